Source: an optimization exercise on an open RTL-to-GDS flow (aim: small area, a short achievable clock period and few clock cycles per item). Production flows keep margins and buffers that such runs may drop. Only simulation tests tie the RTL to the original design; equivalence was not proved. Order is by start time. A run may have started before the one above it ended, and the first run may already hold edits. Some runs may be left out. An edit can pass the tests and still lose a function that they never use.

## flow/run.sh

```bash
#!/bin/bash
# synth_recipe.tcl (not shown) runs the flow's synth.tcl, then flattens the netlist and writes it again
# the make line also repeats each setting of config.mk as NAME=value (left out here)
make -C /OpenROAD-flow-scripts/flow DESIGN_CONFIG=/design/flow/config.mk WORK_HOME=/design/flow/orfs CLKGATE_MAP_FILE= SYNTH_SCRIPT=/design/flow/synth_recipe.tcl finish
```

## flow/constraint.sdc

```tcl
create_clock -name core_clock -period 10.0 [get_ports {clock}]
set_input_delay 2.0000 -clock core_clock [delete_from_list [all_inputs] [get_ports {clock}]]
set_output_delay 2.0000 -clock core_clock [all_outputs]
set_load 0.01 [all_outputs]
```

## flow/design.v

```verilog
`timescale 1ns / 1ps
package grcd_pkg;
   localparam int MapDimDefault = 32;
   localparam int FracBits      = 16;
   localparam int VecFrac       = 14;
   localparam int RecipShift    = 46;
   localparam int PosW      = 22;
   localparam int VecW      = 16;
   localparam int SwW       = 13;
   localparam int MwW       = 7;
   localparam int ColW      = 12;
   localparam int CellAddrW = 12;
   localparam int DistW     = 24;
   localparam int HitW      = 6;
   localparam int CsrAddrW  = 5;
   localparam int CsrDataW  = 32;
   localparam int DivNW = RecipShift + 1;
   localparam int DivDW = 31;
   localparam int CamW  = 32;
   localparam int RayW  = 32;
   localparam int ProdW = VecW + CamW;
   localparam logic [DistW-1:0] DistMax = '1;
   localparam logic [2:0] REG_POS_X    = 3'd0;
   localparam logic [2:0] REG_POS_Y    = 3'd1;
   localparam logic [2:0] REG_DIR_X    = 3'd2;
   localparam logic [2:0] REG_DIR_Y    = 3'd3;
   localparam logic [2:0] REG_PLANE_X  = 3'd4;
   localparam logic [2:0] REG_PLANE_Y  = 3'd5;
   localparam logic [2:0] REG_SCREEN_W = 3'd6;
   localparam logic [2:0] REG_MAP_W    = 3'd7;
   typedef logic [2:0] div_op_type;
   localparam div_op_type DIV_CAM  = 3'd0;
   localparam div_op_type DIV_DX   = 3'd1;
   localparam div_op_type DIV_DY   = 3'd2;
   localparam div_op_type DIV_SX   = 3'd3;
   localparam div_op_type DIV_SY   = 3'd4;
   localparam div_op_type DIV_PERP = 3'd5;
   typedef struct packed {
      logic [PosW-1:0]        pos_x;
      logic [PosW-1:0]        pos_y;
      logic signed [VecW-1:0] dir_x;
      logic signed [VecW-1:0] dir_y;
      logic signed [VecW-1:0] plane_x;
      logic signed [VecW-1:0] plane_y;
      logic [SwW-1:0]         screen_width;
      logic [MwW-1:0]         map_width;
   } cfg_type;
   typedef struct packed {
      logic       clr_step;
      logic       map_we;
      logic       load_col;
      logic       div_start;
      div_op_type div_op;
      logic       mul;
      logic       ray;
      logic       walk_step;
      logic       walk_chk;
      logic       out_load;
      logic       out_hit;
   } cmd_type;
   typedef struct packed {
      logic clr_last;
      logic div_done;
      logic ray_zero;
      logic in_map;
      logic wall;
      logic steps_done;
   } stat_type;
endpackage
`timescale 1ns / 1ps
module grcd_div (
   input  logic                       clock,
   input  logic                       reset,
   input  logic                       start,
   input  logic [grcd_pkg::DivNW-1:0] dividend,
   input  logic [grcd_pkg::DivDW-1:0] divisor,
   output logic                       done,
   output logic [grcd_pkg::DivNW-1:0] quotient
);
   localparam int NW   = grcd_pkg::DivNW;
   localparam int DW   = grcd_pkg::DivDW;
   localparam int CntW = $clog2(NW + 1);
   logic [DW-1:0]   rem_ff, rem_in;
   logic [NW-1:0]   quo_ff, quo_in;
   logic [CntW-1:0] cnt_ff, cnt_in;
   logic            done_ff, done_in;
   logic [DW:0]     trial;
   logic [DW:0]     diff;
   logic            ge;
   assign trial = {rem_ff, quo_ff[NW-1]};
   assign ge    = trial >= {1'b0, divisor};
   assign diff  = trial - {1'b0, divisor};
   always_comb begin
      rem_in  = rem_ff;
      quo_in  = quo_ff;
      cnt_in  = cnt_ff;
      done_in = 1'b0;
      if (start) begin
         rem_in = '0;
         quo_in = dividend;
         cnt_in = CntW'(NW);
      end else if (cnt_ff != '0) begin
         rem_in  = ge ? diff[DW-1:0] : trial[DW-1:0];
         quo_in  = {quo_ff[NW-2:0], ge};
         cnt_in  = cnt_ff - CntW'(1);
         done_in = cnt_ff == CntW'(1);
      end
   end
   always_ff @(posedge clock) begin
      if (reset) begin
         cnt_ff  <= '0;
         done_ff <= 1'b0;
      end else begin
         cnt_ff  <= cnt_in;
         done_ff <= done_in;
      end
      rem_ff <= rem_in;
      quo_ff <= quo_in;
   end
   assign done     = done_ff;
   assign quotient = quo_ff;
endmodule
`timescale 1ns / 1ps
module grcd_ram #(
   parameter int WIDTH = 1,
   parameter int DEPTH = 4096
) (
   input  logic                     clock,
   input  logic                     we,
   input  logic [$clog2(DEPTH)-1:0] waddr,
   input  logic [WIDTH-1:0]         wdata,
   input  logic                     re,
   input  logic [$clog2(DEPTH)-1:0] raddr,
   output logic [WIDTH-1:0]         rdata
);
   logic [WIDTH-1:0] mem [DEPTH];
   logic [WIDTH-1:0] rdata_ff;
   logic [WIDTH-1:0] rdata_in;
   assign rdata_in = re ? mem[raddr] : rdata_ff;
   assign rdata    = rdata_ff;
   always_ff @(posedge clock) begin
      if (we) begin
         mem[waddr] <= wdata;
      end
      rdata_ff <= rdata_in;
   end
endmodule
`timescale 1ns / 1ps
module grcd_ctrl (
   input  logic               clock,
   input  logic               reset,
   input  logic               req_valid,
   input  logic               req_kind,
   output logic               req_ready,
   output logic               rsp_valid,
   input  logic               rsp_ready,
   input  grcd_pkg::stat_type stat_i,
   output grcd_pkg::cmd_type  cmd_o
);
   localparam logic [3:0] S_CLEAR = 4'd0;
   localparam logic [3:0] S_IDLE  = 4'd1;
   localparam logic [3:0] S_CAM   = 4'd2;
   localparam logic [3:0] S_MUL   = 4'd3;
   localparam logic [3:0] S_RAY   = 4'd4;
   localparam logic [3:0] S_DX    = 4'd5;
   localparam logic [3:0] S_DY    = 4'd6;
   localparam logic [3:0] S_SX    = 4'd7;
   localparam logic [3:0] S_SY    = 4'd8;
   localparam logic [3:0] S_STEP  = 4'd9;
   localparam logic [3:0] S_CHK   = 4'd10;
   localparam logic [3:0] S_TEST  = 4'd11;
   localparam logic [3:0] S_PERP  = 4'd12;
   localparam logic [3:0] S_DONE  = 4'd13;
   logic [3:0] state_ff, state_in;
   logic       go_ff, go_in;
   logic       hit_ff, hit_in;
   logic       rsp_valid_ff, rsp_valid_in;
   logic       in_div, next_div;
   assign in_div   = (state_ff == S_CAM) || (state_ff == S_DX) || (state_ff == S_DY)
                     || (state_ff == S_SX) || (state_ff == S_SY) || (state_ff == S_PERP);
   assign next_div = (state_in == S_CAM) || (state_in == S_DX) || (state_in == S_DY)
                     || (state_in == S_SX) || (state_in == S_SY) || (state_in == S_PERP);
   assign go_in    = next_div && (state_in != state_ff);
   always_comb begin
      state_in = state_ff;
      hit_in   = hit_ff;
      cmd_o    = '0;
      cmd_o.div_start = go_ff & in_div;
      cmd_o.div_op    = grcd_pkg::DIV_CAM;
      unique case (state_ff)
         S_CLEAR: begin
            cmd_o.clr_step = 1'b1;
            if (stat_i.clr_last) begin
               state_in = S_IDLE;
            end
         end
         S_IDLE: begin
            if (req_valid) begin
               if (req_kind) begin
                  cmd_o.load_col = 1'b1;
                  state_in       = S_CAM;
               end else begin
                  cmd_o.map_we = 1'b1;
               end
            end
         end
         S_CAM: begin
            cmd_o.div_op = grcd_pkg::DIV_CAM;
            if (stat_i.div_done) begin
               state_in = S_MUL;
            end
         end
         S_MUL: begin
            cmd_o.mul = 1'b1;
            state_in  = S_RAY;
         end
         S_RAY: begin
            cmd_o.ray = 1'b1;
            state_in  = S_DX;
         end
         S_DX: begin
            cmd_o.div_op = grcd_pkg::DIV_DX;
            if (stat_i.div_done) begin
               state_in = S_DY;
            end
         end
         S_DY: begin
            cmd_o.div_op = grcd_pkg::DIV_DY;
            if (stat_i.div_done) begin
               state_in = S_SX;
            end
         end
         S_SX: begin
            cmd_o.div_op = grcd_pkg::DIV_SX;
            if (stat_i.div_done) begin
               state_in = S_SY;
            end
         end
         S_SY: begin
            cmd_o.div_op = grcd_pkg::DIV_SY;
            if (stat_i.div_done) begin
               hit_in   = 1'b0;
               state_in = stat_i.ray_zero ? S_DONE : S_STEP;
            end
         end
         S_STEP: begin
            cmd_o.walk_step = 1'b1;
            state_in        = S_CHK;
         end
         S_CHK: begin
            cmd_o.walk_chk = 1'b1;
            state_in       = stat_i.in_map ? S_TEST : S_DONE;
         end
         S_TEST: begin
            priority if (stat_i.wall) begin
               hit_in   = 1'b1;
               state_in = S_PERP;
            end else if (stat_i.steps_done) begin
               state_in = S_DONE;
            end else begin
               state_in = S_STEP;
            end
         end
         S_PERP: begin
            cmd_o.div_op = grcd_pkg::DIV_PERP;
            if (stat_i.div_done) begin
               state_in = S_DONE;
            end
         end
         S_DONE: begin
            if (!rsp_valid_ff || rsp_ready) begin
               cmd_o.out_load = 1'b1;
               cmd_o.out_hit  = hit_ff;
               state_in       = S_IDLE;
            end
         end
         default: begin
            state_in = S_IDLE;
         end
      endcase
   end
   always_comb begin
      rsp_valid_in = rsp_valid_ff;
      if (cmd_o.out_load) begin
         rsp_valid_in = 1'b1;
      end else if (rsp_ready) begin
         rsp_valid_in = 1'b0;
      end
   end
   always_ff @(posedge clock) begin
      if (reset) begin
         state_ff     <= S_CLEAR;
         go_ff        <= 1'b0;
         hit_ff       <= 1'b0;
         rsp_valid_ff <= 1'b0;
      end else begin
         state_ff     <= state_in;
         go_ff        <= go_in;
         hit_ff       <= hit_in;
         rsp_valid_ff <= rsp_valid_in;
      end
   end
   assign req_ready = state_ff == S_IDLE;
   assign rsp_valid = rsp_valid_ff;
endmodule
`timescale 1ns / 1ps
module grcd_dp #(
   parameter int MAP_DIM = grcd_pkg::MapDimDefault
) (
   input  logic                           clock,
   input  logic                           reset,
   input  grcd_pkg::cfg_type              cfg_i,
   input  grcd_pkg::cmd_type              cmd_i,
   output grcd_pkg::stat_type             stat_o,
   input  logic [grcd_pkg::ColW-1:0]      column_i,
   input  logic [grcd_pkg::CellAddrW-1:0] cell_addr_i,
   input  logic                           cell_wall_i,
   output logic [grcd_pkg::DistW-1:0]     perp_dist_o,
   output logic                           hit_side_o,
   output logic [grcd_pkg::HitW-1:0]      hit_x_o,
   output logic [grcd_pkg::HitW-1:0]      hit_y_o,
   output logic                           hit_found_o
);
   localparam int MapCells = MAP_DIM * MAP_DIM;
   localparam int AddrW    = $clog2(MapCells);
   localparam int CoordW   = $clog2(2 * MAP_DIM + 64) + 2;
   localparam int LinW     = CoordW + grcd_pkg::MwW + 1;
   localparam int CntW     = $clog2(2 * MAP_DIM) + 1;
   localparam int SideW    = grcd_pkg::DivNW + CntW;
   localparam int NumW     = CoordW + grcd_pkg::FracBits + 2;
   localparam int FB       = grcd_pkg::FracBits;
   localparam int NW       = grcd_pkg::DivNW;
   localparam int DW       = grcd_pkg::DivDW;
   localparam int FracW    = FB + 1;
   localparam logic [FracW-1:0] One = FracW'(1) << FB;
   logic [AddrW-1:0] clr_ff, clr_in;
   logic [LinW-1:0]  cell_lin;
   logic             cell_ok;
   logic             ram_we;
   logic [AddrW-1:0] ram_waddr;
   logic             ram_wdata;
   logic             ram_rdata;
   assign clr_in    = cmd_i.clr_step ? clr_ff + AddrW'(1) : clr_ff;
   assign cell_lin  = LinW'(cell_addr_i);
   assign cell_ok   = cell_lin < LinW'(MapCells);
   assign ram_we    = cmd_i.clr_step | (cmd_i.map_we & cell_ok);
   assign ram_waddr = cmd_i.clr_step ? clr_ff : cell_lin[AddrW-1:0];
   assign ram_wdata = cmd_i.clr_step ? 1'b0 : cell_wall_i;
   logic [grcd_pkg::ColW-1:0]   col_ff, col_in;
   logic signed [grcd_pkg::CamW-1:0]  cam_ff, cam_in;
   logic signed [grcd_pkg::ProdW-1:0] prod_x_ff, prod_x_in, prod_y_ff, prod_y_in;
   logic signed [grcd_pkg::RayW-1:0]  rx_ff, rx_in, ry_ff, ry_in;
   logic signed [grcd_pkg::RayW-1:0]  rx_neg, ry_neg;
   logic [DW-1:0]    ax, ay;
   logic [FracW-1:0] fx, fy;
   logic [FB-1:0]    frac_x, frac_y;
   logic [grcd_pkg::SwW-1:0] sw_eff;
   assign rx_neg = -rx_ff;
   assign ry_neg = -ry_ff;
   assign ax     = rx_ff[grcd_pkg::RayW-1] ? rx_neg[DW-1:0] : rx_ff[DW-1:0];
   assign ay     = ry_ff[grcd_pkg::RayW-1] ? ry_neg[DW-1:0] : ry_ff[DW-1:0];
   assign frac_x = cfg_i.pos_x[FB-1:0];
   assign frac_y = cfg_i.pos_y[FB-1:0];
   assign fx     = rx_ff[grcd_pkg::RayW-1] ? FracW'(frac_x) : One - FracW'(frac_x);
   assign fy     = ry_ff[grcd_pkg::RayW-1] ? FracW'(frac_y) : One - FracW'(frac_y);
   assign sw_eff = (cfg_i.screen_width == '0) ? grcd_pkg::SwW'(1) : cfg_i.screen_width;
   logic [NW-1:0]    dx_ff, dx_in, dy_ff, dy_in;
   logic [SideW-1:0] sx_ff, sx_in, sy_ff, sy_in;
   logic signed [CoordW-1:0] mx_ff, mx_in, my_ff, my_in;
   logic             side_ff, side_in;
   logic [CntW-1:0]  cnt_ff, cnt_in;
   logic             take_x;
   logic [LinW-1:0]  walk_lin;
   logic             in_map;
   assign take_x   = (ax != '0) && ((ay == '0) || (sx_ff < sy_ff));
   assign walk_lin = LinW'($unsigned(mx_ff))
                     + LinW'($unsigned(my_ff)) * LinW'(cfg_i.map_width);
   assign in_map   = !mx_ff[CoordW-1] && !my_ff[CoordW-1]
                     && (LinW'($unsigned(mx_ff)) < LinW'(cfg_i.map_width))
                     && (walk_lin < LinW'(MapCells));
   logic signed [CoordW:0]  edge_c;
   logic [grcd_pkg::PosW-1:0] pos_sel;
   logic signed [NumW-1:0]  num;
   logic signed [NumW-1:0]  num_neg;
   logic [NumW-1:0]         num_mag;
   always_comb begin
      if (side_ff) begin
         edge_c  = (CoordW+1)'(my_ff) + (CoordW+1)'(ry_ff[grcd_pkg::RayW-1]);
         pos_sel = cfg_i.pos_y;
      end else begin
         edge_c  = (CoordW+1)'(mx_ff) + (CoordW+1)'(rx_ff[grcd_pkg::RayW-1]);
         pos_sel = cfg_i.pos_x;
      end
   end
   assign num     = (NumW'(edge_c) <<< FB) - $signed(NumW'(pos_sel));
   assign num_neg = -num;
   assign num_mag = num[NumW-1] ? num_neg : num;
   logic          div_done;
   logic [NW-1:0] quo;
   logic [NW-1:0] dividend;
   logic [DW-1:0] divisor;
   always_comb begin
      unique case (cmd_i.div_op)
         grcd_pkg::DIV_CAM: begin
            dividend = NW'(col_ff) << (FB + 1);
            divisor  = DW'(sw_eff);
         end
         grcd_pkg::DIV_DX: begin
            dividend = NW'(1) << grcd_pkg::RecipShift;
            divisor  = ax;
         end
         grcd_pkg::DIV_DY: begin
            dividend = NW'(1) << grcd_pkg::RecipShift;
            divisor  = ay;
         end
         grcd_pkg::DIV_SX: begin
            dividend = NW'(fx) << (grcd_pkg::RecipShift - FB);
            divisor  = ax;
         end
         grcd_pkg::DIV_SY: begin
            dividend = NW'(fy) << (grcd_pkg::RecipShift - FB);
            divisor  = ay;
         end
         default: begin
            dividend = NW'(num_mag) << grcd_pkg::VecFrac;
            divisor  = side_ff ? ay : ax;
         end
      endcase
   end
   grcd_div u_div (
      .clock    (clock),
      .reset    (reset),
      .start    (cmd_i.div_start),
      .dividend (dividend),
      .divisor  (divisor),
      .done     (div_done),
      .quotient (quo)
   );
   logic [grcd_pkg::DistW-1:0] perp_ff, perp_in;
   logic [grcd_pkg::DistW-1:0] rsp_perp_ff, rsp_perp_in;
   logic                       rsp_side_ff, rsp_side_in;
   logic [grcd_pkg::HitW-1:0]  rsp_x_ff, rsp_x_in, rsp_y_ff, rsp_y_in;
   logic                       rsp_found_ff, rsp_found_in;
   always_comb begin
      col_in    = cmd_i.load_col ? column_i : col_ff;
      cam_in    = cam_ff;
      prod_x_in = prod_x_ff;
      prod_y_in = prod_y_ff;
      rx_in     = rx_ff;
      ry_in     = ry_ff;
      dx_in     = dx_ff;
      dy_in     = dy_ff;
      sx_in     = sx_ff;
      sy_in     = sy_ff;
      mx_in     = mx_ff;
      my_in     = my_ff;
      side_in   = side_ff;
      cnt_in    = cnt_ff;
      perp_in   = perp_ff;
      if (div_done) begin
         unique case (cmd_i.div_op)
            grcd_pkg::DIV_CAM:
               cam_in = $signed(quo[grcd_pkg::CamW-1:0])
                        - $signed(grcd_pkg::CamW'(One));
            grcd_pkg::DIV_DX: dx_in = quo;
            grcd_pkg::DIV_DY: dy_in = quo;
            grcd_pkg::DIV_SX: sx_in = SideW'(quo);
            grcd_pkg::DIV_SY: sy_in = SideW'(quo);
            default:
               perp_in = (quo > NW'(grcd_pkg::DistMax)) ? grcd_pkg::DistMax
                                                         : quo[grcd_pkg::DistW-1:0];
         endcase
      end
      if (cmd_i.mul) begin
         prod_x_in = cfg_i.plane_x * cam_ff;
         prod_y_in = cfg_i.plane_y * cam_ff;
      end
      if (cmd_i.ray) begin
         rx_in   = grcd_pkg::RayW'(cfg_i.dir_x) + grcd_pkg::RayW'(prod_x_ff >>> FB);
         ry_in   = grcd_pkg::RayW'(cfg_i.dir_y) + grcd_pkg::RayW'(prod_y_ff >>> FB);
         mx_in   = $signed(CoordW'(cfg_i.pos_x[grcd_pkg::PosW-1:FB]));
         my_in   = $signed(CoordW'(cfg_i.pos_y[grcd_pkg::PosW-1:FB]));
         side_in = 1'b0;
         cnt_in  = '0;
      end
      if (cmd_i.walk_step) begin
         cnt_in = cnt_ff + CntW'(1);
         if (take_x) begin
            sx_in   = sx_ff + SideW'(dx_ff);
            mx_in   = rx_ff[grcd_pkg::RayW-1] ? mx_ff - CoordW'(1) : mx_ff + CoordW'(1);
            side_in = 1'b0;
         end else begin
            sy_in   = sy_ff + SideW'(dy_ff);
            my_in   = ry_ff[grcd_pkg::RayW-1] ? my_ff - CoordW'(1) : my_ff + CoordW'(1);
            side_in = 1'b1;
         end
      end
   end
   always_comb begin
      rsp_perp_in  = rsp_perp_ff;
      rsp_side_in  = rsp_side_ff;
      rsp_x_in     = rsp_x_ff;
      rsp_y_in     = rsp_y_ff;
      rsp_found_in = rsp_found_ff;
      if (cmd_i.out_load) begin
         rsp_found_in = cmd_i.out_hit;
         if (cmd_i.out_hit) begin
            rsp_perp_in = perp_ff;
            rsp_side_in = side_ff;
            rsp_x_in    = mx_ff[grcd_pkg::HitW-1:0];
            rsp_y_in    = my_ff[grcd_pkg::HitW-1:0];
         end else begin
            rsp_perp_in = '0;
            rsp_side_in = 1'b0;
            rsp_x_in    = '0;
            rsp_y_in    = '0;
         end
      end
   end
   always_ff @(posedge clock) begin
      if (reset) begin
         clr_ff <= '0;
      end else begin
         clr_ff <= clr_in;
      end
      col_ff       <= col_in;
      cam_ff       <= cam_in;
      prod_x_ff    <= prod_x_in;
      prod_y_ff    <= prod_y_in;
      rx_ff        <= rx_in;
      ry_ff        <= ry_in;
      dx_ff        <= dx_in;
      dy_ff        <= dy_in;
      sx_ff        <= sx_in;
      sy_ff        <= sy_in;
      mx_ff        <= mx_in;
      my_ff        <= my_in;
      side_ff      <= side_in;
      cnt_ff       <= cnt_in;
      perp_ff      <= perp_in;
      rsp_perp_ff  <= rsp_perp_in;
      rsp_side_ff  <= rsp_side_in;
      rsp_x_ff     <= rsp_x_in;
      rsp_y_ff     <= rsp_y_in;
      rsp_found_ff <= rsp_found_in;
   end
   grcd_ram #(
      .WIDTH (1),
      .DEPTH (MapCells)
   ) u_map (
      .clock (clock),
      .we    (ram_we),
      .waddr (ram_waddr),
      .wdata (ram_wdata),
      .re    (cmd_i.walk_chk),
      .raddr (walk_lin[AddrW-1:0]),
      .rdata (ram_rdata)
   );
   assign stat_o.clr_last   = clr_ff == '1;
   assign stat_o.div_done   = div_done;
   assign stat_o.ray_zero   = (ax == '0) && (ay == '0);
   assign stat_o.in_map     = in_map;
   assign stat_o.wall       = ram_rdata;
   assign stat_o.steps_done = cnt_ff == CntW'(2 * MAP_DIM);
   assign perp_dist_o = rsp_perp_ff;
   assign hit_side_o  = rsp_side_ff;
   assign hit_x_o     = rsp_x_ff;
   assign hit_y_o     = rsp_y_ff;
   assign hit_found_o = rsp_found_ff;
endmodule
`timescale 1ns / 1ps
module grid_ray_caster_dda_unit #(
   parameter int MAP_DIM = grcd_pkg::MapDimDefault
) (
   input  logic                           clock,
   input  logic                           reset,
   input  logic                           req_valid,
   output logic                           req_ready,
   input  logic                           req_kind,
   input  logic [grcd_pkg::ColW-1:0]      req_column,
   input  logic [grcd_pkg::CellAddrW-1:0] req_cell_addr,
   input  logic                           req_cell_wall,
   output logic                           rsp_valid,
   input  logic                           rsp_ready,
   output logic [grcd_pkg::DistW-1:0]     rsp_perp_dist,
   output logic                           rsp_hit_side,
   output logic [grcd_pkg::HitW-1:0]      rsp_hit_x,
   output logic [grcd_pkg::HitW-1:0]      rsp_hit_y,
   output logic                           rsp_hit_found,
   input  logic                           csr_psel,
   input  logic                           csr_penable,
   input  logic                           csr_pwrite,
   input  logic [grcd_pkg::CsrAddrW-1:0]  csr_paddr,
   input  logic [grcd_pkg::CsrDataW-1:0]  csr_pwdata,
   output logic [grcd_pkg::CsrDataW-1:0]  csr_prdata,
   output logic                           csr_pready
);
   localparam int DW = grcd_pkg::CsrDataW;
   grcd_pkg::cfg_type cfg_ff, cfg_in;
   logic              csr_wr;
   logic [2:0]        csr_idx;
   assign csr_pready = 1'b1;
   assign csr_wr     = csr_psel & csr_penable & csr_pwrite;
   assign csr_idx    = csr_paddr[4:2];
   always_comb begin
      cfg_in = cfg_ff;
      if (csr_wr) begin
         unique case (csr_idx)
            grcd_pkg::REG_POS_X:    cfg_in.pos_x   = csr_pwdata[grcd_pkg::PosW-1:0];
            grcd_pkg::REG_POS_Y:    cfg_in.pos_y   = csr_pwdata[grcd_pkg::PosW-1:0];
            grcd_pkg::REG_DIR_X:    cfg_in.dir_x   = $signed(csr_pwdata[grcd_pkg::VecW-1:0]);
            grcd_pkg::REG_DIR_Y:    cfg_in.dir_y   = $signed(csr_pwdata[grcd_pkg::VecW-1:0]);
            grcd_pkg::REG_PLANE_X:  cfg_in.plane_x = $signed(csr_pwdata[grcd_pkg::VecW-1:0]);
            grcd_pkg::REG_PLANE_Y:  cfg_in.plane_y = $signed(csr_pwdata[grcd_pkg::VecW-1:0]);
            grcd_pkg::REG_SCREEN_W: cfg_in.screen_width = csr_pwdata[grcd_pkg::SwW-1:0];
            grcd_pkg::REG_MAP_W:    cfg_in.map_width    = csr_pwdata[grcd_pkg::MwW-1:0];
            default: cfg_in = cfg_ff;
         endcase
      end
   end
   always_comb begin
      unique case (csr_idx)
         grcd_pkg::REG_POS_X:    csr_prdata = DW'(cfg_ff.pos_x);
         grcd_pkg::REG_POS_Y:    csr_prdata = DW'(cfg_ff.pos_y);
         grcd_pkg::REG_DIR_X:    csr_prdata = DW'(cfg_ff.dir_x);
         grcd_pkg::REG_DIR_Y:    csr_prdata = DW'(cfg_ff.dir_y);
         grcd_pkg::REG_PLANE_X:  csr_prdata = DW'(cfg_ff.plane_x);
         grcd_pkg::REG_PLANE_Y:  csr_prdata = DW'(cfg_ff.plane_y);
         grcd_pkg::REG_SCREEN_W: csr_prdata = DW'(cfg_ff.screen_width);
         grcd_pkg::REG_MAP_W:    csr_prdata = DW'(cfg_ff.map_width);
         default:                csr_prdata = '0;
      endcase
   end
   always_ff @(posedge clock) begin
      if (reset) begin
         cfg_ff.pos_x        <= '0;
         cfg_ff.pos_y        <= '0;
         cfg_ff.dir_x        <= -16'sd16384;
         cfg_ff.dir_y        <= '0;
         cfg_ff.plane_x      <= '0;
         cfg_ff.plane_y      <= 16'sd10813;
         cfg_ff.screen_width <= 13'd640;
         cfg_ff.map_width    <= 7'd24;
      end else begin
         cfg_ff <= cfg_in;
      end
   end
   grcd_pkg::cmd_type  cmd;
   grcd_pkg::stat_type stat;
   grcd_ctrl u_ctrl (
      .clock     (clock),
      .reset     (reset),
      .req_valid (req_valid),
      .req_kind  (req_kind),
      .req_ready (req_ready),
      .rsp_valid (rsp_valid),
      .rsp_ready (rsp_ready),
      .stat_i    (stat),
      .cmd_o     (cmd)
   );
   grcd_dp #(
      .MAP_DIM (MAP_DIM)
   ) u_dp (
      .clock       (clock),
      .reset       (reset),
      .cfg_i       (cfg_ff),
      .cmd_i       (cmd),
      .stat_o      (stat),
      .column_i    (req_column),
      .cell_addr_i (req_cell_addr),
      .cell_wall_i (req_cell_wall),
      .perp_dist_o (rsp_perp_dist),
      .hit_side_o  (rsp_hit_side),
      .hit_x_o     (rsp_hit_x),
      .hit_y_o     (rsp_hit_y),
      .hit_found_o (rsp_hit_found)
   );
endmodule
```

## flow/config.mk

```make
export PLATFORM = sky130hd
export DESIGN_NAME = grid_ray_caster_dda_unit
export DESIGN_NICKNAME = grid_ray_caster_dda_unit
export VERILOG_FILES = /design/flow/design.v
export SDC_FILE = /design/flow/constraint.sdc
export NUM_CORES = 4
export LEC_CHECK = 0
export CAP_MARGIN = 20
export CORE_MARGIN = 2
export CORE_UTILIZATION = 40
export SLEW_MARGIN = 20
```

==> results.sh, run 1 <==
export IMPL_yosysMostFrequentCell="nor2_1"
export IMPL_core_um2=306000
export IMPL_critical_path_class="reg -> reg"
export IMPL_antenna_found_initial=11
export IMPL_path_clk_slew_ns=0.06
export IMPL_post_route_period_util=0.825
export IMPL_setup_tns_ns=0
export IMPL_die_w_um=559
export IMPL_outcome="timing/DRC/antenna clean"
export IMPL_die_y_um=559
export IMPL_hold_path_class="reg -> reg"
export IMPL_post_drt_via_cell_ratio=5.61
export IMPL_cp_arrival_ns=8.85
export IMPL_num_io_pins=143
export IMPL_crit_chain="buf_4, nand2_1, fa_1, inv_1, fa_1, inv_1, fa_1, fa_1, fa_1, inv_1, fa_1, ha_1, a21o_1, a21o_1, a21oi_1, nor2_1, a31oi_1, a21oi_1, a21oi_1, o21ai_0, or2_2, a311oi_1, xnor2_1"
export IMPL_wirelength_mm=357
export IMPL_ant_nets=0
export IMPL_grt_pass1_vias=88600
export IMPL_place_ws_ns=1.82
export IMPL_slowest_delay_ns=0.92
export IMPL_cts_setup_buffers=0
export IMPL_post_cts_resize_count=0
export IMPL_vias=87300
export IMPL_clock_sinks=1717
export IMPL_maxCapViolations=0
export IMPL_numCtsBuffers=191
export IMPL_place_congestion=0.940
export IMPL_dieArea_um2=312000
export IMPL_tritoncts="built"
export IMPL_critPathRequiredTime_ns=10.59
export IMPL_cts_htree_levels=4
export IMPL_dp_hpwl_mm=251
export IMPL_cp_end_kind="flip-flop"
export IMPL_timing_critical_path_mode_cell="fa_1"
export IMPL_synth_top_cell_by_area="edfxtp_1"
export IMPL_grt_max_degree=216
export IMPL_period_needed_ns=8.25
export IMPL_synth_edf_count=1408
export IMPL_tightest_slew_ns=1.17
export IMPL_setup_violations=0
export IMPL_yosysWarningCount=5
export IMPL_row_count=203
export IMPL_max_slew_margin_rel=0.213
export IMPL_drv_slew=0
export IMPL_ys_flop_type="edfxtp_1"
export IMPL_slowest_stage="edfxtp_1"
export IMPL_fin_skew_ns=0.132
export IMPL_yosysSeqAreaShare=0.394
export IMPL_routedWlPerCell_um=22.9
export IMPL_async_flop_share=0
export IMPL_drt_pass1_iter_count=6
export IMPL_ys_seq_elements=1717
export IMPL_io_buffer_count=129
export IMPL_route_detailed_drc=0
export IMPL_nFillCells=28300
export IMPL_netlist_instances=11500
export IMPL_fin_nets=13000
export IMPL_start_util=0.402
export IMPL_hold_violations=0
export IMPL_max_freq_mhz=121
export IMPL_drt_iter0_drc=8596
export IMPL_synth_area_leaders="edfxtp_1, fa_1, mux4_2"
export IMPL_grtUsageTotal=0.227
export IMPL_synth_area_um2=123000
export IMPL_cp_max_fo=20
export IMPL_dp_cells=15200
export IMPL_area_growth_syn_to_layout_pct=9.60
export IMPL_syn_num_nets=13200
export IMPL_cts_path_max_buffers=4
export IMPL_rsz0062_at_grt="no"
export IMPL_grt_overflow=0
export IMPL_synth_top_cell_area_share=0.344
export IMPL_clk_latency_ns=0.92
export IMPL_startpoint_type="flip-flop"
export IMPL_ys_top_cells_by_count="nor2_1, edfxtp_1, nand2_1, inv_1, fa_1"
export IMPL_cts_root_buf="clkbuf_16"
export IMPL_instances_no_fill=15600
export IMPL_ys_types=88
export IMPL_grt_pass1_wl_mm=539
export IMPL_setup_slack_ns=1.75
export IMPL_drive_gt1_frac=0.0843
export IMPL_cts_hold_buf=0
export IMPL_avgSynthCellArea_um2=10.7
-- critical path, delay by kind of cell (launching register included) --
| kind | cells | cell delay [ns] |
|---|---|---|
| xor+xnor | 1 | 0.09 |
| fa+ha+maj | 7 | 3.35 |
| buf+inv | 4 | 0.63 |
| simple gates | 3 | 0.59 |
| flops | 1 | 0.92 |
| compound gates | 8 | 2.39 |
-- cell type report --
class,instances,area [um2],share of cell area
Multi-Input combinational cell,7865,67500,0.501
Clock inverter,92,1120,0.00829
Clock buffer,245,5110,0.0379
Inverter,1218,4580,0.0339
Antenna cell,4,10.0,0.0000742
Tap cell,4100,5130,0.0380
Sequential cell,1717,48500,0.359
Timing Repair Buffer,328,2920,0.0216
-- cell families (layout without fill, tap and decap cells) --
family,Yosys count,after routing,share of synthesized area
AO/OA/AOI/OAI,1444,1444,0.0733
XOR/XNOR,426,426,0.0303
adder cells (fa/ha/maj),1565,1565,0.221
buffers and inverters,1937,1883,0.0599
flip-flops,1717,1717,0.394
multiplexers,561,561,0.0810
other,1,5,0.0000305
AND/OR/NAND/NOR,3868,3868,0.140
-- cells in the final DEF, fill, tap and decap left out, types with 184 or more instances in the layout --
| cell | instances |
|---|---|
| buf_4 | 184 |
| inv_1 | 1215 |
| a21oi_1 | 488 |
| edfxtp_1 | 1408 |
| fa_1 | 1019 |
| nor2_1 | 1411 |
| ha_1 | 542 |
| mux4_2 | 345 |
| mux2i_1 | 189 |
| xnor2_1 | 286 |
| dfxtp_1 | 306 |
| nand2_1 | 1281 |
| and2_1 | 388 |
| clkbuf_16 | 194 |
| o21ai_0 | 309 |
-- layer usage --
| metal | vias to the layer above | track usage | routed length (um) |
|---|---|---|---|
| met5 | - | 0 | 64 |
| met2 | 3509 | 0.375 | 169000 |
| met3 | 669 | 0.0344 | 28800 |
| li1 | 38500 | - | - |
| met4 | 10 | 0.0785 | 13700 |
| met1 | 44600 | 0.303 | 145000 |
-- through the flow --
| step | utilization | hold slack [ns] | area, um2 |
|---|---|---|---|
| after floorplan | - | 0.433 | 123000 |
| after global placement | 0.420 | 0.444 | 128000 |
| after detailed placement | 0.420 | 0.448 | 128000 |
| after CTS | 0.440 | 0.455 | 135000 |
| after global routing | 0.441 | 0.484 | 135000 |
| final | 0.441 | 0.461 | 135000 |
-- sequential cells by signal, summed over array words and instances (netlist names), 31 cells and up --
name and count:
u_dp.dx_ff 47, u_dp.sy_ff 54, u_dp.u_map.mem 1024, u_dp.u_div.rem_ff 31, u_dp.rx_ff 32, u_dp.sx_ff 54
u_dp.ry_ff 32, u_dp.prod_x_ff 32, cfg_ff 128, u_dp.prod_y_ff 32, u_dp.dy_ff 47, u_dp.u_div.quo_ff 47
u_dp.cam_ff 32
-- final timing paths --
check / start / end / slack (ns) / cells after the start
hold reg to reg: cfg_ff[35] / cfg_ff[35] / 0.46 / 2
setup reg to reg: u_dp.cam_ff[13] / u_dp.prod_x_ff[40] / 1.75 / 23
setup / recovery: u_dp.cam_ff[13] / u_dp.prod_x_ff[40] / 1.75 / 23
hold / removal: cfg_ff[35] / cfg_ff[35] / 0.46 / 2
Testbench counts, summed over its fixed seeds: cycles 488,599, casts 1,536.
Power of run 1 is not shown: the default activity estimate is doubtful for this run.
==> run 2: changes to the inputs <==
==> flow/design.v (replaced) <==
`timescale 1ns / 1ps
package grcd_pkg;
   localparam int MapDimDefault = 32;
   localparam int FracBits      = 16;
   localparam int VecFrac       = 14;
   localparam int RecipShift    = 46;
   localparam int PosW      = 22;
   localparam int VecW      = 16;
   localparam int SwW       = 13;
   localparam int MwW       = 7;
   localparam int ColW      = 12;
   localparam int CellAddrW = 12;
   localparam int DistW     = 24;
   localparam int HitW      = 6;
   localparam int CsrAddrW  = 5;
   localparam int CsrDataW  = 32;
   localparam int AbsW  = 29;
   localparam int CamQW = ColW + FracBits + 1;
   localparam int RecW  = RecipShift + 1;
   localparam int DiffW = RecW + 8;
   localparam int KCam  = 3;
   localparam int KRec  = 3;
   localparam int KPerp = 3;
   localparam logic [2:0] REG_POS_X    = 3'd0;
   localparam logic [2:0] REG_POS_Y    = 3'd1;
   localparam logic [2:0] REG_DIR_X    = 3'd2;
   localparam logic [2:0] REG_DIR_Y    = 3'd3;
   localparam logic [2:0] REG_PLANE_X  = 3'd4;
   localparam logic [2:0] REG_PLANE_Y  = 3'd5;
   localparam logic [2:0] REG_SCREEN_W = 3'd6;
   localparam logic [2:0] REG_MAP_W    = 3'd7;
   typedef struct packed {
      logic [PosW-1:0]        pos_x;
      logic [PosW-1:0]        pos_y;
      logic signed [VecW-1:0] dir_x;
      logic signed [VecW-1:0] dir_y;
      logic signed [VecW-1:0] plane_x;
      logic signed [VecW-1:0] plane_y;
      logic [SwW-1:0]         screen_width;
      logic [MwW-1:0]         map_width;
   } cfg_type;
endpackage
`timescale 1ns / 1ps
module grcd_div #(
   parameter int RW = 29,
   parameter int K  = 4
) (
   input  logic [RW-1:0] r_i,
   input  logic [K-1:0]  nbits_i,
   input  logic [RW-1:0] d_i,
   output logic [RW-1:0] r_o,
   output logic [K-1:0]  q_o
);
   logic [RW-1:0] r [K+1];
   logic [RW:0]   t [K];
   logic [RW+1:0] s [K];
   assign r[0] = r_i;
   for (genvar i = 0; i < K; i++) begin : g_step
      assign t[i] = {r[i], nbits_i[K-1-i]};
      assign s[i] = {1'b0, t[i]} - {2'b00, d_i};
      assign q_o[K-1-i] = !s[i][RW+1];
      assign r[i+1] = s[i][RW+1] ? t[i][RW-1:0] : s[i][RW-1:0];
   end
   assign r_o = r[K];
endmodule
`timescale 1ns / 1ps
module grcd_ram #(
   parameter int DEPTH = 1024
) (
   input  logic                     clock,
   input  logic                     we,
   input  logic [$clog2(DEPTH)-1:0] waddr,
   input  logic                     wdata,
   input  logic [$clog2(DEPTH)-1:0] raddr,
   output logic                     rdata
);
   localparam int AW = $clog2(DEPTH);
   localparam int LW = AW / 2;
   localparam int HW = AW - LW;
   logic [DEPTH-1:0]    cells;
   logic [(1<<HW)-1:0]  hsel;
   logic [(1<<LW)-1:0]  lsel;
   for (genvar h = 0; h < (1 << HW); h++) begin : g_h
      assign hsel[h] = we && (waddr[AW-1:LW] == HW'(h));
   end
   for (genvar l = 0; l < (1 << LW); l++) begin : g_l
      assign lsel[l] = waddr[LW-1:0] == LW'(l);
   end
   always_ff @(posedge clock) begin
      for (int i = 0; i < DEPTH; i++) begin
         if (hsel[i >> LW] && lsel[i % (1 << LW)]) begin
            cells[i] <= wdata;
         end
      end
   end
   assign rdata = cells[raddr];
endmodule
`timescale 1ns / 1ps
module grcd_ctrl (
   input  logic                       clock,
   input  logic                       reset,
   input  grcd_pkg::cfg_type          cfg_i,
   input  logic                       c_done_i,
   output logic                       take_o,
   input  logic [grcd_pkg::AbsW-1:0]  ax_i,
   input  logic [grcd_pkg::AbsW-1:0]  ay_i,
   input  logic                       negx_i,
   input  logic                       negy_i,
   input  logic [grcd_pkg::RecW-1:0]  dx_i,
   input  logic [grcd_pkg::RecW-1:0]  dy_i,
   input  logic [grcd_pkg::RecW-1:0]  sx_i,
   input  logic [grcd_pkg::RecW-1:0]  sy_i,
   output logic [9:0]                 map_raddr_o,
   input  logic                       map_rdata_i,
   output logic                       walk_busy_o,
   output logic                       rsp_valid_o,
   input  logic                       rsp_ready_i,
   output logic [grcd_pkg::DistW-1:0] perp_dist_o,
   output logic                       hit_side_o,
   output logic [grcd_pkg::HitW-1:0]  hit_x_o,
   output logic [grcd_pkg::HitW-1:0]  hit_y_o,
   output logic                       hit_found_o
);
   localparam int FB    = grcd_pkg::FracBits;
   localparam int AW    = grcd_pkg::AbsW;
   localparam int RecW  = grcd_pkg::RecW;
   localparam int DiffW = grcd_pkg::DiffW;
   localparam int KP    = grcd_pkg::KPerp;
   localparam int ItP   = (grcd_pkg::DistW + KP - 1) / KP;
   localparam int NP    = ItP * KP;
   localparam int MW    = grcd_pkg::MwW;
   logic                    w_busy, w_done;
   logic [6:0]              w_cnt;
   logic signed [DiffW-1:0] w_diff;
   logic [RecW-1:0]         w_dx, w_dy;
   logic [AW-1:0]           w_ax, w_ay;
   logic                    w_negx, w_negy, w_ax0, w_ay0;
   logic signed [8:0]       w_mx, w_my;
   logic signed [15:0]      w_lin;
   logic                    w_side;
   logic [6:0]              r_mx, r_my;
   logic                    r_side, r_hit;
   logic                    take_x, in_map, stop, w_xfer;
   logic [5:0]              mx0, my0;
   logic signed [15:0]      mwv;
   assign mx0   = cfg_i.pos_x[grcd_pkg::PosW-1:FB];
   assign my0   = cfg_i.pos_y[grcd_pkg::PosW-1:FB];
   assign mwv   = 16'(cfg_i.map_width);
   assign take_x = !w_ax0 && (w_ay0 || w_diff[DiffW-1]);
   assign in_map = !w_mx[8] && !w_my[8] && (w_mx < $signed({2'b00, cfg_i.map_width}))
                   && (w_lin[15:10] == 6'd0);
   assign stop   = (w_cnt != 7'd0) && (!in_map || map_rdata_i || (w_cnt == 7'd64));
   assign map_raddr_o = w_lin[9:0];
   assign take_o = c_done_i && (!w_busy || w_xfer);
   logic                p_busy, p_done, p_hit, p_side, p_ovf;
   logic [3:0]          p_ph;
   logic [5:0]          p_hx, p_hy;
   logic [7:0]          p_edge;
   logic [AW-1:0]       p_a, p_r, p_r_nx;
   logic [NP-1:0]       p_nq;
   logic [KP-1:0]       p_q;
   logic [23:0]         p_num;
   logic signed [24:0]  num;
   logic [grcd_pkg::PosW-1:0] pos_sel;
   logic                p_xfer, out_free;
   assign pos_sel = p_side ? cfg_i.pos_y : cfg_i.pos_x;
   assign num     = $signed({1'b0, p_edge, 16'd0}) - $signed({3'b000, pos_sel});
   assign p_done  = p_busy && (p_ph == 4'(ItP + 2));
   assign w_xfer  = w_done && (!p_busy || p_xfer);
   assign out_free = !rsp_valid_o || rsp_ready_i;
   assign p_xfer  = p_done && out_free;
   assign walk_busy_o = w_busy;
   grcd_div #(.RW(AW), .K(KP)) u_div_p (
      .r_i(p_r), .nbits_i(p_nq[NP-1 -: KP]), .d_i(p_a), .r_o(p_r_nx), .q_o(p_q));
   always_ff @(posedge clock) begin
      if (reset) begin
         w_busy      <= 1'b0;
         w_done      <= 1'b0;
         p_busy      <= 1'b0;
         rsp_valid_o <= 1'b0;
      end else begin
         if (take_o) begin
            w_busy <= 1'b1;
            w_done <= (ax_i == '0) && (ay_i == '0);
         end else if (w_xfer) begin
            w_busy <= 1'b0;
            w_done <= 1'b0;
         end else if (w_busy && stop) begin
            w_done <= 1'b1;
         end
         if (w_xfer)      p_busy <= 1'b1;
         else if (p_xfer) p_busy <= 1'b0;
         if (p_xfer)          rsp_valid_o <= 1'b1;
         else if (rsp_ready_i) rsp_valid_o <= 1'b0;
      end
      if (take_o) begin
         w_cnt  <= '0;
         w_diff <= DiffW'(sx_i) - DiffW'(sy_i);
         w_dx   <= dx_i;
         w_dy   <= dy_i;
         w_ax   <= ax_i;
         w_ay   <= ay_i;
         w_ax0  <= ax_i == '0;
         w_ay0  <= ay_i == '0;
         w_negx <= negx_i;
         w_negy <= negy_i;
         w_mx   <= 9'(mx0);
         w_my   <= 9'(my0);
         w_lin  <= 16'(mx0) + 16'(my0) * 16'(cfg_i.map_width);
         w_side <= 1'b0;
         r_hit  <= 1'b0;
      end else if (w_busy && !w_done) begin
         r_mx   <= w_mx[6:0];
         r_my   <= w_my[6:0];
         r_side <= w_side;
         r_hit  <= in_map && map_rdata_i;
         w_cnt  <= w_cnt + 7'd1;
         if (take_x) begin
            w_diff <= w_diff + DiffW'(w_dx);
            w_mx   <= w_negx ? w_mx - 9'sd1 : w_mx + 9'sd1;
            w_lin  <= w_negx ? w_lin - 16'sd1 : w_lin + 16'sd1;
            w_side <= 1'b0;
         end else begin
            w_diff <= w_diff - DiffW'(w_dy);
            w_my   <= w_negy ? w_my - 9'sd1 : w_my + 9'sd1;
            w_lin  <= w_negy ? w_lin - mwv : w_lin + mwv;
            w_side <= 1'b1;
         end
      end
      if (w_xfer) begin
         p_ph   <= '0;
         p_hit  <= r_hit;
         p_side <= r_side;
         p_hx   <= r_mx[5:0];
         p_hy   <= r_my[5:0];
         p_edge <= r_side ? 8'(r_my) + 8'(w_negy) : 8'(r_mx) + 8'(w_negx);
         p_a    <= r_side ? w_ay : w_ax;
      end else if (p_busy && !p_done) begin
         p_ph <= p_ph + 4'd1;
         if (p_ph == 4'd0) begin
            p_num <= num[24] ? 24'(-num) : 24'(num);
         end else if (p_ph == 4'd1) begin
            p_ovf <= AW'(p_num[23:10]) >= p_a;
            p_r   <= AW'(p_num[23:10]);
            p_nq  <= NP'({p_num[9:0], 14'd0});
         end else begin
            p_r  <= p_r_nx;
            p_nq <= {p_nq[NP-KP-1:0], p_q};
         end
      end
      if (p_xfer) begin
         hit_found_o <= p_hit;
         hit_side_o  <= p_hit && p_side;
         hit_x_o     <= p_hit ? p_hx : '0;
         hit_y_o     <= p_hit ? p_hy : '0;
         perp_dist_o <= !p_hit ? '0 : p_ovf ? '1 : p_nq[grcd_pkg::DistW-1:0];
      end
   end
endmodule
`timescale 1ns / 1ps
module grcd_dp (
   input  logic                       clock,
   input  logic                       reset,
   input  grcd_pkg::cfg_type          cfg_i,
   input  logic                       load_i,
   input  logic [grcd_pkg::ColW-1:0]  column_i,
   input  logic                       take_i,       
   output logic                       a_free_o,     
   output logic                       busy_o,       
   output logic                       done_o,       
   output logic [grcd_pkg::AbsW-1:0]  ax_o,
   output logic [grcd_pkg::AbsW-1:0]  ay_o,
   output logic                       negx_o,
   output logic                       negy_o,
   output logic [grcd_pkg::RecW-1:0]  dx_o,
   output logic [grcd_pkg::RecW-1:0]  dy_o,
   output logic [grcd_pkg::RecW-1:0]  sx_o,
   output logic [grcd_pkg::RecW-1:0]  sy_o
);
   localparam int FB   = grcd_pkg::FracBits;
   localparam int AW   = grcd_pkg::AbsW;
   localparam int SwW  = grcd_pkg::SwW;
   localparam int QW   = grcd_pkg::CamQW;
   localparam int RecW = grcd_pkg::RecW;
   localparam int KA   = grcd_pkg::KCam;
   localparam int KC   = grcd_pkg::KRec;
   localparam int ItA  = (QW + KA - 1) / KA;
   localparam int NA   = ItA * KA;
   localparam int ItC  = (RecW + KC - 1) / KC;
   localparam int NC   = ItC * KC;
   localparam int AccW = QW + 5;
   logic          a_busy, a_done;
   logic [3:0]    a_cnt;
   logic [SwW-1:0] a_r, a_r_nx, sw_eff;
   logic [NA-1:0] a_nq;
   logic [KA-1:0] a_q;
   logic          a_xfer;
   assign sw_eff = (cfg_i.screen_width == '0) ? SwW'(1) : cfg_i.screen_width;
   assign a_done = a_busy && (a_cnt == 4'(ItA));
   grcd_div #(.RW(SwW), .K(KA)) u_div_a (
      .r_i     (a_r),
      .nbits_i (a_nq[NA-1 -: KA]),
      .d_i     (sw_eff),
      .r_o     (a_r_nx),
      .q_o     (a_q)
   );
   logic                   b_busy, b_done;
   logic [2:0]             b_cnt;
   logic [QW-1:0]          b_q;
   logic signed [AccW-1:0] b_accx, b_accy;
   logic [16:0]            b_plx, b_ply;     
   logic                   b_xfer;
   assign b_done = b_busy && (b_cnt == 3'd6);
   logic signed [AccW-1:0] b_q1, b_q2;
   logic signed [AccW-1:0] b_accx_nx, b_accy_nx;
   logic signed [AccW-1:0] bx_m0, bx_m1, by_m0, by_m1, bx_s0, by_s0, bx_s1, by_s1;
   assign b_q1 = $signed({5'b00000, b_q});
   assign b_q2 = $signed({4'b0000, b_q, 1'b0});
   always_comb begin
      unique case (b_plx[2:0])
         3'b001, 3'b010: bx_m0 = b_q1;
         3'b011:         bx_m0 = b_q2;
         3'b100:         bx_m0 = -b_q2;
         3'b101, 3'b110: bx_m0 = -b_q1;
         default:        bx_m0 = '0;
      endcase
      unique case (b_plx[4:2])
         3'b001, 3'b010: bx_m1 = b_q1;
         3'b011:         bx_m1 = b_q2;
         3'b100:         bx_m1 = -b_q2;
         3'b101, 3'b110: bx_m1 = -b_q1;
         default:        bx_m1 = '0;
      endcase
      unique case (b_ply[2:0])
         3'b001, 3'b010: by_m0 = b_q1;
         3'b011:         by_m0 = b_q2;
         3'b100:         by_m0 = -b_q2;
         3'b101, 3'b110: by_m0 = -b_q1;
         default:        by_m0 = '0;
      endcase
      unique case (b_ply[4:2])
         3'b001, 3'b010: by_m1 = b_q1;
         3'b011:         by_m1 = b_q2;
         3'b100:         by_m1 = -b_q2;
         3'b101, 3'b110: by_m1 = -b_q1;
         default:        by_m1 = '0;
      endcase
      bx_s0     = b_accx + bx_m0;
      by_s0     = b_accy + by_m0;
      bx_s1     = (bx_s0 >>> 2) + bx_m1;
      by_s1     = (by_s0 >>> 2) + by_m1;
      b_accx_nx = bx_s1 >>> 2;
      b_accy_nx = by_s1 >>> 2;
   end
   logic                c_busy, c_done;
   logic [4:0]          c_cnt;
   logic [AW-1:0]       c_ax, c_ay;
   logic                c_negx, c_negy;
   logic [AW-1:0]       c_rdx, c_rsx, c_rdy, c_rsy;
   logic [AW-1:0]       c_rdx_nx, c_rsx_nx, c_rdy_nx, c_rsy_nx;
   logic [NC-1:0]       c_dx, c_sx, c_dy, c_sy;
   logic [KC-1:0]       c_qdx, c_qsx, c_qdy, c_qsy;
   logic [FB:0]         fx, fy;
   assign c_done = c_busy && (c_cnt == 5'(ItC));
   grcd_div #(.RW(AW), .K(KC)) u_div_dx (
      .r_i(c_rdx), .nbits_i(c_dx[NC-1 -: KC]), .d_i(c_ax), .r_o(c_rdx_nx), .q_o(c_qdx));
   grcd_div #(.RW(AW), .K(KC)) u_div_sx (
      .r_i(c_rsx), .nbits_i(c_sx[NC-1 -: KC]), .d_i(c_ax), .r_o(c_rsx_nx), .q_o(c_qsx));
   grcd_div #(.RW(AW), .K(KC)) u_div_dy (
      .r_i(c_rdy), .nbits_i(c_dy[NC-1 -: KC]), .d_i(c_ay), .r_o(c_rdy_nx), .q_o(c_qdy));
   grcd_div #(.RW(AW), .K(KC)) u_div_sy (
      .r_i(c_rsy), .nbits_i(c_sy[NC-1 -: KC]), .d_i(c_ay), .r_o(c_rsy_nx), .q_o(c_qsy));
   assign fx = b_accx[AccW-1] ? (FB+1)'(cfg_i.pos_x[FB-1:0])
                              : (FB+1)'(1 << FB) - (FB+1)'(cfg_i.pos_x[FB-1:0]);
   assign fy = b_accy[AccW-1] ? (FB+1)'(cfg_i.pos_y[FB-1:0])
                              : (FB+1)'(1 << FB) - (FB+1)'(cfg_i.pos_y[FB-1:0]);
   logic c_xfer;
   assign c_xfer = c_done && take_i;
   assign b_xfer = b_done && (!c_busy || c_xfer);
   assign a_xfer = a_done && (!b_busy || b_xfer);
   assign a_free_o = !a_busy || a_xfer;
   assign busy_o   = a_busy || b_busy || c_busy;
   assign done_o   = c_done;
   logic signed [AccW-1:0] b_rx, b_ry;
   logic [AccW-1:0]        b_absx, b_absy;
   assign b_rx   = b_accx + {{(AccW-16){cfg_i.dir_x[15]}}, cfg_i.dir_x}
                          - {{(AccW-16){cfg_i.plane_x[15]}}, cfg_i.plane_x};
   assign b_ry   = b_accy + {{(AccW-16){cfg_i.dir_y[15]}}, cfg_i.dir_y}
                          - {{(AccW-16){cfg_i.plane_y[15]}}, cfg_i.plane_y};
   assign b_absx = b_accx[AccW-1] ? -b_accx : b_accx;
   assign b_absy = b_accy[AccW-1] ? -b_accy : b_accy;
   always_ff @(posedge clock) begin
      if (reset) begin
         a_busy <= 1'b0;
         b_busy <= 1'b0;
         c_busy <= 1'b0;
      end else begin
         if (load_i)      a_busy <= 1'b1;
         else if (a_xfer) a_busy <= 1'b0;
         if (a_xfer)      b_busy <= 1'b1;
         else if (b_xfer) b_busy <= 1'b0;
         if (b_xfer)      c_busy <= 1'b1;
         else if (c_xfer) c_busy <= 1'b0;
      end
      if (load_i) begin
         a_cnt <= '0;
         a_r   <= '0;
         a_nq  <= NA'({column_i, (FB + 1)'(0)});
      end else if (a_busy && !a_done) begin
         a_cnt <= a_cnt + 4'd1;
         a_r   <= a_r_nx;
         a_nq  <= {a_nq[NA-KA-1:0], a_q};
      end
      if (a_xfer) begin
         b_cnt  <= '0;
         b_q    <= a_nq[QW-1:0];
         b_accx <= '0;
         b_accy <= '0;
         b_plx  <= {cfg_i.plane_x, 1'b0};
         b_ply  <= {cfg_i.plane_y, 1'b0};
      end else if (b_busy && !b_done) begin
         b_cnt <= b_cnt + 3'd1;
         if (b_cnt < 3'd4) begin
            b_accx <= b_accx_nx;
            b_accy <= b_accy_nx;
            b_plx  <= {{4{b_plx[16]}}, b_plx[16:4]};
            b_ply  <= {{4{b_ply[16]}}, b_ply[16:4]};
         end else if (b_cnt == 3'd4) begin
            b_accx <= b_rx;
            b_accy <= b_ry;
         end else begin
            b_accx <= {b_accx[AccW-1], b_absx[AccW-2:0]};
            b_accy <= {b_accy[AccW-1], b_absy[AccW-2:0]};
         end
      end
      if (b_xfer) begin
         c_cnt  <= '0;
         c_ax   <= b_accx[AW-1:0];
         c_ay   <= b_accy[AW-1:0];
         c_negx <= b_accx[AccW-1];
         c_negy <= b_accy[AccW-1];
         c_rdx  <= '0;
         c_rsx  <= '0;
         c_rdy  <= '0;
         c_rsy  <= '0;
         c_dx   <= NC'(1) << grcd_pkg::RecipShift;
         c_dy   <= NC'(1) << grcd_pkg::RecipShift;
         c_sx   <= NC'(fx) << (grcd_pkg::RecipShift - FB);
         c_sy   <= NC'(fy) << (grcd_pkg::RecipShift - FB);
      end else if (c_busy && !c_done) begin
         c_cnt <= c_cnt + 5'd1;
         c_rdx <= c_rdx_nx;
         c_rsx <= c_rsx_nx;
         c_rdy <= c_rdy_nx;
         c_rsy <= c_rsy_nx;
         c_dx  <= {c_dx[NC-KC-1:0], c_qdx};
         c_sx  <= {c_sx[NC-KC-1:0], c_qsx};
         c_dy  <= {c_dy[NC-KC-1:0], c_qdy};
         c_sy  <= {c_sy[NC-KC-1:0], c_qsy};
      end
   end
   assign ax_o   = c_ax;
   assign ay_o   = c_ay;
   assign negx_o = c_negx;
   assign negy_o = c_negy;
   assign dx_o   = c_dx[RecW-1:0];
   assign dy_o   = c_dy[RecW-1:0];
   assign sx_o   = c_sx[RecW-1:0];
   assign sy_o   = c_sy[RecW-1:0];
endmodule
`timescale 1ns / 1ps
module grid_ray_caster_dda_unit #(
   parameter int MAP_DIM = grcd_pkg::MapDimDefault
) (
   input  logic                           clock,
   input  logic                           reset,
   input  logic                           req_valid,
   output logic                           req_ready,
   input  logic                           req_kind,
   input  logic [grcd_pkg::ColW-1:0]      req_column,
   input  logic [grcd_pkg::CellAddrW-1:0] req_cell_addr,
   input  logic                           req_cell_wall,
   output logic                           rsp_valid,
   input  logic                           rsp_ready,
   output logic [grcd_pkg::DistW-1:0]     rsp_perp_dist,
   output logic                           rsp_hit_side,
   output logic [grcd_pkg::HitW-1:0]      rsp_hit_x,
   output logic [grcd_pkg::HitW-1:0]      rsp_hit_y,
   output logic                           rsp_hit_found,
   input  logic                           csr_psel,
   input  logic                           csr_penable,
   input  logic                           csr_pwrite,
   input  logic [grcd_pkg::CsrAddrW-1:0]  csr_paddr,
   input  logic [grcd_pkg::CsrDataW-1:0]  csr_pwdata,
   output logic [grcd_pkg::CsrDataW-1:0]  csr_prdata,
   output logic                           csr_pready
);
   localparam int DW       = grcd_pkg::CsrDataW;
   localparam int MapCells = MAP_DIM * MAP_DIM;
   localparam int AddrW    = $clog2(MapCells);
   grcd_pkg::cfg_type cfg_ff, cfg_in;
   logic              csr_wr;
   logic [2:0]        csr_idx;
   logic [DW-1:0]     rdata_ff, rdata_in;
   assign csr_pready = 1'b1;
   assign csr_wr     = csr_psel & csr_penable & csr_pwrite;
   assign csr_idx    = csr_paddr[4:2];
   always_comb begin
      cfg_in = cfg_ff;
      if (csr_wr) begin
         unique case (csr_idx)
            grcd_pkg::REG_POS_X:    cfg_in.pos_x   = csr_pwdata[grcd_pkg::PosW-1:0];
            grcd_pkg::REG_POS_Y:    cfg_in.pos_y   = csr_pwdata[grcd_pkg::PosW-1:0];
            grcd_pkg::REG_DIR_X:    cfg_in.dir_x   = $signed(csr_pwdata[grcd_pkg::VecW-1:0]);
            grcd_pkg::REG_DIR_Y:    cfg_in.dir_y   = $signed(csr_pwdata[grcd_pkg::VecW-1:0]);
            grcd_pkg::REG_PLANE_X:  cfg_in.plane_x = $signed(csr_pwdata[grcd_pkg::VecW-1:0]);
            grcd_pkg::REG_PLANE_Y:  cfg_in.plane_y = $signed(csr_pwdata[grcd_pkg::VecW-1:0]);
            grcd_pkg::REG_SCREEN_W: cfg_in.screen_width = csr_pwdata[grcd_pkg::SwW-1:0];
            grcd_pkg::REG_MAP_W:    cfg_in.map_width    = csr_pwdata[grcd_pkg::MwW-1:0];
            default: cfg_in = cfg_ff;
         endcase
      end
   end
   always_comb begin
      unique case (csr_idx)
         grcd_pkg::REG_POS_X:    rdata_in = DW'(cfg_ff.pos_x);
         grcd_pkg::REG_POS_Y:    rdata_in = DW'(cfg_ff.pos_y);
         grcd_pkg::REG_DIR_X:    rdata_in = DW'(cfg_ff.dir_x);
         grcd_pkg::REG_DIR_Y:    rdata_in = DW'(cfg_ff.dir_y);
         grcd_pkg::REG_PLANE_X:  rdata_in = DW'(cfg_ff.plane_x);
         grcd_pkg::REG_PLANE_Y:  rdata_in = DW'(cfg_ff.plane_y);
         grcd_pkg::REG_SCREEN_W: rdata_in = DW'(cfg_ff.screen_width);
         grcd_pkg::REG_MAP_W:    rdata_in = DW'(cfg_ff.map_width);
         default:                rdata_in = '0;
      endcase
   end
   assign csr_prdata = rdata_ff;
   always_ff @(posedge clock) begin
      if (reset) begin
         cfg_ff.pos_x        <= '0;
         cfg_ff.pos_y        <= '0;
         cfg_ff.dir_x        <= -16'sd16384;
         cfg_ff.dir_y        <= '0;
         cfg_ff.plane_x      <= '0;
         cfg_ff.plane_y      <= 16'sd10813;
         cfg_ff.screen_width <= 13'd640;
         cfg_ff.map_width    <= 7'd24;
      end else begin
         cfg_ff <= cfg_in;
      end
      rdata_ff <= rdata_in;
   end
   logic             clr_busy;
   logic [AddrW-1:0] clr_ff;
   logic             wr_pend, wr_ok, wr_wall;
   logic [AddrW-1:0] wr_addr;
   logic             a_free, setup_busy, walk_busy, c_done, take;
   logic             accept, cast_in, wr_apply;
   logic             map_we, map_wdata, map_rdata;
   logic [AddrW-1:0] map_waddr, map_raddr;
   assign req_ready = !clr_busy && !wr_pend && a_free;
   assign accept    = req_valid && req_ready;
   assign cast_in   = accept && req_kind;
   assign wr_apply  = wr_pend && !setup_busy && !walk_busy;
   assign map_we    = clr_busy || (wr_apply && wr_ok);
   assign map_waddr = clr_busy ? clr_ff : wr_addr;
   assign map_wdata = !clr_busy && wr_wall;
   always_ff @(posedge clock) begin
      if (reset) begin
         clr_busy <= 1'b1;
         clr_ff   <= '0;
         wr_pend  <= 1'b0;
      end else begin
         if (clr_busy) begin
            clr_ff <= clr_ff + AddrW'(1);
            if (clr_ff == '1) clr_busy <= 1'b0;
         end
         if (accept && !req_kind) wr_pend <= 1'b1;
         else if (wr_apply)       wr_pend <= 1'b0;
      end
      if (accept && !req_kind) begin
         wr_ok   <= req_cell_addr < grcd_pkg::CellAddrW'(MapCells);
         wr_addr <= req_cell_addr[AddrW-1:0];
         wr_wall <= req_cell_wall;
      end
   end
   grcd_ram #(
      .DEPTH (MapCells)
   ) u_map (
      .clock (clock),
      .we    (map_we),
      .waddr (map_waddr),
      .wdata (map_wdata),
      .raddr (map_raddr),
      .rdata (map_rdata)
   );
   logic [grcd_pkg::AbsW-1:0] ax, ay;
   logic                      negx, negy;
   logic [grcd_pkg::RecW-1:0] dx, dy, sx, sy;
   grcd_dp u_dp (
      .clock    (clock),
      .reset    (reset),
      .cfg_i    (cfg_ff),
      .load_i   (cast_in),
      .column_i (req_column),
      .take_i   (take),
      .a_free_o (a_free),
      .busy_o   (setup_busy),
      .done_o   (c_done),
      .ax_o     (ax),
      .ay_o     (ay),
      .negx_o   (negx),
      .negy_o   (negy),
      .dx_o     (dx),
      .dy_o     (dy),
      .sx_o     (sx),
      .sy_o     (sy)
   );
   grcd_ctrl u_ctrl (
      .clock       (clock),
      .reset       (reset),
      .cfg_i       (cfg_ff),
      .c_done_i    (c_done),
      .take_o      (take),
      .ax_i        (ax),
      .ay_i        (ay),
      .negx_i      (negx),
      .negy_i      (negy),
      .dx_i        (dx),
      .dy_i        (dy),
      .sx_i        (sx),
      .sy_i        (sy),
      .map_raddr_o (map_raddr),
      .map_rdata_i (map_rdata),
      .walk_busy_o (walk_busy),
      .rsp_valid_o (rsp_valid),
      .rsp_ready_i (rsp_ready),
      .perp_dist_o (rsp_perp_dist),
      .hit_side_o  (rsp_hit_side),
      .hit_x_o     (rsp_hit_x),
      .hit_y_o     (rsp_hit_y),
      .hit_found_o (rsp_hit_found)
   );
endmodule
==> results.sh, run 2 <==
export IMPL_ff_latch_area_um2=60300
export IMPL_max_slew_margin_rel=0.247
export IMPL_drt_iter0_drc=11300
export IMPL_nFillCells=33500
export IMPL_synth_compound_area_frac=0.156
export IMPL_crit_path_end="u_dp.c_rsy[5]"
export IMPL_async_flop_share=0
export IMPL_hold_violations=0
export IMPL_post_drt_via_cell_ratio=5.67
export IMPL_cts_htree_levels=4
export IMPL_drt_pass1_iter_count=8
export IMPL_tritoncts="built"
export IMPL_antenna_found_initial=39
export IMPL_synth_area_leaders="edfxtp_1, dfxtp_1, ha_1"
export IMPL_slowest_delay_ns=0.51
export IMPL_netlist_instances=14600
export IMPL_ys_top_cells_by_count="nor2_1, edfxtp_1, nand2_1, a21oi_1, o21ai_0"
export IMPL_grt_max_degree=273
export IMPL_yosysSeqAreaShare=0.427
export IMPL_die_y_um=598
export IMPL_critPathRequiredTime_ns=10.82
export IMPL_startpoint="u_dp.c_sy[47]"
export IMPL_synth_top_cell_by_area="edfxtp_1"
export IMPL_place_ws_ns=-0.540
export IMPL_startpoint_type="flip-flop"
export IMPL_fin_nets=15900
export IMPL_grt_use_met1=0.335
export IMPL_cp_end_kind="flip-flop"
export IMPL_multi_input_area_um2=75800
export IMPL_ys_flop_type="edfxtp_1"
export IMPL_dp_hpwl_mm=311
export IMPL_r2r_end="u_dp.c_rsy[5]"
export IMPL_grtUsageTotal=0.240
export IMPL_synth_comb_area_leader="compound AO/OA/AOI/OAI gates"
export IMPL_hold_depth=0
export IMPL_critical_path_class="reg -> reg"
export IMPL_synth_area_um2=141000
export IMPL_vias=112000
export IMPL_hold_path_class="reg -> reg"
export IMPL_grt_pass1_wl_mm=661
export IMPL_top_regs="u_map.cells x1024, cfg_ff x128, u_ctrl.w_diff x55"
export IMPL_clock_sinks=2200
export IMPL_avgSynthCellArea_um2=9.69
export IMPL_utilization=0.454
export IMPL_grt_overflow=0
export IMPL_cts_hold_buf=0
export IMPL_wirelength_mm=444
export IMPL_cts_root_buf="clkbuf_16"
export IMPL_synthSimpleGateAreaFrac=0.143
export IMPL_reg2reg_depth=41
export IMPL_routedWlPerCell_um=22.4
export IMPL_maxCapViolations=0
export IMPL_io_buffer_count=129
export IMPL_dieArea_um2=358000
export IMPL_timing_rr_start="u_dp.c_sy[47]"
export IMPL_final_area_um2=160000
export IMPL_cp_arrival_ns=10.43
export IMPL_post_route_period_util=0.961
export IMPL_max_freq_mhz=104
export IMPL_use_met2=0.380
export IMPL_drv_slew=0
export IMPL_grt_pass1_vias=105000
export IMPL_numCtsBuffers=240
export IMPL_ant_nets=0
export IMPL_grt_use_met3=0.0320
export IMPL_synth_mux_area_frac=0.0809
export IMPL_setup_violations=0
export IMPL_drive_gt1_frac=0.122
export IMPL_busiest_layer="met2"
export IMPL_largest_register_ffs=1024
export IMPL_cp_max_fo=13
export IMPL_num_io_pins=143
export IMPL_syn_num_nets=15600
export IMPL_cts_path_max_buffers=4
export IMPL_path_clk_slew_ns=0.06
export IMPL_final_common_cell="nor2_1"
export IMPL_place_area_um2=151000
export IMPL_row_count=218
export IMPL_area_growth_syn_to_layout_pct=13.1
export IMPL_yosysMostFrequentCell="nor2_1"
export IMPL_place_congestion=0.967
export IMPL_synth_edf_count=1624
export IMPL_layout_common_cells="nor2_1, edfxtp_1, nand2_1"
export IMPL_ys_seq_elements=2200
export IMPL_synth_fa_ha_area_frac=0.0939
export IMPL_start_util=0.401
export IMPL_die_w_um=598
export IMPL_setup_slack_ns=0.391
export IMPL_ys_types=105
export IMPL_period_needed_ns=9.61
export IMPL_route_detailed_drc=0
export IMPL_fin_skew_ns=0.115
export IMPL_synth_top_cell_area_share=0.345
export IMPL_reg2reg_slack_ns=0.39
export IMPL_tightest_slew_ns=1.13
export IMPL_clk_latency_ns=0.97
export IMPL_slowest_stage="or4_4"
export IMPL_yosysWarningCount=12
export IMPL_max_flop_register="u_map.cells"
export IMPL_core_um2=352000
export IMPL_synth_xor_area_frac=0.0568
export IMPL_outcome="timing/DRC/antenna clean"
run 2: cell types whose count changed in the layout (fill, tap and decap cells not counted), moves of 266 or more:
cell     previous run  this run
a21oi_1           488      1029
xnor2_1           286       597
o21ai_0           309       923
and2_1            388        84
nor2_1           1411      1947
ha_1              542       880
inv_1            1215       729
fa_1             1019       108
buf_4             184       682
dfxtp_1           306       572
run 2: cells by family after synthesis:
group | Yosys count
simple gates | 4658
compound gates | 3552
flops | 2200
buf+inv | 1562
fa+ha+maj | 994
xor+xnor | 917
mux | 693
other cells | 1
run 2: repair_timing:
| item | CTS | global route |
|---|---|---|
| setup endpoints to repair | 90 | 164 |
| cloned | 0 | 1 |
| endpoints found under the hold margin | 0 | 0 |
| gates resized for setup | 12 | 103 |
| setup buffers | 1 | 20 |
| pin swaps | 2 | 30 |
run 2: cell type report:
cell class                      count  area share
Tap cell                         4730      0.0370
Multi-Input combinational cell  10800       0.474
Antenna cell                       23    0.000360
Inverter                          745      0.0176
Timing Repair Buffer              848      0.0441
Sequential cell                  2200       0.378
Clock inverter                    134     0.00877
Clock buffer                      313      0.0404
run 2: through the flow:
stage	cells	hold WS, ns	setup TNS (ns)
floorplan	14600	0.400	-598.83
global placement	19300	0.416	-19.08
detailed placement	19300	0.417	-18.70
CTS	19800	0.380	0
global route	19800	0.398	-0.757
finish	19800	0.389	0
run 2: worst min path at each step:
| stage | startpoint | end | slack [ns] |
|---|---|---|---|
| 3_5_place_dp | u_ctrl.w_side | u_ctrl.r_side | 0.42 |
| 2_1_floorplan | u_dp.c_negx | u_ctrl.w_negx | 0.40 |
| 6_report | u_dp.c_dx[19] | u_ctrl.w_dx[19] | 0.39 |
| 5_1_grt | u_dp.c_dx[19] | u_ctrl.w_dx[19] | 0.40 |
| 4_1_cts | u_dp.c_dx[19] | u_ctrl.w_dx[19] | 0.38 |
| 3_3_place_gp | u_ctrl.w_side | u_ctrl.r_side | 0.42 |
run 2: worst max-delay path, delay by kind of cell (launching register included):
family                     cells  cell delay, ns
and+or+nand+nor                9            2.33
AOI/OAI and AO/OA             20            4.23
muxes                          2            0.66
adders and majority gates      4            1.11
buffers and inverters          6            0.87
DFF                            1            0.31
run 2: layer usage:
layer | routed length, um | part of all wire
met1 | 193000 | 0.44
met2 | 202000 | 0.45
met3 | 31800 | 0.072
met4 | 16900 | 0.038
met5 | 40 | 0.000090
Testbench counts for the RTL of run 2, summed over its fixed seeds: cycles 27,460, casts 1,536.
Power of run 2 is not shown: the default activity estimate is doubtful for this run.
==> run 3: changes to the inputs <==
--- a/flow/design.v
+++ b/flow/design.v
@@ -20,5 +20,5 @@
    localparam int DiffW = RecW + 8;
-   localparam int KCam  = 3;
-   localparam int KRec  = 3;
-   localparam int KPerp = 3;
+   localparam int SCam  = 2;
+   localparam int KRec  = 2;
+   localparam int SPerp = 2;
    localparam logic [2:0] REG_POS_X    = 3'd0;
@@ -65,2 +65,31 @@
 endmodule
+module grcd_div4 #(
+   parameter int RW = 29,
+   parameter int S  = 2
+) (
+   input  logic [RW-1:0]  r_i,
+   input  logic [2*S-1:0] nbits_i,
+   input  logic [RW-1:0]  d_i,
+   input  logic [RW+1:0]  d3_i,
+   output logic [RW-1:0]  r_o,
+   output logic [2*S-1:0] q_o
+);
+   logic [RW-1:0] r [S+1];
+   assign r[0] = r_i;
+   for (genvar i = 0; i < S; i++) begin : g_step
+      logic [RW+1:0] t;
+      logic [RW+2:0] s1, s2, s3;
+      logic          ge1, ge2, ge3;
+      assign t   = {r[i], nbits_i[2*S-1-2*i -: 2]};
+      assign s1  = {1'b0, t} - {3'b000, d_i};
+      assign s2  = {1'b0, t} - {2'b00, d_i, 1'b0};
+      assign s3  = {1'b0, t} - {1'b0, d3_i};
+      assign ge1 = !s1[RW+2];
+      assign ge2 = !s2[RW+2];
+      assign ge3 = !s3[RW+2];
+      assign q_o[2*S-1-2*i -: 2] = ge3 ? 2'd3 : ge2 ? 2'd2 : ge1 ? 2'd1 : 2'd0;
+      assign r[i+1] = ge3 ? s3[RW-1:0] : ge2 ? s2[RW-1:0] : ge1 ? s1[RW-1:0] : t[RW-1:0];
+   end
+   assign r_o = r[S];
+endmodule
 `timescale 1ns / 1ps
@@ -127,3 +156,3 @@
    localparam int DiffW = grcd_pkg::DiffW;
-   localparam int KP    = grcd_pkg::KPerp;
+   localparam int KP    = 2 * grcd_pkg::SPerp;
    localparam int ItP   = (grcd_pkg::DistW + KP - 1) / KP;
@@ -159,2 +188,3 @@
    logic [AW-1:0]       p_a, p_r, p_r_nx;
+   logic [AW+1:0]       p_a3;
    logic [NP-1:0]       p_nq;
@@ -172,4 +202,4 @@
    assign walk_busy_o = w_busy;
-   grcd_div #(.RW(AW), .K(KP)) u_div_p (
-      .r_i(p_r), .nbits_i(p_nq[NP-1 -: KP]), .d_i(p_a), .r_o(p_r_nx), .q_o(p_q));
+   grcd_div4 #(.RW(AW), .S(grcd_pkg::SPerp)) u_div_p (
+      .r_i(p_r), .nbits_i(p_nq[NP-1 -: KP]), .d_i(p_a), .d3_i(p_a3), .r_o(p_r_nx), .q_o(p_q));
    always_ff @(posedge clock) begin
@@ -243,2 +273,3 @@
             p_ovf <= AW'(p_num[23:10]) >= p_a;
+            p_a3  <= (AW+2)'(p_a) + (AW+2)'({p_a, 1'b0});
             p_r   <= AW'(p_num[23:10]);
@@ -284,3 +315,3 @@
    localparam int RecW = grcd_pkg::RecW;
-   localparam int KA   = grcd_pkg::KCam;
+   localparam int KA   = 2 * grcd_pkg::SCam;
    localparam int KC   = grcd_pkg::KRec;
@@ -288,14 +319,15 @@
    localparam int NA   = ItA * KA;
-   localparam int ItC  = (RecW + KC - 1) / KC;
-   localparam int NC   = ItC * KC;
+   localparam int HC   = 24;                
+   localparam int ItC  = HC / KC;
    localparam int AccW = QW + 5;
-   logic          a_busy, a_done;
-   logic [3:0]    a_cnt;
+   logic           a_busy, a_done;
+   logic [3:0]     a_cnt;
    logic [SwW-1:0] a_r, a_r_nx, sw_eff;
-   logic [NA-1:0] a_nq;
-   logic [KA-1:0] a_q;
-   logic          a_xfer;
+   logic [SwW+1:0] sw3_ff;
+   logic [NA-1:0]  a_nq;
+   logic [KA-1:0]  a_q;
+   logic           a_xfer;
    assign sw_eff = (cfg_i.screen_width == '0) ? SwW'(1) : cfg_i.screen_width;
    assign a_done = a_busy && (a_cnt == 4'(ItA));
-   grcd_div #(.RW(SwW), .K(KA)) u_div_a (
+   grcd_div4 #(.RW(SwW), .S(grcd_pkg::SCam)) u_div_a (
       .r_i     (a_r),
@@ -303,2 +335,3 @@
       .d_i     (sw_eff),
+      .d3_i    (sw3_ff),
       .r_o     (a_r_nx),
@@ -307,3 +340,3 @@
    logic                   b_busy, b_done;
-   logic [2:0]             b_cnt;
+   logic [3:0]             b_cnt;
    logic [QW-1:0]          b_q;
@@ -312,73 +345,24 @@
    logic                   b_xfer;
-   assign b_done = b_busy && (b_cnt == 3'd6);
-   logic signed [AccW-1:0] b_q1, b_q2;
-   logic signed [AccW-1:0] b_accx_nx, b_accy_nx;
-   logic signed [AccW-1:0] bx_m0, bx_m1, by_m0, by_m1, bx_s0, by_s0, bx_s1, by_s1;
-   assign b_q1 = $signed({5'b00000, b_q});
-   assign b_q2 = $signed({4'b0000, b_q, 1'b0});
+   logic signed [AccW-1:0] b_q1, b_q2, bx_m, by_m, bx_s, by_s;
+   assign b_done = b_busy && (b_cnt == 4'd10);
+   assign b_q1   = $signed({5'b00000, b_q});
+   assign b_q2   = $signed({4'b0000, b_q, 1'b0});
    always_comb begin
       unique case (b_plx[2:0])
-         3'b001, 3'b010: bx_m0 = b_q1;
-         3'b011:         bx_m0 = b_q2;
-         3'b100:         bx_m0 = -b_q2;
-         3'b101, 3'b110: bx_m0 = -b_q1;
-         default:        bx_m0 = '0;
-      endcase
-      unique case (b_plx[4:2])
-         3'b001, 3'b010: bx_m1 = b_q1;
-         3'b011:         bx_m1 = b_q2;
-         3'b100:         bx_m1 = -b_q2;
-         3'b101, 3'b110: bx_m1 = -b_q1;
-         default:        bx_m1 = '0;
+         3'b001, 3'b010: bx_m = b_q1;
+         3'b011:         bx_m = b_q2;
+         3'b100:         bx_m = -b_q2;
+         3'b101, 3'b110: bx_m = -b_q1;
+         default:        bx_m = '0;
       endcase
       unique case (b_ply[2:0])
-         3'b001, 3'b010: by_m0 = b_q1;
-         3'b011:         by_m0 = b_q2;
-         3'b100:         by_m0 = -b_q2;
-         3'b101, 3'b110: by_m0 = -b_q1;
-         default:        by_m0 = '0;
-      endcase
-      unique case (b_ply[4:2])
-         3'b001, 3'b010: by_m1 = b_q1;
-         3'b011:         by_m1 = b_q2;
-         3'b100:         by_m1 = -b_q2;
-         3'b101, 3'b110: by_m1 = -b_q1;
-         default:        by_m1 = '0;
+         3'b001, 3'b010: by_m = b_q1;
+         3'b011:         by_m = b_q2;
+         3'b100:         by_m = -b_q2;
+         3'b101, 3'b110: by_m = -b_q1;
+         default:        by_m = '0;
       endcase
-      bx_s0     = b_accx + bx_m0;
-      by_s0     = b_accy + by_m0;
-      bx_s1     = (bx_s0 >>> 2) + bx_m1;
-      by_s1     = (by_s0 >>> 2) + by_m1;
-      b_accx_nx = bx_s1 >>> 2;
-      b_accy_nx = by_s1 >>> 2;
-   end
-   logic                c_busy, c_done;
-   logic [4:0]          c_cnt;
-   logic [AW-1:0]       c_ax, c_ay;
-   logic                c_negx, c_negy;
-   logic [AW-1:0]       c_rdx, c_rsx, c_rdy, c_rsy;
-   logic [AW-1:0]       c_rdx_nx, c_rsx_nx, c_rdy_nx, c_rsy_nx;
-   logic [NC-1:0]       c_dx, c_sx, c_dy, c_sy;
-   logic [KC-1:0]       c_qdx, c_qsx, c_qdy, c_qsy;
-   logic [FB:0]         fx, fy;
-   assign c_done = c_busy && (c_cnt == 5'(ItC));
-   grcd_div #(.RW(AW), .K(KC)) u_div_dx (
-      .r_i(c_rdx), .nbits_i(c_dx[NC-1 -: KC]), .d_i(c_ax), .r_o(c_rdx_nx), .q_o(c_qdx));
-   grcd_div #(.RW(AW), .K(KC)) u_div_sx (
-      .r_i(c_rsx), .nbits_i(c_sx[NC-1 -: KC]), .d_i(c_ax), .r_o(c_rsx_nx), .q_o(c_qsx));
-   grcd_div #(.RW(AW), .K(KC)) u_div_dy (
-      .r_i(c_rdy), .nbits_i(c_dy[NC-1 -: KC]), .d_i(c_ay), .r_o(c_rdy_nx), .q_o(c_qdy));
-   grcd_div #(.RW(AW), .K(KC)) u_div_sy (
-      .r_i(c_rsy), .nbits_i(c_sy[NC-1 -: KC]), .d_i(c_ay), .r_o(c_rsy_nx), .q_o(c_qsy));
-   assign fx = b_accx[AccW-1] ? (FB+1)'(cfg_i.pos_x[FB-1:0])
-                              : (FB+1)'(1 << FB) - (FB+1)'(cfg_i.pos_x[FB-1:0]);
-   assign fy = b_accy[AccW-1] ? (FB+1)'(cfg_i.pos_y[FB-1:0])
-                              : (FB+1)'(1 << FB) - (FB+1)'(cfg_i.pos_y[FB-1:0]);
-   logic c_xfer;
-   assign c_xfer = c_done && take_i;
-   assign b_xfer = b_done && (!c_busy || c_xfer);
-   assign a_xfer = a_done && (!b_busy || b_xfer);
-   assign a_free_o = !a_busy || a_xfer;
-   assign busy_o   = a_busy || b_busy || c_busy;
-   assign done_o   = c_done;
+      bx_s = b_accx + bx_m;
+      by_s = b_accy + by_m;
+   end
    logic signed [AccW-1:0] b_rx, b_ry;
@@ -391,15 +375,68 @@
    assign b_absy = b_accy[AccW-1] ? -b_accy : b_accy;
+   logic                c1_busy, c1_done;
+   logic [3:0]          c1_cnt;
+   logic [AW-1:0]       c1_ax, c1_ay;
+   logic                c1_negx, c1_negy;
+   logic [AW-1:0]       c1_rdx, c1_rsx, c1_rdy, c1_rsy;
+   logic [AW-1:0]       c1_rdx_nx, c1_rsx_nx, c1_rdy_nx, c1_rsy_nx;
+   logic [HC-1:0]       c1_dx, c1_sx, c1_dy, c1_sy;
+   logic [KC-1:0]       c1_qdx, c1_qsx, c1_qdy, c1_qsy;
+   logic [FB:0]         fx, fy;
+   logic                c1_xfer;
+   assign c1_done = c1_busy && (c1_cnt == 4'(ItC));
+   grcd_div #(.RW(AW), .K(KC)) u_div_dx1 (
+      .r_i(c1_rdx), .nbits_i(c1_dx[HC-1 -: KC]), .d_i(c1_ax), .r_o(c1_rdx_nx), .q_o(c1_qdx));
+   grcd_div #(.RW(AW), .K(KC)) u_div_sx1 (
+      .r_i(c1_rsx), .nbits_i(c1_sx[HC-1 -: KC]), .d_i(c1_ax), .r_o(c1_rsx_nx), .q_o(c1_qsx));
+   grcd_div #(.RW(AW), .K(KC)) u_div_dy1 (
+      .r_i(c1_rdy), .nbits_i(c1_dy[HC-1 -: KC]), .d_i(c1_ay), .r_o(c1_rdy_nx), .q_o(c1_qdy));
+   grcd_div #(.RW(AW), .K(KC)) u_div_sy1 (
+      .r_i(c1_rsy), .nbits_i(c1_sy[HC-1 -: KC]), .d_i(c1_ay), .r_o(c1_rsy_nx), .q_o(c1_qsy));
+   assign fx = b_accx[AccW-1] ? (FB+1)'(cfg_i.pos_x[FB-1:0])
+                              : (FB+1)'(1 << FB) - (FB+1)'(cfg_i.pos_x[FB-1:0]);
+   assign fy = b_accy[AccW-1] ? (FB+1)'(cfg_i.pos_y[FB-1:0])
+                              : (FB+1)'(1 << FB) - (FB+1)'(cfg_i.pos_y[FB-1:0]);
+   logic                c2_busy, c2_done;
+   logic [3:0]          c2_cnt;
+   logic [AW-1:0]       c2_ax, c2_ay;
+   logic                c2_negx, c2_negy;
+   logic [AW-1:0]       c2_rdx, c2_rsx, c2_rdy, c2_rsy;
+   logic [AW-1:0]       c2_rdx_nx, c2_rsx_nx, c2_rdy_nx, c2_rsy_nx;
+   logic [HC-1:0]       c2_hdx, c2_hsx, c2_hdy, c2_hsy;    
+   logic [HC-1:0]       c2_dx, c2_sx, c2_dy, c2_sy;        
+   logic [KC-1:0]       c2_qdx, c2_qsx, c2_qdy, c2_qsy;
+   logic                c2_xfer;
+   assign c2_done = c2_busy && (c2_cnt == 4'(ItC));
+   grcd_div #(.RW(AW), .K(KC)) u_div_dx2 (
+      .r_i(c2_rdx), .nbits_i('0), .d_i(c2_ax), .r_o(c2_rdx_nx), .q_o(c2_qdx));
+   grcd_div #(.RW(AW), .K(KC)) u_div_sx2 (
+      .r_i(c2_rsx), .nbits_i('0), .d_i(c2_ax), .r_o(c2_rsx_nx), .q_o(c2_qsx));
+   grcd_div #(.RW(AW), .K(KC)) u_div_dy2 (
+      .r_i(c2_rdy), .nbits_i('0), .d_i(c2_ay), .r_o(c2_rdy_nx), .q_o(c2_qdy));
+   grcd_div #(.RW(AW), .K(KC)) u_div_sy2 (
+      .r_i(c2_rsy), .nbits_i('0), .d_i(c2_ay), .r_o(c2_rsy_nx), .q_o(c2_qsy));
+   assign c2_xfer  = c2_done && take_i;
+   assign c1_xfer  = c1_done && (!c2_busy || c2_xfer);
+   assign b_xfer   = b_done && (!c1_busy || c1_xfer);
+   assign a_xfer   = a_done && (!b_busy || b_xfer);
+   assign a_free_o = !a_busy || a_xfer;
+   assign busy_o   = a_busy || b_busy || c1_busy || c2_busy;
+   assign done_o   = c2_done;
    always_ff @(posedge clock) begin
       if (reset) begin
-         a_busy <= 1'b0;
-         b_busy <= 1'b0;
-         c_busy <= 1'b0;
+         a_busy  <= 1'b0;
+         b_busy  <= 1'b0;
+         c1_busy <= 1'b0;
+         c2_busy <= 1'b0;
       end else begin
-         if (load_i)      a_busy <= 1'b1;
-         else if (a_xfer) a_busy <= 1'b0;
-         if (a_xfer)      b_busy <= 1'b1;
-         else if (b_xfer) b_busy <= 1'b0;
-         if (b_xfer)      c_busy <= 1'b1;
-         else if (c_xfer) c_busy <= 1'b0;
+         if (load_i)       a_busy <= 1'b1;
+         else if (a_xfer)  a_busy <= 1'b0;
+         if (a_xfer)       b_busy <= 1'b1;
+         else if (b_xfer)  b_busy <= 1'b0;
+         if (b_xfer)       c1_busy <= 1'b1;
+         else if (c1_xfer) c1_busy <= 1'b0;
+         if (c1_xfer)      c2_busy <= 1'b1;
+         else if (c2_xfer) c2_busy <= 1'b0;
       end
+      sw3_ff <= (SwW+2)'(sw_eff) + (SwW+2)'({sw_eff, 1'b0});
       if (load_i) begin
@@ -421,9 +458,9 @@
       end else if (b_busy && !b_done) begin
-         b_cnt <= b_cnt + 3'd1;
-         if (b_cnt < 3'd4) begin
-            b_accx <= b_accx_nx;
-            b_accy <= b_accy_nx;
-            b_plx  <= {{4{b_plx[16]}}, b_plx[16:4]};
-            b_ply  <= {{4{b_ply[16]}}, b_ply[16:4]};
-         end else if (b_cnt == 3'd4) begin
+         b_cnt <= b_cnt + 4'd1;
+         if (b_cnt < 4'd8) begin
+            b_accx <= bx_s >>> 2;
+            b_accy <= by_s >>> 2;
+            b_plx  <= {{2{b_plx[16]}}, b_plx[16:2]};
+            b_ply  <= {{2{b_ply[16]}}, b_ply[16:2]};
+         end else if (b_cnt == 4'd8) begin
             b_accx <= b_rx;
@@ -436,35 +473,60 @@
       if (b_xfer) begin
-         c_cnt  <= '0;
-         c_ax   <= b_accx[AW-1:0];
-         c_ay   <= b_accy[AW-1:0];
-         c_negx <= b_accx[AccW-1];
-         c_negy <= b_accy[AccW-1];
-         c_rdx  <= '0;
-         c_rsx  <= '0;
-         c_rdy  <= '0;
-         c_rsy  <= '0;
-         c_dx   <= NC'(1) << grcd_pkg::RecipShift;
-         c_dy   <= NC'(1) << grcd_pkg::RecipShift;
-         c_sx   <= NC'(fx) << (grcd_pkg::RecipShift - FB);
-         c_sy   <= NC'(fy) << (grcd_pkg::RecipShift - FB);
-      end else if (c_busy && !c_done) begin
-         c_cnt <= c_cnt + 5'd1;
-         c_rdx <= c_rdx_nx;
-         c_rsx <= c_rsx_nx;
-         c_rdy <= c_rdy_nx;
-         c_rsy <= c_rsy_nx;
-         c_dx  <= {c_dx[NC-KC-1:0], c_qdx};
-         c_sx  <= {c_sx[NC-KC-1:0], c_qsx};
-         c_dy  <= {c_dy[NC-KC-1:0], c_qdy};
-         c_sy  <= {c_sy[NC-KC-1:0], c_qsy};
-      end
-   end
-   assign ax_o   = c_ax;
-   assign ay_o   = c_ay;
-   assign negx_o = c_negx;
-   assign negy_o = c_negy;
-   assign dx_o   = c_dx[RecW-1:0];
-   assign dy_o   = c_dy[RecW-1:0];
-   assign sx_o   = c_sx[RecW-1:0];
-   assign sy_o   = c_sy[RecW-1:0];
+         c1_cnt  <= '0;
+         c1_ax   <= b_accx[AW-1:0];
+         c1_ay   <= b_accy[AW-1:0];
+         c1_negx <= b_accx[AccW-1];
+         c1_negy <= b_accy[AccW-1];
+         c1_rdx  <= '0;
+         c1_rsx  <= '0;
+         c1_rdy  <= '0;
+         c1_rsy  <= '0;
+         c1_dx   <= HC'(1) << (grcd_pkg::RecipShift - HC);
+         c1_dy   <= HC'(1) << (grcd_pkg::RecipShift - HC);
+         c1_sx   <= HC'(fx) << (grcd_pkg::RecipShift - FB - HC);
+         c1_sy   <= HC'(fy) << (grcd_pkg::RecipShift - FB - HC);
+      end else if (c1_busy && !c1_done) begin
+         c1_cnt <= c1_cnt + 4'd1;
+         c1_rdx <= c1_rdx_nx;
+         c1_rsx <= c1_rsx_nx;
+         c1_rdy <= c1_rdy_nx;
+         c1_rsy <= c1_rsy_nx;
+         c1_dx  <= {c1_dx[HC-KC-1:0], c1_qdx};
+         c1_sx  <= {c1_sx[HC-KC-1:0], c1_qsx};
+         c1_dy  <= {c1_dy[HC-KC-1:0], c1_qdy};
+         c1_sy  <= {c1_sy[HC-KC-1:0], c1_qsy};
+      end
+      if (c1_xfer) begin
+         c2_cnt  <= '0;
+         c2_ax   <= c1_ax;
+         c2_ay   <= c1_ay;
+         c2_negx <= c1_negx;
+         c2_negy <= c1_negy;
+         c2_rdx  <= c1_rdx;
+         c2_rsx  <= c1_rsx;
+         c2_rdy  <= c1_rdy;
+         c2_rsy  <= c1_rsy;
+         c2_hdx  <= c1_dx;
+         c2_hsx  <= c1_sx;
+         c2_hdy  <= c1_dy;
+         c2_hsy  <= c1_sy;
+      end else if (c2_busy && !c2_done) begin
+         c2_cnt <= c2_cnt + 4'd1;
+         c2_rdx <= c2_rdx_nx;
+         c2_rsx <= c2_rsx_nx;
+         c2_rdy <= c2_rdy_nx;
+         c2_rsy <= c2_rsy_nx;
+         c2_dx  <= {c2_dx[HC-KC-1:0], c2_qdx};
+         c2_sx  <= {c2_sx[HC-KC-1:0], c2_qsx};
+         c2_dy  <= {c2_dy[HC-KC-1:0], c2_qdy};
+         c2_sy  <= {c2_sy[HC-KC-1:0], c2_qsy};
+      end
+   end
+   assign ax_o   = c2_ax;
+   assign ay_o   = c2_ay;
+   assign negx_o = c2_negx;
+   assign negy_o = c2_negy;
+   assign dx_o   = RecW'({c2_hdx, c2_dx});
+   assign dy_o   = RecW'({c2_hdy, c2_dy});
+   assign sx_o   = RecW'({c2_hsx, c2_sx});
+   assign sy_o   = RecW'({c2_hsy, c2_sy});
 endmodule
@@ -503,3 +565,3 @@
    logic [2:0]        csr_idx;
-   logic [DW-1:0]     rdata_ff, rdata_in;
+   logic [DW-1:0]     rdata_in;
    assign csr_pready = 1'b1;
@@ -536,3 +598,3 @@
    end
-   assign csr_prdata = rdata_ff;
+   assign csr_prdata = rdata_in;
    always_ff @(posedge clock) begin
@@ -550,3 +612,2 @@
       end
-      rdata_ff <= rdata_in;
    end
==> results.sh, run 3 <==
export IMPL_drt_iter0_drc=12200
export IMPL_path_delay_family="compound AO/OA/AOI/OAI gates"
export IMPL_yosysMostFrequentCell="nor2_1"
export IMPL_start_util=0.401
export IMPL_yosysWarningCount=12
export IMPL_wirelength_mm=483
export IMPL_place_congestion=0.916
export IMPL_setup_violations=0
export IMPL_timing_rr_start="u_dp.c2_ay[1]"
export IMPL_yosysSeqAreaShare=0.435
export IMPL_row_count=233
export IMPL_reg2reg_slack_ns=1.34
export IMPL_hold_violations=0
export IMPL_cts_root_buf="clkbuf_16"
export IMPL_post_drt_via_cell_ratio=5.73
export IMPL_fin_skew_ns=0.0673
export IMPL_post_route_period_util=0.866
export IMPL_cts_path_max_buffers=4
export IMPL_slowest_delay_ns=0.66
export IMPL_cts_setup_buffers=0
export IMPL_cp_num_buf_inv=2
export IMPL_startpoint_type="flip-flop"
export IMPL_max_freq_mhz=115
export IMPL_grt_overflow=0
export IMPL_cp_end_kind="flip-flop"
export IMPL_dieArea_um2=408000
export IMPL_dp_cells=21100
export IMPL_num_io_pins=143
export IMPL_vias=124000
export IMPL_numCtsBuffers=294
export IMPL_grt_pass1_wl_mm=727
export IMPL_ys_types=112
export IMPL_async_flop_share=0
export IMPL_fin_nets=17400
export IMPL_drt_pass1_iter_count=6
export IMPL_grtUsageTotal=0.230
export IMPL_hold_ws_ns=0.412
export IMPL_maxCapViolations=0
export IMPL_tritoncts="built"
export IMPL_area_growth_syn_to_layout_pct=10.4
export IMPL_drv_slew=0
export IMPL_critical_path_class="reg -> reg"
export IMPL_cts_htree_levels=5
export IMPL_largest_register_ffs=1024
export IMPL_synth_edf_count=2019
export IMPL_hold_path_class="reg -> reg"
export IMPL_final_common_cell="nor2_1"
export IMPL_max_flop_register="u_map.cells"
export IMPL_ys_flop_type="edfxtp_1"
export IMPL_cp_depth=26
export IMPL_tightest_slew_ns=1.32
export IMPL_antenna_found_initial=10
export IMPL_synth_area_leaders="edfxtp_1, ha_1, dfxtp_1"
export IMPL_clock_sinks=2498
export IMPL_grt_use_met3=0.0327
export IMPL_ant_nets=0
export IMPL_netlist_instances=16300
export IMPL_hold_start="u_dp.c2_hdy[10]"
export IMPL_ys_seq_elements=2498
export IMPL_ys_top_cells_by_count="nor2_1, edfxtp_1, nand2_1, a21oi_1, ha_1"
export IMPL_grt_use_met1=0.323
export IMPL_path_clk_slew_ns=0.06
export IMPL_top_regs="u_map.cells x1024, cfg_ff x128, u_ctrl.w_diff x55"
export IMPL_synth_top_cell_area_share=0.376
export IMPL_post_cts_resize_count=0
export IMPL_grt_pass1_vias=118000
export IMPL_timing_critical_path_mode_cell="a21o_1"
export IMPL_clk_latency_ns=0.95
export IMPL_use_met2=0.369
export IMPL_drive_gt1_frac=0.0820
export IMPL_layout_common_cells="nor2_1, edfxtp_1, nand2_1"
export IMPL_synth_top_cell_by_area="edfxtp_1"
export IMPL_io_buffer_count=129
export IMPL_crit_path_end="u_dp.c2_rdy[10]"
export IMPL_r2r_end="u_dp.c2_rdy[10]"
export IMPL_rsz0062_at_grt="no"
export IMPL_busiest_layer="met2"
export IMPL_cp_arrival_ns=9.27
export IMPL_grt_max_degree=303
export IMPL_dp_hpwl_mm=341
export IMPL_synth_area_um2=161000
export IMPL_slowest_stage="edfxtp_1"
export IMPL_syn_num_nets=17600
export IMPL_utilization=0.443
export IMPL_cts_hold_buf=0
export IMPL_cp_max_fo=49
export IMPL_outcome="timing/DRC/antenna clean"
export IMPL_core_um2=402000
export IMPL_reg2reg_depth=26
export IMPL_route_detailed_drc=0
export IMPL_max_slew_margin_rel=0.117
export IMPL_routedWlPerCell_um=22.3
export IMPL_die_w_um=639
export IMPL_critPathRequiredTime_ns=10.61
export IMPL_die_y_um=639
export IMPL_period_needed_ns=8.66
export IMPL_instances_no_fill=21600
export IMPL_avgSynthCellArea_um2=9.91
export IMPL_startpoint="u_dp.c2_ay[1]"
run 3: kinds of logic after synthesis:
logic type,after synthesis,synth area share
buffers and inverters,1631,0.0391
muxes,630,0.0657
and+or+nand+nor,5111,0.140
adders and majority gates,1242,0.102
DFF,2498,0.435
xor gates and xnor gates,1049,0.0570
other,1,0.0000233
AOI/OAI and AO/OA,4117,0.161
run 3: area by class of cell:
| class | count | area (um2) |
|---|---|---|
| Fill cell | 37900 | 224000 |
| Multi-Input combinational cell | 12200 | 85200 |
| Sequential cell | 2498 | 70200 |
| Clock buffer | 381 | 8020 |
| Tap cell | 5287 | 6620 |
| Timing Repair Buffer | 343 | 3130 |
| Inverter | 824 | 3110 |
| Clock inverter | 149 | 1650 |
| Antenna cell | 6 | 15.0 |
run 3: stage by stage:
stage	area [um2]	setup slack [ns]	setup TNS, ns
2_1_floorplan	161000	-0.592	-606.39
3_3_place_gp	168000	1.44	0
3_5_place_dp	168000	1.34	0
4_1_cts	178000	1.30	0
5_1_grt	178000	0.660	0
6_report	178000	1.34	0
run 3: how the worst min path moves through the flow:
stage	cells past startpoint	endpoint
6_report	0	u_ctrl.w_dy[34]
5_1_grt	0	u_ctrl.w_dx[44]
4_1_cts	0	u_ctrl.w_dy[34]
3_5_place_dp	0	u_ctrl.w_dx[31]
3_3_place_gp	0	u_ctrl.w_dx[31]
2_1_floorplan	0	u_ctrl.w_dx[22]
run 3: layer usage:
layer | wire length, um | vias to the layer above
li1 | - | 58900
met1 | 216000 | 60500
met5 | 13 | -
met3 | 34200 | 678
met4 | 14500 | 2
met2 | 219000 | 3972
Testbench counts for the RTL of run 3, summed over its fixed seeds: cycles 22,283, casts 1,536.
Power of run 3 is not shown: the default activity estimate is doubtful for this run.
==> run 4: changes to the inputs <==
--- a/flow/design.v
+++ b/flow/design.v
@@ -162,3 +162,5 @@
    logic [6:0]              w_cnt;
-   logic signed [DiffW-1:0] w_diff;
+   logic signed [DiffW-1:0] w_diff;      
+   logic [grcd_pkg::RecW-1:0] w_sy;      
+   logic                    w_init;      
    logic [RecW-1:0]         w_dx, w_dy;
@@ -171,3 +173,5 @@
    logic                    r_side, r_hit;
-   logic                    take_x, in_map, stop, w_xfer;
+   logic                    take_x, in_map, stop, w_xfer, w_fin;
+   logic                    s_hit, s_side;
+   logic [6:0]              s_mx, s_my;
    logic [5:0]              mx0, my0;
@@ -180,3 +184,3 @@
                    && (w_lin[15:10] == 6'd0);
-   assign stop   = (w_cnt != 7'd0) && (!in_map || map_rdata_i || (w_cnt == 7'd64));
+   assign stop   = !w_init && (w_cnt != 7'd0) && (!in_map || map_rdata_i || (w_cnt == 7'd64));
    assign map_raddr_o = w_lin[9:0];
@@ -198,3 +202,8 @@
    assign p_done  = p_busy && (p_ph == 4'(ItP + 2));
-   assign w_xfer  = w_done && (!p_busy || p_xfer);
+   assign w_fin   = w_busy && !w_done && stop;
+   assign w_xfer  = w_done && !p_busy;
+   assign s_hit   = r_hit;
+   assign s_side  = r_side;
+   assign s_mx    = r_mx;
+   assign s_my    = r_my;
    assign out_free = !rsp_valid_o || rsp_ready_i;
@@ -217,3 +226,3 @@
             w_done <= 1'b0;
-         end else if (w_busy && stop) begin
+         end else if (w_fin) begin
             w_done <= 1'b1;
@@ -227,3 +236,5 @@
          w_cnt  <= '0;
-         w_diff <= DiffW'(sx_i) - DiffW'(sy_i);
+         w_diff <= DiffW'(sx_i);
+         w_sy   <= sy_i;
+         w_init <= 1'b1;
          w_dx   <= dx_i;
@@ -241,2 +252,5 @@
          r_hit  <= 1'b0;
+      end else if (w_busy && w_init) begin
+         w_diff <= w_diff - DiffW'(w_sy);
+         w_init <= 1'b0;
       end else if (w_busy && !w_done) begin
@@ -261,8 +275,8 @@
          p_ph   <= '0;
-         p_hit  <= r_hit;
-         p_side <= r_side;
-         p_hx   <= r_mx[5:0];
-         p_hy   <= r_my[5:0];
-         p_edge <= r_side ? 8'(r_my) + 8'(w_negy) : 8'(r_mx) + 8'(w_negx);
-         p_a    <= r_side ? w_ay : w_ax;
+         p_hit  <= s_hit;
+         p_side <= s_side;
+         p_hx   <= s_mx[5:0];
+         p_hy   <= s_my[5:0];
+         p_edge <= s_side ? 8'(s_my) + 8'(w_negy) : 8'(s_mx) + 8'(w_negx);
+         p_a    <= s_side ? w_ay : w_ax;
       end else if (p_busy && !p_done) begin
@@ -330,3 +344,5 @@
    assign sw_eff = (cfg_i.screen_width == '0) ? SwW'(1) : cfg_i.screen_width;
-   assign a_done = a_busy && (a_cnt == 4'(ItA));
+   assign a_done = a_busy && (a_cnt == 4'(ItA - 1));
+   logic [NA-1:0] a_nq_nx;
+   assign a_nq_nx = {a_nq[NA-KA-1:0], a_q};
    grcd_div4 #(.RW(SwW), .S(grcd_pkg::SCam)) u_div_a (
@@ -346,3 +362,3 @@
    logic signed [AccW-1:0] b_q1, b_q2, bx_m, by_m, bx_s, by_s;
-   assign b_done = b_busy && (b_cnt == 4'd10);
+   assign b_done = b_busy && (b_cnt == 4'd9);
    assign b_q1   = $signed({5'b00000, b_q});
@@ -385,3 +401,8 @@
    logic                c1_xfer;
-   assign c1_done = c1_busy && (c1_cnt == 4'(ItC));
+   assign c1_done = c1_busy && (c1_cnt == 4'(ItC - 1));
+   logic [HC-1:0] c1_dx_nx, c1_sx_nx, c1_dy_nx, c1_sy_nx;
+   assign c1_dx_nx = {c1_dx[HC-KC-1:0], c1_qdx};
+   assign c1_sx_nx = {c1_sx[HC-KC-1:0], c1_qsx};
+   assign c1_dy_nx = {c1_dy[HC-KC-1:0], c1_qdy};
+   assign c1_sy_nx = {c1_sy[HC-KC-1:0], c1_qsy};
    grcd_div #(.RW(AW), .K(KC)) u_div_dx1 (
@@ -408,3 +429,8 @@
    logic                c2_xfer;
-   assign c2_done = c2_busy && (c2_cnt == 4'(ItC));
+   assign c2_done = c2_busy && (c2_cnt == 4'(ItC - 1));
+   logic [HC-1:0] c2_dx_nx, c2_sx_nx, c2_dy_nx, c2_sy_nx;
+   assign c2_dx_nx = {c2_dx[HC-KC-1:0], c2_qdx};
+   assign c2_sx_nx = {c2_sx[HC-KC-1:0], c2_qsx};
+   assign c2_dy_nx = {c2_dy[HC-KC-1:0], c2_qdy};
+   assign c2_sy_nx = {c2_sy[HC-KC-1:0], c2_qsy};
    grcd_div #(.RW(AW), .K(KC)) u_div_dx2 (
@@ -421,3 +447,3 @@
    assign a_xfer   = a_done && (!b_busy || b_xfer);
-   assign a_free_o = !a_busy || a_xfer;
+   assign a_free_o = !a_busy;
    assign busy_o   = a_busy || b_busy || c1_busy || c2_busy;
@@ -448,3 +474,3 @@
          a_r   <= a_r_nx;
-         a_nq  <= {a_nq[NA-KA-1:0], a_q};
+         a_nq  <= a_nq_nx;
       end
@@ -452,3 +478,3 @@
          b_cnt  <= '0;
-         b_q    <= a_nq[QW-1:0];
+         b_q    <= a_nq_nx[QW-1:0];
          b_accx <= '0;
@@ -464,8 +490,5 @@
             b_ply  <= {{2{b_ply[16]}}, b_ply[16:2]};
-         end else if (b_cnt == 4'd8) begin
+         end else begin
             b_accx <= b_rx;
             b_accy <= b_ry;
-         end else begin
-            b_accx <= {b_accx[AccW-1], b_absx[AccW-2:0]};
-            b_accy <= {b_accy[AccW-1], b_absy[AccW-2:0]};
          end
@@ -474,4 +497,4 @@
          c1_cnt  <= '0;
-         c1_ax   <= b_accx[AW-1:0];
-         c1_ay   <= b_accy[AW-1:0];
+         c1_ax   <= b_absx[AW-1:0];
+         c1_ay   <= b_absy[AW-1:0];
          c1_negx <= b_accx[AccW-1];
@@ -492,6 +515,6 @@
          c1_rsy <= c1_rsy_nx;
-         c1_dx  <= {c1_dx[HC-KC-1:0], c1_qdx};
-         c1_sx  <= {c1_sx[HC-KC-1:0], c1_qsx};
-         c1_dy  <= {c1_dy[HC-KC-1:0], c1_qdy};
-         c1_sy  <= {c1_sy[HC-KC-1:0], c1_qsy};
+         c1_dx  <= c1_dx_nx;
+         c1_sx  <= c1_sx_nx;
+         c1_dy  <= c1_dy_nx;
+         c1_sy  <= c1_sy_nx;
       end
@@ -503,10 +526,10 @@
          c2_negy <= c1_negy;
-         c2_rdx  <= c1_rdx;
-         c2_rsx  <= c1_rsx;
-         c2_rdy  <= c1_rdy;
-         c2_rsy  <= c1_rsy;
-         c2_hdx  <= c1_dx;
-         c2_hsx  <= c1_sx;
-         c2_hdy  <= c1_dy;
-         c2_hsy  <= c1_sy;
+         c2_rdx  <= c1_rdx_nx;
+         c2_rsx  <= c1_rsx_nx;
+         c2_rdy  <= c1_rdy_nx;
+         c2_rsy  <= c1_rsy_nx;
+         c2_hdx  <= c1_dx_nx;
+         c2_hsx  <= c1_sx_nx;
+         c2_hdy  <= c1_dy_nx;
+         c2_hsy  <= c1_sy_nx;
       end else if (c2_busy && !c2_done) begin
@@ -517,6 +540,6 @@
          c2_rsy <= c2_rsy_nx;
-         c2_dx  <= {c2_dx[HC-KC-1:0], c2_qdx};
-         c2_sx  <= {c2_sx[HC-KC-1:0], c2_qsx};
-         c2_dy  <= {c2_dy[HC-KC-1:0], c2_qdy};
-         c2_sy  <= {c2_sy[HC-KC-1:0], c2_qsy};
+         c2_dx  <= c2_dx_nx;
+         c2_sx  <= c2_sx_nx;
+         c2_dy  <= c2_dy_nx;
+         c2_sy  <= c2_sy_nx;
       end
@@ -527,6 +550,6 @@
    assign negy_o = c2_negy;
-   assign dx_o   = RecW'({c2_hdx, c2_dx});
-   assign dy_o   = RecW'({c2_hdy, c2_dy});
-   assign sx_o   = RecW'({c2_hsx, c2_sx});
-   assign sy_o   = RecW'({c2_hsy, c2_sy});
+   assign dx_o   = RecW'({c2_hdx, c2_dx_nx});
+   assign dy_o   = RecW'({c2_hdy, c2_dy_nx});
+   assign sx_o   = RecW'({c2_hsx, c2_sx_nx});
+   assign sy_o   = RecW'({c2_hsy, c2_sy_nx});
 endmodule
--- a/flow/config.mk
+++ b/flow/config.mk
@@ -7,2 +7,3 @@
 export LEC_CHECK = 0
+export ABC_AREA = 1
 export CAP_MARGIN = 20
==> results.sh, run 4 <==
export IMPL_final_common_cell="nand2_1"
export IMPL_largest_register_ffs=1024
export IMPL_syn_num_nets=23200
export IMPL_outcome="timing/DRC/antenna clean"
export IMPL_core_um2=426000
export IMPL_setup_slack_ns=2.40
export IMPL_drv_slew=0
export IMPL_yosysWarningCount=12
export IMPL_max_freq_mhz=132
export IMPL_synth_top_cell_by_area="edfxtp_1"
export IMPL_clock_sinks=2538
export IMPL_startpoint_type="input port"
export IMPL_rsz0062_at_grt="no"
export IMPL_ys_flop_type="edfxtp_1"
export IMPL_place_ws_ns=2.59
export IMPL_crit_chain="clkdlybuf4s50_1, inv_1, nand2_1, nor2_1, inv_1, o22ai_1, a221oi_1, o211ai_1, clkdlybuf4s50_1"
export IMPL_synth_edf_count=2050
export IMPL_wl_met2_mm=268
export IMPL_place_congestion=0.952
export IMPL_cts_htree_levels=5
export IMPL_post_drt_via_cell_ratio=5.47
export IMPL_critPathRequiredTime_ns=8.00
export IMPL_grt_max_degree=247
export IMPL_reg2reg_slack_ns=2.49
export IMPL_synthSimpleGateAreaFrac=0.253
export IMPL_dieArea_um2=432000
export IMPL_hold_ws_ns=0.399
export IMPL_cp_max_fo=14
export IMPL_ant_nets=0
export IMPL_vias=151000
export IMPL_critical_path_class="in -> out"
export IMPL_antenna_found_initial=21
export IMPL_grt_pass1_wl_mm=877
export IMPL_setup_violations=0
export IMPL_period_needed_ns=7.60
export IMPL_numCtsBuffers=300
export IMPL_reg2reg_depth=31
export IMPL_routedWlPerCell_um=21.3
export IMPL_synth_compound_area_frac=0.127
export IMPL_grt_overflow=0
export IMPL_synth_area_leaders="edfxtp_1, nand2_1, ha_1"
export IMPL_fin_nets=23000
export IMPL_synth_top_cell_area_share=0.360
export IMPL_drt_pass1_iter_count=8
export IMPL_top_layer="met5"
export IMPL_yosysMostFrequentCell="nand2_1"
export IMPL_hold_violations=0
export IMPL_synth_mux_area_frac=0.0000586
export IMPL_tritoncts="built"
export IMPL_wl_met1_mm=261
export IMPL_synth_area_um2=171000
export IMPL_drive_gt1_frac=0.0434
export IMPL_synth_fa_ha_area_frac=0.0924
export IMPL_hold_depth=0
export IMPL_num_io_pins=143
export IMPL_post_route_period_util=0.760
export IMPL_area_growth_syn_to_layout_pct=10.0
export IMPL_nFillCells=43200
export IMPL_cts_setup_buffers=0
export IMPL_synth_comb_area_leader="simple AND/OR/NAND/NOR gates"
export IMPL_ys_types=69
export IMPL_cp_arrival_ns=5.60
export IMPL_max_slew_margin_rel=0.152
export IMPL_maxCapViolations=0
export IMPL_async_flop_share=0
export IMPL_io_buffer_count=129
export IMPL_utilization=0.441
export IMPL_cts_hold_buf=0
export IMPL_tightest_slew_ns=1.27
export IMPL_cts_root_buf="clkbuf_16"
export IMPL_slowest_delay_ns=0.83
export IMPL_dp_hpwl_mm=428
export IMPL_clk_latency_ns=0.96
export IMPL_grtUsageTotal=0.262
export IMPL_ys_seq_elements=2538
export IMPL_dp_cells=27100
export IMPL_grt_pass1_vias=141000
export IMPL_route_detailed_drc=0
export IMPL_drt_iter0_drc=14200
export IMPL_avgSynthCellArea_um2=7.79
export IMPL_yosysSeqAreaShare=0.417
export IMPL_post_cts_resize_count=0
export IMPL_cp_end_kind="output port"
export IMPL_fin_skew_ns=0.0936
export IMPL_ys_top_cells_by_count="nand2_1, nor2_1, inv_1, edfxtp_1, nand3_1"
export IMPL_layout_common_cells="nand2_1, nor2_1, inv_1"
export IMPL_slowest_stage="clkdlybuf4s50_1"
export IMPL_netlist_instances=21900
export IMPL_row_count=240
export IMPL_cts_path_max_buffers=4
export IMPL_wirelength_mm=588
export IMPL_instances_no_fill=27700
export IMPL_wl_met3_mm=37.6
export IMPL_die_y_um=658
export IMPL_max_flop_register="u_map.cells"
export IMPL_start_util=0.401
export IMPL_path_clk_slew_ns=0.07
export IMPL_top_regs="u_map.cells x1024, cfg_ff x128, u_ctrl.w_diff x55"
export IMPL_hold_path_class="reg -> reg"
export IMPL_die_w_um=658
export IMPL_synth_xor_area_frac=0.0408
run 4: final cells by class:
type,instances,area [um2],share of cell area
flip-flops and latches,2538,71300,0.379
inverters,2273,8580,0.0456
clock inverters,176,1910,0.0102
diodes,21,52.6,0.000280
clock buffers,371,7960,0.0424
multi-input cells,16300,88000,0.468
repair buffers,339,3010,0.0160
well taps,5687,7120,0.0379
run 4: critical path: cells and delay by family:
family | cells | cell delay (ns)
compound gates | 3 | 1.34
buf+inv | 4 | 2.04
simple gates | 2 | 0.18
run 4: metrics by stage:
step / setup TNS, ns / cell area (um2)
3_3_place_gp: 0 / 178000
4_1_cts: 0 / 188000
2_1_floorplan: -320.37 / 171000
5_1_grt: 0 / 188000
6_report: 0 / 188000
3_5_place_dp: 0 / 178000
run 4: kinds of logic after synthesis:
| kind of cell | after synthesis |
|---|---|
| buffers and inverters | 3122 |
| adders and majority gates | 1191 |
| other | 1 |
| xor gates and xnor gates | 795 |
| muxes | 1 |
| DFF | 2538 |
| and+or+nand+nor | 10400 |
| AOI/OAI and AO/OA | 3868 |
run 4: path summary, 6_finish.rpt:
kind / startpoint / to
setup / recovery: csr_paddr[2] / csr_prdata[5]
hold / removal: u_dp.c2_sx[10] / u_dp.c2_sx[12]
setup reg to reg: u_dp.c1_ay[0] / u_dp.c2_rdy[10]
hold reg to reg: u_dp.c2_sx[10] / u_dp.c2_sx[12]
run 4: routing by layer:
layer / vias to the layer above / global-route usage
li1: 73600 / -
met1: 71700 / 0.361
met2: 5077 / 0.429
met3: 867 / 0.0293
met4: 14 / 0.0882
met5: - / 0
Testbench counts for the RTL of run 4, summed over its fixed seeds: cycles 21,338, casts 1,536.
Power of run 4 is not shown: the default activity estimate is doubtful for this run.
==> run 5: changes to the inputs <==
--- a/flow/design.v
+++ b/flow/design.v
@@ -190,3 +190,2 @@
    logic [5:0]          p_hx, p_hy;
-   logic [7:0]          p_edge;
    logic [AW-1:0]       p_a, p_r, p_r_nx;
@@ -199,7 +198,9 @@
    logic                p_xfer, out_free;
-   assign pos_sel = p_side ? cfg_i.pos_y : cfg_i.pos_x;
-   assign num     = $signed({1'b0, p_edge, 16'd0}) - $signed({3'b000, pos_sel});
-   assign p_done  = p_busy && (p_ph == 4'(ItP + 2));
+   logic [7:0]          edge_l;
+   assign edge_l  = s_side ? 8'(s_my) + 8'(w_negy) : 8'(s_mx) + 8'(w_negx);
+   assign pos_sel = s_side ? cfg_i.pos_y : cfg_i.pos_x;
+   assign num     = $signed({1'b0, edge_l, 16'd0}) - $signed({3'b000, pos_sel});
+   assign p_done  = p_busy && (p_ph == 4'(ItP + 1));
    assign w_fin   = w_busy && !w_done && stop;
-   assign w_xfer  = w_done && !p_busy;
+   assign w_xfer  = w_done && (!p_busy || (p_done && !rsp_valid_o));
    assign s_hit   = r_hit;
@@ -279,4 +280,4 @@
          p_hy   <= s_my[5:0];
-         p_edge <= s_side ? 8'(s_my) + 8'(w_negy) : 8'(s_mx) + 8'(w_negx);
          p_a    <= s_side ? w_ay : w_ax;
+         p_num  <= num[24] ? 24'(-num) : 24'(num);
       end else if (p_busy && !p_done) begin
@@ -284,4 +285,2 @@
          if (p_ph == 4'd0) begin
-            p_num <= num[24] ? 24'(-num) : 24'(num);
-         end else if (p_ph == 4'd1) begin
             p_ovf <= AW'(p_num[23:10]) >= p_a;
@@ -330,8 +329,7 @@
    localparam int KA   = 2 * grcd_pkg::SCam;
-   localparam int KC   = grcd_pkg::KRec;
+   localparam int KC   = grcd_pkg::KRec;       
    localparam int ItA  = (QW + KA - 1) / KA;
    localparam int NA   = ItA * KA;
-   localparam int HC   = 24;                
-   localparam int ItC  = HC / KC;
-   localparam int AccW = QW + 5;
+   localparam int NC   = 48;                   
+   localparam int AccW = 36;
    logic           a_busy, a_done;
@@ -340,8 +338,7 @@
    logic [SwW+1:0] sw3_ff;
-   logic [NA-1:0]  a_nq;
+   logic [NA-1:0]  a_nq, a_nq_nx;
    logic [KA-1:0]  a_q;
    logic           a_xfer;
-   assign sw_eff = (cfg_i.screen_width == '0) ? SwW'(1) : cfg_i.screen_width;
-   assign a_done = a_busy && (a_cnt == 4'(ItA - 1));
-   logic [NA-1:0] a_nq_nx;
+   assign sw_eff  = (cfg_i.screen_width == '0) ? SwW'(1) : cfg_i.screen_width;
+   assign a_done  = a_busy && (a_cnt == 4'(ItA - 1));
    assign a_nq_nx = {a_nq[NA-KA-1:0], a_q};
@@ -362,5 +359,8 @@
    logic signed [AccW-1:0] b_q1, b_q2, bx_m, by_m, bx_s, by_s;
-   assign b_done = b_busy && (b_cnt == 4'd9);
-   assign b_q1   = $signed({5'b00000, b_q});
-   assign b_q2   = $signed({4'b0000, b_q, 1'b0});
+   logic signed [16:0]     cx, cy;           
+   assign b_done = b_busy && (b_cnt == 4'd8);
+   assign b_q1   = $signed({{(AccW-QW){1'b0}}, b_q});
+   assign b_q2   = $signed({{(AccW-QW-1){1'b0}}, b_q, 1'b0});
+   assign cx     = $signed({cfg_i.dir_x[15], cfg_i.dir_x}) - $signed({cfg_i.plane_x[15], cfg_i.plane_x});
+   assign cy     = $signed({cfg_i.dir_y[15], cfg_i.dir_y}) - $signed({cfg_i.plane_y[15], cfg_i.plane_y});
    always_comb begin
@@ -383,12 +383,34 @@
    end
-   logic signed [AccW-1:0] b_rx, b_ry;
-   logic [AccW-1:0]        b_absx, b_absy;
-   assign b_rx   = b_accx + {{(AccW-16){cfg_i.dir_x[15]}}, cfg_i.dir_x}
-                          - {{(AccW-16){cfg_i.plane_x[15]}}, cfg_i.plane_x};
-   assign b_ry   = b_accy + {{(AccW-16){cfg_i.dir_y[15]}}, cfg_i.dir_y}
-                          - {{(AccW-16){cfg_i.plane_y[15]}}, cfg_i.plane_y};
-   assign b_absx = b_accx[AccW-1] ? -b_accx : b_accx;
-   assign b_absy = b_accy[AccW-1] ? -b_accy : b_accy;
-   logic                c1_busy, c1_done;
-   logic [3:0]          c1_cnt;
+   logic            sgx, sgy;
+   logic [AccW-1:0] absx, absy, onex, oney;
+   logic [4:0]      mx_b, my_b, m_b;
+   logic [3:0]      jh_b;                  
+   logic [4:0]      it_b;                  
+   logic [FB:0]     fx, fy;
+   logic [16:0]     fxp_ff, fyp_ff;        
+   assign sgx  = b_accx[AccW-1];
+   assign sgy  = b_accy[AccW-1];
+   assign absx = sgx ? -b_accx : b_accx;
+   assign absy = sgy ? -b_accy : b_accy;
+   assign onex = b_accx ^ {AccW{sgx}};
+   assign oney = b_accy ^ {AccW{sgy}};
+   function automatic logic [4:0] msb29(input logic [AW-1:0] v);
+      msb29 = 5'd0;
+      for (int i = 0; i < AW; i++) if (v[i]) msb29 = 5'(i);
+   endfunction
+   assign mx_b = (b_accx == '0) ? 5'd28 : msb29(onex[AW-1:0]);
+   assign my_b = (b_accy == '0) ? 5'd28 : msb29(oney[AW-1:0]);
+   assign m_b  = (mx_b < my_b) ? mx_b : my_b;
+   assign jh_b = m_b[4:1];
+   assign it_b = 5'd24 - 5'(jh_b);
+   assign fx   = sgx ? (FB+1)'(cfg_i.pos_x[FB-1:0]) : fxp_ff;
+   assign fy   = sgy ? (FB+1)'(cfg_i.pos_y[FB-1:0]) : fyp_ff;
+   logic [44:0] tdx, tsx, tdy, tsy;
+   assign tdx = 45'(17'h10000) << {jh_b, 1'b0};
+   assign tsx = 45'(fx) << {jh_b, 1'b0};
+   assign tdy = tdx;
+   assign tsy = 45'(fy) << {jh_b, 1'b0};
+   logic                c1_busy, c1_done, c1_xfer;
+   logic [3:0]          c1_rem;
+   logic [3:0]          c1_n2;                  
    logic [AW-1:0]       c1_ax, c1_ay;
@@ -397,26 +419,20 @@
    logic [AW-1:0]       c1_rdx_nx, c1_rsx_nx, c1_rdy_nx, c1_rsy_nx;
-   logic [HC-1:0]       c1_dx, c1_sx, c1_dy, c1_sy;
+   logic [NC-1:0]       c1_dx, c1_sx, c1_dy, c1_sy;
+   logic [NC-1:0]       c1_dx_nx, c1_sx_nx, c1_dy_nx, c1_sy_nx;
    logic [KC-1:0]       c1_qdx, c1_qsx, c1_qdy, c1_qsy;
-   logic [FB:0]         fx, fy;
-   logic                c1_xfer;
-   assign c1_done = c1_busy && (c1_cnt == 4'(ItC - 1));
-   logic [HC-1:0] c1_dx_nx, c1_sx_nx, c1_dy_nx, c1_sy_nx;
-   assign c1_dx_nx = {c1_dx[HC-KC-1:0], c1_qdx};
-   assign c1_sx_nx = {c1_sx[HC-KC-1:0], c1_qsx};
-   assign c1_dy_nx = {c1_dy[HC-KC-1:0], c1_qdy};
-   assign c1_sy_nx = {c1_sy[HC-KC-1:0], c1_qsy};
+   assign c1_done  = c1_busy && (c1_rem == 4'd0);
+   assign c1_dx_nx = {c1_dx[NC-KC-1:0], c1_qdx};
+   assign c1_sx_nx = {c1_sx[NC-KC-1:0], c1_qsx};
+   assign c1_dy_nx = {c1_dy[NC-KC-1:0], c1_qdy};
+   assign c1_sy_nx = {c1_sy[NC-KC-1:0], c1_qsy};
    grcd_div #(.RW(AW), .K(KC)) u_div_dx1 (
-      .r_i(c1_rdx), .nbits_i(c1_dx[HC-1 -: KC]), .d_i(c1_ax), .r_o(c1_rdx_nx), .q_o(c1_qdx));
+      .r_i(c1_rdx), .nbits_i(c1_dx[NC-1 -: KC]), .d_i(c1_ax), .r_o(c1_rdx_nx), .q_o(c1_qdx));
    grcd_div #(.RW(AW), .K(KC)) u_div_sx1 (
-      .r_i(c1_rsx), .nbits_i(c1_sx[HC-1 -: KC]), .d_i(c1_ax), .r_o(c1_rsx_nx), .q_o(c1_qsx));
+      .r_i(c1_rsx), .nbits_i(c1_sx[NC-1 -: KC]), .d_i(c1_ax), .r_o(c1_rsx_nx), .q_o(c1_qsx));
    grcd_div #(.RW(AW), .K(KC)) u_div_dy1 (
-      .r_i(c1_rdy), .nbits_i(c1_dy[HC-1 -: KC]), .d_i(c1_ay), .r_o(c1_rdy_nx), .q_o(c1_qdy));
+      .r_i(c1_rdy), .nbits_i(c1_dy[NC-1 -: KC]), .d_i(c1_ay), .r_o(c1_rdy_nx), .q_o(c1_qdy));
    grcd_div #(.RW(AW), .K(KC)) u_div_sy1 (
-      .r_i(c1_rsy), .nbits_i(c1_sy[HC-1 -: KC]), .d_i(c1_ay), .r_o(c1_rsy_nx), .q_o(c1_qsy));
-   assign fx = b_accx[AccW-1] ? (FB+1)'(cfg_i.pos_x[FB-1:0])
-                              : (FB+1)'(1 << FB) - (FB+1)'(cfg_i.pos_x[FB-1:0]);
-   assign fy = b_accy[AccW-1] ? (FB+1)'(cfg_i.pos_y[FB-1:0])
-                              : (FB+1)'(1 << FB) - (FB+1)'(cfg_i.pos_y[FB-1:0]);
-   logic                c2_busy, c2_done;
-   logic [3:0]          c2_cnt;
+      .r_i(c1_rsy), .nbits_i(c1_sy[NC-1 -: KC]), .d_i(c1_ay), .r_o(c1_rsy_nx), .q_o(c1_qsy));
+   logic                c2_busy, c2_done, c2_xfer;
+   logic [3:0]          c2_rem;
    logic [AW-1:0]       c2_ax, c2_ay;
@@ -425,20 +441,18 @@
    logic [AW-1:0]       c2_rdx_nx, c2_rsx_nx, c2_rdy_nx, c2_rsy_nx;
-   logic [HC-1:0]       c2_hdx, c2_hsx, c2_hdy, c2_hsy;    
-   logic [HC-1:0]       c2_dx, c2_sx, c2_dy, c2_sy;        
+   logic [NC-1:0]       c2_dx, c2_sx, c2_dy, c2_sy;
+   logic [NC-1:0]       c2_dx_nx, c2_sx_nx, c2_dy_nx, c2_sy_nx;
    logic [KC-1:0]       c2_qdx, c2_qsx, c2_qdy, c2_qsy;
-   logic                c2_xfer;
-   assign c2_done = c2_busy && (c2_cnt == 4'(ItC - 1));
-   logic [HC-1:0] c2_dx_nx, c2_sx_nx, c2_dy_nx, c2_sy_nx;
-   assign c2_dx_nx = {c2_dx[HC-KC-1:0], c2_qdx};
-   assign c2_sx_nx = {c2_sx[HC-KC-1:0], c2_qsx};
-   assign c2_dy_nx = {c2_dy[HC-KC-1:0], c2_qdy};
-   assign c2_sy_nx = {c2_sy[HC-KC-1:0], c2_qsy};
+   assign c2_done  = c2_busy && (c2_rem == 4'd0);
+   assign c2_dx_nx = {c2_dx[NC-KC-1:0], c2_qdx};
+   assign c2_sx_nx = {c2_sx[NC-KC-1:0], c2_qsx};
+   assign c2_dy_nx = {c2_dy[NC-KC-1:0], c2_qdy};
+   assign c2_sy_nx = {c2_sy[NC-KC-1:0], c2_qsy};
    grcd_div #(.RW(AW), .K(KC)) u_div_dx2 (
-      .r_i(c2_rdx), .nbits_i('0), .d_i(c2_ax), .r_o(c2_rdx_nx), .q_o(c2_qdx));
+      .r_i(c2_rdx), .nbits_i(c2_dx[NC-1 -: KC]), .d_i(c2_ax), .r_o(c2_rdx_nx), .q_o(c2_qdx));
    grcd_div #(.RW(AW), .K(KC)) u_div_sx2 (
-      .r_i(c2_rsx), .nbits_i('0), .d_i(c2_ax), .r_o(c2_rsx_nx), .q_o(c2_qsx));
+      .r_i(c2_rsx), .nbits_i(c2_sx[NC-1 -: KC]), .d_i(c2_ax), .r_o(c2_rsx_nx), .q_o(c2_qsx));
    grcd_div #(.RW(AW), .K(KC)) u_div_dy2 (
-      .r_i(c2_rdy), .nbits_i('0), .d_i(c2_ay), .r_o(c2_rdy_nx), .q_o(c2_qdy));
+      .r_i(c2_rdy), .nbits_i(c2_dy[NC-1 -: KC]), .d_i(c2_ay), .r_o(c2_rdy_nx), .q_o(c2_qdy));
    grcd_div #(.RW(AW), .K(KC)) u_div_sy2 (
-      .r_i(c2_rsy), .nbits_i('0), .d_i(c2_ay), .r_o(c2_rsy_nx), .q_o(c2_qsy));
+      .r_i(c2_rsy), .nbits_i(c2_sy[NC-1 -: KC]), .d_i(c2_ay), .r_o(c2_rsy_nx), .q_o(c2_qsy));
    assign c2_xfer  = c2_done && take_i;
@@ -467,2 +481,4 @@
       sw3_ff <= (SwW+2)'(sw_eff) + (SwW+2)'({sw_eff, 1'b0});
+      fxp_ff <= 17'h10000 - 17'(cfg_i.pos_x[FB-1:0]);
+      fyp_ff <= 17'h10000 - 17'(cfg_i.pos_y[FB-1:0]);
       if (load_i) begin
@@ -479,4 +495,4 @@
          b_q    <= a_nq_nx[QW-1:0];
-         b_accx <= '0;
-         b_accy <= '0;
+         b_accx <= {{(AccW-33){cx[16]}}, cx, 16'd0};
+         b_accy <= {{(AccW-33){cy[16]}}, cy, 16'd0};
          b_plx  <= {cfg_i.plane_x, 1'b0};
@@ -484,29 +500,25 @@
       end else if (b_busy && !b_done) begin
-         b_cnt <= b_cnt + 4'd1;
-         if (b_cnt < 4'd8) begin
-            b_accx <= bx_s >>> 2;
-            b_accy <= by_s >>> 2;
-            b_plx  <= {{2{b_plx[16]}}, b_plx[16:2]};
-            b_ply  <= {{2{b_ply[16]}}, b_ply[16:2]};
-         end else begin
-            b_accx <= b_rx;
-            b_accy <= b_ry;
-         end
+         b_cnt  <= b_cnt + 4'd1;
+         b_accx <= bx_s >>> 2;
+         b_accy <= by_s >>> 2;
+         b_plx  <= {{2{b_plx[16]}}, b_plx[16:2]};
+         b_ply  <= {{2{b_ply[16]}}, b_ply[16:2]};
       end
       if (b_xfer) begin
-         c1_cnt  <= '0;
-         c1_ax   <= b_absx[AW-1:0];
-         c1_ay   <= b_absy[AW-1:0];
-         c1_negx <= b_accx[AccW-1];
-         c1_negy <= b_accy[AccW-1];
-         c1_rdx  <= '0;
-         c1_rsx  <= '0;
-         c1_rdy  <= '0;
-         c1_rsy  <= '0;
-         c1_dx   <= HC'(1) << (grcd_pkg::RecipShift - HC);
-         c1_dy   <= HC'(1) << (grcd_pkg::RecipShift - HC);
-         c1_sx   <= HC'(fx) << (grcd_pkg::RecipShift - FB - HC);
-         c1_sy   <= HC'(fy) << (grcd_pkg::RecipShift - FB - HC);
+         c1_rem  <= 4'((it_b + 5'd1) >> 1) - 4'd1;
+         c1_n2   <= 4'(it_b >> 1) - 4'd1;
+         c1_ax   <= absx[AW-1:0];
+         c1_ay   <= absy[AW-1:0];
+         c1_negx <= sgx;
+         c1_negy <= sgy;
+         c1_rdx  <= AW'(tdx[44:18]);
+         c1_rsx  <= AW'(tsx[44:18]);
+         c1_rdy  <= AW'(tdy[44:18]);
+         c1_rsy  <= AW'(tsy[44:18]);
+         c1_dx   <= {tdx[17:0], 30'd0};
+         c1_sx   <= {tsx[17:0], 30'd0};
+         c1_dy   <= {tdy[17:0], 30'd0};
+         c1_sy   <= {tsy[17:0], 30'd0};
       end else if (c1_busy && !c1_done) begin
-         c1_cnt <= c1_cnt + 4'd1;
+         c1_rem <= c1_rem - 4'd1;
          c1_rdx <= c1_rdx_nx;
@@ -521,3 +533,3 @@
       if (c1_xfer) begin
-         c2_cnt  <= '0;
+         c2_rem  <= c1_n2;
          c2_ax   <= c1_ax;
@@ -530,8 +542,8 @@
          c2_rsy  <= c1_rsy_nx;
-         c2_hdx  <= c1_dx_nx;
-         c2_hsx  <= c1_sx_nx;
-         c2_hdy  <= c1_dy_nx;
-         c2_hsy  <= c1_sy_nx;
+         c2_dx   <= c1_dx_nx;
+         c2_sx   <= c1_sx_nx;
+         c2_dy   <= c1_dy_nx;
+         c2_sy   <= c1_sy_nx;
       end else if (c2_busy && !c2_done) begin
-         c2_cnt <= c2_cnt + 4'd1;
+         c2_rem <= c2_rem - 4'd1;
          c2_rdx <= c2_rdx_nx;
@@ -550,6 +562,6 @@
    assign negy_o = c2_negy;
-   assign dx_o   = RecW'({c2_hdx, c2_dx_nx});
-   assign dy_o   = RecW'({c2_hdy, c2_dy_nx});
-   assign sx_o   = RecW'({c2_hsx, c2_sx_nx});
-   assign sy_o   = RecW'({c2_hsy, c2_sy_nx});
+   assign dx_o   = c2_dx_nx[RecW-1:0];
+   assign dy_o   = c2_dy_nx[RecW-1:0];
+   assign sx_o   = c2_sx_nx[RecW-1:0];
+   assign sy_o   = c2_sy_nx[RecW-1:0];
 endmodule
--- a/flow/config.mk
+++ b/flow/config.mk
@@ -11,2 +11,4 @@
 export CORE_UTILIZATION = 40
+export SETUP_SLACK_MARGIN = 4
 export SLEW_MARGIN = 20
+export TNS_END_PERCENT = 100
==> results.sh, run 5 <==
export IMPL_period_needed_ns=6.94
export IMPL_startpoint="u_ctrl.p_a[0]"
export IMPL_netlist_instances=19300
export IMPL_setup_tns_ns=0
export IMPL_critPathRequiredTime_ns=10.79
export IMPL_area_growth_syn_to_layout_pct=22.9
export IMPL_final_common_cell="nand2_1"
export IMPL_yosysWarningCount=12
export IMPL_synth_top_cell_by_area="edfxtp_1"
export IMPL_core_um2=410000
export IMPL_slowest_stage="edfxtp_1"
export IMPL_io_buffer_count=129
export IMPL_clock_sinks=2676
export IMPL_hold_violations=0
export IMPL_yosysMostFrequentCell="nand2_1"
export IMPL_critical_path_class="reg -> reg"
export IMPL_route_detailed_drc=0
export IMPL_grt_pass1_vias=134000
export IMPL_layout_common_cells="nand2_1, nor2_1, edfxtp_1"
export IMPL_setup_slack_ns=3.06
export IMPL_final_area_um2=202000
export IMPL_grt_overflow=0
export IMPL_max_slew_margin_rel=0.158
export IMPL_largest_register_ffs=1024
export IMPL_tightest_slew_ns=1.25
export IMPL_reg2reg_slack_ns=3.06
export IMPL_top_regs="u_map.cells x1024, cfg_ff x128, u_ctrl.w_diff x55"
export IMPL_slowest_delay_ns=0.52
export IMPL_crit_path_end="u_ctrl.p_r[14]"
export IMPL_wirelength_mm=574
export IMPL_synth_edf_count=2248
export IMPL_cts_root_buf="clkbuf_16"
export IMPL_r2r_end="u_ctrl.p_r[14]"
export IMPL_place_ws_ns=1.44
export IMPL_hold_path_class="reg -> reg"
export IMPL_cp_max_fo=6
export IMPL_cts_htree_levels=5
export IMPL_cts_path_max_buffers=4
export IMPL_num_io_pins=143
export IMPL_post_route_period_util=0.694
export IMPL_ys_top_cells_by_count="nand2_1, nor2_1, edfxtp_1, o21ai_0, inv_1"
export IMPL_start_util=0.402
export IMPL_reg2reg_depth=47
export IMPL_antenna_found_initial=26
export IMPL_ys_types=80
export IMPL_drive_gt1_frac=0.179
export IMPL_die_w_um=646
export IMPL_drt_pass1_iter_count=8
export IMPL_vias=147000
export IMPL_die_y_um=646
export IMPL_outcome="timing/DRC/antenna clean"
export IMPL_dieArea_um2=417000
export IMPL_cp_end_kind="flip-flop"
export IMPL_numCtsBuffers=312
export IMPL_synth_top_cell_area_share=0.410
export IMPL_fin_skew_ns=0.0602
export IMPL_tritoncts="built"
export IMPL_place_congestion=0.950
export IMPL_row_count=235
export IMPL_maxCapViolations=0
export IMPL_hold_start="cfg_ff[106]"
export IMPL_drt_iter0_drc=16600
export IMPL_path_clk_slew_ns=0.06
export IMPL_cp_arrival_ns=7.73
export IMPL_grt_max_degree=243
export IMPL_fin_nets=21500
export IMPL_setup_violations=0
export IMPL_timing_rr_start="u_ctrl.p_a[0]"
export IMPL_routedWlPerCell_um=22.1
export IMPL_startpoint_type="flip-flop"
export IMPL_max_freq_mhz=144
export IMPL_yosysSeqAreaShare=0.462
export IMPL_ys_seq_elements=2676
export IMPL_synth_area_leaders="edfxtp_1, ha_1, nand2_1"
export IMPL_grt_pass1_wl_mm=830
export IMPL_clk_latency_ns=0.97
export IMPL_timing_critical_path_mode_cell="a21oi_2"
export IMPL_ys_flop_type="edfxtp_1"
export IMPL_grtUsageTotal=0.258
export IMPL_avgSynthCellArea_um2=8.52
export IMPL_async_flop_share=0
export IMPL_syn_num_nets=20500
export IMPL_rsz0062_at_grt="yes"
export IMPL_max_flop_register="u_map.cells"
export IMPL_drv_slew=0
export IMPL_synth_area_um2=165000
export IMPL_place_area_um2=171000
export IMPL_post_drt_via_cell_ratio=5.67
export IMPL_dp_hpwl_mm=363
export IMPL_ant_nets=0
-- run 5: cell types whose count changed after synthesis, sizes merged, moves of 135 or more --
cell    previous run  this run
nand3           2023       701
nor2            2392      2768
o22ai            148       557
nand2           5303      3143
o21ai           1367      2146
edfxtp          2050      2248
a21oi           1507      1372
inv             2259      1795
-- run 5: cell type report --
cell class	count	area [um2]
antenna	13	32.5
clock buffer	406	8540
clock inverter	159	1520
fill	37800	208000
inverter	1803	7110
multi-input combinational	14000	87300
sequential	2676	76100
tap	5451	6820
timing repair buffer	1525	14800
timing repair inverter	16	171
-- run 5: cells by family (layout without fill, tap and decap cells) --
family / count (synthesis) / after routing / synth area share
XOR/XNOR: 943 / 943 / 0.0502
flip-flops: 2676 / 2676 / 0.462
other: 1 / 14 / 0.0000228
adder cells (fa/ha/maj): 1118 / 1118 / 0.0876
buffers and inverters: 2711 / 3909 / 0.0630
multiplexers: 13 / 13 / 0.000912
AO/OA/AOI/OAI: 4753 / 4756 / 0.160
AND/OR/NAND/NOR: 7101 / 7125 / 0.176
-- run 5: how the worst min path moves through the flow --
stage                endpoint  cells past startpoint
6_report       u_dp.fxp_ff[0]                      0
5_1_grt        u_dp.fxp_ff[0]                      0
4_1_cts        u_dp.fxp_ff[0]                      0
3_5_place_dp   u_dp.fxp_ff[0]                      0
3_3_place_gp   u_dp.fxp_ff[0]                      0
2_1_floorplan  u_dp.fxp_ff[0]                      0
-- run 5: critical path, delay by kind of cell (launching register included) --
family,cells,cell delay (ns)
flops,1,0.52
simple gates,14,1.51
fa+ha+maj,3,0.64
buf+inv,10,1.24
compound gates,20,2.76
-- run 5: metal layers --
layer	up-vias	routed length (um)	global-route usage
met4	16	28800	0.106
met3	1375	54800	0.0444
met5	-	99	0
met2	6706	245000	0.387
li1	68600	-	-
met1	70600	246000	0.368
-- run 5: what timing repair did --
| item | 4_1_cts | 5_1_grt |
|---|---|---|
| setup endpoints to repair | 401 | 632 |
| hold buffers | 0 | 0 |
| gates cloned | 75 | 19 |
| setup buffers | 806 | 337 |
| pin swaps | 424 | 605 |
| resized for setup | 1520 | 1257 |
-- run 5: per-stage QoR --
stage / hold slack [ns] / instances / util
4_1_cts: 0.369 / 25600 / 0.474
2_1_floorplan: 0.352 / 19300 / -
3_5_place_dp: 0.360 / 24200 / 0.418
6_report: 0.371 / 26000 / 0.494
5_1_grt: 0.377 / 26000 / 0.494
3_3_place_gp: 0.364 / 24200 / 0.418
Testbench counts for the RTL of run 5, summed over its fixed seeds: cycles 18,517, casts 1,536.
Power of run 5 is not shown: the default activity estimate is doubtful for this run.
==> run 6: changes to the inputs <==
--- a/flow/design.v
+++ b/flow/design.v
@@ -198,13 +198,13 @@
    logic                p_xfer, out_free;
-   logic [7:0]          edge_l;
+   logic [7:0]          edge_l, p_edge;
    assign edge_l  = s_side ? 8'(s_my) + 8'(w_negy) : 8'(s_mx) + 8'(w_negx);
-   assign pos_sel = s_side ? cfg_i.pos_y : cfg_i.pos_x;
-   assign num     = $signed({1'b0, edge_l, 16'd0}) - $signed({3'b000, pos_sel});
-   assign p_done  = p_busy && (p_ph == 4'(ItP + 1));
+   assign pos_sel = p_side ? cfg_i.pos_y : cfg_i.pos_x;
+   assign num     = $signed({1'b0, p_edge, 16'd0}) - $signed({3'b000, pos_sel});
+   assign p_done  = p_busy && (p_ph == 4'(ItP + 2));
    assign w_fin   = w_busy && !w_done && stop;
-   assign w_xfer  = w_done && (!p_busy || (p_done && !rsp_valid_o));
-   assign s_hit   = r_hit;
-   assign s_side  = r_side;
-   assign s_mx    = r_mx;
-   assign s_my    = r_my;
+   assign w_xfer  = (w_done || w_fin) && (!p_busy || (p_done && !rsp_valid_o));
+   assign s_hit   = w_done ? r_hit  : (in_map && map_rdata_i);
+   assign s_side  = w_done ? r_side : w_side;
+   assign s_mx    = w_done ? r_mx   : w_mx[6:0];
+   assign s_my    = w_done ? r_my   : w_my[6:0];
    assign out_free = !rsp_valid_o || rsp_ready_i;
@@ -281,3 +281,3 @@
          p_a    <= s_side ? w_ay : w_ax;
-         p_num  <= num[24] ? 24'(-num) : 24'(num);
+         p_edge <= edge_l;
       end else if (p_busy && !p_done) begin
@@ -285,2 +285,4 @@
          if (p_ph == 4'd0) begin
+            p_num <= num[24] ? 24'(-num) : 24'(num);
+         end else if (p_ph == 4'd1) begin
             p_ovf <= AW'(p_num[23:10]) >= p_a;
==> results.sh, run 6 <==
export IMPL_outcome="timing/DRC/antenna clean"
export IMPL_synth_area_um2=166000
export IMPL_ys_seq_elements=2684
export IMPL_cp_depth=44
export IMPL_row_count=236
export IMPL_timing_critical_path_mode_cell="buf_4"
export IMPL_wl_met3_mm=56.5
export IMPL_wirelength_mm=586
export IMPL_max_flop_register="u_map.cells"
export IMPL_route_detailed_drc=0
export IMPL_utilization=0.495
export IMPL_critPathRequiredTime_ns=10.64
export IMPL_yosysWarningCount=12
export IMPL_setup_violations=0
export IMPL_grt_overflow=0
export IMPL_synth_top_cell_area_share=0.409
export IMPL_dieArea_um2=419000
export IMPL_hold_end="u_dp.fxp_ff[0]"
export IMPL_ys_top_cells_by_count="nand2_1, nor2_1, edfxtp_1, o21ai_0, inv_1"
export IMPL_cts_path_max_buffers=4
export IMPL_layout_common_cells="nand2_1, nor2_1, edfxtp_1"
export IMPL_reg2reg_slack_ns=2.90
export IMPL_fin_nets=21600
export IMPL_ff_latch_area_um2=76300
export IMPL_cp_num_buf_inv=15
export IMPL_vias=148000
export IMPL_final_common_cell="nand2_1"
export IMPL_top_layer="met5"
export IMPL_r2r_end="u_dp.c2_rsx[12]"
export IMPL_timing_rr_start="u_dp.c2_ax[5]"
export IMPL_grt_pass1_vias=137000
export IMPL_drt_iter0_drc=16200
export IMPL_tightest_slew_ns=1.30
export IMPL_post_drt_via_cell_ratio=5.66
export IMPL_grt_max_degree=266
export IMPL_yosysMostFrequentCell="nand2_1"
export IMPL_top_regs="u_map.cells x1024, cfg_ff x128, u_ctrl.w_diff x55"
export IMPL_die_y_um=648
export IMPL_tritoncts="built"
export IMPL_clock_sinks=2684
export IMPL_core_um2=413000
export IMPL_largest_register_ffs=1024
export IMPL_synth_edf_count=2256
export IMPL_avgSynthCellArea_um2=8.56
export IMPL_hold_violations=0
export IMPL_drt_pass1_iter_count=8
export IMPL_max_freq_mhz=141
export IMPL_grt_pass1_wl_mm=843
export IMPL_hold_path_class="reg -> reg"
export IMPL_die_w_um=648
export IMPL_place_congestion=0.966
export IMPL_ys_types=91
export IMPL_wl_met2_mm=256
export IMPL_drive_gt1_frac=0.183
export IMPL_setup_slack_ns=2.90
export IMPL_hold_depth=0
export IMPL_area_growth_syn_to_layout_pct=23.4
export IMPL_async_flop_share=0
export IMPL_max_slew_margin_rel=0.131
export IMPL_synth_area_leaders="edfxtp_1, ha_1, nand2_1"
export IMPL_cts_htree_levels=5
export IMPL_nFillCells=37700
export IMPL_slowest_delay_ns=0.45
export IMPL_rsz0062_at_grt="yes"
export IMPL_antenna_found_initial=23
export IMPL_maxCapViolations=0
export IMPL_path_delay_family="compound AO/OA/AOI/OAI gates"
export IMPL_post_route_period_util=0.710
export IMPL_place_ws_ns=1.44
export IMPL_ys_flop_type="edfxtp_1"
export IMPL_critical_path_class="reg -> reg"
export IMPL_cp_end_kind="flip-flop"
export IMPL_clk_latency_ns=1.00
export IMPL_wl_met1_mm=244
export IMPL_cp_max_fo=13
export IMPL_numCtsBuffers=311
export IMPL_fin_skew_ns=0.111
export IMPL_startpoint_type="flip-flop"
export IMPL_cp_arrival_ns=7.74
export IMPL_num_io_pins=143
export IMPL_drv_slew=0
export IMPL_io_buffer_count=129
export IMPL_syn_num_nets=20500
export IMPL_setup_tns_ns=0
export IMPL_routedWlPerCell_um=22.4
export IMPL_cts_root_buf="clkbuf_16"
export IMPL_path_clk_slew_ns=0.06
export IMPL_start_util=0.401
export IMPL_reg2reg_depth=44
export IMPL_grtUsageTotal=0.262
export IMPL_multi_input_area_um2=88000
export IMPL_synth_top_cell_by_area="edfxtp_1"
export IMPL_netlist_instances=19400
export IMPL_dp_hpwl_mm=357
export IMPL_slowest_stage="inv_1"
export IMPL_period_needed_ns=7.10
export IMPL_yosysSeqAreaShare=0.461
export IMPL_startpoint="u_dp.c2_ax[5]"
export IMPL_ant_nets=0
export IMPL_hold_ws_ns=0.377
export IMPL_hold_start="cfg_ff[106]"
-- run 6: timing repair --
| action | CTS | global route |
|---|---|---|
| resized for setup | 1693 | 1245 |
| setup buffers | 829 | 356 |
| hold endpoints to repair | 0 | 0 |
| hold buffers | 0 | 0 |
| pin swaps | 445 | 635 |
| setup endpoints to repair | 1812 | 713 |
| gates cloned | 94 | 16 |
-- run 6: cells by family (layout without fill, tap and decap cells) --
family | after synthesis | count (layout) | synth area share
AO/OA/AOI/OAI | 4583 | 4584 | 0.154
other | 1 | 11 | 0.0000226
buffers and inverters | 2644 | 3902 | 0.0636
adder cells (fa/ha/maj) | 1119 | 1119 | 0.0871
AND/OR/NAND/NOR | 7315 | 7334 | 0.182
flip-flops | 2684 | 2684 | 0.461
XOR/XNOR | 997 | 997 | 0.0527
multiplexers | 11 | 11 | 0.000680
-- run 6: worst max path at each step --
stage	endpoint	slack, ns
after floorplan	u_map.cells[0]	-0.33
after global placement	u_dp.c1_rsx[9]	1.52
after detailed placement	u_dp.c1_rsx[9]	1.44
after CTS	u_ctrl.p_r[2]	3.22
after global routing	u_dp.c2_rsx[23]	2.71
final	u_dp.c2_rsx[12]	2.90
-- run 6: final cells by class --
type,instances,share of cell area
antenna,10,0.000122
clock buffer,420,0.0421
clock inverter,149,0.00644
inverter,1736,0.0339
multi-input combinational,14000,0.430
sequential,2684,0.373
tap,5474,0.0335
timing repair buffer,1568,0.0781
timing repair inverter,29,0.00243
-- run 6: metal layers --
metal	vias to the layer above	GRT usage
met4	8	0.107
met3	1447	0.0440
met5	-	0
met1	70800	0.362
met2	6801	0.407
li1	68800	-
-- run 6: worst register-to-register path: cells and delay by family (launching register included) --
| kind | cells | cell delay (ns) |
|---|---|---|
| buf+inv | 15 | 2.29 |
| compound gates | 16 | 2.59 |
| fa+ha+maj | 2 | 0.63 |
| simple gates | 10 | 0.79 |
| flops | 1 | 0.40 |
| xor+xnor | 1 | 0.15 |
-- run 6: through the flow --
| step | area [um2] | instances |
|---|---|---|
| 2_1_floorplan | 166000 | 19400 |
| 3_3_place_gp | 172000 | 24200 |
| 3_5_place_dp | 172000 | 24200 |
| 4_1_cts | 196000 | 25700 |
| 5_1_grt | 204000 | 26100 |
| 6_report | 205000 | 26100 |
Testbench counts for the RTL of run 6, summed over its fixed seeds: cycles 17,930, casts 1,536.
Power of run 6 is not shown: the default activity estimate is doubtful for this run.
==> run 7: changes to the inputs <==
--- a/flow/config.mk
+++ b/flow/config.mk
@@ -10,3 +10,3 @@
 export CORE_MARGIN = 2
-export CORE_UTILIZATION = 40
+export CORE_UTILIZATION = 55
 export SETUP_SLACK_MARGIN = 4
==> results.sh, run 7 <==
export IMPL_outcome="timing/DRC/antenna clean"
export IMPL_antenna_found_initial=36
export IMPL_critPathRequiredTime_ns=10.60
export IMPL_hold_ws_ns=0.386
export IMPL_num_io_pins=143
export IMPL_largest_register_ffs=1024
export IMPL_tightest_slew_ns=1.31
export IMPL_layout_common_cells="nand2_1, nor2_1, edfxtp_1"
export IMPL_post_drt_via_cell_ratio=6.05
export IMPL_crit_path_end="u_dp.c2_rsx[27]"
export IMPL_grt_overflow=0
export IMPL_drive_gt1_frac=0.169
export IMPL_start_util=0.553
export IMPL_max_flop_register="u_map.cells"
export IMPL_cp_arrival_ns=7.48
export IMPL_clock_sinks=2684
export IMPL_vias=147000
export IMPL_synth_xor_area_frac=0.0527
export IMPL_utilization=0.666
export IMPL_grtUsageTotal=0.365
export IMPL_critical_path_class="reg -> reg"
export IMPL_routedWlPerCell_um=24.2
export IMPL_synth_edf_count=2256
export IMPL_die_y_um=553
export IMPL_startpoint_type="flip-flop"
export IMPL_setup_violations=0
export IMPL_synth_area_leaders="edfxtp_1, ha_1, nand2_1"
export IMPL_avgSynthCellArea_um2=8.56
export IMPL_synth_top_cell_by_area="edfxtp_1"
export IMPL_drt_iter0_drc=18200
export IMPL_post_route_period_util=0.688
export IMPL_maxCapViolations=0
export IMPL_area_growth_syn_to_layout_pct=20.5
export IMPL_wl_met1_mm=241
export IMPL_synth_comb_area_leader="simple AND/OR/NAND/NOR gates"
export IMPL_yosysWarningCount=12
export IMPL_top_regs="u_map.cells x1024, cfg_ff x128, u_ctrl.w_diff x55"
export IMPL_r2r_end="u_dp.c2_rsx[27]"
export IMPL_timing_rr_start="u_dp.c2_ax[2]"
export IMPL_max_slew_margin_rel=0.122
export IMPL_cp_end_kind="flip-flop"
export IMPL_ys_flop_type="edfxtp_1"
export IMPL_hold_violations=0
export IMPL_place_area_um2=170000
export IMPL_ant_nets=0
export IMPL_cts_hold_buf=0
export IMPL_rsz0062_at_grt="yes"
export IMPL_hold_path_class="reg -> reg"
export IMPL_cts_path_max_buffers=4
export IMPL_max_freq_mhz=145
export IMPL_synth_fa_ha_area_frac=0.0871
export IMPL_grt_pass1_wl_mm=847
export IMPL_synth_compound_area_frac=0.154
export IMPL_yosysSeqAreaShare=0.461
export IMPL_async_flop_share=0
export IMPL_top_layer="met5"
export IMPL_cp_max_fo=6
export IMPL_grt_max_degree=243
export IMPL_dp_hpwl_mm=375
export IMPL_synth_area_um2=166000
export IMPL_ys_seq_elements=2684
export IMPL_timing_critical_path_mode_cell="o21ai_2"
export IMPL_place_congestion=0.978
export IMPL_core_um2=300000
export IMPL_ys_types=91
export IMPL_final_area_um2=200000
export IMPL_route_detailed_drc=0
export IMPL_period_needed_ns=6.88
export IMPL_numCtsBuffers=308
export IMPL_slowest_delay_ns=0.41
export IMPL_wirelength_mm=589
export IMPL_synth_mux_area_frac=0.000680
export IMPL_netlist_instances=19400
export IMPL_reg2reg_depth=42
export IMPL_die_w_um=553
export IMPL_dieArea_um2=306000
export IMPL_fin_skew_ns=0.0911
export IMPL_path_clk_slew_ns=0.06
export IMPL_reg2reg_slack_ns=3.12
export IMPL_syn_num_nets=20500
export IMPL_slowest_stage="edfxtp_1"
export IMPL_drt_pass1_iter_count=7
export IMPL_tritoncts="built"
export IMPL_wl_met3_mm=64.2
export IMPL_grt_pass1_vias=135000
export IMPL_instances_no_fill=24400
export IMPL_synthSimpleGateAreaFrac=0.182
export IMPL_dp_cells=22800
export IMPL_synth_top_cell_area_share=0.409
export IMPL_cts_htree_levels=5
export IMPL_final_common_cell="nand2_1"
export IMPL_row_count=201
export IMPL_yosysMostFrequentCell="nand2_1"
export IMPL_drv_slew=0
export IMPL_wl_met2_mm=254
export IMPL_clk_latency_ns=0.96
export IMPL_fin_nets=21400
export IMPL_ys_top_cells_by_count="nand2_1, nor2_1, edfxtp_1, o21ai_0, inv_1"
export IMPL_startpoint="u_dp.c2_ax[2]"
export IMPL_io_buffer_count=129
export IMPL_cts_root_buf="clkbuf_16"
-- run 7: changes by cell type in the layout (fill, tap and decap cells not counted), moves of 18 or more --
| cell | previous run | this run |
|---|---|---|
| a21oi_2 | 187 | 166 |
| nand2_2 | 265 | 218 |
| o21ai_0 | 1479 | 1497 |
| clkbuf_1 | 79 | 57 |
| nand2_1 | 2945 | 3004 |
| o21ai_4 | 97 | 75 |
| buf_4 | 1008 | 898 |
| buf_6 | 231 | 138 |
| a21oi_1 | 1164 | 1186 |
-- run 7: repair_timing --
item	in CTS	in global routing
setup buffers	554	385
endpoints found under the setup margin	1850	1258
gates resized for setup	1320	1302
cloned	77	28
pin swaps	323	574
-- run 7: how the worst min path moves through the flow --
stage           startpoint        endpoint  cells past startpoint
2_1_floorplan  cfg_ff[106]  u_dp.fxp_ff[0]                      0
3_3_place_gp   cfg_ff[106]  u_dp.fxp_ff[0]                      0
3_5_place_dp   cfg_ff[106]  u_dp.fxp_ff[0]                      0
4_1_cts        cfg_ff[106]  u_dp.fxp_ff[0]                      0
5_1_grt        cfg_ff[106]  u_dp.fxp_ff[0]                      0
6_report       cfg_ff[106]  u_dp.fxp_ff[0]                      0
-- run 7: cells by family (layout without fill, tap and decap cells) --
group                      Yosys count  after routing
and+or+nand+nor                   7315           7339
AOI/OAI and AO/OA                 4583           4584
DFF                               2684           2684
buffers and inverters             2644           3677
adders and majority gates         1119           1119
xor gates and xnor gates           997            997
muxes                               11             11
other                                1             11
-- run 7: metal layers --
metal	vias to the layer above	GRT usage
met5	-	0
met3	1399	0.0745
li1	68400	-
met2	7028	0.549
met1	70500	0.510
met4	12	0.154
-- run 7: layout make-up --
cell class / count / area (um2)
clock inverter: 176 / 1940
antenna: 10 / 25.0
sequential: 2684 / 76300
timing repair buffer: 1353 / 13800
clock buffer: 384 / 8210
multi-input combinational: 14100 / 87200
fill: 24700 / 100000
timing repair inverter: 28 / 398
tap: 3958 / 4950
inverter: 1736 / 6860
-- run 7: stage by stage --
stage	worst slack, ns	TNS (ns)
final	3.12	0
after global placement	1.50	0
after detailed placement	1.44	0
after floorplan	-0.328	-335.63
after CTS	3.22	0
after global routing	2.81	0
-- run 7: worst max-delay path, delay by kind of cell (launching register included) --
kind            cells  cell delay [ns]
compound gates     25             3.69
fa+ha+maj           2             0.60
buf+inv             4             0.92
flops               1             0.41
simple gates       11             0.94
Power of run 7 is not shown: the default activity estimate is doubtful for this run.

==> static timing again, ports no longer ideal <==
How much do the figures lean on ideal ports? The routed layouts below were timed once more, with nothing changed but the port constraints.
Step 1: set_driving_cell puts a clkbuf_16 on clock and a buf_2 on each other input, an assumption about the parent block.
Step 2 times the ports against the registers' clock, not the clock port: input delays grow and output delays shrink by t, the midpoint of the rising clock arrivals with the driver on.
Slacks: ideal / step 1 / step 2; pairs: ideal / step 1.
run | shift t [ns] | slack for setup (ns) | worst setup path at the end | worst register clock-pin slew, ns
run 1 | 0.949 | 1.747 / 1.747 / 1.747 | register to register | 0.07 / 0.07
run 2 | 1.017 | 0.391 / 0.391 / 0.391 | register to register | 0.08 / 0.08
run 3 | 1.031 | 1.340 / 1.340 / 1.340 | register to register | 0.07 / 0.07
run 4 | 1.027 | 2.401 / 2.299 / 2.299 | input to output | 0.08 / 0.08
run 5 | 1.067 | 3.063 / 3.063 / 3.063 | register to register | 0.07 / 0.07
run 6 | 1.067 | 2.904 / 2.904 / 2.904 | register to register | 0.07 / 0.07
run 7 | 1.024 | 3.124 / 3.124 / 3.124 | register to register | 0.07 / 0.07
After both steps every run listed still meets setup and hold. The setup slack of run 4, which loses most, moves by -0.102 ns with the drivers and by -0.102 ns with both steps.
